What follows belongs to an exercise in optimizing a design on an open flow for small area, a short achievable clock period and few clock cycles per item; a production flow would make more cautious choices. In this exercise RTL edits were held to simulation tests only and were not proved equivalent to the original. Runs are listed by start time; runs that overlapped did not see each other's results, and the first one shown may already differ from the original design. Not every run is shown, and edits may drop behaviour that the tests do not exercise.

==> flow/design.v <==
module md_ctrl #(
   parameter int MULT_CYCLES = 5,
   parameter int DIV_CYCLES  = 10
) (
   input  logic        Clk,
   input  logic        Reset,
   input  logic        Start,
   input  logic [2:0]  Op,
   input  logic [31:0] A,
   input  logic [31:0] B,
   input  logic        Flush,
   output logic        Busy,
   output logic [31:0] HI,
   output logic [31:0] LO
);
   localparam int MAXC = (MULT_CYCLES > DIV_CYCLES) ?
                         MULT_CYCLES : DIV_CYCLES;
   localparam int CW   = $clog2(MAXC + 1);
   typedef enum logic {
      S_IDLE,
      S_RUN
   } state_t;
   state_t          r_state;
   state_t          w_state_n;
   logic [CW-1:0]   r_cnt;
   logic [CW-1:0]   w_cnt_n;
   logic [1:0]      r_op;
   logic [1:0]      w_op_n;
   logic [31:0]     r_a;
   logic [31:0]     w_a_n;
   logic [31:0]     r_b;
   logic [31:0]     w_b_n;
   logic [31:0]     r_hi;
   logic [31:0]     w_hi_n;
   logic [31:0]     r_lo;
   logic [31:0]     w_lo_n;
   logic            w_sgn;
   logic            w_a_neg;
   logic            w_b_neg;
   logic [63:0]     w_a_ext;
   logic [63:0]     w_b_ext;
   logic [63:0]     w_prod;
   logic [31:0]     w_a_mag;
   logic [31:0]     w_b_mag;
   logic [31:0]     w_dvs;
   logic [31:0]     w_uq;
   logic [31:0]     w_ur;
   logic [31:0]     w_quo;
   logic [31:0]     w_rem;
   logic            w_b_zero;
   always_comb begin
      w_sgn    = ~r_op[0];
      w_a_neg  = w_sgn & r_a[31];
      w_b_neg  = w_sgn & r_b[31];
      w_a_ext  = {{32{w_a_neg}}, r_a};
      w_b_ext  = {{32{w_b_neg}}, r_b};
      w_prod   = w_a_ext * w_b_ext;
      w_a_mag  = w_a_neg ? (32'd0 - r_a) : r_a;
      w_b_mag  = w_b_neg ? (32'd0 - r_b) : r_b;
      w_b_zero = (r_b == 32'd0);
      w_dvs    = w_b_zero ? 32'd1 : w_b_mag;
      w_uq     = w_a_mag / w_dvs;
      w_ur     = w_a_mag % w_dvs;
      w_quo    = (w_a_neg ^ w_b_neg) ? (32'd0 - w_uq) : w_uq;
      w_rem    = w_a_neg ? (32'd0 - w_ur) : w_ur;
   end
   always_comb begin
      w_state_n = r_state;
      w_cnt_n   = r_cnt;
      w_op_n    = r_op;
      w_a_n     = r_a;
      w_b_n     = r_b;
      w_hi_n    = r_hi;
      w_lo_n    = r_lo;
      case (r_state)
         S_IDLE: begin
            if (Start && !Flush) begin
               case (Op)
                  3'd0, 3'd1: begin
                     w_state_n = S_RUN;
                     w_cnt_n   = CW'(MULT_CYCLES);
                     w_op_n    = Op[1:0];
                     w_a_n     = A;
                     w_b_n     = B;
                  end
                  3'd2, 3'd3: begin
                     w_state_n = S_RUN;
                     w_cnt_n   = CW'(DIV_CYCLES);
                     w_op_n    = Op[1:0];
                     w_a_n     = A;
                     w_b_n     = B;
                  end
                  3'd4:    w_hi_n = A;
                  3'd5:    w_lo_n = A;
                  default: ;
               endcase
            end
         end
         S_RUN: begin
            if (Flush) begin
               w_state_n = S_IDLE;
               w_cnt_n   = '0;
            end else if (r_cnt == CW'(1)) begin
               w_state_n = S_IDLE;
               w_cnt_n   = '0;
               if (!r_op[1]) begin
                  w_hi_n = w_prod[63:32];
                  w_lo_n = w_prod[31:0];
               end else if (!w_b_zero) begin
                  w_hi_n = w_rem;
                  w_lo_n = w_quo;
               end
            end else begin
               w_cnt_n = r_cnt - CW'(1);
            end
         end
         default: begin
            w_state_n = S_IDLE;
            w_cnt_n   = '0;
         end
      endcase
   end
   always_ff @(posedge Clk) begin
      if (!Reset) begin
         r_state <= S_IDLE;
         r_cnt   <= '0;
         r_op    <= '0;
         r_a     <= '0;
         r_b     <= '0;
         r_hi    <= '0;
         r_lo    <= '0;
      end else begin
         r_state <= w_state_n;
         r_cnt   <= w_cnt_n;
         r_op    <= w_op_n;
         r_a     <= w_a_n;
         r_b     <= w_b_n;
         r_hi    <= w_hi_n;
         r_lo    <= w_lo_n;
      end
   end
   assign Busy = (r_state == S_RUN);
   assign HI   = r_hi;
   assign LO   = r_lo;
endmodule
==> flow/run.sh <==
#!/bin/bash
# synth_recipe.tcl (not shown) runs the flow's synth.tcl, then flattens the netlist and writes it again
# the make line also repeats each setting of config.mk as NAME=value (left out here)
make -C /OpenROAD-flow-scripts/flow DESIGN_CONFIG=/design/flow/config.mk WORK_HOME=/design/flow/orfs CLKGATE_MAP_FILE= SYNTH_SCRIPT=/design/flow/synth_recipe.tcl finish
==> flow/config.mk <==
export PLATFORM = sky130hd
export DESIGN_NAME = md_ctrl
export DESIGN_NICKNAME = md_ctrl
export VERILOG_FILES = /design/flow/design.v
export SDC_FILE = /design/flow/constraint.sdc
export NUM_CORES = 4
export LEC_CHECK = 0
export CAP_MARGIN = 20
export CORE_MARGIN = 2
export CORE_UTILIZATION = 40
export SLEW_MARGIN = 20
==> flow/constraint.sdc <==
create_clock -name core_clock -period 80.0 [get_ports {Clk}]
set_input_delay 16.0000 -clock core_clock [delete_from_list [all_inputs] [get_ports {Clk}]]
set_output_delay 16.0000 -clock core_clock [all_outputs]
set_load 0.01 [all_outputs]
==> flow_metrics.py, run 1 <==
metrics = {
    "final_layout": {
        "fillers": 19100,
        "syn_to_final_growth_pct": 24.3,
        "fin_area_mm2": 0.0973,
        "drive_above_1_share": 0.196,
        "fin_nets": 13700,
        "final_cell_mix": "buf_4 (1852), nand2_1 (1624), inv_1 (1274)",
        "fin_cells": 14400,
        "final_common_cell": "buf_4",
    },
    "setup_path": {
        "crit_top_cell": "buf_4",
        "crit_required_ns": 80.39,
        "worstSetupEndpointType": "register",
        "critPathMaxFanout": 22,
        "critPathMaxStageDelay_ns": 0.67,
        "worst_ep_arrival_time_ns": 77.20,
        "crit_slowest_cell": "or4_1",
        "startpoint_type": "register",
        "critical_path_class": "register to register",
    },
    "global_route": {
        "grt_max_degree": 72,
        "antenna_found_initial": 24,
        "grt_pass1_vias": 87700,
        "use_met3": 0.0791,
        "grt_overflow": 0,
        "met1_usage": 0.523,
        "grtUsageTotal": 0.427,
        "grtUsageMet2": 0.668,
        "busiest_layer": "met2",
        "grt_pass1_wl_um": 614000,
    },
    "routing": {
        "dr.pass1.iters": 9,
        "vias_per_cell": 5.96,
        "drc": 0,
        "wl_per_cell_um": 29.8,
        "via_count": 85800,
        "ant_nets": 0,
        "first_iter_violations": 8668,
        "routed_wirelength_um": 430000,
    },
    "clocking": {
        "clk_pin_slew_ns": 0.08,
        "root_buffer": "clkbuf_16",
        "htree_levels": 4,
        "cts.path.max_buffers": 2,
        "clkSinkCount": 135,
        "numCtsBuffers": 17,
        "cts_tree": "built",
        "clock_latency_ns": 0.52,
    },
    "floorplan": {
        "die-area_mm2": 0.199,
        "core_mm2": 0.195,
        "fp.dieW_um": 446,
        "start_util": 0.402,
        "fp.dieH_um": 446,
        "io-pin-count": 136,
        "rows": 162,
    },
    "job": {
        "cap_viol_max_count": 0,
    },
    "yosys": {
        "async_flop_share": 0,
        "postSynthCellCount": 10200,
        "ys_types": 117,
        "ys_warn_count": 1,
        "synth_fp_nets": 12200,
        "avgSynthCellArea_um2": 7.66,
        "synthesis.area_mm2": 0.0783,
        "synthFlopType": "dfxtp_1",
        "synth_edf_count": 0,
        "synth-seq-cells": 135,
        "seq_area_frac_synth": 0.0345,
    },
    "timing": {
        "tightest_slew_ns": 1.21,
        "final_hold_viol_count": 0,
        "post-route-min-period_ns": 76.81,
        "worst_slack_ns": 3.19,
        "maxSlewViolCount": 0,
        "fmax_ghz": 0.0130,
        "finalSetupViolations": 0,
        "hold_slack_ns": 0.472,
        "fin_worst_skew_ns": 0.0303,
        "slew_headroom": 0.184,
        "timing.final.crit_share": 0.960,
    },
    "hold_path": {
        "hp-class": "register to register",
    },
    "placed_design": {
        "dp_cells": 14300,
        "gp_congestion": 1.11,
        "dpl_cell_area_mm2": 0.0958,
        "pre_cts_slack_ns": -3.86,
        "hpwl_um": 350000,
        "port_buffers": 135,
    },
    "run_status": {
        "outcome": "timing/DRC/antenna clean",
    },
}
metrics by stage:
step	utilization	TNS, ns
after floorplan	-	0
final	0.499	0
after CTS	0.496	0
after detailed placement	0.492	-155.44
after global placement	0.492	-99.55
after global routing	0.499	-0.488
area by class of cell:
type	instances	area, um^2	area share
Clock buffer	18	450	0.00463
Timing Repair Buffer	2024	15900	0.164
Inverter	1284	4820	0.0496
Sequential cell	135	2760	0.0284
Multi-Input combinational cell	8296	69900	0.719
Tap cell	2624	3280	0.0337
Antenna cell	11	27.5	0.000283
Clock inverter	14	125	0.00129
path summary, 6_finish.rpt:
path                            endpoint     start  slack, ns  depth (start not counted)
worst max-delay path            r_lo[25]    r_b[0]       3.19                        345
worst min-delay path            r_hi[10]  r_hi[10]       0.47                          2
worst max register to register  r_lo[25]    r_b[0]       3.19                        345
worst min register to register  r_hi[10]  r_hi[10]       0.47                          2
cell usage after synthesis, drive strengths merged (102+ instances only):
library cell / n / share of area
dfxtp: 135 / 0.035
inv: 1279 / 0.061
ha: 748 / 0.12
nand2: 1627 / 0.078
nand3: 213 / 0.014
clkbuf: 360 / 0.017
fa: 1126 / 0.29
a31oi: 110 / 0.0089
a21oi: 622 / 0.040
and2: 294 / 0.023
o211ai: 126 / 0.012
xor2: 226 / 0.025
xnor2: 349 / 0.039
o21a: 133 / 0.013
nor2: 667 / 0.032
buf: 143 / 0.0076
a21o: 193 / 0.019
a21boi: 102 / 0.0098
nor3: 189 / 0.012
o21ai: 391 / 0.025
worst max-delay path: cells and delay by family, from the launching register on:
| family | cells | cell delay, ns |
|---|---|---|
| XOR/XNOR | 2 | 0.44 |
| AND/OR/NAND/NOR | 102 | 19.00 |
| flip-flops | 1 | 0.39 |
| multiplexers | 8 | 2.67 |
| adder cells (fa/ha/maj) | 32 | 10.02 |
| AO/OA/AOI/OAI | 140 | 32.49 |
| buffers and inverters | 61 | 11.36 |
kinds of logic after synthesis:
logic type / count (synthesis) / share of synthesized area
and+or+nand+nor: 3526 / 0.207
AOI/OAI and AO/OA: 2257 / 0.192
adders and majority gates: 1874 / 0.407
buffers and inverters: 1787 / 0.0864
xor gates and xnor gates: 575 / 0.0644
DFF: 135 / 0.0345
muxes: 64 / 0.00880
registers in the layout (all words and copies together) (netlist names):
register / cells
r_a: 32
r_lo: 32
r_state: 1
r_op: 2
r_b: 32
r_cnt: 4
r_hi: 32
routing by layer:
metal / vias up / share of wire
met5: - / 0.00016
met4: 8 / 0.096
met3: 1450 / 0.089
li1: 37200 / -
met2: 4890 / 0.44
met1: 42300 / 0.38
timing repair:
item                                   4_1_cts  5_1_grt
endpoints found under the hold margin        0        0
gates cloned                                 0        0
pin swaps                                    3       12
setup buffers                                5       14
hold buffers                                 0        0
setup endpoints to repair                   64       64
gates resized for setup                     36      143
Testbench counts, summed over its fixed seeds: cycles 34,620, items 4,800.
Power of run 1 is not shown: default switching activity piles up to over one toggle a cycle in this logic, so the estimate is an artifact.
==> run 2: changes to the inputs <==
==> flow/design.v (replaced) <==
module md_ctrl (
   input  logic        Clk,
   input  logic        Reset,
   input  logic        Start,
   input  logic [2:0]  Op,
   input  logic [31:0] A,
   input  logic [31:0] B,
   input  logic        Flush,
   output logic        Busy,
   output logic [31:0] HI,
   output logic [31:0] LO
);
   logic        r_busy;
   logic        r_ph;       
   logic        r_div;      
   logic        r_uns;      
   logic [2:0]  r_cnt;      
   logic        r_qn;       
   logic        r_rn;       
   logic        r_y15;      
   logic [31:0] r_a;        
   logic [31:0] r_b;        
   logic [31:0] r_p;        
   logic [31:0] r_hi;
   logic [31:0] r_lo;
   logic [16:0] w_z;
   logic        w_msg;
   logic [33:0] w_m;
   logic [47:0] w_rows [8];
   logic [47:0] w_negs;
   logic [47:0] w_acc;
   logic [47:0] w_ext;
   logic [47:0] w_sum;
   always_comb begin
      w_z   = r_ph ? {r_b[31:16], r_y15} : {r_b[15:0], 1'b0};
      w_msg = ~r_uns & r_a[31];
      w_m   = {w_msg, w_msg, r_a};
      w_negs = '0;
      for (int j = 0; j < 8; j++) begin
         logic z0, z1, z2, neg, one, two;
         logic [33:0] sel;
         z0  = w_z[2*j];
         z1  = w_z[2*j+1];
         z2  = w_z[2*j+2];
         neg = z2 & ~(z1 & z0);
         one = z1 ^ z0;
         two = (z2 & ~z1 & ~z0) | (~z2 & z1 & z0);
         sel = ({34{one}} & w_m) | ({34{two}} & {w_m[32:0], 1'b0});
         sel = sel ^ {34{neg}};
         w_rows[j] = 48'({~sel[33], sel[32:0]}) << (2*j);
         w_negs[2*j] = neg;
      end
      w_acc = r_ph ? 48'({~r_p[31], r_p[30:0]}) : 48'd0;
      w_ext = (r_ph & r_uns & r_b[31]) ? {r_a, 16'd0} : 48'd0;
      w_sum = w_rows[0] + w_rows[1] + w_rows[2] + w_rows[3] +
              w_rows[4] + w_rows[5] + w_rows[6] + w_rows[7] +
              w_negs + w_acc + w_ext +
              (r_ph ? 48'h5555_8000_0000 : 48'h5556_0000_0000);
   end
   function automatic logic [5:0] bitlen(input logic [31:0] v);
      bitlen = 6'd0;
      for (int i = 0; i < 32; i++)
         if (v[i]) bitlen = 6'(i + 1);
   endfunction
   logic        w_an, w_bn;
   logic [31:0] w_ua, w_ub;
   logic [5:0]  w_la, w_lb;
   logic        w_bz;
   logic        w_short;    
   logic [5:0]  w_nq;       
   logic [2:0]  w_c;        
   logic [2:0]  w_sk;       
   logic [63:0] w_norm;
   always_comb begin
      w_an    = ~r_uns & r_a[31];
      w_bn    = ~r_uns & r_b[31];
      w_ua    = w_an ? (32'd0 - r_a) : r_a;
      w_ub    = w_bn ? (32'd0 - r_b) : r_b;
      w_la    = bitlen(w_ua);
      w_lb    = bitlen(w_ub);
      w_bz    = (r_b == 32'd0);
      w_short = (w_la < w_lb);
      w_nq    = w_la - w_lb + 6'd4;
      w_c     = w_nq[4:2];
      w_sk    = 3'd0 - w_nq[4:2];
      w_norm  = {32'd0, w_ua} << {w_sk, 2'b00};
   end
   logic [31:0] w_r [5];
   logic [31:0] w_q [5];
   logic [31:0] w_rf, w_qf;
   always_comb begin
      w_r[0] = r_p;
      w_q[0] = r_a;
      for (int i = 0; i < 4; i++) begin
         logic [32:0] t;
         t = {w_r[i], w_q[i][31]} - {1'b0, r_b};
         w_r[i+1] = t[32] ? {w_r[i][30:0], w_q[i][31]} : t[31:0];
         w_q[i+1] = {w_q[i][30:0], ~t[32]};
      end
      w_rf = r_rn ? (32'd0 - w_r[4]) : w_r[4];
      w_qf = r_qn ? (32'd0 - w_q[4]) : w_q[4];
   end
   always_ff @(posedge Clk) begin
      if (!Reset) begin
         r_busy <= 1'b0;
         r_hi   <= 32'd0;
         r_lo   <= 32'd0;
      end else if (!r_busy) begin
         if (Start && !Flush) begin
            case (Op)
               3'd0, 3'd1, 3'd2, 3'd3: r_busy <= 1'b1;
               3'd4: r_hi <= A;
               3'd5: r_lo <= A;
               default: ;
            endcase
         end
      end else if (Flush) begin
         r_busy <= 1'b0;
      end else if (!r_div) begin
         if (r_ph) begin
            r_busy <= 1'b0;
            r_hi   <= w_sum[47:16];
            r_lo   <= {w_sum[15:0], r_b[15:0]};
         end
      end else if (!r_ph) begin
         if (w_bz) begin
            r_busy <= 1'b0;
         end else if (w_short) begin
            r_busy <= 1'b0;
            r_hi   <= r_a;
            r_lo   <= 32'd0;
         end
      end else if (r_cnt == 3'd1) begin
         r_busy <= 1'b0;
         r_hi   <= w_rf;
         r_lo   <= w_qf;
      end
   end
   always_ff @(posedge Clk) begin
      if (!r_busy) begin
         r_ph  <= 1'b0;
         r_div <= Op[1];
         r_uns <= Op[0];
         r_a   <= A;
         r_b   <= B;
      end else begin
         r_ph <= 1'b1;
         if (!r_div) begin
            if (!r_ph) begin
               r_p        <= w_sum[47:16];
               r_b[15:0]  <= w_sum[15:0];
               r_y15      <= r_b[15];
            end
         end else if (!r_ph) begin
            r_qn  <= w_an ^ w_bn;
            r_rn  <= w_an;
            r_cnt <= w_c;
            r_p   <= w_norm[63:32];
            r_a   <= w_norm[31:0];
            r_b   <= w_ub;
         end else begin
            r_cnt <= r_cnt - 3'd1;
            r_p   <= w_r[4];
            r_a   <= w_q[4];
         end
      end
   end
   assign Busy = r_busy;
   assign HI   = r_hi;
   assign LO   = r_lo;
endmodule
==> run 2 against run 1 <==
  * Routed wire length fell by 59%
  * Worst setup slack improved by 59 ns
  * Register-to-register slack better by 59 ns
  * Via count decreased by 56%
  * Cell area shrank 59%
  * Core utilization fell by 6.0 points
  * Clock skew down 0.011 ns
  * Still clean
==> flow_metrics.py, run 2 <==
metrics = {
    "timing": {
        "fin_worst_skew_ns": 0.0192,
        "slew_headroom": 0.150,
        "finalSetupViolations": 0,
        "final.setup.tns_ns": 0,
        "final_hold_viol_count": 0,
        "maxSlewViolCount": 0,
        "tightest_slew_ns": 1.24,
        "rsz0062_at_grt": "no",
        "post-route-min-period_ns": 18.04,
        "timing.final.crit_share": 0.226,
        "fmax_ghz": 0.0554,
    },
    "yosys": {
        "async_flop_share": 0,
        "synth.most_common_cell": "xnor2_1",
        "ys_warn_count": 4,
        "seq_area_frac_synth": 0.121,
        "synth.top_cell.area_share": 0.139,
        "yosysTopAreaCell": "fa_1",
        "synthesis.area_mm2": 0.0366,
        "synth_fp_nets": 5241,
        "ys_types": 109,
        "postSynthCellCount": 4634,
        "synthFlopType": "edfxtp_1",
        "synth_common_cells": "xnor2_1 (435), inv_1 (404), nand2_1 (369)",
        "synthTopCellsByArea": "fa_1 (14%), xnor2_1 (10%), ha_1 (9.6%)",
        "synth-seq-cells": 170,
        "synth_edf_count": 104,
        "avgSynthCellArea_um2": 7.90,
    },
    "global_route": {
        "grt_max_degree": 83,
        "antenna_found_initial": 7,
        "grt_pass1_wl_um": 251000,
        "grt_pass1_vias": 35900,
        "grt_overflow": 0,
        "grtUsageTotal": 0.363,
    },
    "setup_path": {
        "critPathMaxFanout": 60,
        "critical_path_class": "register to register",
        "worstSetupEndpointType": "register",
        "startpoint_type": "register",
        "crit_top_cell": "buf_4",
        "crit_slowest_cell": "o41ai_1",
        "worst_ep_arrival_time_ns": 18.42,
        "cp-startpoint": "r_b[10]",
        "critPathMaxStageDelay_ns": 0.85,
        "r2r-end": "r_lo[10]",
        "reg2reg_slack_ns": 61.96,
        "timing.rr.start": "r_b[10]",
        "critical_path.top_delay_family": "compound AO/OA/AOI/OAI gates",
        "worst-path-buf-inv": 9,
        "r2r_cells": 56,
        "crit_required_ns": 80.38,
    },
    "clocking": {
        "cts.path.max_buffers": 2,
        "clkSinkCount": 170,
        "numCtsBuffers": 17,
        "clk_pin_slew_ns": 0.08,
        "post_cts_buffers": 0,
        "htree_levels": 4,
        "cts_tree": "built",
        "cts_resized": 0,
        "root_buffer": "clkbuf_16",
        "ctsHoldBuffers": 0,
        "clock_latency_ns": 0.49,
    },
    "final_layout": {
        "final_common_cell": "xnor2_1",
        "syn_to_final_growth_pct": 8.63,
        "fin_nets": 5178,
        "fin_area_mm2": 0.0398,
        "drive_above_1_share": 0.0567,
        "fillers": 9128,
        "final_cell_mix": "xnor2_1 (435), inv_1 (404), nand2_1 (367)",
    },
    "floorplan": {
        "die-area_mm2": 0.0940,
        "fp.dieH_um": 307,
        "start_util": 0.405,
        "rows": 110,
        "io-pin-count": 136,
        "fp.dieW_um": 307,
        "core_mm2": 0.0904,
    },
    "routing": {
        "dr.pass1.iters": 6,
        "drc": 0,
        "first_iter_violations": 5591,
        "wl_per_cell_um": 30.2,
        "ant_nets": 0,
        "via_count": 37600,
        "routed_wirelength_um": 174000,
        "vias_per_cell": 6.53,
    },
    "hold_path": {
        "hold_path_depth": 2,
        "worstHoldStart": "r_lo[25]",
        "hp-class": "register to register",
        "min_to": "r_lo[25]",
    },
    "placed_design": {
        "dpl_cell_area_mm2": 0.0391,
        "gp_congestion": 1.08,
        "port_buffers": 135,
        "hpwl_um": 131000,
    },
    "run_status": {
        "outcome": "timing/DRC/antenna clean",
    },
    "job": {
        "cap_viol_max_count": 0,
    },
}
==> run 2: per-stage QoR <==
stage	std cells	setup WS (ns)	hold WS, ns	utilization
6_report	5762	61.96	0.493	0.440
5_1_grt	5760	61.24	0.514	0.440
4_1_cts	5760	62.12	0.494	0.440
3_5_place_dp	5728	61.69	0.483	0.433
3_3_place_gp	5727	61.75	0.479	0.433
2_1_floorplan	4634	62.59	0.419	-
==> run 2: how the worst max path moves through the flow <==
stage,depth (start not counted),endpoint,slack [ns]
4_1_cts,1,Busy,62.12
3_3_place_gp,7,r_hi[31],61.75
3_5_place_dp,7,r_hi[31],61.69
2_1_floorplan,6,r_lo[10],62.59
6_report,56,r_lo[10],61.96
5_1_grt,57,r_lo[10],61.24
==> run 2: routing by layer <==
layer / GRT usage / vias to the layer above / wire length [um]
li1: - / 16200 / -
met1: 0.485 / 18300 / 69100
met2: 0.520 / 2620 / 70700
met3: 0.120 / 532 / 23600
met4: 0.184 / 4 / 10700
met5: 0 / - / 32
==> run 2: logic make-up (layout without fill, tap and decap cells) <==
family / after synthesis / in the layout / share of synthesized area
AO/OA/AOI/OAI: 1376 / 1376 / 0.255
AND/OR/NAND/NOR: 1166 / 1166 / 0.151
buffers and inverters: 737 / 687 / 0.0771
XOR/XNOR: 551 / 551 / 0.132
adder cells (fa/ha/maj): 536 / 536 / 0.235
flip-flops: 170 / 170 / 0.121
multiplexers: 98 / 98 / 0.0279
other: 0 / 2 / 0
==> run 2: final cells by class <==
| type | instances | area [um^2] | share of cell area |
|---|---|---|---|
| inverter | 412 | 1550 | 0.0389 |
| timing repair buffer | 243 | 2150 | 0.0542 |
| clock inverter | 15 | 216 | 0.00544 |
| multi-input combinational | 3727 | 29500 | 0.742 |
| sequential | 170 | 4450 | 0.112 |
| clock buffer | 17 | 425 | 0.0107 |
| antenna | 2 | 5.00 | 0.000126 |
| tap | 1176 | 1470 | 0.0370 |
==> run 2: tightest hold or removal path, delay by kind of cell, from the launching register on <==
kind               cells  cell delay (ns)
AOI/OAI and AO/OA      1             0.07
and+or+nand+nor        1             0.06
DFF                    1             0.32
Testbench counts for the RTL of run 2, summed over its fixed seeds: cycles 14,152, items 4,800.
Power of run 2 is left out for the same reason.
==> run 3: changes to the inputs <==
--- a/flow/design.v
+++ b/flow/design.v
@@ -11,6 +11,8 @@
    output logic [31:0] LO
 );
-   logic        r_busy;
+   logic        r_busy;     
+   logic        r_busy_o;   
    logic        r_ph;       
+   logic        r_fix;      
    logic        r_div;      
    logic        r_uns;      
@@ -24,5 +26,13 @@
    logic [31:0] r_hi;
    logic [31:0] r_lo;
+   logic        w_a16, w_b16, w_swap, w_mshort;
+   always_comb begin
+      w_a16    = (r_a[31:15] == 17'd0) | (~r_uns & (r_a[31:15] == '1));
+      w_b16    = (r_b[31:15] == 17'd0) | (~r_uns & (r_b[31:15] == '1));
+      w_swap   = ~r_ph & ~w_b16 & w_a16;
+      w_mshort = w_a16 | w_b16;
+   end
    logic [16:0] w_z;
+   logic [31:0] w_mc;
    logic        w_msg;
    logic [33:0] w_m;
@@ -33,7 +43,13 @@
    logic [47:0] w_sum;
    always_comb begin
-      w_z   = r_ph ? {r_b[31:16], r_y15} : {r_b[15:0], 1'b0};
-      w_msg = ~r_uns & r_a[31];
-      w_m   = {w_msg, w_msg, r_a};
+      if (r_ph)
+         w_z = {r_b[31:16], r_y15};
+      else if (w_swap)
+         w_z = {r_a[15:0], 1'b0};
+      else
+         w_z = {r_b[15:0], 1'b0};
+      w_mc  = w_swap ? r_b : r_a;
+      w_msg = ~r_uns & w_mc[31];
+      w_m   = {w_msg, w_msg, w_mc};
       w_negs = '0;
       for (int j = 0; j < 8; j++) begin
@@ -86,53 +102,91 @@
       w_norm  = {32'd0, w_ua} << {w_sk, 2'b00};
    end
+   function automatic logic [33:0] bksub(input logic [32:0] x,
+                                         input logic [32:0] y);
+      logic [32:0] p, g, pp, gg, c;
+      p = x ^ ~y;
+      g = x & ~y;
+      gg = g;
+      gg[0] = g[0] | p[0];    
+      pp = p;
+      for (int i = 1; i <= 6; i++)
+         for (int j = (1 << i) - 1; j < 33; j += (1 << i)) begin
+            gg[j] = gg[j] | (pp[j] & gg[j - (1 << (i-1))]);
+            pp[j] = pp[j] & pp[j - (1 << (i-1))];
+         end
+      for (int i = 6; i > 0; i--)
+         for (int j = (1 << i) + (1 << (i-1)) - 1; j < 33; j += (1 << i)) begin
+            gg[j] = gg[j] | (pp[j] & gg[j - (1 << (i-1))]);
+            pp[j] = pp[j] & pp[j - (1 << (i-1))];
+         end
+      c = {gg[31:0], 1'b1};
+      bksub = {gg[32], p ^ c};
+   endfunction
    logic [31:0] w_r [5];
    logic [31:0] w_q [5];
-   logic [31:0] w_rf, w_qf;
    always_comb begin
       w_r[0] = r_p;
       w_q[0] = r_a;
       for (int i = 0; i < 4; i++) begin
-         logic [32:0] t;
-         t = {w_r[i], w_q[i][31]} - {1'b0, r_b};
-         w_r[i+1] = t[32] ? {w_r[i][30:0], w_q[i][31]} : t[31:0];
-         w_q[i+1] = {w_q[i][30:0], ~t[32]};
-      end
-      w_rf = r_rn ? (32'd0 - w_r[4]) : w_r[4];
-      w_qf = r_qn ? (32'd0 - w_q[4]) : w_q[4];
+         logic [33:0] t;
+         t = bksub({w_r[i], w_q[i][31]}, {1'b0, r_b});
+         w_r[i+1] = t[33] ? t[31:0] : {w_r[i][30:0], w_q[i][31]};
+         w_q[i+1] = {w_q[i][30:0], t[33]};
+      end
+   end
+   logic w_done;
+   logic w_issue;
+   always_comb begin
+      w_issue = Start & ~Flush & ~Op[2];
+      if (Flush)
+         w_done = 1'b1;
+      else if (!r_div)
+         w_done = r_ph | w_mshort;
+      else if (r_fix)
+         w_done = 1'b1;
+      else if (!r_ph)
+         w_done = w_bz | w_short;
+      else
+         w_done = (r_cnt == 3'd1) & ~r_qn & ~r_rn;
    end
    always_ff @(posedge Clk) begin
       if (!Reset) begin
-         r_busy <= 1'b0;
-         r_hi   <= 32'd0;
-         r_lo   <= 32'd0;
+         r_busy   <= 1'b0;
+         r_busy_o <= 1'b0;
+      end else begin
+         r_busy   <= r_busy   ? ~w_done : w_issue;
+         r_busy_o <= r_busy_o ? ~w_done : w_issue;
+      end
+   end
+   always_ff @(posedge Clk) begin
+      if (!Reset) begin
+         r_hi <= 32'd0;
+         r_lo <= 32'd0;
       end else if (!r_busy) begin
          if (Start && !Flush) begin
-            case (Op)
-               3'd0, 3'd1, 3'd2, 3'd3: r_busy <= 1'b1;
-               3'd4: r_hi <= A;
-               3'd5: r_lo <= A;
-               default: ;
-            endcase
+            if (Op == 3'd4) r_hi <= A;
+            if (Op == 3'd5) r_lo <= A;
          end
       end else if (Flush) begin
-         r_busy <= 1'b0;
+         ;
       end else if (!r_div) begin
          if (r_ph) begin
-            r_busy <= 1'b0;
-            r_hi   <= w_sum[47:16];
-            r_lo   <= {w_sum[15:0], r_b[15:0]};
-         end
+            r_hi <= w_sum[47:16];
+            r_lo <= {w_sum[15:0], r_b[15:0]};
+         end else if (w_mshort) begin
+            r_hi <= {{16{w_sum[47]}}, w_sum[47:32]};
+            r_lo <= w_sum[31:0];
+         end
+      end else if (r_fix) begin
+         r_hi <= r_rn ? (32'd0 - r_p) : r_p;
+         r_lo <= r_qn ? (32'd0 - r_a) : r_a;
       end else if (!r_ph) begin
-         if (w_bz) begin
-            r_busy <= 1'b0;
-         end else if (w_short) begin
-            r_busy <= 1'b0;
-            r_hi   <= r_a;
-            r_lo   <= 32'd0;
-         end
-      end else if (r_cnt == 3'd1) begin
-         r_busy <= 1'b0;
-         r_hi   <= w_rf;
-         r_lo   <= w_qf;
+         if (!w_bz && w_short) begin
+            r_hi <= r_a;
+            r_lo <= 32'd0;
+         end
+      end else if (r_cnt == 3'd1 && !r_qn && !r_rn) begin
+         r_hi <= w_r[4];
+         r_lo <= w_q[4];
       end
    end
@@ -140,4 +194,5 @@
       if (!r_busy) begin
          r_ph  <= 1'b0;
+         r_fix <= 1'b0;
          r_div <= Op[1];
          r_uns <= Op[0];
@@ -163,8 +218,9 @@
             r_p   <= w_r[4];
             r_a   <= w_q[4];
-         end
-      end
-   end
-   assign Busy = r_busy;
+            if (r_cnt == 3'd1) r_fix <= 1'b1;
+         end
+      end
+   end
+   assign Busy = r_busy_o;
    assign HI   = r_hi;
    assign LO   = r_lo;
==> flow/flow/run.sh (new file) <==
#!/bin/bash
# Standard layout, except that the port buffers are buf_2 cells rather than
# the default delay buffers, so the fixed input/output delays are not
# lengthened by the port buffers themselves.
set -euo pipefail
export BUFFER_PORTS_ARGS="-buffer_cell sky130_fd_sc_hd__buf_2"
bash standard.sh finish > standard_flow.log 2>&1
==> flow/standard.sh (new file) <==
#!/bin/bash
# synth_recipe.tcl (not shown) runs the flow's synth.tcl, then flattens the netlist and writes it again
# the make line also repeats each setting of config.mk as NAME=value (left out here)
make -C /OpenROAD-flow-scripts/flow DESIGN_CONFIG=/design/flow/config.mk WORK_HOME=/design/flow/orfs CLKGATE_MAP_FILE= SYNTH_SCRIPT=/design/flow/synth_recipe.tcl "${@:-finish}"
removed: flow/run.sh
==> run 3 against run 2 <==
  * Still clean
  * First-iteration DRC count increased by 6.9%
  * Critical path depth is 48 lower
  * Core utilization decreased by 0.64 points
  * Routed wire length rose by 5.2%
  * Maximum frequency rose by 2.3%
  * Clock-buffer cell count grew 1
  * Global-route usage up 0.47 points
  * Cell area up 3.2%
  * Worst setup slack better by 0.41 ns
  * Critical path type is now input port to register
==> flow_metrics.py, run 3 <==
metrics = {
    "global_route": {
        "grt_max_degree": 82,
        "met1_usage": 0.460,
        "grtUsageTotal": 0.368,
        "antenna_found_initial": 15,
        "grt_overflow": 0,
        "grtUsageMet2": 0.511,
        "use_met3": 0.162,
        "grt_pass1_wl_um": 262000,
        "grt_pass1_vias": 36700,
        "busiest_layer": "met2",
    },
    "yosys": {
        "avgSynthCellArea_um2": 8.12,
        "ys_warn_count": 4,
        "seq_area_frac_synth": 0.118,
        "yosysTopAreaCell": "fa_1",
        "yosys.area_share.simple": 0.134,
        "synth_comb_area_leader": "adder cells",
        "synth-seq-cells": 172,
        "synth_compound_area_frac": 0.238,
        "async_flop_share": 0,
        "muxShareOfSynthArea": 0.0581,
        "synth_common_cells": "inv_1 (415), xnor2_1 (356), a21oi_1 (341)",
        "synth_edf_count": 104,
        "synthTopCellsByArea": "fa_1 (17%), ha_1 (9.1%), edfxtp_1 (8.2%)",
        "synthFlopType": "edfxtp_1",
        "synth.top_cell.area_share": 0.165,
        "synth_fp_nets": 5356,
        "synth.most_common_cell": "inv_1",
        "synthesis.area_mm2": 0.0381,
        "ys_types": 95,
        "postSynthCellCount": 4694,
        "synth-adder-area-share": 0.256,
        "synth_xor_area_frac": 0.120,
    },
    "clocking": {
        "clkSinkCount": 172,
        "cts_resized": 0,
        "cts_tree": "built",
        "ctsHoldBuffers": 0,
        "post_cts_buffers": 0,
        "clk_pin_slew_ns": 0.08,
        "htree_levels": 4,
        "root_buffer": "clkbuf_16",
        "clock_latency_ns": 0.54,
        "cts.path.max_buffers": 2,
        "numCtsBuffers": 17,
    },
    "timing": {
        "final_hold_viol_count": 0,
        "final.setup.tns_ns": 0,
        "fmax_ghz": 0.0567,
        "finalSetupViolations": 0,
        "hold_slack_ns": 0.485,
        "slew_headroom": 0.131,
        "post-route-min-period_ns": 17.63,
        "worst_slack_ns": 62.37,
        "tightest_slew_ns": 1.29,
        "fin_worst_skew_ns": 0.0284,
        "maxSlewViolCount": 0,
        "rsz0062_at_grt": "no",
        "timing.final.crit_share": 0.220,
    },
    "routing": {
        "dr.pass1.iters": 10,
        "wl_per_cell_um": 30.9,
        "via_count": 39100,
        "ant_nets": 0,
        "routed_wirelength_um": 183000,
        "drc": 0,
        "first_iter_violations": 5978,
        "vias_per_cell": 6.59,
    },
    "floorplan": {
        "core_mm2": 0.0947,
        "fp.dieW_um": 313,
        "start_util": 0.403,
        "io-pin-count": 136,
        "fp.dieH_um": 313,
        "rows": 113,
        "die-area_mm2": 0.0978,
    },
    "setup_path": {
        "worstSetupEndpointType": "register",
        "reg2reg_slack_ns": 62.41,
        "worst_ep_arrival_time_ns": 18.01,
        "critical_path_class": "input port to register",
        "r2r-end": "r_hi[5]",
        "r2r_cells": 51,
        "timing.rr.start": "r_a[31]",
        "crit_required_ns": 80.38,
        "critPathMaxFanout": 61,
        "cp-startpoint": "Start",
        "startpoint_type": "input port",
        "crit_end": "r_hi[28]",
    },
    "final_layout": {
        "final_common_cell": "inv_1",
        "drive_above_1_share": 0.104,
        "fillers": 9592,
        "syn_to_final_growth_pct": 7.68,
        "postLayoutCoreUtil": 0.434,
        "final_cell_mix": "inv_1 (415), xnor2_1 (352), a21oi_1 (341)",
        "fin_nets": 5304,
    },
    "placed_design": {
        "port_buffers": 135,
        "hpwl_um": 139000,
        "pre_cts_slack_ns": 61.86,
        "gp_congestion": 1.15,
    },
    "hold_path": {
        "hp-class": "register to register",
    },
    "job": {
        "cap_viol_max_count": 0,
    },
    "run_status": {
        "outcome": "timing/DRC/antenna clean",
    },
}
## run 3: cell count changes after synthesis, moves of 40 or more
cell,before,now
mux2i_1,65,129
mux2_2,32,82
nand2_1,369,323
fa_1,255,315
nor2_1,314,274
xor2_1,113,155
xnor2_1,435,356
## run 3: layer usage
| metal | wire (um) | vias to the layer above |
|---|---|---|
| li1 | - | 16500 |
| met1 | 68300 | 18900 |
| met2 | 73100 | 2950 |
| met3 | 27100 | 743 |
| met4 | 14500 | 24 |
| met5 | 246 | - |
## run 3: layout make-up
class / instances / area [um^2] / share of cell area
well taps: 1265 / 1580 / 0.0385
clock buffers: 18 / 450 / 0.0110
repair buffers: 279 / 1800 / 0.0438
flip-flops and latches: 172 / 4490 / 0.109
clock inverters: 14 / 183 / 0.00445
diodes: 15 / 37.5 / 0.000914
multi-input cells: 3748 / 30900 / 0.753
inverters: 424 / 1590 / 0.0388
## run 3: kinds of logic (layout without fill, tap and decap cells)
| group | Yosys count | in the layout |
|---|---|---|
| adders and majority gates | 591 | 591 |
| muxes | 211 | 211 |
| buffers and inverters | 774 | 735 |
| other | 0 | 15 |
| xor gates and xnor gates | 516 | 516 |
| AOI/OAI and AO/OA | 1366 | 1366 |
| and+or+nand+nor | 1064 | 1064 |
| DFF | 172 | 172 |
## run 3: worst max-delay path, stage by stage
cell	delay, ns
buf_2	0.09
nor2_1	0.04
a2111o_1	0.41
a21oi_1	0.20
a21boi_4	0.19
buf_4	0.46
a21boi_0	0.44
a31oi_1	0.15
## run 3: worst min-delay path by stage
stage,startpoint,end,slack [ns],cells past startpoint
after global placement,r_busy_o,r_busy_o,0.48,1
final,r_busy_o,r_busy_o,0.48,1
after detailed placement,r_busy_o,r_busy_o,0.47,1
after global routing,r_busy_o,r_busy_o,0.52,1
after CTS,r_busy_o,r_busy_o,0.49,1
after floorplan,r_busy,r_ph,0.35,0
## run 3: per-stage QoR
step           cells  instance area (um^2)
2_1_floorplan   4694                 38100
3_3_place_gp    5879                 40200
6_report        5935                 41100
5_1_grt         5922                 41000
4_1_cts         5911                 40900
3_5_place_dp    5879                 40200
Testbench counts for the RTL of run 3, summed over its fixed seeds: cycles 13,576, items 4,800.
Power of run 3 is left out for the same reason.
==> run 4: changes to the inputs <==
==> flow/run.sh (new file) <==
#!/bin/bash
# synth_recipe.tcl (not shown) runs the flow's synth.tcl, then flattens the netlist and writes it again
# the make line also repeats each setting of config.mk as NAME=value (left out here)
make -C /OpenROAD-flow-scripts/flow DESIGN_CONFIG=/design/flow/config.mk WORK_HOME=/design/flow/orfs CLKGATE_MAP_FILE= SYNTH_SCRIPT=/design/flow/synth_recipe.tcl finish
removed: flow/flow/run.sh
removed: flow/standard.sh
==> run 4 against run 3 <==
  * Still clean on timing, DRC and antenna
  * First-iteration DRC count is 3.4% lower
  * Worst setup slack lost 0.41 ns
  * Sequential cell count is the same
  * Global-route usage rose by 0.94 points
  * Core utilization up 0.62 points
  * Via count fell by 0.66%
  * Critical path depth stayed put
==> flow_metrics.py, run 4 <==
metrics = {
    "floorplan": {
        "fp.dieW_um": 313,
        "io-pin-count": 136,
        "fp.dieH_um": 313,
        "start_util": 0.403,
        "core_mm2": 0.0947,
        "die-area_mm2": 0.0978,
        "rows": 113,
    },
    "placed_design": {
        "hpwl_um": 143000,
        "gp_congestion": 1.14,
        "port_buffers": 135,
    },
    "timing": {
        "post-route-min-period_ns": 18.04,
        "final.setup.tns_ns": 0,
        "maxSlewViolCount": 0,
        "fin_worst_skew_ns": 0.0207,
        "finalSetupViolations": 0,
        "slew_headroom": 0.0986,
        "final_hold_viol_count": 0,
        "fmax_ghz": 0.0554,
        "tightest_slew_ns": 1.34,
        "timing.final.crit_share": 0.226,
        "rsz0062_at_grt": "no",
    },
    "clocking": {
        "clock_latency_ns": 0.53,
        "htree_levels": 4,
        "root_buffer": "clkbuf_16",
        "cts_resized": 0,
        "cts_tree": "built",
        "numCtsBuffers": 17,
        "clkSinkCount": 172,
        "cts.path.max_buffers": 2,
        "clk_pin_slew_ns": 0.08,
        "ctsHoldBuffers": 0,
        "post_cts_buffers": 0,
    },
    "routing": {
        "routed_wirelength_um": 187000,
        "ant_nets": 0,
        "dr.pass1.iters": 9,
        "first_iter_violations": 5772,
        "drc": 0,
        "vias_per_cell": 6.56,
        "wl_per_cell_um": 31.7,
        "via_count": 38800,
    },
    "global_route": {
        "grtUsageTotal": 0.377,
        "grt_pass1_vias": 36900,
        "grt_overflow": 0,
        "antenna_found_initial": 11,
        "grt_pass1_wl_um": 269000,
        "grt_max_degree": 67,
    },
    "hold_path": {
        "hp-class": "register to register",
    },
    "yosys": {
        "synthFlopType": "edfxtp_1",
        "synthesis.area_mm2": 0.0381,
        "async_flop_share": 0,
        "synth_edf_count": 104,
        "synth-seq-cells": 172,
        "seq_area_frac_synth": 0.118,
        "ys_types": 95,
        "avgSynthCellArea_um2": 8.12,
        "synth_common_cells": "inv_1 (415), xnor2_1 (356), a21oi_1 (341)",
        "yosysTopAreaCell": "fa_1",
        "synthTopCellsByArea": "fa_1 (17%), ha_1 (9.1%), edfxtp_1 (8.2%)",
        "synth.most_common_cell": "inv_1",
        "synth_fp_nets": 5356,
        "synth.top_cell.area_share": 0.165,
        "ys_warn_count": 4,
        "postSynthCellCount": 4694,
    },
    "job": {
        "cap_viol_max_count": 0,
    },
    "setup_path": {
        "reg2reg_slack_ns": 62.75,
        "worst_ep_arrival_time_ns": 18.42,
        "critPathMaxFanout": 61,
        "startpoint_type": "input port",
        "crit_required_ns": 80.38,
        "critical_path_class": "input port to register",
        "worstSetupEndpointType": "register",
    },
    "final_layout": {
        "syn_to_final_growth_pct": 9.23,
        "postLayoutCoreUtil": 0.440,
        "fin_nets": 5304,
        "final_common_cell": "inv_1",
        "drive_above_1_share": 0.0754,
        "final_cell_mix": "inv_1 (415), xnor2_1 (351), a21oi_1 (341)",
    },
    "run_status": {
        "outcome": "timing/DRC/antenna clean",
    },
}
## run 4: cell count changes in the layout (fill, tap and decap cells not counted), moves of 3 or more
cell	change
buf_2	-134
mux2i_2	-3
mux2i_1	+3
diode_2	-12
clkdlybuf4s50_1	+134
inv_12	-3
ha_1	-3
buf_4	+6
buf_6	-4
ha_2	+3
## run 4: metrics by stage
step | setup WS (ns) | hold WS [ns] | area (um^2) | cells
after detailed placement | 61.47 | 0.461 | 41000 | 5886
final | 61.96 | 0.476 | 41700 | 5923
after global placement | 61.54 | 0.462 | 40900 | 5886
after global routing | 61.76 | 0.512 | 41600 | 5920
after floorplan | 62.34 | 0.354 | 38100 | 4694
after CTS | 62.03 | 0.481 | 41600 | 5918
## run 4: cells by family after synthesis
logic type / count (synthesis) / share of synthesized area
AO/OA/AOI/OAI: 1366 / 0.238
AND/OR/NAND/NOR: 1064 / 0.134
buffers and inverters: 774 / 0.0769
adder cells (fa/ha/maj): 591 / 0.256
XOR/XNOR: 516 / 0.120
multiplexers: 211 / 0.0581
flip-flops: 172 / 0.118
## run 4: worst max-delay path, stage by stage
cell and delay (ns):
clkdlybuf4s50_1 0.47, nor2_1 0.05, a2111o_1 0.41, a21oi_1 0.18, a21boi_4 0.19, buf_4 0.49
a21boi_0 0.48, a31oi_1 0.13
## run 4: cell type report
class | instances | area, um^2
Fill cell | 9635 | 53100
Multi-Input combinational cell | 3748 | 30900
Sequential cell | 172 | 4490
Timing Repair Buffer | 279 | 2430
Inverter | 424 | 1590
Tap cell | 1265 | 1580
Clock buffer | 19 | 475
Clock inverter | 13 | 156
Antenna cell | 3 | 7.51
## run 4: routing by layer
layer  vias to the layer above  share of wire  global-route usage
li1                      16500              -                   -
met1                     18900           0.38               0.478
met2                      2835           0.40               0.535
met3                       626           0.14               0.143
met4                        16          0.078               0.239
met5                         -         0.0018              0.0189
## run 4: path summary, 6_finish.rpt
check	start	endpoint	depth (start not counted)
worst max-delay path	Start	r_hi[28]	8
worst min-delay path	r_busy_o	r_busy_o	1
worst max register to register	r_a[31]	r_hi[12]	50
worst min register to register	r_busy_o	r_busy_o	1
Power of run 4 is left out for the same reason.
==> run 5: changes to the inputs <==
--- a/flow/design.v
+++ b/flow/design.v
@@ -38,5 +38,5 @@
    logic [33:0] w_m;
    logic [47:0] w_rows [8];
-   logic [47:0] w_negs;
+   logic [7:0]  w_neg;
    logic [47:0] w_acc;
    logic [47:0] w_ext;
@@ -52,25 +52,25 @@
       w_msg = ~r_uns & w_mc[31];
       w_m   = {w_msg, w_msg, w_mc};
-      w_negs = '0;
       for (int j = 0; j < 8; j++) begin
-         logic z0, z1, z2, neg, one, two;
+         logic z0, z1, z2, one, two;
          logic [33:0] sel;
          z0  = w_z[2*j];
          z1  = w_z[2*j+1];
          z2  = w_z[2*j+2];
-         neg = z2 & ~(z1 & z0);
+         w_neg[j] = z2 & ~(z1 & z0);
          one = z1 ^ z0;
          two = (z2 & ~z1 & ~z0) | (~z2 & z1 & z0);
          sel = ({34{one}} & w_m) | ({34{two}} & {w_m[32:0], 1'b0});
-         sel = sel ^ {34{neg}};
+         sel = sel ^ {34{w_neg[j]}};
          w_rows[j] = 48'({~sel[33], sel[32:0]}) << (2*j);
-         w_negs[2*j] = neg;
-      end
-      w_acc = r_ph ? 48'({~r_p[31], r_p[30:0]}) : 48'd0;
+      end
+      for (int j = 0; j < 7; j++)
+         w_rows[j+1][2*j] = w_neg[j];
+      w_acc = 48'({~(r_ph & r_p[31]), r_p[30:0] & {31{r_ph}}});
       w_ext = (r_ph & r_uns & r_b[31]) ? {r_a, 16'd0} : 48'd0;
+      w_ext[14] = w_neg[7];
       w_sum = w_rows[0] + w_rows[1] + w_rows[2] + w_rows[3] +
               w_rows[4] + w_rows[5] + w_rows[6] + w_rows[7] +
-              w_negs + w_acc + w_ext +
-              (r_ph ? 48'h5555_8000_0000 : 48'h5556_0000_0000);
+              w_acc + w_ext + 48'h5555_8000_0000;
    end
    function automatic logic [5:0] bitlen(input logic [31:0] v);
@@ -91,6 +91,6 @@
       w_an    = ~r_uns & r_a[31];
       w_bn    = ~r_uns & r_b[31];
-      w_ua    = w_an ? (32'd0 - r_a) : r_a;
-      w_ub    = w_bn ? (32'd0 - r_b) : r_b;
+      w_ua    = (r_fix ? r_qn : w_an) ? (32'd0 - r_a) : r_a;
+      w_ub    = (r_fix ? r_rn : w_bn) ? (32'd0 - r_b) : r_b;
       w_la    = bitlen(w_ua);
       w_lb    = bitlen(w_ub);
@@ -164,10 +164,6 @@
          r_lo <= 32'd0;
       end else if (!r_busy) begin
-         if (Start && !Flush) begin
-            if (Op == 3'd4) r_hi <= A;
-            if (Op == 3'd5) r_lo <= A;
-         end
-      end else if (Flush) begin
-         ;
+         if (Start && !Flush && Op == 3'd4) r_hi <= A;
+         if (Start && !Flush && Op == 3'd5) r_lo <= A;
       end else if (!r_div) begin
          if (r_ph) begin
@@ -179,6 +175,6 @@
          end
       end else if (r_fix) begin
-         r_hi <= r_rn ? (32'd0 - r_p) : r_p;
-         r_lo <= r_qn ? (32'd0 - r_a) : r_a;
+         r_hi <= w_ub;
+         r_lo <= w_ua;
       end else if (!r_ph) begin
          if (!w_bz && w_short) begin
@@ -218,5 +214,8 @@
             r_p   <= w_r[4];
             r_a   <= w_q[4];
-            if (r_cnt == 3'd1) r_fix <= 1'b1;
+            if (r_cnt == 3'd1) begin
+               r_fix <= 1'b1;
+               r_b   <= w_r[4];
+            end
          end
       end
==> flow/flow/run.sh (new file) <==
#!/bin/bash
# Standard layout, except that the port buffers are buf_2 cells rather than
# the default delay buffers, so the fixed input/output delays are not
# lengthened by the port buffers themselves.
set -euo pipefail
export BUFFER_PORTS_ARGS="-buffer_cell sky130_fd_sc_hd__buf_2"
bash standard.sh finish > standard_flow.log 2>&1
==> flow/standard.sh (new file) <==
#!/bin/bash
# synth_recipe.tcl (not shown) runs the flow's synth.tcl, then flattens the netlist and writes it again
# the make line also repeats each setting of config.mk as NAME=value (left out here)
make -C /OpenROAD-flow-scripts/flow DESIGN_CONFIG=/design/flow/config.mk WORK_HOME=/design/flow/orfs CLKGATE_MAP_FILE= SYNTH_SCRIPT=/design/flow/synth_recipe.tcl "${@:-finish}"
removed: flow/run.sh
==> run 5 against run 4 <==
  * Global-route usage shrank 2.0 points
  * Critical path depth shrank 1
  * Register-to-register slack gained 1.1 ns
  * Final cell count shrank 5.1%
  * Hold slack gained 0.025 ns
  * Routed wire length shrank 8.4%
  * Via count shrank 5.2%
  * Clock skew grew 0.0022 ns
  * Die area shrank 4.0%
  * Cell area shrank 5.8%
  * Sequential cell count is the same
==> flow_metrics.py, run 5 <==
metrics = {
    "run_status": {
        "outcome": "timing/DRC/antenna clean",
    },
    "global_route": {
        "grtUsageTotal": 0.357,
        "antenna_found_initial": 19,
        "grt_overflow": 0,
        "grt_pass1_vias": 33900,
        "grt_pass1_wl_um": 245000,
        "grt_max_degree": 68,
    },
    "floorplan": {
        "die-area_mm2": 0.0939,
        "io-pin-count": 136,
        "rows": 110,
        "fp.dieW_um": 306,
        "fp.dieH_um": 306,
        "start_util": 0.405,
        "core_mm2": 0.0903,
    },
    "routing": {
        "drc": 0,
        "via_count": 36800,
        "routed_wirelength_um": 172000,
        "wl_per_cell_um": 30.6,
        "first_iter_violations": 5310,
        "dr.pass1.iters": 12,
        "ant_nets": 0,
        "vias_per_cell": 6.55,
    },
    "setup_path": {
        "critPathMaxFanout": 64,
        "worst_ep_arrival_time_ns": 17.77,
        "worstSetupEndpointType": "register",
        "critical_path_class": "input port to register",
        "crit_required_ns": 80.39,
        "r2r_cells": 54,
        "reg2reg_slack_ns": 63.85,
        "r2r-end": "r_hi[20]",
        "startpoint_type": "input port",
        "timing.rr.start": "r_a[31]",
    },
    "timing": {
        "tightest_slew_ns": 1.28,
        "finalSetupViolations": 0,
        "fmax_ghz": 0.0575,
        "post-route-min-period_ns": 17.38,
        "rsz0062_at_grt": "no",
        "fin_worst_skew_ns": 0.0229,
        "slew_headroom": 0.147,
        "maxSlewViolCount": 0,
        "final_hold_viol_count": 0,
        "timing.final.crit_share": 0.217,
        "worst_slack_ns": 62.62,
        "final.setup.tns_ns": 0,
    },
    "placed_design": {
        "hpwl_um": 132000,
        "pre_cts_slack_ns": 62.19,
        "port_buffers": 135,
        "gp_congestion": 1.10,
        "dp_cells": 5576,
    },
    "hold_path": {
        "hold_path_depth": 1,
        "hp-class": "register to register",
        "min_to": "r_lo[21]",
        "worstHoldStart": "r_lo[21]",
    },
    "yosys": {
        "synthTopCellsByArea": "fa_1 (17%), ha_1 (9.4%), xnor2_1 (8.8%)",
        "synth_common_cells": "inv_1 (403), xnor2_1 (366), fa_1 (313)",
        "synth_xor_area_frac": 0.109,
        "ys_warn_count": 4,
        "synth_fp_nets": 5123,
        "async_flop_share": 0,
        "yosysTopAreaCell": "fa_1",
        "synth.top_cell.area_share": 0.171,
        "synthFlopType": "edfxtp_1",
        "ys_types": 92,
        "yosys.area_share.simple": 0.130,
        "postSynthCellCount": 4463,
        "synth.most_common_cell": "inv_1",
        "synthesis.area_mm2": 0.0366,
        "muxShareOfSynthArea": 0.0521,
        "synth_edf_count": 104,
        "synth_compound_area_frac": 0.245,
        "seq_area_frac_synth": 0.123,
        "synth_comb_area_leader": "adder cells",
        "synth-adder-area-share": 0.266,
        "avgSynthCellArea_um2": 8.20,
        "synth-seq-cells": 172,
    },
    "clocking": {
        "cts_resized": 0,
        "cts.path.max_buffers": 2,
        "root_buffer": "clkbuf_16",
        "post_cts_buffers": 0,
        "htree_levels": 4,
        "cts_tree": "built",
        "ctsHoldBuffers": 0,
        "clock_latency_ns": 0.49,
        "numCtsBuffers": 17,
        "clk_pin_slew_ns": 0.09,
        "clkSinkCount": 172,
    },
    "final_layout": {
        "final_cell_mix": "inv_1 (401), xnor2_1 (363), fa_1 (313)",
        "fin_cells": 5618,
        "final_common_cell": "inv_1",
        "fin_nets": 5079,
        "postLayoutCoreUtil": 0.435,
        "syn_to_final_growth_pct": 7.27,
        "drive_above_1_share": 0.0991,
    },
    "job": {
        "cap_viol_max_count": 0,
    },
}
==> run 5: changes by cell type after synthesis, sizes merged, moves of 22 or more <==
cell	delta
nand3	-23
xor2	-69
clkbuf	-33
a21oi	-42
o211ai	+22
nor3	-22
==> run 5: logic make-up (layout without fill, tap and decap cells) <==
group                    after synthesis  in the layout
buffers and inverters                736            705
multiplexers                         182            182
AO/OA/AOI/OAI                       1345           1345
other                                  0             10
XOR/XNOR                             453            453
flip-flops                           172            172
AND/OR/NAND/NOR                      986            986
adder cells (fa/ha/maj)              589            589
==> run 5: routing by layer <==
| metal | global-route usage | wire length, um | vias up |
|---|---|---|---|
| met3 | 0.118 | 23000 | 581 |
| met5 | 0 | 67 | - |
| met2 | 0.508 | 69800 | 2542 |
| li1 | - | - | 15700 |
| met1 | 0.467 | 65800 | 18000 |
| met4 | 0.216 | 13100 | 10 |
==> run 5: critical path, stage by stage <==
cell and delay (ns):
buf_2 0.10, nand2b_1 0.14, nor3_1 0.28, a21o_2 0.18, buf_4 0.56, o311ai_0 0.27, o211a_1 0.19
==> run 5: cell type report <==
| cell class | count | area [um^2] |
|---|---|---|
| repair buffers | 263 | 1640 |
| clock inverters | 14 | 146 |
| flip-flops and latches | 172 | 4490 |
| multi-input cells | 3555 | 29500 |
| inverters | 410 | 1540 |
| fillers | 9155 | 51000 |
| clock buffers | 18 | 439 |
| well taps | 1176 | 1470 |
| diodes | 10 | 25.0 |
==> run 5: how the worst max path moves through the flow <==
stage	slack (ns)	startpoint	endpoint
2_1_floorplan	62.59	Flush	r_lo[14]
3_3_place_gp	62.26	Flush	r_hi[0]
3_5_place_dp	62.19	Flush	r_lo[10]
4_1_cts	62.69	Flush	r_hi[0]
5_1_grt	62.44	Flush	r_lo[10]
6_report	62.62	Flush	r_lo[10]
==> run 5: through the flow <==
step / hold slack, ns / cell area (um^2)
after floorplan: 0.390 / 36600
after global placement: 0.478 / 38600
after detailed placement: 0.481 / 38600
after CTS: 0.502 / 39200
after global routing: 0.524 / 39200
final: 0.501 / 39300
Testbench counts for the RTL of run 5, summed over its fixed seeds: cycles 13,576, items 4,800.
Power of run 5 is left out for the same reason.
==> run 6: changes to the inputs <==
--- a/flow/config.mk
+++ b/flow/config.mk
@@ -8,4 +8,4 @@
 export CAP_MARGIN = 20
 export CORE_MARGIN = 2
-export CORE_UTILIZATION = 40
+export CORE_UTILIZATION = 55
 export SLEW_MARGIN = 20
==> run 6 against run 5 <==
  * Via count is 1.5% higher
  * First-iteration DRC count is 13% higher
  * Final cell count is 5.6% lower
  * Largest cell class unchanged
  * Still clean on timing, DRC and antenna
==> flow_metrics.py, run 6 <==
metrics = {
    "run_status": {
        "outcome": "timing/DRC/antenna clean",
    },
    "clocking": {
        "root_buffer": "clkbuf_16",
        "clk_pin_slew_ns": 0.10,
        "clkSinkCount": 172,
        "htree_levels": 4,
        "post_cts_buffers": 0,
        "cts.path.max_buffers": 2,
        "numCtsBuffers": 17,
        "clock_latency_ns": 0.49,
        "cts_resized": 0,
        "ctsHoldBuffers": 0,
        "cts_tree": "built",
    },
    "floorplan": {
        "start_util": 0.556,
        "die-area_mm2": 0.0686,
        "rows": 94,
        "fp.dieW_um": 262,
        "io-pin-count": 136,
        "core_mm2": 0.0659,
        "fp.dieH_um": 262,
    },
    "global_route": {
        "grt_pass1_wl_um": 240000,
        "use_met3": 0.196,
        "busiest_layer": "met2",
        "grt_pass1_vias": 33600,
        "grt_overflow": 0,
        "grtUsageMet2": 0.671,
        "grt_max_degree": 149,
        "antenna_found_initial": 13,
        "met1_usage": 0.645,
        "grtUsageTotal": 0.488,
    },
    "yosys": {
        "synthTopCellsByArea": "fa_1 (17%), ha_1 (9.4%), xnor2_1 (8.8%)",
        "avgSynthCellArea_um2": 8.20,
        "ys_types": 92,
        "synth_edf_count": 104,
        "synth_fp_nets": 5123,
        "synthesis.area_mm2": 0.0366,
        "synthFlopType": "edfxtp_1",
        "yosysTopAreaCell": "fa_1",
        "synth.most_common_cell": "inv_1",
        "seq_area_frac_synth": 0.123,
        "ys_warn_count": 4,
        "synth-seq-cells": 172,
        "async_flop_share": 0,
        "synth.top_cell.area_share": 0.171,
        "postSynthCellCount": 4463,
        "synth_common_cells": "inv_1 (403), xnor2_1 (366), fa_1 (313)",
    },
    "setup_path": {
        "r2r_cells": 54,
        "critPathMaxStageDelay_ns": 0.56,
        "reg2reg_slack_ns": 63.86,
        "critical_path_class": "input port to register",
        "crit_required_ns": 80.39,
        "startpoint_type": "input port",
        "critPathMaxFanout": 64,
        "worstSetupEndpointType": "register",
        "timing.rr.start": "r_a[31]",
        "crit_slowest_cell": "buf_4",
        "r2r-end": "r_hi[20]",
        "cp_cell_sequence": "buf_2 > nand2b_1 > nor3_1 > a21o_2 > buf_4 > o311ai_0 > o211a_1",
        "worst_ep_arrival_time_ns": 17.74,
    },
    "timing": {
        "final.setup.tns_ns": 0,
        "finalSetupViolations": 0,
        "timing.final.crit_share": 0.217,
        "post-route-min-period_ns": 17.34,
        "rsz0062_at_grt": "no",
        "fin_worst_skew_ns": 0.0198,
        "fmax_ghz": 0.0577,
        "slew_headroom": 0.108,
        "final_hold_viol_count": 0,
        "tightest_slew_ns": 1.33,
        "maxSlewViolCount": 0,
    },
    "routing": {
        "drc": 0,
        "first_iter_violations": 5987,
        "vias_per_cell": 7.05,
        "ant_nets": 0,
        "wl_per_cell_um": 32.0,
        "dr.pass1.iters": 10,
        "via_count": 37400,
        "routed_wirelength_um": 169000,
    },
    "final_layout": {
        "final_common_cell": "inv_1",
        "fin_cells": 5301,
        "syn_to_final_growth_pct": 6.29,
        "drive_above_1_share": 0.0981,
        "fin_nets": 5071,
        "final_cell_mix": "inv_1 (401), xnor2_1 (362), fa_1 (313)",
    },
    "hold_path": {
        "hp-class": "register to register",
        "min_to": "r_lo[25]",
        "hold_path_depth": 1,
        "worstHoldStart": "r_lo[25]",
    },
    "placed_design": {
        "gp_congestion": 1.14,
        "port_buffers": 135,
        "hpwl_um": 129000,
        "dp_cells": 5254,
    },
    "job": {
        "cap_viol_max_count": 0,
    },
}
[run 6: cell type report]
type | instances | area (um^2)
Multi-Input combinational cell | 3555 | 29500
Fill cell | 6139 | 27000
Sequential cell | 172 | 4490
Timing Repair Buffer | 255 | 1590
Inverter | 410 | 1540
Tap cell | 864 | 1080
Clock buffer | 17 | 425
Clock inverter | 15 | 221
Antenna cell | 13 | 32.5
[run 6: metrics by stage]
| stage | worst slack [ns] | utilization | instance area (um^2) | hold slack (ns) |
|---|---|---|---|---|
| 4_1_cts | 62.72 | 0.589 | 38800 | 0.503 |
| 2_1_floorplan | 62.59 | - | 36600 | 0.390 |
| 3_3_place_gp | 62.27 | 0.579 | 38200 | 0.478 |
| 6_report | 62.66 | 0.591 | 38900 | 0.505 |
| 5_1_grt | 62.56 | 0.590 | 38900 | 0.537 |
| 3_5_place_dp | 62.23 | 0.579 | 38200 | 0.480 |
[run 6: critical path: cells and delay by family]
kind,cells,cell delay [ns]
buf+inv,2,0.67
compound gates,3,0.64
simple gates,2,0.39
[run 6: kinds of logic after synthesis]
kind of cell    synth area share
xor+xnor                   0.109
compound gates             0.245
flops                      0.123
mux                       0.0521
buf+inv                   0.0763
fa+ha+maj                  0.266
simple gates               0.130
[run 6: how the worst max path moves through the flow]
stage	end	slack, ns	start	cells after the start
floorplan	r_lo[14]	62.59	Flush	7
global placement	r_lo[10]	62.27	Flush	7
detailed placement	r_lo[10]	62.23	Flush	7
CTS	r_lo[10]	62.72	Flush	7
global route	r_lo[10]	62.56	Flush	7
finish	r_lo[10]	62.66	Flush	7
[run 6: layer usage]
layer  part of all wire  wire (um)  up-vias
met5            0.00092        155        -
met4              0.077      13000       10
met3               0.15      25200      660
met2               0.39      66800     2773
met1               0.38      64200    18200
li1                   -          -    15700
Power of run 6 is left out for the same reason.
==> run 7: changes to the inputs <==
--- a/flow/config.mk
+++ b/flow/config.mk
@@ -6,6 +6,6 @@
 export NUM_CORES = 4
 export LEC_CHECK = 0
-export CAP_MARGIN = 20
+export CAP_MARGIN = 60
 export CORE_MARGIN = 2
 export CORE_UTILIZATION = 55
-export SLEW_MARGIN = 20
+export SLEW_MARGIN = 60
==> run 7 against run 6 <==
  * Still clean
  * Sequential share of layout area fell by 0.38 points
  * Routed wire length barely moved
  * Clock skew hardly changed
  * Clock-buffer cell count up 1
  * Non-clock buffer count grew 38
  * Via count increased by 0.18%
  * First-iteration DRC count is 2.2% lower
  * Critical path depth is 6 lower
  * Global-route usage is 0.22 points higher
  * Synthesized cell count stayed put
  * Core utilization up 2.0 points
  * Critical endpoint is now LO[4]
  * Highest routed layer unchanged
==> flow_metrics.py, run 7 <==
metrics = {
    "yosys": {
        "synth_common_cells": "inv_1 (403), xnor2_1 (366), fa_1 (313)",
        "postSynthCellCount": 4463,
        "synthFlopType": "edfxtp_1",
        "muxShareOfSynthArea": 0.0521,
        "synth_fp_nets": 5123,
        "synthesis.area_mm2": 0.0366,
        "synth.most_common_cell": "inv_1",
        "synth.top_cell.area_share": 0.171,
        "synthTopCellsByArea": "fa_1 (17%), ha_1 (9.4%), xnor2_1 (8.8%)",
        "seq_area_frac_synth": 0.123,
        "synth-seq-cells": 172,
        "ys_types": 92,
        "synth-adder-area-share": 0.266,
        "synth_comb_area_leader": "adder cells",
        "yosysTopAreaCell": "fa_1",
        "async_flop_share": 0,
        "synth_xor_area_frac": 0.109,
        "yosys.area_share.simple": 0.130,
        "synth_compound_area_frac": 0.245,
        "ys_warn_count": 4,
        "synth_edf_count": 104,
        "avgSynthCellArea_um2": 8.20,
    },
    "routing": {
        "dr.pass1.iters": 9,
        "drc": 0,
        "first_iter_violations": 5858,
        "wl_per_cell_um": 31.7,
        "vias_per_cell": 7.01,
        "routed_wirelength_um": 169000,
        "ant_nets": 0,
        "via_count": 37400,
    },
    "hold_path": {
        "worstHoldStart": "r_lo[25]",
        "min_to": "r_lo[25]",
        "hp-class": "register to register",
        "hold_path_depth": 1,
    },
    "timing": {
        "fin_worst_skew_ns": 0.0201,
        "rsz0062_at_grt": "no",
        "fmax_ghz": 0.0580,
        "timing.final.crit_share": 0.216,
        "worst_slack_ns": 62.76,
        "final_hold_viol_count": 0,
        "final.setup.tns_ns": 0,
        "post-route-min-period_ns": 17.24,
        "hold_slack_ns": 0.504,
        "maxSlewViolCount": 0,
        "finalSetupViolations": 0,
        "tightest_slew_ns": 0.743,
        "slew_headroom": 0.502,
    },
    "setup_path": {
        "worst-path-buf-inv": 1,
        "r2r-end": "r_hi[12]",
        "critical_path.top_delay_family": "flip-flops",
        "cp_cell_sequence": "buf_2",
        "startpoint_type": "register",
        "critical_path_class": "register to primary output",
        "reg2reg_slack_ns": 64.78,
        "worstSetupEndpointType": "primary output",
        "crit_required_ns": 64.00,
        "timing.rr.start": "r_a[31]",
        "critPathMaxFanout": 2,
        "critPathMaxStageDelay_ns": 0.55,
        "r2r_cells": 55,
        "crit_slowest_cell": "dfxtp_1",
        "worst_ep_arrival_time_ns": 1.24,
    },
    "placed_design": {
        "gp_congestion": 1.14,
        "pre_cts_slack_ns": 62.24,
        "port_buffers": 135,
        "hpwl_um": 130000,
    },
    "run_status": {
        "outcome": "timing/DRC/antenna clean",
    },
    "clocking": {
        "post_cts_buffers": 0,
        "htree_levels": 4,
        "root_buffer": "clkbuf_16",
        "cts_resized": 0,
        "clock_latency_ns": 0.49,
        "clk_pin_slew_ns": 0.09,
        "clkSinkCount": 172,
        "cts_tree": "built",
        "ctsHoldBuffers": 0,
        "numCtsBuffers": 17,
        "cts.path.max_buffers": 2,
    },
    "final_layout": {
        "syn_to_final_growth_pct": 9.91,
        "fin_nets": 5109,
        "final_cell_mix": "inv_1 (398), xnor2_1 (335), fa_1 (313)",
        "final_common_cell": "inv_1",
        "postLayoutCoreUtil": 0.611,
        "fillers": 6081,
        "multi_input_area_mm2": 0.0304,
        "drive_above_1_share": 0.132,
        "seqCellArea_mm2": 0.00449,
    },
    "global_route": {
        "grt_pass1_vias": 33800,
        "grt_max_degree": 80,
        "antenna_found_initial": 8,
        "grtUsageTotal": 0.490,
        "grt_pass1_wl_um": 242000,
        "grt_overflow": 0,
    },
    "floorplan": {
        "core_mm2": 0.0659,
        "io-pin-count": 136,
        "fp.dieW_um": 262,
        "start_util": 0.556,
        "die-area_mm2": 0.0686,
        "rows": 94,
        "fp.dieH_um": 262,
    },
    "job": {
        "cap_viol_max_count": 0,
    },
}
[run 7: changes by cell type in the layout (fill, tap and decap cells not counted), sizes merged]
cell	previous run	this run
buf	255	292
clkbuf	17	19
inv	413	411
clkinv	12	13
diode	13	12
[run 7: worst max path at each step]
stage / start / to / slack, ns / depth (start not counted)
after global placement: Flush / r_lo[10] / 62.27 / 7
final: r_lo[4] / LO[4] / 62.76 / 1
after detailed placement: Flush / r_hi[0] / 62.24 / 7
after global routing: Flush / r_lo[10] / 62.72 / 7
after floorplan: Flush / r_lo[14] / 62.59 / 7
after CTS: Flush / r_hi[0] / 62.73 / 7
[run 7: cells by family (layout without fill, tap and decap cells)]
kind of cell	after synthesis	count (layout)
compound gates	1345	1345
xor+xnor	453	453
fa+ha+maj	589	589
buf+inv	736	735
flops	172	172
mux	182	182
other cells	0	12
simple gates	986	986
[run 7: cell type report]
type,count,area share
antenna,12,0.000747
multi-input combinational,3555,0.756
clock buffer,18,0.0112
timing repair buffer,293,0.0498
clock inverter,14,0.00516
tap,864,0.0269
sequential,172,0.112
inverter,410,0.0383
[run 7: per-stage QoR]
stage / area (um^2) / std cells
3_5_place_dp: 39200 / 5287
4_1_cts: 39800 / 5319
2_1_floorplan: 36600 / 4463
6_report: 40200 / 5338
5_1_grt: 40200 / 5326
3_3_place_gp: 38200 / 5254
[run 7: layer usage]
layer  GRT usage  wire [um]  up-vias
met5     0.00417         74        -
met4       0.279      12600        8
met3       0.193      25600      618
met2       0.680      67400     2782
met1       0.645      63700    18300
li1            -          -    15800
Power of run 7 is left out for the same reason.
==> run 8: changes to the inputs <==
--- a/flow/config.mk
+++ b/flow/config.mk
@@ -6,6 +6,7 @@
 export NUM_CORES = 4
 export LEC_CHECK = 0
-export CAP_MARGIN = 60
+export CAP_MARGIN = 20
 export CORE_MARGIN = 2
 export CORE_UTILIZATION = 55
-export SLEW_MARGIN = 60
+export GPL_TIMING_DRIVEN = 1
+export SLEW_MARGIN = 20
==> run 8 against run 7 <==
  * Worst setup slack got worse by 0.099 ns
  * Final cell count decreased by 0.69%
  * Maximum frequency decreased by 0.57%
  * Global-route usage decreased by 0.22 points
  * Synthesized area unchanged
  * Register-to-register slack got worse by 0.92 ns
  * Clock-buffer cell count decreased by 1
  * Clock skew about the same
  * Die area unchanged
  * Critical path depth increased by 6
  * Critical path type is now input port to register
  * Largest cell class unchanged
==> flow_metrics.py, run 8 <==
metrics = {
    "run_status": {
        "outcome": "timing/DRC/antenna clean",
    },
    "clocking": {
        "post_cts_buffers": 0,
        "cts_tree": "built",
        "ctsHoldBuffers": 0,
        "numCtsBuffers": 17,
        "htree_levels": 4,
        "clkSinkCount": 172,
        "cts_resized": 0,
        "root_buffer": "clkbuf_16",
        "cts.path.max_buffers": 2,
        "clk_pin_slew_ns": 0.10,
        "clock_latency_ns": 0.49,
    },
    "routing": {
        "routed_wirelength_um": 169000,
        "ant_nets": 0,
        "vias_per_cell": 7.05,
        "first_iter_violations": 5987,
        "drc": 0,
        "dr.pass1.iters": 10,
        "via_count": 37400,
        "wl_per_cell_um": 32.0,
    },
    "yosys": {
        "synthFlopType": "edfxtp_1",
        "seq_area_frac_synth": 0.123,
        "async_flop_share": 0,
        "postSynthCellCount": 4463,
        "synth_common_cells": "inv_1 (403), xnor2_1 (366), fa_1 (313)",
        "synth_fp_nets": 5123,
        "synthesis.area_mm2": 0.0366,
        "ys_types": 92,
        "synth-seq-cells": 172,
        "avgSynthCellArea_um2": 8.20,
        "synth.top_cell.area_share": 0.171,
        "synth.most_common_cell": "inv_1",
        "yosysTopAreaCell": "fa_1",
        "synth_edf_count": 104,
        "ys_warn_count": 4,
        "synthTopCellsByArea": "fa_1 (17%), ha_1 (9.4%), xnor2_1 (8.8%)",
    },
    "hold_path": {
        "hp-class": "register to register",
    },
    "global_route": {
        "grtUsageTotal": 0.488,
        "grt_pass1_wl_um": 240000,
        "grt_pass1_vias": 33600,
        "grt_max_degree": 149,
        "grt_overflow": 0,
        "antenna_found_initial": 13,
    },
    "floorplan": {
        "die-area_mm2": 0.0686,
        "fp.dieH_um": 262,
        "fp.dieW_um": 262,
        "core_mm2": 0.0659,
        "io-pin-count": 136,
        "rows": 94,
        "start_util": 0.556,
    },
    "placed_design": {
        "gp_congestion": 1.14,
        "port_buffers": 135,
        "dp_cells": 5254,
        "dpl_cell_area_mm2": 0.0382,
        "hpwl_um": 129000,
    },
    "final_layout": {
        "syn_to_final_growth_pct": 6.29,
        "fin_nets": 5071,
        "fin_cells": 5301,
        "fillers": 6139,
        "multi_input_area_mm2": 0.0295,
        "fin_area_mm2": 0.0389,
        "final_cell_mix": "inv_1 (401), xnor2_1 (362), fa_1 (313)",
        "final_common_cell": "inv_1",
        "drive_above_1_share": 0.0981,
        "seqCellArea_mm2": 0.00449,
    },
    "timing": {
        "tightest_slew_ns": 1.33,
        "timing.final.crit_share": 0.217,
        "rsz0062_at_grt": "no",
        "finalSetupViolations": 0,
        "fmax_ghz": 0.0577,
        "final.setup.tns_ns": 0,
        "fin_worst_skew_ns": 0.0198,
        "post-route-min-period_ns": 17.34,
        "slew_headroom": 0.108,
        "maxSlewViolCount": 0,
        "hold_slack_ns": 0.505,
        "final_hold_viol_count": 0,
    },
    "setup_path": {
        "reg2reg_slack_ns": 63.86,
        "startpoint_type": "input port",
        "worstSetupEndpointType": "register",
        "critical_path_class": "input port to register",
        "worst_ep_arrival_time_ns": 17.74,
        "critPathMaxFanout": 64,
        "crit_required_ns": 80.39,
    },
    "job": {
        "cap_viol_max_count": 0,
    },
}
run 8: cell counts after synthesis:
Identical to the previous run, type by type.
run 8: logic make-up (layout without fill, tap and decap cells):
family          Yosys count  in the layout  synth area share
compound gates         1345           1345             0.245
simple gates            986            986             0.130
buf+inv                 736            697            0.0763
fa+ha+maj               589            589             0.266
xor+xnor                453            453             0.109
mux                     182            182            0.0521
flops                   172            172             0.123
other cells               0             13                 0
run 8: metal layers:
layer | part of all wire | track usage
met4 | 0.077 | 0.276
met1 | 0.38 | 0.645
met2 | 0.39 | 0.671
met5 | 0.00092 | 0.00139
met3 | 0.15 | 0.196
run 8: final cells by class:
class	count	area share
Tap cell	864	0.0278
Sequential cell	172	0.116
Clock buffer	17	0.0109
Clock inverter	15	0.00569
Inverter	410	0.0396
Antenna cell	13	0.000836
Multi-Input combinational cell	3555	0.759
Timing Repair Buffer	255	0.0409
run 8: worst paths after layout:
check,start,endpoint,cells past startpoint
hold reg to reg,r_lo[25],r_lo[25],1
hold / removal,r_lo[25],r_lo[25],1
setup reg to reg,r_a[31],r_hi[20],54
setup / recovery,Flush,r_lo[10],7
run 8: stage by stage:
| stage | utilization | worst slack, ns |
|---|---|---|
| finish | 0.591 | 62.66 |
| global route | 0.590 | 62.56 |
| CTS | 0.589 | 62.72 |
| detailed placement | 0.579 | 62.23 |
| global placement | 0.579 | 62.27 |
| floorplan | - | 62.59 |
run 8: critical path, stage by stage:
cell	delay, ns
buf_2	0.11
nand2b_1	0.15
nor3_1	0.24
a21o_2	0.16
buf_4	0.56
o311ai_0	0.29
o211a_1	0.19
Power of run 8 is left out for the same reason.
==> run 9: changes to the inputs <==
--- a/flow/design.v
+++ b/flow/design.v
@@ -70,8 +70,604 @@
       w_ext = (r_ph & r_uns & r_b[31]) ? {r_a, 16'd0} : 48'd0;
       w_ext[14] = w_neg[7];
-      w_sum = w_rows[0] + w_rows[1] + w_rows[2] + w_rows[3] +
-              w_rows[4] + w_rows[5] + w_rows[6] + w_rows[7] +
-              w_acc + w_ext + 48'h5555_8000_0000;
    end
+   logic c1, c2, c3, c4, c5, c6, c7, c8, c9, c10, c11, c12, c13, c14, c15, c16, c17, c18, c19, c20, c21, c22, c23, c24, c25, c26, c27, c28, c29, c30, c31, c32, c33, c34, c35, c36, c37, c38, c39, c40, c41, c42, c43, c44, c45, c46, c47, c48, c49, c50, c51, c52, c53, c54, c55, c56, c57, c58, c59, c60, c61, c62, c63, c64, c65, c66, c67, c68, c69, c70, c71, c72, c73, c74, c75, c76, c77, c78, c79, c80, c81, c82, c83, c84, c85, c86, c87, c88, c89, c90, c91, c92, c93, c94, c95, c96, c97, c98, c99, c100, c101, c102, c103, c104, c105, c106, c107, c108, c109, c110, c111, c112, c113, c114, c115, c116, c117, c118, c119, c120, c121, c122, c123, c124, c125, c126, c127, c128, c129, c130, c131, c132, c133, c134, c135, c136, c137, c138, c139, c140, c141, c142, c143, c144, c145, c146, c147, c148, c149, c150, c151, c152, c153, c154, c155, c156, c157, c158, c159, c160, c161, c162, c163, c164, c165, c166, c167, c168, c169, c170, c171, c172, c173, c174, c175, c176, c177, c178, c179, c180, c181, c182, c183, c184, c185, c186, c187, c188, c189, c190, c191, c192, c193, c194, c195, c196, c197, c198, c199, c200, c201, c202, c203, c204, c205, c206, c207, c208, c209, c210, c211, c212, c213, c214, c215, c216, c217, c218, c219, c220, c221, c222, c223, c224, c225, c226, c227, c228, c229, c230, c231, c232, c233, c234, c235, c236, c237, c238, c239, c240, c241, c242, c243, c244, c245, c246, c247, c248, c249, c250, c251, c252, c253, c254, c255, c256, c257, c258, c259, c260, c261, c262, c263, c264, c265, c266, c267, c268, c269, c270, c271, c272, c273, c274, c275, c276, c277, c278, c279, c280, c281, c282, c283, c284, c285, c286, c287, c288, c289, c290, c291, c292, c293, c294, c295, c296, c297, c298, c299, c300, c301, c302, c303, c304, c305, c306, c307, c308, c309, c310, c311, c312, c313, c314, c315, c316, c317, c318, c319, c320, c321, c322, c323, c324, c325, c326, c327, c328, c329, c330, c331, c332, c333, c334, c335, c336, c337, c338, c339, c340, c341, c342, c343, c344, c345, c346, c347, c348, c349, c350, c351, c352, c353, c354, c355, c356, c357, c358, c359, c360, c361, c362, c363, c364, c365, c366, c367, c368, c369, c370, c371, c372, c373, c374, c375, c376, c377, c378, c379, c380, c381, c382, c383, c384, c385, c386, c387, c388, c389, c390, c391, c392, c393, c394, c395, c396, c397, c398, c399, c400, c401, c402, c403, c404, c405, c406, c407, c408, c409, c410, c411, c412, c413, c414, c415, c416, c417, c418, c419, c420, c421, c422, c423, c424, c425, c426, c427, c428, c429, c430, c431, c432, c433, c434, c435, c436, c437, c438, c439, c440, c441, c442, c443, c444, c445, c446, c447, c448, c449, c450, c451, c452, c453, c454, c455, c456, c457, c458, c459, c460, c461, c462, c463, c464, c465, c466, c467, c468, c469, c470, c471, c472, c473, c474, c475, c476, c477, c478, c479, c480, c481, c482, c483, c484, c485, c486, c487, c488, c489, c490, c491, c492, c493, c494, c495, c496, c497, c498, c499, c500, c501, c502, c503, c504, c505, c506, c507, c508, c509, c510, c511, c512, c513, c514, c515, c516, c517, c518, c519, c520, c521, c522, c523, c524, c525, c526, c527, c528, c529, c530, c531, c532, c533, c534, c535, c536, c537, c538, c539, c540, c541, c542, c543, c544, c545, c546, c547, c548, c549, c550, c551, c552, c553, c554, c555, c556, c557, c558, c559, c560, c561, c562;
+   logic [47:0] w_ta, w_tb;
+   always_comb begin
+      c1 = w_rows[0][14] ^ w_rows[1][14];
+      c2 = w_rows[0][14] & w_rows[1][14];
+      c3 = w_rows[0][15] ^ w_rows[1][15];
+      c4 = w_rows[0][15] & w_rows[1][15];
+      c5 = w_rows[0][16] ^ w_rows[1][16] ^ w_rows[2][16];
+      c6 = (w_rows[0][16] & w_rows[1][16]) | (w_rows[0][16] & w_rows[2][16]) | (w_rows[1][16] & w_rows[2][16]);
+      c7 = w_rows[0][17] ^ w_rows[1][17] ^ w_rows[2][17];
+      c8 = (w_rows[0][17] & w_rows[1][17]) | (w_rows[0][17] & w_rows[2][17]) | (w_rows[1][17] & w_rows[2][17]);
+      c9 = w_rows[0][18] ^ w_rows[1][18] ^ w_rows[2][18];
+      c10 = (w_rows[0][18] & w_rows[1][18]) | (w_rows[0][18] & w_rows[2][18]) | (w_rows[1][18] & w_rows[2][18]);
+      c11 = w_rows[0][19] ^ w_rows[1][19] ^ w_rows[2][19];
+      c12 = (w_rows[0][19] & w_rows[1][19]) | (w_rows[0][19] & w_rows[2][19]) | (w_rows[1][19] & w_rows[2][19]);
+      c13 = w_rows[0][20] ^ w_rows[1][20] ^ w_rows[2][20];
+      c14 = (w_rows[0][20] & w_rows[1][20]) | (w_rows[0][20] & w_rows[2][20]) | (w_rows[1][20] & w_rows[2][20]);
+      c15 = w_rows[0][21] ^ w_rows[1][21] ^ w_rows[2][21];
+      c16 = (w_rows[0][21] & w_rows[1][21]) | (w_rows[0][21] & w_rows[2][21]) | (w_rows[1][21] & w_rows[2][21]);
+      c17 = w_rows[0][22] ^ w_rows[1][22] ^ w_rows[2][22];
+      c18 = (w_rows[0][22] & w_rows[1][22]) | (w_rows[0][22] & w_rows[2][22]) | (w_rows[1][22] & w_rows[2][22]);
+      c19 = w_rows[0][23] ^ w_rows[1][23] ^ w_rows[2][23];
+      c20 = (w_rows[0][23] & w_rows[1][23]) | (w_rows[0][23] & w_rows[2][23]) | (w_rows[1][23] & w_rows[2][23]);
+      c21 = w_rows[0][24] ^ w_rows[1][24] ^ w_rows[2][24];
+      c22 = (w_rows[0][24] & w_rows[1][24]) | (w_rows[0][24] & w_rows[2][24]) | (w_rows[1][24] & w_rows[2][24]);
+      c23 = w_rows[0][25] ^ w_rows[1][25] ^ w_rows[2][25];
+      c24 = (w_rows[0][25] & w_rows[1][25]) | (w_rows[0][25] & w_rows[2][25]) | (w_rows[1][25] & w_rows[2][25]);
+      c25 = w_rows[0][26] ^ w_rows[1][26] ^ w_rows[2][26];
+      c26 = (w_rows[0][26] & w_rows[1][26]) | (w_rows[0][26] & w_rows[2][26]) | (w_rows[1][26] & w_rows[2][26]);
+      c27 = w_rows[0][27] ^ w_rows[1][27] ^ w_rows[2][27];
+      c28 = (w_rows[0][27] & w_rows[1][27]) | (w_rows[0][27] & w_rows[2][27]) | (w_rows[1][27] & w_rows[2][27]);
+      c29 = w_rows[0][28] ^ w_rows[1][28] ^ w_rows[2][28];
+      c30 = (w_rows[0][28] & w_rows[1][28]) | (w_rows[0][28] & w_rows[2][28]) | (w_rows[1][28] & w_rows[2][28]);
+      c31 = w_rows[0][29] ^ w_rows[1][29] ^ w_rows[2][29];
+      c32 = (w_rows[0][29] & w_rows[1][29]) | (w_rows[0][29] & w_rows[2][29]) | (w_rows[1][29] & w_rows[2][29]);
+      c33 = w_rows[0][30] ^ w_rows[1][30] ^ w_rows[2][30];
+      c34 = (w_rows[0][30] & w_rows[1][30]) | (w_rows[0][30] & w_rows[2][30]) | (w_rows[1][30] & w_rows[2][30]);
+      c35 = w_rows[0][31] ^ w_rows[1][31] ^ w_rows[2][31];
+      c36 = (w_rows[0][31] & w_rows[1][31]) | (w_rows[0][31] & w_rows[2][31]) | (w_rows[1][31] & w_rows[2][31]);
+      c37 = w_rows[3][31] ^ w_rows[4][31];
+      c38 = w_rows[3][31] & w_rows[4][31];
+      c39 = w_rows[0][32] ^ w_rows[1][32] ^ w_rows[2][32];
+      c40 = (w_rows[0][32] & w_rows[1][32]) | (w_rows[0][32] & w_rows[2][32]) | (w_rows[1][32] & w_rows[2][32]);
+      c41 = w_rows[3][32] ^ w_rows[4][32];
+      c42 = w_rows[3][32] & w_rows[4][32];
+      c43 = w_rows[0][33] ^ w_rows[1][33] ^ w_rows[2][33];
+      c44 = (w_rows[0][33] & w_rows[1][33]) | (w_rows[0][33] & w_rows[2][33]) | (w_rows[1][33] & w_rows[2][33]);
+      c45 = w_rows[1][34] ^ w_rows[2][34];
+      c46 = w_rows[1][34] & w_rows[2][34];
+      c47 = w_rows[0][8] ^ w_rows[1][8];
+      c48 = w_rows[0][8] & w_rows[1][8];
+      c49 = w_rows[0][9] ^ w_rows[1][9];
+      c50 = w_rows[0][9] & w_rows[1][9];
+      c51 = w_rows[0][10] ^ w_rows[1][10] ^ w_rows[2][10];
+      c52 = (w_rows[0][10] & w_rows[1][10]) | (w_rows[0][10] & w_rows[2][10]) | (w_rows[1][10] & w_rows[2][10]);
+      c53 = w_rows[3][10] ^ w_rows[4][10];
+      c54 = w_rows[3][10] & w_rows[4][10];
+      c55 = w_rows[0][11] ^ w_rows[1][11] ^ w_rows[2][11];
+      c56 = (w_rows[0][11] & w_rows[1][11]) | (w_rows[0][11] & w_rows[2][11]) | (w_rows[1][11] & w_rows[2][11]);
+      c57 = w_rows[3][11] ^ w_rows[4][11];
+      c58 = w_rows[3][11] & w_rows[4][11];
+      c59 = w_rows[0][12] ^ w_rows[1][12] ^ w_rows[2][12];
+      c60 = (w_rows[0][12] & w_rows[1][12]) | (w_rows[0][12] & w_rows[2][12]) | (w_rows[1][12] & w_rows[2][12]);
+      c61 = w_rows[3][12] ^ w_rows[4][12] ^ w_rows[5][12];
+      c62 = (w_rows[3][12] & w_rows[4][12]) | (w_rows[3][12] & w_rows[5][12]) | (w_rows[4][12] & w_rows[5][12]);
+      c63 = w_rows[6][12] ^ w_rows[7][12];
+      c64 = w_rows[6][12] & w_rows[7][12];
+      c65 = w_rows[0][13] ^ w_rows[1][13] ^ w_rows[2][13];
+      c66 = (w_rows[0][13] & w_rows[1][13]) | (w_rows[0][13] & w_rows[2][13]) | (w_rows[1][13] & w_rows[2][13]);
+      c67 = w_rows[3][13] ^ w_rows[4][13] ^ w_rows[5][13];
+      c68 = (w_rows[3][13] & w_rows[4][13]) | (w_rows[3][13] & w_rows[5][13]) | (w_rows[4][13] & w_rows[5][13]);
+      c69 = w_rows[6][13] ^ w_acc[13];
+      c70 = w_rows[6][13] & w_acc[13];
+      c71 = c1 ^ w_rows[2][14] ^ w_rows[3][14];
+      c72 = (c1 & w_rows[2][14]) | (c1 & w_rows[3][14]) | (w_rows[2][14] & w_rows[3][14]);
+      c73 = w_rows[4][14] ^ w_rows[5][14] ^ w_rows[6][14];
+      c74 = (w_rows[4][14] & w_rows[5][14]) | (w_rows[4][14] & w_rows[6][14]) | (w_rows[5][14] & w_rows[6][14]);
+      c75 = w_rows[7][14] ^ w_acc[14] ^ w_ext[14];
+      c76 = (w_rows[7][14] & w_acc[14]) | (w_rows[7][14] & w_ext[14]) | (w_acc[14] & w_ext[14]);
+      c77 = c3 ^ w_rows[2][15] ^ w_rows[3][15];
+      c78 = (c3 & w_rows[2][15]) | (c3 & w_rows[3][15]) | (w_rows[2][15] & w_rows[3][15]);
+      c79 = w_rows[4][15] ^ w_rows[5][15] ^ w_rows[6][15];
+      c80 = (w_rows[4][15] & w_rows[5][15]) | (w_rows[4][15] & w_rows[6][15]) | (w_rows[5][15] & w_rows[6][15]);
+      c81 = w_rows[7][15] ^ w_acc[15] ^ c2;
+      c82 = (w_rows[7][15] & w_acc[15]) | (w_rows[7][15] & c2) | (w_acc[15] & c2);
+      c83 = c5 ^ w_rows[3][16] ^ w_rows[4][16];
+      c84 = (c5 & w_rows[3][16]) | (c5 & w_rows[4][16]) | (w_rows[3][16] & w_rows[4][16]);
+      c85 = w_rows[5][16] ^ w_rows[6][16] ^ w_rows[7][16];
+      c86 = (w_rows[5][16] & w_rows[6][16]) | (w_rows[5][16] & w_rows[7][16]) | (w_rows[6][16] & w_rows[7][16]);
+      c87 = w_acc[16] ^ w_ext[16] ^ c4;
+      c88 = (w_acc[16] & w_ext[16]) | (w_acc[16] & c4) | (w_ext[16] & c4);
+      c89 = c7 ^ w_rows[3][17] ^ w_rows[4][17];
+      c90 = (c7 & w_rows[3][17]) | (c7 & w_rows[4][17]) | (w_rows[3][17] & w_rows[4][17]);
+      c91 = w_rows[5][17] ^ w_rows[6][17] ^ w_rows[7][17];
+      c92 = (w_rows[5][17] & w_rows[6][17]) | (w_rows[5][17] & w_rows[7][17]) | (w_rows[6][17] & w_rows[7][17]);
+      c93 = w_acc[17] ^ w_ext[17] ^ c6;
+      c94 = (w_acc[17] & w_ext[17]) | (w_acc[17] & c6) | (w_ext[17] & c6);
+      c95 = c9 ^ w_rows[3][18] ^ w_rows[4][18];
+      c96 = (c9 & w_rows[3][18]) | (c9 & w_rows[4][18]) | (w_rows[3][18] & w_rows[4][18]);
+      c97 = w_rows[5][18] ^ w_rows[6][18] ^ w_rows[7][18];
+      c98 = (w_rows[5][18] & w_rows[6][18]) | (w_rows[5][18] & w_rows[7][18]) | (w_rows[6][18] & w_rows[7][18]);
+      c99 = w_acc[18] ^ w_ext[18] ^ c8;
+      c100 = (w_acc[18] & w_ext[18]) | (w_acc[18] & c8) | (w_ext[18] & c8);
+      c101 = c11 ^ w_rows[3][19] ^ w_rows[4][19];
+      c102 = (c11 & w_rows[3][19]) | (c11 & w_rows[4][19]) | (w_rows[3][19] & w_rows[4][19]);
+      c103 = w_rows[5][19] ^ w_rows[6][19] ^ w_rows[7][19];
+      c104 = (w_rows[5][19] & w_rows[6][19]) | (w_rows[5][19] & w_rows[7][19]) | (w_rows[6][19] & w_rows[7][19]);
+      c105 = w_acc[19] ^ w_ext[19] ^ c10;
+      c106 = (w_acc[19] & w_ext[19]) | (w_acc[19] & c10) | (w_ext[19] & c10);
+      c107 = c13 ^ w_rows[3][20] ^ w_rows[4][20];
+      c108 = (c13 & w_rows[3][20]) | (c13 & w_rows[4][20]) | (w_rows[3][20] & w_rows[4][20]);
+      c109 = w_rows[5][20] ^ w_rows[6][20] ^ w_rows[7][20];
+      c110 = (w_rows[5][20] & w_rows[6][20]) | (w_rows[5][20] & w_rows[7][20]) | (w_rows[6][20] & w_rows[7][20]);
+      c111 = w_acc[20] ^ w_ext[20] ^ c12;
+      c112 = (w_acc[20] & w_ext[20]) | (w_acc[20] & c12) | (w_ext[20] & c12);
+      c113 = c15 ^ w_rows[3][21] ^ w_rows[4][21];
+      c114 = (c15 & w_rows[3][21]) | (c15 & w_rows[4][21]) | (w_rows[3][21] & w_rows[4][21]);
+      c115 = w_rows[5][21] ^ w_rows[6][21] ^ w_rows[7][21];
+      c116 = (w_rows[5][21] & w_rows[6][21]) | (w_rows[5][21] & w_rows[7][21]) | (w_rows[6][21] & w_rows[7][21]);
+      c117 = w_acc[21] ^ w_ext[21] ^ c14;
+      c118 = (w_acc[21] & w_ext[21]) | (w_acc[21] & c14) | (w_ext[21] & c14);
+      c119 = c17 ^ w_rows[3][22] ^ w_rows[4][22];
+      c120 = (c17 & w_rows[3][22]) | (c17 & w_rows[4][22]) | (w_rows[3][22] & w_rows[4][22]);
+      c121 = w_rows[5][22] ^ w_rows[6][22] ^ w_rows[7][22];
+      c122 = (w_rows[5][22] & w_rows[6][22]) | (w_rows[5][22] & w_rows[7][22]) | (w_rows[6][22] & w_rows[7][22]);
+      c123 = w_acc[22] ^ w_ext[22] ^ c16;
+      c124 = (w_acc[22] & w_ext[22]) | (w_acc[22] & c16) | (w_ext[22] & c16);
+      c125 = c19 ^ w_rows[3][23] ^ w_rows[4][23];
+      c126 = (c19 & w_rows[3][23]) | (c19 & w_rows[4][23]) | (w_rows[3][23] & w_rows[4][23]);
+      c127 = w_rows[5][23] ^ w_rows[6][23] ^ w_rows[7][23];
+      c128 = (w_rows[5][23] & w_rows[6][23]) | (w_rows[5][23] & w_rows[7][23]) | (w_rows[6][23] & w_rows[7][23]);
+      c129 = w_acc[23] ^ w_ext[23] ^ c18;
+      c130 = (w_acc[23] & w_ext[23]) | (w_acc[23] & c18) | (w_ext[23] & c18);
+      c131 = c21 ^ w_rows[3][24] ^ w_rows[4][24];
+      c132 = (c21 & w_rows[3][24]) | (c21 & w_rows[4][24]) | (w_rows[3][24] & w_rows[4][24]);
+      c133 = w_rows[5][24] ^ w_rows[6][24] ^ w_rows[7][24];
+      c134 = (w_rows[5][24] & w_rows[6][24]) | (w_rows[5][24] & w_rows[7][24]) | (w_rows[6][24] & w_rows[7][24]);
+      c135 = w_acc[24] ^ w_ext[24] ^ c20;
+      c136 = (w_acc[24] & w_ext[24]) | (w_acc[24] & c20) | (w_ext[24] & c20);
+      c137 = c23 ^ w_rows[3][25] ^ w_rows[4][25];
+      c138 = (c23 & w_rows[3][25]) | (c23 & w_rows[4][25]) | (w_rows[3][25] & w_rows[4][25]);
+      c139 = w_rows[5][25] ^ w_rows[6][25] ^ w_rows[7][25];
+      c140 = (w_rows[5][25] & w_rows[6][25]) | (w_rows[5][25] & w_rows[7][25]) | (w_rows[6][25] & w_rows[7][25]);
+      c141 = w_acc[25] ^ w_ext[25] ^ c22;
+      c142 = (w_acc[25] & w_ext[25]) | (w_acc[25] & c22) | (w_ext[25] & c22);
+      c143 = c25 ^ w_rows[3][26] ^ w_rows[4][26];
+      c144 = (c25 & w_rows[3][26]) | (c25 & w_rows[4][26]) | (w_rows[3][26] & w_rows[4][26]);
+      c145 = w_rows[5][26] ^ w_rows[6][26] ^ w_rows[7][26];
+      c146 = (w_rows[5][26] & w_rows[6][26]) | (w_rows[5][26] & w_rows[7][26]) | (w_rows[6][26] & w_rows[7][26]);
+      c147 = w_acc[26] ^ w_ext[26] ^ c24;
+      c148 = (w_acc[26] & w_ext[26]) | (w_acc[26] & c24) | (w_ext[26] & c24);
+      c149 = c27 ^ w_rows[3][27] ^ w_rows[4][27];
+      c150 = (c27 & w_rows[3][27]) | (c27 & w_rows[4][27]) | (w_rows[3][27] & w_rows[4][27]);
+      c151 = w_rows[5][27] ^ w_rows[6][27] ^ w_rows[7][27];
+      c152 = (w_rows[5][27] & w_rows[6][27]) | (w_rows[5][27] & w_rows[7][27]) | (w_rows[6][27] & w_rows[7][27]);
+      c153 = w_acc[27] ^ w_ext[27] ^ c26;
+      c154 = (w_acc[27] & w_ext[27]) | (w_acc[27] & c26) | (w_ext[27] & c26);
+      c155 = c29 ^ w_rows[3][28] ^ w_rows[4][28];
+      c156 = (c29 & w_rows[3][28]) | (c29 & w_rows[4][28]) | (w_rows[3][28] & w_rows[4][28]);
+      c157 = w_rows[5][28] ^ w_rows[6][28] ^ w_rows[7][28];
+      c158 = (w_rows[5][28] & w_rows[6][28]) | (w_rows[5][28] & w_rows[7][28]) | (w_rows[6][28] & w_rows[7][28]);
+      c159 = w_acc[28] ^ w_ext[28] ^ c28;
+      c160 = (w_acc[28] & w_ext[28]) | (w_acc[28] & c28) | (w_ext[28] & c28);
+      c161 = c31 ^ w_rows[3][29] ^ w_rows[4][29];
+      c162 = (c31 & w_rows[3][29]) | (c31 & w_rows[4][29]) | (w_rows[3][29] & w_rows[4][29]);
+      c163 = w_rows[5][29] ^ w_rows[6][29] ^ w_rows[7][29];
+      c164 = (w_rows[5][29] & w_rows[6][29]) | (w_rows[5][29] & w_rows[7][29]) | (w_rows[6][29] & w_rows[7][29]);
+      c165 = w_acc[29] ^ w_ext[29] ^ c30;
+      c166 = (w_acc[29] & w_ext[29]) | (w_acc[29] & c30) | (w_ext[29] & c30);
+      c167 = c33 ^ w_rows[3][30] ^ w_rows[4][30];
+      c168 = (c33 & w_rows[3][30]) | (c33 & w_rows[4][30]) | (w_rows[3][30] & w_rows[4][30]);
+      c169 = w_rows[5][30] ^ w_rows[6][30] ^ w_rows[7][30];
+      c170 = (w_rows[5][30] & w_rows[6][30]) | (w_rows[5][30] & w_rows[7][30]) | (w_rows[6][30] & w_rows[7][30]);
+      c171 = w_acc[30] ^ w_ext[30] ^ c32;
+      c172 = (w_acc[30] & w_ext[30]) | (w_acc[30] & c32) | (w_ext[30] & c32);
+      c173 = c35 ^ c37 ^ w_rows[5][31];
+      c174 = (c35 & c37) | (c35 & w_rows[5][31]) | (c37 & w_rows[5][31]);
+      c175 = w_rows[6][31] ^ w_rows[7][31] ^ w_acc[31];
+      c176 = (w_rows[6][31] & w_rows[7][31]) | (w_rows[6][31] & w_acc[31]) | (w_rows[7][31] & w_acc[31]);
+      c177 = w_ext[31] ^ c34 ^ 1'b1;
+      c178 = (w_ext[31] & c34) | (w_ext[31] & 1'b1) | (c34 & 1'b1);
+      c179 = c39 ^ c41 ^ w_rows[5][32];
+      c180 = (c39 & c41) | (c39 & w_rows[5][32]) | (c41 & w_rows[5][32]);
+      c181 = w_rows[6][32] ^ w_rows[7][32] ^ w_ext[32];
+      c182 = (w_rows[6][32] & w_rows[7][32]) | (w_rows[6][32] & w_ext[32]) | (w_rows[7][32] & w_ext[32]);
+      c183 = c36 ^ c38 ^ 1'b1;
+      c184 = (c36 & c38) | (c36 & 1'b1) | (c38 & 1'b1);
+      c185 = c43 ^ w_rows[3][33] ^ w_rows[4][33];
+      c186 = (c43 & w_rows[3][33]) | (c43 & w_rows[4][33]) | (w_rows[3][33] & w_rows[4][33]);
+      c187 = w_rows[5][33] ^ w_rows[6][33] ^ w_rows[7][33];
+      c188 = (w_rows[5][33] & w_rows[6][33]) | (w_rows[5][33] & w_rows[7][33]) | (w_rows[6][33] & w_rows[7][33]);
+      c189 = w_ext[33] ^ c40 ^ c42;
+      c190 = (w_ext[33] & c40) | (w_ext[33] & c42) | (c40 & c42);
+      c191 = c45 ^ w_rows[3][34] ^ w_rows[4][34];
+      c192 = (c45 & w_rows[3][34]) | (c45 & w_rows[4][34]) | (w_rows[3][34] & w_rows[4][34]);
+      c193 = w_rows[5][34] ^ w_rows[6][34] ^ w_rows[7][34];
+      c194 = (w_rows[5][34] & w_rows[6][34]) | (w_rows[5][34] & w_rows[7][34]) | (w_rows[6][34] & w_rows[7][34]);
+      c195 = w_ext[34] ^ c44 ^ 1'b1;
+      c196 = (w_ext[34] & c44) | (w_ext[34] & 1'b1) | (c44 & 1'b1);
+      c197 = w_rows[1][35] ^ w_rows[2][35] ^ w_rows[3][35];
+      c198 = (w_rows[1][35] & w_rows[2][35]) | (w_rows[1][35] & w_rows[3][35]) | (w_rows[2][35] & w_rows[3][35]);
+      c199 = w_rows[4][35] ^ w_rows[5][35] ^ w_rows[6][35];
+      c200 = (w_rows[4][35] & w_rows[5][35]) | (w_rows[4][35] & w_rows[6][35]) | (w_rows[5][35] & w_rows[6][35]);
+      c201 = w_rows[7][35] ^ w_ext[35] ^ c46;
+      c202 = (w_rows[7][35] & w_ext[35]) | (w_rows[7][35] & c46) | (w_ext[35] & c46);
+      c203 = w_rows[2][36] ^ w_rows[3][36] ^ w_rows[4][36];
+      c204 = (w_rows[2][36] & w_rows[3][36]) | (w_rows[2][36] & w_rows[4][36]) | (w_rows[3][36] & w_rows[4][36]);
+      c205 = w_rows[5][36] ^ w_rows[6][36] ^ w_rows[7][36];
+      c206 = (w_rows[5][36] & w_rows[6][36]) | (w_rows[5][36] & w_rows[7][36]) | (w_rows[6][36] & w_rows[7][36]);
+      c207 = w_ext[36] ^ 1'b1;
+      c208 = w_ext[36] & 1'b1;
+      c209 = w_rows[2][37] ^ w_rows[3][37] ^ w_rows[4][37];
+      c210 = (w_rows[2][37] & w_rows[3][37]) | (w_rows[2][37] & w_rows[4][37]) | (w_rows[3][37] & w_rows[4][37]);
+      c211 = w_rows[5][37] ^ w_rows[6][37] ^ w_rows[7][37];
+      c212 = (w_rows[5][37] & w_rows[6][37]) | (w_rows[5][37] & w_rows[7][37]) | (w_rows[6][37] & w_rows[7][37]);
+      c213 = w_rows[3][38] ^ w_rows[4][38] ^ w_rows[5][38];
+      c214 = (w_rows[3][38] & w_rows[4][38]) | (w_rows[3][38] & w_rows[5][38]) | (w_rows[4][38] & w_rows[5][38]);
+      c215 = w_rows[6][38] ^ w_rows[7][38];
+      c216 = w_rows[6][38] & w_rows[7][38];
+      c217 = w_rows[3][39] ^ w_rows[4][39] ^ w_rows[5][39];
+      c218 = (w_rows[3][39] & w_rows[4][39]) | (w_rows[3][39] & w_rows[5][39]) | (w_rows[4][39] & w_rows[5][39]);
+      c219 = w_rows[4][40] ^ w_rows[5][40];
+      c220 = w_rows[4][40] & w_rows[5][40];
+      c221 = w_rows[0][4] ^ w_rows[1][4];
+      c222 = w_rows[0][4] & w_rows[1][4];
+      c223 = w_rows[0][5] ^ w_rows[1][5];
+      c224 = w_rows[0][5] & w_rows[1][5];
+      c225 = w_rows[0][6] ^ w_rows[1][6] ^ w_rows[2][6];
+      c226 = (w_rows[0][6] & w_rows[1][6]) | (w_rows[0][6] & w_rows[2][6]) | (w_rows[1][6] & w_rows[2][6]);
+      c227 = w_rows[3][6] ^ w_rows[4][6];
+      c228 = w_rows[3][6] & w_rows[4][6];
+      c229 = w_rows[0][7] ^ w_rows[1][7] ^ w_rows[2][7];
+      c230 = (w_rows[0][7] & w_rows[1][7]) | (w_rows[0][7] & w_rows[2][7]) | (w_rows[1][7] & w_rows[2][7]);
+      c231 = w_rows[3][7] ^ w_acc[7];
+      c232 = w_rows[3][7] & w_acc[7];
+      c233 = c47 ^ w_rows[2][8] ^ w_rows[3][8];
+      c234 = (c47 & w_rows[2][8]) | (c47 & w_rows[3][8]) | (w_rows[2][8] & w_rows[3][8]);
+      c235 = w_rows[4][8] ^ w_rows[5][8] ^ w_acc[8];
+      c236 = (w_rows[4][8] & w_rows[5][8]) | (w_rows[4][8] & w_acc[8]) | (w_rows[5][8] & w_acc[8]);
+      c237 = c49 ^ w_rows[2][9] ^ w_rows[3][9];
+      c238 = (c49 & w_rows[2][9]) | (c49 & w_rows[3][9]) | (w_rows[2][9] & w_rows[3][9]);
+      c239 = w_rows[4][9] ^ w_acc[9] ^ c48;
+      c240 = (w_rows[4][9] & w_acc[9]) | (w_rows[4][9] & c48) | (w_acc[9] & c48);
+      c241 = c51 ^ c53 ^ w_rows[5][10];
+      c242 = (c51 & c53) | (c51 & w_rows[5][10]) | (c53 & w_rows[5][10]);
+      c243 = w_rows[6][10] ^ w_acc[10] ^ c50;
+      c244 = (w_rows[6][10] & w_acc[10]) | (w_rows[6][10] & c50) | (w_acc[10] & c50);
+      c245 = c55 ^ c57 ^ w_rows[5][11];
+      c246 = (c55 & c57) | (c55 & w_rows[5][11]) | (c57 & w_rows[5][11]);
+      c247 = w_acc[11] ^ c52 ^ c54;
+      c248 = (w_acc[11] & c52) | (w_acc[11] & c54) | (c52 & c54);
+      c249 = c59 ^ c61 ^ c63;
+      c250 = (c59 & c61) | (c59 & c63) | (c61 & c63);
+      c251 = w_acc[12] ^ c56 ^ c58;
+      c252 = (w_acc[12] & c56) | (w_acc[12] & c58) | (c56 & c58);
+      c253 = c65 ^ c67 ^ c69;
+      c254 = (c65 & c67) | (c65 & c69) | (c67 & c69);
+      c255 = c60 ^ c62 ^ c64;
+      c256 = (c60 & c62) | (c60 & c64) | (c62 & c64);
+      c257 = c71 ^ c73 ^ c75;
+      c258 = (c71 & c73) | (c71 & c75) | (c73 & c75);
+      c259 = c66 ^ c68 ^ c70;
+      c260 = (c66 & c68) | (c66 & c70) | (c68 & c70);
+      c261 = c77 ^ c79 ^ c81;
+      c262 = (c77 & c79) | (c77 & c81) | (c79 & c81);
+      c263 = c72 ^ c74 ^ c76;
+      c264 = (c72 & c74) | (c72 & c76) | (c74 & c76);
+      c265 = c83 ^ c85 ^ c87;
+      c266 = (c83 & c85) | (c83 & c87) | (c85 & c87);
+      c267 = c78 ^ c80 ^ c82;
+      c268 = (c78 & c80) | (c78 & c82) | (c80 & c82);
+      c269 = c89 ^ c91 ^ c93;
+      c270 = (c89 & c91) | (c89 & c93) | (c91 & c93);
+      c271 = c84 ^ c86 ^ c88;
+      c272 = (c84 & c86) | (c84 & c88) | (c86 & c88);
+      c273 = c95 ^ c97 ^ c99;
+      c274 = (c95 & c97) | (c95 & c99) | (c97 & c99);
+      c275 = c90 ^ c92 ^ c94;
+      c276 = (c90 & c92) | (c90 & c94) | (c92 & c94);
+      c277 = c101 ^ c103 ^ c105;
+      c278 = (c101 & c103) | (c101 & c105) | (c103 & c105);
+      c279 = c96 ^ c98 ^ c100;
+      c280 = (c96 & c98) | (c96 & c100) | (c98 & c100);
+      c281 = c107 ^ c109 ^ c111;
+      c282 = (c107 & c109) | (c107 & c111) | (c109 & c111);
+      c283 = c102 ^ c104 ^ c106;
+      c284 = (c102 & c104) | (c102 & c106) | (c104 & c106);
+      c285 = c113 ^ c115 ^ c117;
+      c286 = (c113 & c115) | (c113 & c117) | (c115 & c117);
+      c287 = c108 ^ c110 ^ c112;
+      c288 = (c108 & c110) | (c108 & c112) | (c110 & c112);
+      c289 = c119 ^ c121 ^ c123;
+      c290 = (c119 & c121) | (c119 & c123) | (c121 & c123);
+      c291 = c114 ^ c116 ^ c118;
+      c292 = (c114 & c116) | (c114 & c118) | (c116 & c118);
+      c293 = c125 ^ c127 ^ c129;
+      c294 = (c125 & c127) | (c125 & c129) | (c127 & c129);
+      c295 = c120 ^ c122 ^ c124;
+      c296 = (c120 & c122) | (c120 & c124) | (c122 & c124);
+      c297 = c131 ^ c133 ^ c135;
+      c298 = (c131 & c133) | (c131 & c135) | (c133 & c135);
+      c299 = c126 ^ c128 ^ c130;
+      c300 = (c126 & c128) | (c126 & c130) | (c128 & c130);
+      c301 = c137 ^ c139 ^ c141;
+      c302 = (c137 & c139) | (c137 & c141) | (c139 & c141);
+      c303 = c132 ^ c134 ^ c136;
+      c304 = (c132 & c134) | (c132 & c136) | (c134 & c136);
+      c305 = c143 ^ c145 ^ c147;
+      c306 = (c143 & c145) | (c143 & c147) | (c145 & c147);
+      c307 = c138 ^ c140 ^ c142;
+      c308 = (c138 & c140) | (c138 & c142) | (c140 & c142);
+      c309 = c149 ^ c151 ^ c153;
+      c310 = (c149 & c151) | (c149 & c153) | (c151 & c153);
+      c311 = c144 ^ c146 ^ c148;
+      c312 = (c144 & c146) | (c144 & c148) | (c146 & c148);
+      c313 = c155 ^ c157 ^ c159;
+      c314 = (c155 & c157) | (c155 & c159) | (c157 & c159);
+      c315 = c150 ^ c152 ^ c154;
+      c316 = (c150 & c152) | (c150 & c154) | (c152 & c154);
+      c317 = c161 ^ c163 ^ c165;
+      c318 = (c161 & c163) | (c161 & c165) | (c163 & c165);
+      c319 = c156 ^ c158 ^ c160;
+      c320 = (c156 & c158) | (c156 & c160) | (c158 & c160);
+      c321 = c167 ^ c169 ^ c171;
+      c322 = (c167 & c169) | (c167 & c171) | (c169 & c171);
+      c323 = c162 ^ c164 ^ c166;
+      c324 = (c162 & c164) | (c162 & c166) | (c164 & c166);
+      c325 = c173 ^ c175 ^ c177;
+      c326 = (c173 & c175) | (c173 & c177) | (c175 & c177);
+      c327 = c168 ^ c170 ^ c172;
+      c328 = (c168 & c170) | (c168 & c172) | (c170 & c172);
+      c329 = c179 ^ c181 ^ c183;
+      c330 = (c179 & c181) | (c179 & c183) | (c181 & c183);
+      c331 = c174 ^ c176 ^ c178;
+      c332 = (c174 & c176) | (c174 & c178) | (c176 & c178);
+      c333 = c185 ^ c187 ^ c189;
+      c334 = (c185 & c187) | (c185 & c189) | (c187 & c189);
+      c335 = c180 ^ c182 ^ c184;
+      c336 = (c180 & c182) | (c180 & c184) | (c182 & c184);
+      c337 = c191 ^ c193 ^ c195;
+      c338 = (c191 & c193) | (c191 & c195) | (c193 & c195);
+      c339 = c186 ^ c188 ^ c190;
+      c340 = (c186 & c188) | (c186 & c190) | (c188 & c190);
+      c341 = c197 ^ c199 ^ c201;
+      c342 = (c197 & c199) | (c197 & c201) | (c199 & c201);
+      c343 = c192 ^ c194 ^ c196;
+      c344 = (c192 & c194) | (c192 & c196) | (c194 & c196);
+      c345 = c203 ^ c205 ^ c207;
+      c346 = (c203 & c205) | (c203 & c207) | (c205 & c207);
+      c347 = c198 ^ c200 ^ c202;
+      c348 = (c198 & c200) | (c198 & c202) | (c200 & c202);
+      c349 = c209 ^ c211 ^ w_ext[37];
+      c350 = (c209 & c211) | (c209 & w_ext[37]) | (c211 & w_ext[37]);
+      c351 = c204 ^ c206 ^ c208;
+      c352 = (c204 & c206) | (c204 & c208) | (c206 & c208);
+      c353 = c213 ^ c215 ^ w_ext[38];
+      c354 = (c213 & c215) | (c213 & w_ext[38]) | (c215 & w_ext[38]);
+      c355 = c210 ^ c212 ^ 1'b1;
+      c356 = (c210 & c212) | (c210 & 1'b1) | (c212 & 1'b1);
+      c357 = c217 ^ w_rows[6][39] ^ w_rows[7][39];
+      c358 = (c217 & w_rows[6][39]) | (c217 & w_rows[7][39]) | (w_rows[6][39] & w_rows[7][39]);
+      c359 = w_ext[39] ^ c214 ^ c216;
+      c360 = (w_ext[39] & c214) | (w_ext[39] & c216) | (c214 & c216);
+      c361 = c219 ^ w_rows[6][40] ^ w_rows[7][40];
+      c362 = (c219 & w_rows[6][40]) | (c219 & w_rows[7][40]) | (w_rows[6][40] & w_rows[7][40]);
+      c363 = w_ext[40] ^ c218 ^ 1'b1;
+      c364 = (w_ext[40] & c218) | (w_ext[40] & 1'b1) | (c218 & 1'b1);
+      c365 = w_rows[4][41] ^ w_rows[5][41] ^ w_rows[6][41];
+      c366 = (w_rows[4][41] & w_rows[5][41]) | (w_rows[4][41] & w_rows[6][41]) | (w_rows[5][41] & w_rows[6][41]);
+      c367 = w_rows[7][41] ^ w_ext[41] ^ c220;
+      c368 = (w_rows[7][41] & w_ext[41]) | (w_rows[7][41] & c220) | (w_ext[41] & c220);
+      c369 = w_rows[5][42] ^ w_rows[6][42] ^ w_rows[7][42];
+      c370 = (w_rows[5][42] & w_rows[6][42]) | (w_rows[5][42] & w_rows[7][42]) | (w_rows[6][42] & w_rows[7][42]);
+      c371 = w_ext[42] ^ 1'b1;
+      c372 = w_ext[42] & 1'b1;
+      c373 = w_rows[5][43] ^ w_rows[6][43] ^ w_rows[7][43];
+      c374 = (w_rows[5][43] & w_rows[6][43]) | (w_rows[5][43] & w_rows[7][43]) | (w_rows[6][43] & w_rows[7][43]);
+      c375 = w_rows[6][44] ^ w_rows[7][44];
+      c376 = w_rows[6][44] & w_rows[7][44];
+      c377 = w_rows[0][2] ^ w_rows[1][2];
+      c378 = w_rows[0][2] & w_rows[1][2];
+      c379 = w_rows[0][3] ^ w_rows[1][3];
+      c380 = w_rows[0][3] & w_rows[1][3];
+      c381 = c221 ^ w_rows[2][4] ^ w_rows[3][4];
+      c382 = (c221 & w_rows[2][4]) | (c221 & w_rows[3][4]) | (w_rows[2][4] & w_rows[3][4]);
+      c383 = c223 ^ w_rows[2][5] ^ w_acc[5];
+      c384 = (c223 & w_rows[2][5]) | (c223 & w_acc[5]) | (w_rows[2][5] & w_acc[5]);
+      c385 = c225 ^ c227 ^ w_acc[6];
+      c386 = (c225 & c227) | (c225 & w_acc[6]) | (c227 & w_acc[6]);
+      c387 = c229 ^ c231 ^ c226;
+      c388 = (c229 & c231) | (c229 & c226) | (c231 & c226);
+      c389 = c233 ^ c235 ^ c230;
+      c390 = (c233 & c235) | (c233 & c230) | (c235 & c230);
+      c391 = c237 ^ c239 ^ c234;
+      c392 = (c237 & c239) | (c237 & c234) | (c239 & c234);
+      c393 = c241 ^ c243 ^ c238;
+      c394 = (c241 & c243) | (c241 & c238) | (c243 & c238);
+      c395 = c245 ^ c247 ^ c242;
+      c396 = (c245 & c247) | (c245 & c242) | (c247 & c242);
+      c397 = c249 ^ c251 ^ c246;
+      c398 = (c249 & c251) | (c249 & c246) | (c251 & c246);
+      c399 = c253 ^ c255 ^ c250;
+      c400 = (c253 & c255) | (c253 & c250) | (c255 & c250);
+      c401 = c257 ^ c259 ^ c254;
+      c402 = (c257 & c259) | (c257 & c254) | (c259 & c254);
+      c403 = c261 ^ c263 ^ c258;
+      c404 = (c261 & c263) | (c261 & c258) | (c263 & c258);
+      c405 = c265 ^ c267 ^ c262;
+      c406 = (c265 & c267) | (c265 & c262) | (c267 & c262);
+      c407 = c269 ^ c271 ^ c266;
+      c408 = (c269 & c271) | (c269 & c266) | (c271 & c266);
+      c409 = c273 ^ c275 ^ c270;
+      c410 = (c273 & c275) | (c273 & c270) | (c275 & c270);
+      c411 = c277 ^ c279 ^ c274;
+      c412 = (c277 & c279) | (c277 & c274) | (c279 & c274);
+      c413 = c281 ^ c283 ^ c278;
+      c414 = (c281 & c283) | (c281 & c278) | (c283 & c278);
+      c415 = c285 ^ c287 ^ c282;
+      c416 = (c285 & c287) | (c285 & c282) | (c287 & c282);
+      c417 = c289 ^ c291 ^ c286;
+      c418 = (c289 & c291) | (c289 & c286) | (c291 & c286);
+      c419 = c293 ^ c295 ^ c290;
+      c420 = (c293 & c295) | (c293 & c290) | (c295 & c290);
+      c421 = c297 ^ c299 ^ c294;
+      c422 = (c297 & c299) | (c297 & c294) | (c299 & c294);
+      c423 = c301 ^ c303 ^ c298;
+      c424 = (c301 & c303) | (c301 & c298) | (c303 & c298);
+      c425 = c305 ^ c307 ^ c302;
+      c426 = (c305 & c307) | (c305 & c302) | (c307 & c302);
+      c427 = c309 ^ c311 ^ c306;
+      c428 = (c309 & c311) | (c309 & c306) | (c311 & c306);
+      c429 = c313 ^ c315 ^ c310;
+      c430 = (c313 & c315) | (c313 & c310) | (c315 & c310);
+      c431 = c317 ^ c319 ^ c314;
+      c432 = (c317 & c319) | (c317 & c314) | (c319 & c314);
+      c433 = c321 ^ c323 ^ c318;
+      c434 = (c321 & c323) | (c321 & c318) | (c323 & c318);
+      c435 = c325 ^ c327 ^ c322;
+      c436 = (c325 & c327) | (c325 & c322) | (c327 & c322);
+      c437 = c329 ^ c331 ^ c326;
+      c438 = (c329 & c331) | (c329 & c326) | (c331 & c326);
+      c439 = c333 ^ c335 ^ c330;
+      c440 = (c333 & c335) | (c333 & c330) | (c335 & c330);
+      c441 = c337 ^ c339 ^ c334;
+      c442 = (c337 & c339) | (c337 & c334) | (c339 & c334);
+      c443 = c341 ^ c343 ^ c338;
+      c444 = (c341 & c343) | (c341 & c338) | (c343 & c338);
+      c445 = c345 ^ c347 ^ c342;
+      c446 = (c345 & c347) | (c345 & c342) | (c347 & c342);
+      c447 = c349 ^ c351 ^ c346;
+      c448 = (c349 & c351) | (c349 & c346) | (c351 & c346);
+      c449 = c353 ^ c355 ^ c350;
+      c450 = (c353 & c355) | (c353 & c350) | (c355 & c350);
+      c451 = c357 ^ c359 ^ c354;
+      c452 = (c357 & c359) | (c357 & c354) | (c359 & c354);
+      c453 = c361 ^ c363 ^ c358;
+      c454 = (c361 & c363) | (c361 & c358) | (c363 & c358);
+      c455 = c365 ^ c367 ^ c362;
+      c456 = (c365 & c367) | (c365 & c362) | (c367 & c362);
+      c457 = c369 ^ c371 ^ c366;
+      c458 = (c369 & c371) | (c369 & c366) | (c371 & c366);
+      c459 = c373 ^ w_ext[43] ^ c370;
+      c460 = (c373 & w_ext[43]) | (c373 & c370) | (w_ext[43] & c370);
+      c461 = c375 ^ w_ext[44] ^ c374;
+      c462 = (c375 & w_ext[44]) | (c375 & c374) | (w_ext[44] & c374);
+      c463 = w_rows[6][45] ^ w_rows[7][45] ^ w_ext[45];
+      c464 = (w_rows[6][45] & w_rows[7][45]) | (w_rows[6][45] & w_ext[45]) | (w_rows[7][45] & w_ext[45]);
+      c465 = w_rows[7][46] ^ w_ext[46];
+      c466 = w_rows[7][46] & w_ext[46];
+      c467 = w_rows[0][0] ^ w_rows[1][0];
+      c468 = w_rows[0][0] & w_rows[1][0];
+      c469 = w_rows[0][1] ^ w_acc[1];
+      c470 = w_rows[0][1] & w_acc[1];
+      c471 = c377 ^ w_rows[2][2] ^ w_acc[2];
+      c472 = (c377 & w_rows[2][2]) | (c377 & w_acc[2]) | (w_rows[2][2] & w_acc[2]);
+      c473 = c379 ^ w_acc[3] ^ c378;
+      c474 = (c379 & w_acc[3]) | (c379 & c378) | (w_acc[3] & c378);
+      c475 = c381 ^ w_acc[4] ^ c380;
+      c476 = (c381 & w_acc[4]) | (c381 & c380) | (w_acc[4] & c380);
+      c477 = c383 ^ c222 ^ c382;
+      c478 = (c383 & c222) | (c383 & c382) | (c222 & c382);
+      c479 = c385 ^ c224 ^ c384;
+      c480 = (c385 & c224) | (c385 & c384) | (c224 & c384);
+      c481 = c387 ^ c228 ^ c386;
+      c482 = (c387 & c228) | (c387 & c386) | (c228 & c386);
+      c483 = c389 ^ c232 ^ c388;
+      c484 = (c389 & c232) | (c389 & c388) | (c232 & c388);
+      c485 = c391 ^ c236 ^ c390;
+      c486 = (c391 & c236) | (c391 & c390) | (c236 & c390);
+      c487 = c393 ^ c240 ^ c392;
+      c488 = (c393 & c240) | (c393 & c392) | (c240 & c392);
+      c489 = c395 ^ c244 ^ c394;
+      c490 = (c395 & c244) | (c395 & c394) | (c244 & c394);
+      c491 = c397 ^ c248 ^ c396;
+      c492 = (c397 & c248) | (c397 & c396) | (c248 & c396);
+      c493 = c399 ^ c252 ^ c398;
+      c494 = (c399 & c252) | (c399 & c398) | (c252 & c398);
+      c495 = c401 ^ c256 ^ c400;
+      c496 = (c401 & c256) | (c401 & c400) | (c256 & c400);
+      c497 = c403 ^ c260 ^ c402;
+      c498 = (c403 & c260) | (c403 & c402) | (c260 & c402);
+      c499 = c405 ^ c264 ^ c404;
+      c500 = (c405 & c264) | (c405 & c404) | (c264 & c404);
+      c501 = c407 ^ c268 ^ c406;
+      c502 = (c407 & c268) | (c407 & c406) | (c268 & c406);
+      c503 = c409 ^ c272 ^ c408;
+      c504 = (c409 & c272) | (c409 & c408) | (c272 & c408);
+      c505 = c411 ^ c276 ^ c410;
+      c506 = (c411 & c276) | (c411 & c410) | (c276 & c410);
+      c507 = c413 ^ c280 ^ c412;
+      c508 = (c413 & c280) | (c413 & c412) | (c280 & c412);
+      c509 = c415 ^ c284 ^ c414;
+      c510 = (c415 & c284) | (c415 & c414) | (c284 & c414);
+      c511 = c417 ^ c288 ^ c416;
+      c512 = (c417 & c288) | (c417 & c416) | (c288 & c416);
+      c513 = c419 ^ c292 ^ c418;
+      c514 = (c419 & c292) | (c419 & c418) | (c292 & c418);
+      c515 = c421 ^ c296 ^ c420;
+      c516 = (c421 & c296) | (c421 & c420) | (c296 & c420);
+      c517 = c423 ^ c300 ^ c422;
+      c518 = (c423 & c300) | (c423 & c422) | (c300 & c422);
+      c519 = c425 ^ c304 ^ c424;
+      c520 = (c425 & c304) | (c425 & c424) | (c304 & c424);
+      c521 = c427 ^ c308 ^ c426;
+      c522 = (c427 & c308) | (c427 & c426) | (c308 & c426);
+      c523 = c429 ^ c312 ^ c428;
+      c524 = (c429 & c312) | (c429 & c428) | (c312 & c428);
+      c525 = c431 ^ c316 ^ c430;
+      c526 = (c431 & c316) | (c431 & c430) | (c316 & c430);
+      c527 = c433 ^ c320 ^ c432;
+      c528 = (c433 & c320) | (c433 & c432) | (c320 & c432);
+      c529 = c435 ^ c324 ^ c434;
+      c530 = (c435 & c324) | (c435 & c434) | (c324 & c434);
+      c531 = c437 ^ c328 ^ c436;
+      c532 = (c437 & c328) | (c437 & c436) | (c328 & c436);
+      c533 = c439 ^ c332 ^ c438;
+      c534 = (c439 & c332) | (c439 & c438) | (c332 & c438);
+      c535 = c441 ^ c336 ^ c440;
+      c536 = (c441 & c336) | (c441 & c440) | (c336 & c440);
+      c537 = c443 ^ c340 ^ c442;
+      c538 = (c443 & c340) | (c443 & c442) | (c340 & c442);
+      c539 = c445 ^ c344 ^ c444;
+      c540 = (c445 & c344) | (c445 & c444) | (c344 & c444);
+      c541 = c447 ^ c348 ^ c446;
+      c542 = (c447 & c348) | (c447 & c446) | (c348 & c446);
+      c543 = c449 ^ c352 ^ c448;
+      c544 = (c449 & c352) | (c449 & c448) | (c352 & c448);
+      c545 = c451 ^ c356 ^ c450;
+      c546 = (c451 & c356) | (c451 & c450) | (c356 & c450);
+      c547 = c453 ^ c360 ^ c452;
+      c548 = (c453 & c360) | (c453 & c452) | (c360 & c452);
+      c549 = c455 ^ c364 ^ c454;
+      c550 = (c455 & c364) | (c455 & c454) | (c364 & c454);
+      c551 = c457 ^ c368 ^ c456;
+      c552 = (c457 & c368) | (c457 & c456) | (c368 & c456);
+      c553 = c459 ^ c372 ^ c458;
+      c554 = (c459 & c372) | (c459 & c458) | (c372 & c458);
+      c555 = c461 ^ c460 ^ 1'b1;
+      c556 = (c461 & c460) | (c461 & 1'b1) | (c460 & 1'b1);
+      c557 = c463 ^ c376 ^ c462;
+      c558 = (c463 & c376) | (c463 & c462) | (c376 & c462);
+      c559 = c465 ^ c464 ^ 1'b1;
+      c560 = (c465 & c464) | (c465 & 1'b1) | (c464 & 1'b1);
+      c561 = w_rows[7][47] ^ w_ext[47] ^ c466;
+      c562 = (w_rows[7][47] & w_ext[47]) | (w_rows[7][47] & c466) | (w_ext[47] & c466);
+      w_ta = {c561, c559, c557, c555, c553, c551, c549, c547, c545, c543, c541, c539, c537, c535, c533, c531, c529, c527, c525, c523, c521, c519, c517, c515, c513, c511, c509, c507, c505, c503, c501, c499, c497, c495, c493, c491, c489, c487, c485, c483, c481, c479, c477, c475, c473, c471, c469, c467};
+      w_tb = {c560, c558, c556, c554, c552, c550, c548, c546, c544, c542, c540, c538, c536, c534, c532, c530, c528, c526, c524, c522, c520, c518, c516, c514, c512, c510, c508, c506, c504, c502, c500, c498, c496, c494, c492, c490, c488, c486, c484, c482, c480, c478, c476, c474, c472, c470, c468, w_acc[0]};
+   end
+   function automatic logic [47:0] bkadd(input logic [47:0] x,
+                                         input logic [47:0] y);
+      logic [47:0] p, g, pp, gg;
+      p = x ^ y;
+      g = x & y;
+      gg = g;
+      pp = p;
+      for (int i = 1; i <= 6; i++)
+         for (int j = (1 << i) - 1; j < 48; j += (1 << i)) begin
+            gg[j] = gg[j] | (pp[j] & gg[j - (1 << (i-1))]);
+            pp[j] = pp[j] & pp[j - (1 << (i-1))];
+         end
+      for (int i = 6; i > 0; i--)
+         for (int j = (1 << i) + (1 << (i-1)) - 1; j < 48; j += (1 << i)) begin
+            gg[j] = gg[j] | (pp[j] & gg[j - (1 << (i-1))]);
+            pp[j] = pp[j] & pp[j - (1 << (i-1))];
+         end
+      bkadd = p ^ {gg[46:0], 1'b0};
+   endfunction
+   assign w_sum = bkadd(w_ta, w_tb);
+   function automatic logic [31:0] cneg(input logic [31:0] x,
+                                        input logic c);
+      logic [31:0] t;
+      logic        k;
+      t = x ^ {32{c}};
+      k = c;
+      for (int i = 0; i < 32; i++) begin
+         cneg[i] = t[i] ^ k;
+         k = t[i] & k;
+      end
+   endfunction
    function automatic logic [5:0] bitlen(input logic [31:0] v);
       bitlen = 6'd0;
@@ -91,6 +687,6 @@
       w_an    = ~r_uns & r_a[31];
       w_bn    = ~r_uns & r_b[31];
-      w_ua    = (r_fix ? r_qn : w_an) ? (32'd0 - r_a) : r_a;
-      w_ub    = (r_fix ? r_rn : w_bn) ? (32'd0 - r_b) : r_b;
+      w_ua    = cneg(r_a, r_fix ? r_qn : w_an);
+      w_ub    = cneg(r_b, r_fix ? r_rn : w_bn);
       w_la    = bitlen(w_ua);
       w_lb    = bitlen(w_ub);
--- a/flow/config.mk
+++ b/flow/config.mk
@@ -8,5 +8,4 @@
 export CAP_MARGIN = 20
 export CORE_MARGIN = 2
-export CORE_UTILIZATION = 55
-export GPL_TIMING_DRIVEN = 1
+export CORE_UTILIZATION = 40
 export SLEW_MARGIN = 20
==> run 9 against run 8 <==
  * Sequential cell count unchanged
  * Non-clock buffer count decreased by 6
  * Synthesized cell count decreased by 6.5%
  * Via count decreased by 7.9%
  * First-iteration DRC count decreased by 18%
==> flow_metrics.py, run 9 <==
metrics = {
    "run_status": {
        "outcome": "timing/DRC/antenna clean",
    },
    "placed_design": {
        "port_buffers": 135,
        "dpl_cell_area_mm2": 0.0370,
        "hpwl_um": 125000,
        "gp_congestion": 1.06,
        "dp_cells": 5283,
    },
    "setup_path": {
        "startpoint_type": "input port",
        "critical_path_class": "input port to register",
        "r2r_cells": 47,
        "r2r-end": "r_hi[30]",
        "worstSetupEndpointType": "register",
        "cp_cell_sequence": "buf_2 > nand2b_1 > or4b_2 > o21a_1 > nor2_4 > buf_4 > o31ai_4 > nand3b_1 > o221a_2",
        "timing.rr.start": "r_b[8]",
        "worst_ep_arrival_time_ns": 18.55,
        "critPathMaxFanout": 49,
        "reg2reg_slack_ns": 64.00,
        "critPathMaxStageDelay_ns": 0.64,
        "crit_required_ns": 80.38,
        "crit_slowest_cell": "or4b_2",
    },
    "yosys": {
        "postSynthCellCount": 4173,
        "avgSynthCellArea_um2": 8.40,
        "yosysTopAreaCell": "fa_1",
        "synthFlopType": "edfxtp_1",
        "synthTopCellsByArea": "fa_1 (19%), ha_1 (10%), edfxtp_1 (8.9%)",
        "ys_warn_count": 4,
        "synth_fp_nets": 4858,
        "ys_types": 89,
        "async_flop_share": 0,
        "seq_area_frac_synth": 0.128,
        "synth_common_cells": "inv_1 (432), fa_1 (334), nand2_1 (292)",
        "synth.top_cell.area_share": 0.191,
        "synth_edf_count": 104,
        "synth.most_common_cell": "inv_1",
        "synth-seq-cells": 172,
        "synthesis.area_mm2": 0.0350,
    },
    "hold_path": {
        "hp-class": "register to register",
        "worstHoldStart": "r_lo[19]",
        "min_to": "r_lo[19]",
        "hold_path_depth": 2,
    },
    "timing": {
        "tightest_slew_ns": 1.21,
        "fin_worst_skew_ns": 0.0177,
        "final.setup.tns_ns": 0,
        "timing.final.crit_share": 0.227,
        "post-route-min-period_ns": 18.17,
        "finalSetupViolations": 0,
        "fmax_ghz": 0.0550,
        "final_hold_viol_count": 0,
        "rsz0062_at_grt": "no",
        "maxSlewViolCount": 0,
        "slew_headroom": 0.185,
    },
    "global_route": {
        "grt_overflow": 0,
        "grt_pass1_wl_um": 236000,
        "grt_pass1_vias": 32800,
        "grtUsageTotal": 0.362,
        "antenna_found_initial": 14,
        "grt_max_degree": 101,
    },
    "job": {
        "cap_viol_max_count": 0,
    },
    "routing": {
        "vias_per_cell": 6.47,
        "wl_per_cell_um": 31.1,
        "ant_nets": 0,
        "routed_wirelength_um": 166000,
        "first_iter_violations": 4881,
        "drc": 0,
        "via_count": 34400,
        "dr.pass1.iters": 8,
    },
    "clocking": {
        "htree_levels": 4,
        "cts_tree": "built",
        "clk_pin_slew_ns": 0.08,
        "clkSinkCount": 172,
        "root_buffer": "clkbuf_16",
        "clock_latency_ns": 0.48,
        "post_cts_buffers": 0,
        "cts_resized": 0,
        "cts.path.max_buffers": 2,
        "ctsHoldBuffers": 0,
        "numCtsBuffers": 17,
    },
    "final_layout": {
        "fin_cells": 5323,
        "fillers": 8859,
        "final_cell_mix": "inv_1 (431), fa_1 (333), nand2_1 (291)",
        "drive_above_1_share": 0.101,
        "fin_area_mm2": 0.0376,
        "fin_nets": 4834,
        "final_common_cell": "inv_1",
        "postLayoutCoreUtil": 0.434,
        "syn_to_final_growth_pct": 7.38,
    },
    "floorplan": {
        "start_util": 0.404,
        "io-pin-count": 136,
        "rows": 108,
        "fp.dieH_um": 300,
        "fp.dieW_um": 300,
        "die-area_mm2": 0.0900,
        "core_mm2": 0.0868,
    },
}
[run 9: cell types whose count changed after synthesis, sizes merged, moves of 23 or more]
cell / change
xnor2: -154
a21oi: -72
xor2: +130
and2: -33
a31oi: -39
inv: +31
mux2i: -36
o211a: -23
clkbuf: -62
buf: +28
[run 9: cells by family (layout without fill, tap and decap cells)]
group                    Yosys count  count (layout)  synth area share
multiplexers                     147             147            0.0448
AO/OA/AOI/OAI                   1204            1204             0.233
XOR/XNOR                         429             429             0.108
AND/OR/NAND/NOR                  880             880             0.116
other                              0               6                 0
buffers and inverters            727             716            0.0804
flip-flops                       172             172             0.128
adder cells (fa/ha/maj)          614             614             0.291
[run 9: through the flow]
| stage | worst slack (ns) | hold WS, ns |
|---|---|---|
| after floorplan | 62.22 | 0.329 |
| after global placement | 61.43 | 0.475 |
| after detailed placement | 61.40 | 0.480 |
| after CTS | 61.90 | 0.500 |
| after global routing | 61.78 | 0.516 |
| final | 61.83 | 0.500 |
[run 9: worst max-delay path, delay by kind of cell]
kind / cells / cell delay (ns)
buffers and inverters: 2 / 0.57
AND/OR/NAND/NOR: 4 / 1.13
AO/OA/AOI/OAI: 3 / 0.84
[run 9: worst max-delay path by stage]
stage                     depth (start not counted)        to  start
final                                             9  r_hi[21]  Flush
after global routing                              9  r_hi[21]  Flush
after CTS                                         9  r_hi[21]  Flush
after detailed placement                          9  r_hi[21]  Flush
after global placement                            9  r_hi[21]  Flush
after floorplan                                   7  r_hi[21]  Flush
[run 9: layout make-up]
class	count	area, um^2	share of cell area
multi-input cells	3274	27900	0.741
clock inverters	11	110	0.00293
repair buffers	249	1560	0.0416
flip-flops and latches	172	4490	0.119
well taps	1155	1450	0.0384
inverters	435	1630	0.0434
diodes	6	15.0	0.000399
clock buffers	21	493	0.0131
[run 9: layer usage]
layer / vias to the layer above / global-route usage / routed length [um]
met4: 18 / 0.215 / 12200
li1: 14600 / - / -
met2: 2254 / 0.526 / 68600
met1: 17000 / 0.468 / 63100
met3: 525 / 0.119 / 21700
met5: - / 0.00476 / 161
Testbench counts for the RTL of run 9, summed over its fixed seeds: cycles 13,576, items 4,800.
Power of run 9 is left out for the same reason.
==> run 10: changes to the inputs <==
--- a/flow/config.mk
+++ b/flow/config.mk
@@ -6,4 +6,5 @@
 export NUM_CORES = 4
 export LEC_CHECK = 0
+export ABC_AREA = 1
 export CAP_MARGIN = 20
 export CORE_MARGIN = 2
==> run 10 against run 9 <==
  * Critical path depth rose by 2
  * Sequential share of layout area rose by 0.25 points
  * Die area fell by 2.3%
  * Global-route usage rose by 1.2 points
  * Routed wire length fell by 0.32%
  * Clock skew rose by 0.0027 ns
  * Synthesized area fell by 2.4%
  * Non-clock buffer count rose by 4
  * Sequential cell count did not move
  * Final cell count rose by 7.7%
  * Register-to-register slack got worse by 0.53 ns
  * Synthesized cell count rose by 9.6%
==> flow_metrics.py, run 10 <==
metrics = {
    "run_status": {
        "outcome": "timing/DRC/antenna clean",
    },
    "yosys": {
        "avgSynthCellArea_um2": 7.48,
        "synthTopCellsByArea": "fa_1 (20%), ha_1 (10%), xor2_1 (9.8%)",
        "synth_xor_area_frac": 0.107,
        "synthesis.area_mm2": 0.0342,
        "synthFlopType": "edfxtp_1",
        "postSynthCellCount": 4575,
        "seq_area_frac_synth": 0.131,
        "synth_common_cells": "nand2_1 (878), inv_1 (638), xor2_1 (381)",
        "yosysTopAreaCell": "fa_1",
        "synth_compound_area_frac": 0.188,
        "synth-seq-cells": 172,
        "synth.most_common_cell": "nand2_1",
        "synth-adder-area-share": 0.298,
        "ys_warn_count": 4,
        "yosys.area_share.simple": 0.165,
        "muxShareOfSynthArea": 0.00571,
        "synth_edf_count": 104,
        "synth.top_cell.area_share": 0.195,
        "ys_types": 59,
        "async_flop_share": 0,
        "synth_comb_area_leader": "adder cells",
        "synth_fp_nets": 5260,
    },
    "final_layout": {
        "seqCellArea_mm2": 0.00449,
        "multi_input_area_mm2": 0.0262,
        "drive_above_1_share": 0.0818,
        "fin_nets": 5254,
        "fillers": 8855,
        "final_common_cell": "nand2_1",
        "syn_to_final_growth_pct": 7.59,
        "final_cell_mix": "nand2_1 (873), inv_1 (636), xor2_1 (381)",
    },
    "global_route": {
        "antenna_found_initial": 16,
        "grt_pass1_vias": 33200,
        "grtUsageTotal": 0.374,
        "grt_max_degree": 71,
        "grt_pass1_wl_um": 235000,
        "grt_overflow": 0,
    },
    "hold_path": {
        "hold_path_depth": 1,
        "hp-class": "register to register",
        "min_to": "r_busy_o",
        "worstHoldStart": "r_busy_o",
    },
    "clocking": {
        "post_cts_buffers": 0,
        "clock_latency_ns": 0.52,
        "htree_levels": 4,
        "root_buffer": "clkbuf_16",
        "cts.path.max_buffers": 2,
        "clk_pin_slew_ns": 0.09,
        "numCtsBuffers": 17,
        "clkSinkCount": 172,
        "cts_resized": 0,
        "cts_tree": "built",
        "ctsHoldBuffers": 0,
    },
    "setup_path": {
        "r2r_cells": 72,
        "cp_cell_sequence": "buf_2 > inv_1 > nand2_1 > nor3_1 > a21oi_1 > nor2_2 > buf_4 > nand3_1 > buf_4 > nand2_1 > a21boi_0",
        "critical_path.top_delay_family": "buffers and inverters",
        "r2r-end": "r_hi[18]",
        "critPathMaxFanout": 33,
        "critPathMaxStageDelay_ns": 0.33,
        "worst-path-buf-inv": 4,
        "worst_ep_arrival_time_ns": 17.67,
        "crit_required_ns": 80.39,
        "reg2reg_slack_ns": 63.47,
        "startpoint_type": "input port",
        "critical_path_class": "input port to register",
        "worstSetupEndpointType": "register",
        "crit_slowest_cell": "buf_4",
        "timing.rr.start": "r_b[2]",
    },
    "floorplan": {
        "die-area_mm2": 0.0879,
        "fp.dieH_um": 296,
        "fp.dieW_um": 296,
        "start_util": 0.402,
        "io-pin-count": 136,
        "core_mm2": 0.0850,
        "rows": 107,
    },
    "routing": {
        "vias_per_cell": 6.07,
        "via_count": 34800,
        "wl_per_cell_um": 28.8,
        "drc": 0,
        "first_iter_violations": 4727,
        "dr.pass1.iters": 6,
        "routed_wirelength_um": 165000,
        "ant_nets": 0,
    },
    "job": {
        "cap_viol_max_count": 0,
    },
    "timing": {
        "tightest_slew_ns": 1.29,
        "post-route-min-period_ns": 17.28,
        "maxSlewViolCount": 0,
        "final_hold_viol_count": 0,
        "slew_headroom": 0.137,
        "fin_worst_skew_ns": 0.0204,
        "fmax_ghz": 0.0579,
        "final.setup.tns_ns": 0,
        "timing.final.crit_share": 0.216,
        "finalSetupViolations": 0,
        "rsz0062_at_grt": "no",
    },
    "placed_design": {
        "port_buffers": 135,
        "hpwl_um": 125000,
        "gp_congestion": 1.09,
    },
}
[run 10: cell types whose count changed in the layout (fill, tap and decap cells not counted), sizes merged, moves of 62 or more]
cell / delta
inv: +218
a22oi: -227
mux2i: -73
o22ai: +235
nand3: +128
nand2: +589
nor2b: -63
xnor2: -175
o21ai: +117
a21o: -62
xor2: +164
[run 10: worst max-delay path by stage]
| stage | start | endpoint | slack, ns | cells after the start |
|---|---|---|---|---|
| floorplan | Flush | r_lo[0] | 62.82 | 8 |
| global placement | Flush | r_lo[8] | 62.22 | 12 |
| detailed placement | Flush | r_lo[30] | 62.22 | 11 |
| CTS | Flush | r_lo[7] | 62.75 | 11 |
| global route | r_b[2] | r_hi[18] | 62.43 | 72 |
| finish | Flush | r_lo[7] | 62.72 | 11 |
[run 10: cell type report]
cell class                      instances  area share
Tap cell                             1144      0.0389
Multi-Input combinational cell       3465       0.711
Timing Repair Buffer                  253      0.0425
Antenna cell                            5    0.000340
Clock inverter                         15     0.00605
Inverter                              660      0.0675
Sequential cell                       172       0.122
Clock buffer                           17      0.0116
[run 10: logic make-up after synthesis]
logic type	Yosys count
muxes	18
xor gates and xnor gates	418
adders and majority gates	614
buffers and inverters	938
DFF	172
and+or+nand+nor	1360
AOI/OAI and AO/OA	1055
[run 10: per-stage QoR]
step / hold slack (ns) / worst slack, ns / cells / utilization / cell area (um^2)
after floorplan: 0.329 / 62.82 / 4575 / - / 34200
after global placement: 0.446 / 62.22 / 5693 / 0.425 / 36100
after detailed placement: 0.454 / 62.22 / 5693 / 0.425 / 36100
after CTS: 0.473 / 62.75 / 5725 / 0.433 / 36800
after global routing: 0.507 / 62.43 / 5726 / 0.433 / 36800
final: 0.471 / 62.72 / 5731 / 0.433 / 36800
[run 10: layer usage]
layer / up-vias / wire, um / GRT usage
met5: - / 133 / 0
met4: 20 / 15900 / 0.294
met3: 654 / 19100 / 0.111
met2: 2346 / 67900 / 0.543
met1: 16600 / 62100 / 0.463
li1: 15200 / - / -
Power of run 10 is left out for the same reason.
==> run 11: changes to the inputs <==
==> flow/run.sh (new file) <==
#!/bin/bash
# synth_recipe.tcl (not shown) runs the flow's synth.tcl, then flattens the netlist and writes it again
# the make line also repeats each setting of config.mk as NAME=value (left out here)
make -C /OpenROAD-flow-scripts/flow DESIGN_CONFIG=/design/flow/config.mk WORK_HOME=/design/flow/orfs CLKGATE_MAP_FILE= SYNTH_SCRIPT=/design/flow/synth_recipe.tcl finish
removed: flow/flow/run.sh
removed: flow/standard.sh
==> run 11 against run 10 <==
  * Critical endpoint is now r_hi[27]
  * Register-to-register slack worse by 0.36 ns
  * Synthesized cell count did not move
  * Hold slack improved by 0.0061 ns
  * Sequential cell count did not move
  * Worst setup slack worse by 0.80 ns
  * Final cell count hardly changed
  * Cell area grew 1.7%
==> flow_metrics.py, run 11 <==
metrics = {
    "clocking": {
        "root_buffer": "clkbuf_16",
        "clock_latency_ns": 0.50,
        "numCtsBuffers": 17,
        "clkSinkCount": 172,
        "htree_levels": 4,
        "cts.path.max_buffers": 2,
        "ctsHoldBuffers": 0,
        "cts_tree": "built",
        "post_cts_buffers": 0,
        "cts_resized": 0,
        "clk_pin_slew_ns": 0.08,
    },
    "routing": {
        "routed_wirelength_um": 169000,
        "first_iter_violations": 4535,
        "vias_per_cell": 6.02,
        "ant_nets": 0,
        "drc": 0,
        "dr.pass1.iters": 8,
        "via_count": 34500,
        "wl_per_cell_um": 29.4,
    },
    "job": {
        "cap_viol_max_count": 0,
    },
    "yosys": {
        "ys_types": 59,
        "postSynthCellCount": 4575,
        "synth-seq-cells": 172,
        "ys_warn_count": 4,
        "synth_common_cells": "nand2_1 (878), inv_1 (638), xor2_1 (381)",
        "async_flop_share": 0,
        "synthFlopType": "edfxtp_1",
        "yosysTopAreaCell": "fa_1",
        "synth_fp_nets": 5260,
        "synthTopCellsByArea": "fa_1 (20%), ha_1 (10%), xor2_1 (9.8%)",
        "avgSynthCellArea_um2": 7.48,
        "synth.most_common_cell": "nand2_1",
        "synth_edf_count": 104,
        "synth.top_cell.area_share": 0.195,
        "synthesis.area_mm2": 0.0342,
        "seq_area_frac_synth": 0.131,
    },
    "floorplan": {
        "core_mm2": 0.0850,
        "start_util": 0.402,
        "fp.dieW_um": 296,
        "io-pin-count": 136,
        "fp.dieH_um": 296,
        "rows": 107,
        "die-area_mm2": 0.0879,
    },
    "global_route": {
        "grtUsageTotal": 0.384,
        "grt_pass1_wl_um": 240000,
        "grt_pass1_vias": 33100,
        "grt_max_degree": 67,
        "antenna_found_initial": 9,
        "grt_overflow": 0,
    },
    "final_layout": {
        "fillers": 8799,
        "final_common_cell": "nand2_1",
        "fin_area_mm2": 0.0374,
        "drive_above_1_share": 0.0534,
        "final_cell_mix": "nand2_1 (874), inv_1 (632), xor2_1 (381)",
        "syn_to_final_growth_pct": 9.44,
        "multi_input_area_mm2": 0.0262,
        "fin_nets": 5257,
        "seqCellArea_mm2": 0.00449,
    },
    "setup_path": {
        "worst_ep_arrival_time_ns": 18.50,
        "critical_path_class": "input port to register",
        "crit_required_ns": 80.42,
        "startpoint_type": "input port",
        "worstSetupEndpointType": "register",
        "critPathMaxFanout": 38,
        "r2r_cells": 70,
    },
    "timing": {
        "maxSlewViolCount": 0,
        "slew_headroom": 0.115,
        "rsz0062_at_grt": "no",
        "tightest_slew_ns": 1.31,
        "fin_worst_skew_ns": 0.0200,
        "final_hold_viol_count": 0,
        "final.setup.tns_ns": 0,
        "timing.final.crit_share": 0.226,
        "finalSetupViolations": 0,
        "fmax_ghz": 0.0553,
        "post-route-min-period_ns": 18.08,
    },
    "placed_design": {
        "dpl_cell_area_mm2": 0.0368,
        "port_buffers": 135,
        "hpwl_um": 129000,
        "gp_congestion": 1.05,
    },
    "hold_path": {
        "hp-class": "register to register",
        "hold_path_depth": 1,
    },
    "run_status": {
        "outcome": "timing/DRC/antenna clean",
    },
}
==> run 11: cell types whose count changed in the layout (fill, tap and decap cells not counted), sizes merged <==
| cell | before | now |
|---|---|---|
| clkbuf | 18 | 17 |
| buf | 252 | 122 |
| inv | 662 | 658 |
| diode | 5 | 6 |
| clkinv | 13 | 17 |
| clkdlybuf4s50 | 0 | 134 |
==> run 11: path summary, 6_finish.rpt <==
kind,startpoint,endpoint,slack [ns]
max reg2reg,r_b[4],r_hi[22],63.11
max,Op[2],r_hi[27],61.92
min reg2reg,r_busy_o,r_busy_o,0.48
min,r_busy_o,r_busy_o,0.48
==> run 11: area by class of cell <==
type,count,area share
antenna,6,0.000401
clock buffer,17,0.0114
clock inverter,15,0.00465
inverter,660,0.0663
multi-input combinational,3465,0.699
sequential,172,0.120
tap,1144,0.0382
timing repair buffer,256,0.0602
==> run 11: per-layer routing <==
| metal | vias to the layer above | wire, um | track usage |
|---|---|---|---|
| li1 | 15200 | - | - |
| met1 | 16500 | 65900 | 0.493 |
| met2 | 2331 | 69800 | 0.561 |
| met3 | 511 | 18600 | 0.0983 |
| met4 | 6 | 14400 | 0.272 |
| met5 | - | 48 | 0 |
==> run 11: kinds of logic after synthesis <==
family | share of synthesized area
simple gates | 0.165
fa+ha+maj | 0.298
xor+xnor | 0.107
mux | 0.00571
compound gates | 0.188
buf+inv | 0.106
flops | 0.131
==> run 11: critical path, cell delays in order <==
cell and delay [ns]:
clkdlybuf4s50_1 0.48, inv_1 0.05, nor4_1 0.23, o21bai_1 0.08, nand3b_1 0.81, buf_4 0.56
nand2_1 0.10, nand2_1 0.05, nor2_1 0.13
==> run 11: stage by stage <==
step                setup slack, ns   util  hold slack, ns  cells
detailed placement            61.45  0.433           0.445   5697
global route                  61.74  0.440           0.487   5729
floorplan                     62.82      -           0.329   4575
global placement              61.52  0.433           0.449   5697
finish                        61.92  0.440           0.477   5735
CTS                           61.94  0.440           0.472   5729
Power of run 11 is left out for the same reason.
==> run 12: changes to the inputs <==
==> flow/flow/run.sh (new file) <==
#!/bin/bash
# Standard layout, except that the port buffers are buf_2 cells rather than
# the default delay buffers, so the fixed input/output delays are not
# lengthened by the port buffers themselves.
set -euo pipefail
export BUFFER_PORTS_ARGS="-buffer_cell sky130_fd_sc_hd__buf_2"
bash standard.sh finish > standard_flow.log 2>&1
==> flow/standard.sh (new file) <==
#!/bin/bash
# synth_recipe.tcl (not shown) runs the flow's synth.tcl, then flattens the netlist and writes it again
# the make line also repeats each setting of config.mk as NAME=value (left out here)
make -C /OpenROAD-flow-scripts/flow DESIGN_CONFIG=/design/flow/config.mk WORK_HOME=/design/flow/orfs CLKGATE_MAP_FILE= SYNTH_SCRIPT=/design/flow/synth_recipe.tcl "${@:-finish}"
--- a/flow/config.mk
+++ b/flow/config.mk
@@ -9,4 +9,4 @@
 export CAP_MARGIN = 20
 export CORE_MARGIN = 2
-export CORE_UTILIZATION = 40
+export CORE_UTILIZATION = 55
 export SLEW_MARGIN = 20
removed: flow/run.sh
==> run 12 against run 11 <==
  * Clock-buffer cell count stayed put
  * Hold slack worse by 0.022 ns
  * Still clean on timing, DRC and antenna
  * Synthesized cell count stayed put
  * Core utilization is 15 points higher
==> flow_metrics.py, run 12 <==
metrics = {
    "run_status": {
        "outcome": "timing/DRC/antenna clean",
    },
    "routing": {
        "vias_per_cell": 6.52,
        "first_iter_violations": 5094,
        "routed_wirelength_um": 163000,
        "dr.pass1.iters": 7,
        "drc": 0,
        "via_count": 35400,
        "wl_per_cell_um": 30.0,
        "ant_nets": 0,
    },
    "timing": {
        "final.setup.tns_ns": 0,
        "maxSlewViolCount": 0,
        "final_hold_viol_count": 0,
        "slew_headroom": 0.131,
        "tightest_slew_ns": 1.29,
        "timing.final.crit_share": 0.217,
        "finalSetupViolations": 0,
        "fin_worst_skew_ns": 0.0255,
        "post-route-min-period_ns": 17.39,
        "fmax_ghz": 0.0575,
        "rsz0062_at_grt": "no",
    },
    "floorplan": {
        "die-area_mm2": 0.0642,
        "core_mm2": 0.0616,
        "io-pin-count": 136,
        "start_util": 0.555,
        "fp.dieW_um": 253,
        "rows": 91,
        "fp.dieH_um": 253,
    },
    "clocking": {
        "clock_latency_ns": 0.51,
        "root_buffer": "clkbuf_16",
        "post_cts_buffers": 0,
        "clk_pin_slew_ns": 0.08,
        "cts.path.max_buffers": 2,
        "htree_levels": 4,
        "cts_tree": "built",
        "clkSinkCount": 172,
        "ctsHoldBuffers": 0,
        "cts_resized": 0,
        "numCtsBuffers": 17,
    },
    "global_route": {
        "grtUsageTotal": 0.509,
        "grt_overflow": 0,
        "grt_max_degree": 83,
        "grt_pass1_wl_um": 232000,
        "antenna_found_initial": 16,
        "grt_pass1_vias": 33500,
    },
    "yosys": {
        "ys_types": 59,
        "synth_edf_count": 104,
        "synth.top_cell.area_share": 0.195,
        "synthTopCellsByArea": "fa_1 (20%), ha_1 (10%), xor2_1 (9.8%)",
        "async_flop_share": 0,
        "synthesis.area_mm2": 0.0342,
        "synth_fp_nets": 5260,
        "synth.most_common_cell": "nand2_1",
        "synthFlopType": "edfxtp_1",
        "synth-seq-cells": 172,
        "synth_common_cells": "nand2_1 (878), inv_1 (638), xor2_1 (381)",
        "seq_area_frac_synth": 0.131,
        "avgSynthCellArea_um2": 7.48,
        "postSynthCellCount": 4575,
        "yosysTopAreaCell": "fa_1",
        "ys_warn_count": 4,
    },
    "final_layout": {
        "final_cell_mix": "nand2_1 (875), inv_1 (635), xor2_1 (381)",
        "multi_input_area_mm2": 0.0262,
        "fillers": 5981,
        "syn_to_final_growth_pct": 6.26,
        "fin_area_mm2": 0.0364,
        "drive_above_1_share": 0.0814,
        "final_common_cell": "nand2_1",
        "seqCellArea_mm2": 0.00449,
        "fin_nets": 5252,
    },
    "setup_path": {
        "cp_cell_sequence": "buf_2 > inv_1 > nand2_1 > nor3_1 > a21oi_1 > nor2_2 > buf_4 > nand3_1 > buf_4 > nand2_1 > a21boi_0",
        "startpoint_type": "input port",
        "worstSetupEndpointType": "register",
        "worst_ep_arrival_time_ns": 17.78,
        "critPathMaxStageDelay_ns": 0.36,
        "critical_path_class": "input port to register",
        "crit_slowest_cell": "buf_4",
        "crit_required_ns": 80.38,
        "critPathMaxFanout": 33,
    },
    "placed_design": {
        "gp_congestion": 1.10,
        "port_buffers": 135,
        "dpl_cell_area_mm2": 0.0357,
        "hpwl_um": 124000,
    },
    "hold_path": {
        "hp-class": "register to register",
    },
    "job": {
        "cap_viol_max_count": 0,
    },
}
-- run 12: cell counts after synthesis --
Identical to the previous run, type by type.
-- run 12: layer usage --
| layer | up-vias | global-route usage | wire length (um) |
|---|---|---|---|
| met5 | - | 0 | 57 |
| met4 | 8 | 0.417 | 16400 |
| met3 | 772 | 0.179 | 22600 |
| met2 | 2616 | 0.742 | 67200 |
| met1 | 16800 | 0.602 | 56600 |
| li1 | 15200 | - | - |
-- run 12: final timing paths --
| check | startpoint | end | slack [ns] | cells past startpoint |
|---|---|---|---|---|
| max | Flush | r_lo[27] | 62.61 | 11 |
| min | r_busy_o | r_busy_o | 0.45 | 1 |
| max reg2reg | r_a[31] | r_hi[16] | 63.68 | 73 |
| min reg2reg | r_busy_o | r_busy_o | 0.45 | 1 |
-- run 12: area by class of cell --
class                           instances  area share
Antenna cell                           11    0.000757
Clock buffer                           17      0.0117
Clock inverter                         15     0.00406
Inverter                              660      0.0683
Multi-Input combinational cell       3465       0.720
Sequential cell                       172       0.123
Tap cell                              837      0.0288
Timing Repair Buffer                  251      0.0425
-- run 12: cells by family (layout without fill, tap and decap cells) --
family / Yosys count / after routing / synth area share
mux: 18 / 18 / 0.00571
xor+xnor: 418 / 418 / 0.107
simple gates: 1360 / 1360 / 0.165
buf+inv: 938 / 943 / 0.106
flops: 172 / 172 / 0.131
fa+ha+maj: 614 / 614 / 0.298
compound gates: 1055 / 1055 / 0.188
other cells: 0 / 11 / 0
-- run 12: per-stage QoR --
stage	util	instances	setup slack, ns	hold WS (ns)
6_report	0.590	5428	62.61	0.454
5_1_grt	0.590	5417	62.48	0.477
4_1_cts	0.589	5417	62.64	0.456
3_5_place_dp	0.580	5385	62.10	0.447
3_3_place_gp	0.580	5385	62.14	0.444
2_1_floorplan	-	4575	62.82	0.329
-- run 12: critical path: cells and delay by family --
kind	cells	cell delay (ns)
and+or+nand+nor	5	0.69
buffers and inverters	4	0.87
AOI/OAI and AO/OA	2	0.20
Power of run 12 is left out for the same reason.
==> run 13: changes to the inputs <==
==> flow/design.v (replaced) <==
module md_ctrl (
   input  logic        Clk,
   input  logic        Reset,
   input  logic        Start,
   input  logic [2:0]  Op,
   input  logic [31:0] A,
   input  logic [31:0] B,
   input  logic        Flush,
   output logic        Busy,
   output logic [31:0] HI,
   output logic [31:0] LO
);
   logic        r_busy;     
   logic        r_busy_o;   
   logic        r_ph;       
   logic        r_fix;      
   logic        r_div;      
   logic        r_uns;      
   logic [2:0]  r_cnt;      
   logic        r_qn;       
   logic        r_rn;       
   logic        r_y15;      
   logic [31:0] r_a;        
   logic [31:0] r_b;        
   logic [31:0] r_p;        
   logic [31:0] r_hi;
   logic [31:0] r_lo;
   logic        w_a16, w_b16, w_swap, w_mshort;
   always_comb begin
      w_a16    = (r_a[31:15] == 17'd0) | (~r_uns & (r_a[31:15] == '1));
      w_b16    = (r_b[31:15] == 17'd0) | (~r_uns & (r_b[31:15] == '1));
      w_swap   = ~r_ph & ~w_b16 & w_a16;
      w_mshort = w_a16 | w_b16;
   end
   logic [16:0] w_z;
   logic [31:0] w_mc;
   logic        w_msg;
   logic [33:0] w_m;
   logic [47:0] w_rows [8];
   logic [7:0]  w_neg;
   logic [47:0] w_acc;
   logic [47:0] w_ext;
   logic [47:0] w_sum;
   always_comb begin
      if (r_ph)
         w_z = {r_b[31:16], r_y15};
      else if (w_swap)
         w_z = {r_a[15:0], 1'b0};
      else
         w_z = {r_b[15:0], 1'b0};
      w_mc  = w_swap ? r_b : r_a;
      w_msg = ~r_uns & w_mc[31];
      w_m   = {w_msg, w_msg, w_mc};
      for (int j = 0; j < 8; j++) begin
         logic z0, z1, z2, one, two;
         logic [33:0] sel;
         z0  = w_z[2*j];
         z1  = w_z[2*j+1];
         z2  = w_z[2*j+2];
         w_neg[j] = z2 & ~(z1 & z0);
         one = z1 ^ z0;
         two = (z2 & ~z1 & ~z0) | (~z2 & z1 & z0);
         sel = ({34{one}} & w_m) | ({34{two}} & {w_m[32:0], 1'b0});
         sel = sel ^ {34{w_neg[j]}};
         w_rows[j] = 48'({~sel[33], sel[32:0]}) << (2*j);
      end
      for (int j = 0; j < 7; j++)
         w_rows[j+1][2*j] = w_neg[j];
      w_acc = 48'({~(r_ph & r_p[31]), r_p[30:0] & {31{r_ph}}});
      w_ext = (r_ph & r_uns & r_b[31]) ? {r_a, 16'd0} : 48'd0;
      w_ext[14] = w_neg[7];
   end
   logic c1, c2, c3, c4, c5, c6, c7, c8, c9, c10, c11, c12, c13, c14, c15, c16, c17, c18, c19, c20, c21, c22, c23, c24, c25, c26, c27, c28, c29, c30, c31, c32, c33, c34, c35, c36, c37, c38, c39, c40, c41, c42, c43, c44, c45, c46, c47, c48, c49, c50, c51, c52, c53, c54, c55, c56, c57, c58, c59, c60, c61, c62, c63, c64, c65, c66, c67, c68, c69, c70, c71, c72, c73, c74, c75, c76, c77, c78, c79, c80, c81, c82, c83, c84, c85, c86, c87, c88, c89, c90, c91, c92, c93, c94, c95, c96, c97, c98, c99, c100, c101, c102, c103, c104, c105, c106, c107, c108, c109, c110, c111, c112, c113, c114, c115, c116, c117, c118, c119, c120, c121, c122, c123, c124, c125, c126, c127, c128, c129, c130, c131, c132, c133, c134, c135, c136, c137, c138, c139, c140, c141, c142, c143, c144, c145, c146, c147, c148, c149, c150, c151, c152, c153, c154, c155, c156, c157, c158, c159, c160, c161, c162, c163, c164, c165, c166, c167, c168, c169, c170, c171, c172, c173, c174, c175, c176, c177, c178, c179, c180, c181, c182, c183, c184, c185, c186, c187, c188, c189, c190, c191, c192, c193, c194, c195, c196, c197, c198, c199, c200, c201, c202, c203, c204, c205, c206, c207, c208, c209, c210, c211, c212, c213, c214, c215, c216, c217, c218, c219, c220, c221, c222, c223, c224, c225, c226, c227, c228, c229, c230, c231, c232, c233, c234, c235, c236, c237, c238, c239, c240, c241, c242, c243, c244, c245, c246, c247, c248, c249, c250, c251, c252, c253, c254, c255, c256, c257, c258, c259, c260, c261, c262, c263, c264, c265, c266, c267, c268, c269, c270, c271, c272, c273, c274, c275, c276, c277, c278, c279, c280, c281, c282, c283, c284, c285, c286, c287, c288, c289, c290, c291, c292, c293, c294, c295, c296, c297, c298, c299, c300, c301, c302, c303, c304, c305, c306, c307, c308, c309, c310, c311, c312, c313, c314, c315, c316, c317, c318, c319, c320, c321, c322, c323, c324, c325, c326, c327, c328, c329, c330, c331, c332, c333, c334, c335, c336, c337, c338, c339, c340, c341, c342, c343, c344, c345, c346, c347, c348, c349, c350, c351, c352, c353, c354, c355, c356, c357, c358, c359, c360, c361, c362, c363, c364, c365, c366, c367, c368, c369, c370, c371, c372, c373, c374, c375, c376, c377, c378, c379, c380, c381, c382, c383, c384, c385, c386, c387, c388, c389, c390, c391, c392, c393, c394, c395, c396, c397, c398, c399, c400, c401, c402, c403, c404, c405, c406, c407, c408, c409, c410, c411, c412, c413, c414, c415, c416, c417, c418, c419, c420, c421, c422, c423, c424, c425, c426, c427, c428, c429, c430, c431, c432, c433, c434, c435, c436, c437, c438, c439, c440, c441, c442, c443, c444, c445, c446, c447, c448, c449, c450, c451, c452, c453, c454, c455, c456, c457, c458, c459, c460, c461, c462, c463, c464, c465, c466, c467, c468, c469, c470, c471, c472, c473, c474, c475, c476, c477, c478, c479, c480, c481, c482, c483, c484, c485, c486, c487, c488, c489, c490, c491, c492, c493, c494, c495, c496, c497, c498, c499, c500, c501, c502, c503, c504, c505, c506, c507, c508, c509, c510, c511, c512, c513, c514, c515, c516, c517, c518, c519, c520, c521, c522, c523, c524, c525, c526, c527, c528, c529, c530, c531, c532, c533, c534, c535, c536, c537, c538, c539, c540, c541, c542, c543, c544, c545, c546, c547, c548, c549, c550, c551, c552, c553, c554, c555, c556, c557, c558, c559, c560, c561, c562;
   logic [47:0] w_ta, w_tb;
   md_ha u_c1 (.a(w_rows[0][14]), .b(w_rows[1][14]), .s(c1), .co(c2));
   md_ha u_c3 (.a(w_rows[0][15]), .b(w_rows[1][15]), .s(c3), .co(c4));
   md_fa u_c5 (.a(w_rows[0][16]), .b(w_rows[1][16]), .c(w_rows[2][16]), .s(c5), .co(c6));
   md_fa u_c7 (.a(w_rows[0][17]), .b(w_rows[1][17]), .c(w_rows[2][17]), .s(c7), .co(c8));
   md_fa u_c9 (.a(w_rows[0][18]), .b(w_rows[1][18]), .c(w_rows[2][18]), .s(c9), .co(c10));
   md_fa u_c11 (.a(w_rows[0][19]), .b(w_rows[1][19]), .c(w_rows[2][19]), .s(c11), .co(c12));
   md_fa u_c13 (.a(w_rows[0][20]), .b(w_rows[1][20]), .c(w_rows[2][20]), .s(c13), .co(c14));
   md_fa u_c15 (.a(w_rows[0][21]), .b(w_rows[1][21]), .c(w_rows[2][21]), .s(c15), .co(c16));
   md_fa u_c17 (.a(w_rows[0][22]), .b(w_rows[1][22]), .c(w_rows[2][22]), .s(c17), .co(c18));
   md_fa u_c19 (.a(w_rows[0][23]), .b(w_rows[1][23]), .c(w_rows[2][23]), .s(c19), .co(c20));
   md_fa u_c21 (.a(w_rows[0][24]), .b(w_rows[1][24]), .c(w_rows[2][24]), .s(c21), .co(c22));
   md_fa u_c23 (.a(w_rows[0][25]), .b(w_rows[1][25]), .c(w_rows[2][25]), .s(c23), .co(c24));
   md_fa u_c25 (.a(w_rows[0][26]), .b(w_rows[1][26]), .c(w_rows[2][26]), .s(c25), .co(c26));
   md_fa u_c27 (.a(w_rows[0][27]), .b(w_rows[1][27]), .c(w_rows[2][27]), .s(c27), .co(c28));
   md_fa u_c29 (.a(w_rows[0][28]), .b(w_rows[1][28]), .c(w_rows[2][28]), .s(c29), .co(c30));
   md_fa u_c31 (.a(w_rows[0][29]), .b(w_rows[1][29]), .c(w_rows[2][29]), .s(c31), .co(c32));
   md_fa u_c33 (.a(w_rows[0][30]), .b(w_rows[1][30]), .c(w_rows[2][30]), .s(c33), .co(c34));
   md_fa u_c35 (.a(w_rows[0][31]), .b(w_rows[1][31]), .c(w_rows[2][31]), .s(c35), .co(c36));
   md_ha u_c37 (.a(w_rows[3][31]), .b(w_rows[4][31]), .s(c37), .co(c38));
   md_fa u_c39 (.a(w_rows[0][32]), .b(w_rows[1][32]), .c(w_rows[2][32]), .s(c39), .co(c40));
   md_ha u_c41 (.a(w_rows[3][32]), .b(w_rows[4][32]), .s(c41), .co(c42));
   md_fa u_c43 (.a(w_rows[0][33]), .b(w_rows[1][33]), .c(w_rows[2][33]), .s(c43), .co(c44));
   md_ha u_c45 (.a(w_rows[1][34]), .b(w_rows[2][34]), .s(c45), .co(c46));
   md_ha u_c47 (.a(w_rows[0][8]), .b(w_rows[1][8]), .s(c47), .co(c48));
   md_ha u_c49 (.a(w_rows[0][9]), .b(w_rows[1][9]), .s(c49), .co(c50));
   md_fa u_c51 (.a(w_rows[0][10]), .b(w_rows[1][10]), .c(w_rows[2][10]), .s(c51), .co(c52));
   md_ha u_c53 (.a(w_rows[3][10]), .b(w_rows[4][10]), .s(c53), .co(c54));
   md_fa u_c55 (.a(w_rows[0][11]), .b(w_rows[1][11]), .c(w_rows[2][11]), .s(c55), .co(c56));
   md_ha u_c57 (.a(w_rows[3][11]), .b(w_rows[4][11]), .s(c57), .co(c58));
   md_fa u_c59 (.a(w_rows[0][12]), .b(w_rows[1][12]), .c(w_rows[2][12]), .s(c59), .co(c60));
   md_fa u_c61 (.a(w_rows[3][12]), .b(w_rows[4][12]), .c(w_rows[5][12]), .s(c61), .co(c62));
   md_ha u_c63 (.a(w_rows[6][12]), .b(w_rows[7][12]), .s(c63), .co(c64));
   md_fa u_c65 (.a(w_rows[0][13]), .b(w_rows[1][13]), .c(w_rows[2][13]), .s(c65), .co(c66));
   md_fa u_c67 (.a(w_rows[3][13]), .b(w_rows[4][13]), .c(w_rows[5][13]), .s(c67), .co(c68));
   md_ha u_c69 (.a(w_rows[6][13]), .b(w_acc[13]), .s(c69), .co(c70));
   md_fa u_c71 (.a(c1), .b(w_rows[2][14]), .c(w_rows[3][14]), .s(c71), .co(c72));
   md_fa u_c73 (.a(w_rows[4][14]), .b(w_rows[5][14]), .c(w_rows[6][14]), .s(c73), .co(c74));
   md_fa u_c75 (.a(w_rows[7][14]), .b(w_acc[14]), .c(w_ext[14]), .s(c75), .co(c76));
   md_fa u_c77 (.a(c3), .b(w_rows[2][15]), .c(w_rows[3][15]), .s(c77), .co(c78));
   md_fa u_c79 (.a(w_rows[4][15]), .b(w_rows[5][15]), .c(w_rows[6][15]), .s(c79), .co(c80));
   md_fa u_c81 (.a(w_rows[7][15]), .b(w_acc[15]), .c(c2), .s(c81), .co(c82));
   md_fa u_c83 (.a(c5), .b(w_rows[3][16]), .c(w_rows[4][16]), .s(c83), .co(c84));
   md_fa u_c85 (.a(w_rows[5][16]), .b(w_rows[6][16]), .c(w_rows[7][16]), .s(c85), .co(c86));
   md_fa u_c87 (.a(w_acc[16]), .b(w_ext[16]), .c(c4), .s(c87), .co(c88));
   md_fa u_c89 (.a(c7), .b(w_rows[3][17]), .c(w_rows[4][17]), .s(c89), .co(c90));
   md_fa u_c91 (.a(w_rows[5][17]), .b(w_rows[6][17]), .c(w_rows[7][17]), .s(c91), .co(c92));
   md_fa u_c93 (.a(w_acc[17]), .b(w_ext[17]), .c(c6), .s(c93), .co(c94));
   md_fa u_c95 (.a(c9), .b(w_rows[3][18]), .c(w_rows[4][18]), .s(c95), .co(c96));
   md_fa u_c97 (.a(w_rows[5][18]), .b(w_rows[6][18]), .c(w_rows[7][18]), .s(c97), .co(c98));
   md_fa u_c99 (.a(w_acc[18]), .b(w_ext[18]), .c(c8), .s(c99), .co(c100));
   md_fa u_c101 (.a(c11), .b(w_rows[3][19]), .c(w_rows[4][19]), .s(c101), .co(c102));
   md_fa u_c103 (.a(w_rows[5][19]), .b(w_rows[6][19]), .c(w_rows[7][19]), .s(c103), .co(c104));
   md_fa u_c105 (.a(w_acc[19]), .b(w_ext[19]), .c(c10), .s(c105), .co(c106));
   md_fa u_c107 (.a(c13), .b(w_rows[3][20]), .c(w_rows[4][20]), .s(c107), .co(c108));
   md_fa u_c109 (.a(w_rows[5][20]), .b(w_rows[6][20]), .c(w_rows[7][20]), .s(c109), .co(c110));
   md_fa u_c111 (.a(w_acc[20]), .b(w_ext[20]), .c(c12), .s(c111), .co(c112));
   md_fa u_c113 (.a(c15), .b(w_rows[3][21]), .c(w_rows[4][21]), .s(c113), .co(c114));
   md_fa u_c115 (.a(w_rows[5][21]), .b(w_rows[6][21]), .c(w_rows[7][21]), .s(c115), .co(c116));
   md_fa u_c117 (.a(w_acc[21]), .b(w_ext[21]), .c(c14), .s(c117), .co(c118));
   md_fa u_c119 (.a(c17), .b(w_rows[3][22]), .c(w_rows[4][22]), .s(c119), .co(c120));
   md_fa u_c121 (.a(w_rows[5][22]), .b(w_rows[6][22]), .c(w_rows[7][22]), .s(c121), .co(c122));
   md_fa u_c123 (.a(w_acc[22]), .b(w_ext[22]), .c(c16), .s(c123), .co(c124));
   md_fa u_c125 (.a(c19), .b(w_rows[3][23]), .c(w_rows[4][23]), .s(c125), .co(c126));
   md_fa u_c127 (.a(w_rows[5][23]), .b(w_rows[6][23]), .c(w_rows[7][23]), .s(c127), .co(c128));
   md_fa u_c129 (.a(w_acc[23]), .b(w_ext[23]), .c(c18), .s(c129), .co(c130));
   md_fa u_c131 (.a(c21), .b(w_rows[3][24]), .c(w_rows[4][24]), .s(c131), .co(c132));
   md_fa u_c133 (.a(w_rows[5][24]), .b(w_rows[6][24]), .c(w_rows[7][24]), .s(c133), .co(c134));
   md_fa u_c135 (.a(w_acc[24]), .b(w_ext[24]), .c(c20), .s(c135), .co(c136));
   md_fa u_c137 (.a(c23), .b(w_rows[3][25]), .c(w_rows[4][25]), .s(c137), .co(c138));
   md_fa u_c139 (.a(w_rows[5][25]), .b(w_rows[6][25]), .c(w_rows[7][25]), .s(c139), .co(c140));
   md_fa u_c141 (.a(w_acc[25]), .b(w_ext[25]), .c(c22), .s(c141), .co(c142));
   md_fa u_c143 (.a(c25), .b(w_rows[3][26]), .c(w_rows[4][26]), .s(c143), .co(c144));
   md_fa u_c145 (.a(w_rows[5][26]), .b(w_rows[6][26]), .c(w_rows[7][26]), .s(c145), .co(c146));
   md_fa u_c147 (.a(w_acc[26]), .b(w_ext[26]), .c(c24), .s(c147), .co(c148));
   md_fa u_c149 (.a(c27), .b(w_rows[3][27]), .c(w_rows[4][27]), .s(c149), .co(c150));
   md_fa u_c151 (.a(w_rows[5][27]), .b(w_rows[6][27]), .c(w_rows[7][27]), .s(c151), .co(c152));
   md_fa u_c153 (.a(w_acc[27]), .b(w_ext[27]), .c(c26), .s(c153), .co(c154));
   md_fa u_c155 (.a(c29), .b(w_rows[3][28]), .c(w_rows[4][28]), .s(c155), .co(c156));
   md_fa u_c157 (.a(w_rows[5][28]), .b(w_rows[6][28]), .c(w_rows[7][28]), .s(c157), .co(c158));
   md_fa u_c159 (.a(w_acc[28]), .b(w_ext[28]), .c(c28), .s(c159), .co(c160));
   md_fa u_c161 (.a(c31), .b(w_rows[3][29]), .c(w_rows[4][29]), .s(c161), .co(c162));
   md_fa u_c163 (.a(w_rows[5][29]), .b(w_rows[6][29]), .c(w_rows[7][29]), .s(c163), .co(c164));
   md_fa u_c165 (.a(w_acc[29]), .b(w_ext[29]), .c(c30), .s(c165), .co(c166));
   md_fa u_c167 (.a(c33), .b(w_rows[3][30]), .c(w_rows[4][30]), .s(c167), .co(c168));
   md_fa u_c169 (.a(w_rows[5][30]), .b(w_rows[6][30]), .c(w_rows[7][30]), .s(c169), .co(c170));
   md_fa u_c171 (.a(w_acc[30]), .b(w_ext[30]), .c(c32), .s(c171), .co(c172));
   md_fa u_c173 (.a(c35), .b(c37), .c(w_rows[5][31]), .s(c173), .co(c174));
   md_fa u_c175 (.a(w_rows[6][31]), .b(w_rows[7][31]), .c(w_acc[31]), .s(c175), .co(c176));
   md_fa u_c179 (.a(c39), .b(c41), .c(w_rows[5][32]), .s(c179), .co(c180));
   md_fa u_c181 (.a(w_rows[6][32]), .b(w_rows[7][32]), .c(w_ext[32]), .s(c181), .co(c182));
   md_fa u_c185 (.a(c43), .b(w_rows[3][33]), .c(w_rows[4][33]), .s(c185), .co(c186));
   md_fa u_c187 (.a(w_rows[5][33]), .b(w_rows[6][33]), .c(w_rows[7][33]), .s(c187), .co(c188));
   md_fa u_c189 (.a(w_ext[33]), .b(c40), .c(c42), .s(c189), .co(c190));
   md_fa u_c191 (.a(c45), .b(w_rows[3][34]), .c(w_rows[4][34]), .s(c191), .co(c192));
   md_fa u_c193 (.a(w_rows[5][34]), .b(w_rows[6][34]), .c(w_rows[7][34]), .s(c193), .co(c194));
   md_fa u_c197 (.a(w_rows[1][35]), .b(w_rows[2][35]), .c(w_rows[3][35]), .s(c197), .co(c198));
   md_fa u_c199 (.a(w_rows[4][35]), .b(w_rows[5][35]), .c(w_rows[6][35]), .s(c199), .co(c200));
   md_fa u_c201 (.a(w_rows[7][35]), .b(w_ext[35]), .c(c46), .s(c201), .co(c202));
   md_fa u_c203 (.a(w_rows[2][36]), .b(w_rows[3][36]), .c(w_rows[4][36]), .s(c203), .co(c204));
   md_fa u_c205 (.a(w_rows[5][36]), .b(w_rows[6][36]), .c(w_rows[7][36]), .s(c205), .co(c206));
   md_fa u_c209 (.a(w_rows[2][37]), .b(w_rows[3][37]), .c(w_rows[4][37]), .s(c209), .co(c210));
   md_fa u_c211 (.a(w_rows[5][37]), .b(w_rows[6][37]), .c(w_rows[7][37]), .s(c211), .co(c212));
   md_fa u_c213 (.a(w_rows[3][38]), .b(w_rows[4][38]), .c(w_rows[5][38]), .s(c213), .co(c214));
   md_ha u_c215 (.a(w_rows[6][38]), .b(w_rows[7][38]), .s(c215), .co(c216));
   md_fa u_c217 (.a(w_rows[3][39]), .b(w_rows[4][39]), .c(w_rows[5][39]), .s(c217), .co(c218));
   md_ha u_c219 (.a(w_rows[4][40]), .b(w_rows[5][40]), .s(c219), .co(c220));
   md_ha u_c221 (.a(w_rows[0][4]), .b(w_rows[1][4]), .s(c221), .co(c222));
   md_ha u_c223 (.a(w_rows[0][5]), .b(w_rows[1][5]), .s(c223), .co(c224));
   md_fa u_c225 (.a(w_rows[0][6]), .b(w_rows[1][6]), .c(w_rows[2][6]), .s(c225), .co(c226));
   md_ha u_c227 (.a(w_rows[3][6]), .b(w_rows[4][6]), .s(c227), .co(c228));
   md_fa u_c229 (.a(w_rows[0][7]), .b(w_rows[1][7]), .c(w_rows[2][7]), .s(c229), .co(c230));
   md_ha u_c231 (.a(w_rows[3][7]), .b(w_acc[7]), .s(c231), .co(c232));
   md_fa u_c233 (.a(c47), .b(w_rows[2][8]), .c(w_rows[3][8]), .s(c233), .co(c234));
   md_fa u_c235 (.a(w_rows[4][8]), .b(w_rows[5][8]), .c(w_acc[8]), .s(c235), .co(c236));
   md_fa u_c237 (.a(c49), .b(w_rows[2][9]), .c(w_rows[3][9]), .s(c237), .co(c238));
   md_fa u_c239 (.a(w_rows[4][9]), .b(w_acc[9]), .c(c48), .s(c239), .co(c240));
   md_fa u_c241 (.a(c51), .b(c53), .c(w_rows[5][10]), .s(c241), .co(c242));
   md_fa u_c243 (.a(w_rows[6][10]), .b(w_acc[10]), .c(c50), .s(c243), .co(c244));
   md_fa u_c245 (.a(c55), .b(c57), .c(w_rows[5][11]), .s(c245), .co(c246));
   md_fa u_c247 (.a(w_acc[11]), .b(c52), .c(c54), .s(c247), .co(c248));
   md_fa u_c249 (.a(c59), .b(c61), .c(c63), .s(c249), .co(c250));
   md_fa u_c251 (.a(w_acc[12]), .b(c56), .c(c58), .s(c251), .co(c252));
   md_fa u_c253 (.a(c65), .b(c67), .c(c69), .s(c253), .co(c254));
   md_fa u_c255 (.a(c60), .b(c62), .c(c64), .s(c255), .co(c256));
   md_fa u_c257 (.a(c71), .b(c73), .c(c75), .s(c257), .co(c258));
   md_fa u_c259 (.a(c66), .b(c68), .c(c70), .s(c259), .co(c260));
   md_fa u_c261 (.a(c77), .b(c79), .c(c81), .s(c261), .co(c262));
   md_fa u_c263 (.a(c72), .b(c74), .c(c76), .s(c263), .co(c264));
   md_fa u_c265 (.a(c83), .b(c85), .c(c87), .s(c265), .co(c266));
   md_fa u_c267 (.a(c78), .b(c80), .c(c82), .s(c267), .co(c268));
   md_fa u_c269 (.a(c89), .b(c91), .c(c93), .s(c269), .co(c270));
   md_fa u_c271 (.a(c84), .b(c86), .c(c88), .s(c271), .co(c272));
   md_fa u_c273 (.a(c95), .b(c97), .c(c99), .s(c273), .co(c274));
   md_fa u_c275 (.a(c90), .b(c92), .c(c94), .s(c275), .co(c276));
   md_fa u_c277 (.a(c101), .b(c103), .c(c105), .s(c277), .co(c278));
   md_fa u_c279 (.a(c96), .b(c98), .c(c100), .s(c279), .co(c280));
   md_fa u_c281 (.a(c107), .b(c109), .c(c111), .s(c281), .co(c282));
   md_fa u_c283 (.a(c102), .b(c104), .c(c106), .s(c283), .co(c284));
   md_fa u_c285 (.a(c113), .b(c115), .c(c117), .s(c285), .co(c286));
   md_fa u_c287 (.a(c108), .b(c110), .c(c112), .s(c287), .co(c288));
   md_fa u_c289 (.a(c119), .b(c121), .c(c123), .s(c289), .co(c290));
   md_fa u_c291 (.a(c114), .b(c116), .c(c118), .s(c291), .co(c292));
   md_fa u_c293 (.a(c125), .b(c127), .c(c129), .s(c293), .co(c294));
   md_fa u_c295 (.a(c120), .b(c122), .c(c124), .s(c295), .co(c296));
   md_fa u_c297 (.a(c131), .b(c133), .c(c135), .s(c297), .co(c298));
   md_fa u_c299 (.a(c126), .b(c128), .c(c130), .s(c299), .co(c300));
   md_fa u_c301 (.a(c137), .b(c139), .c(c141), .s(c301), .co(c302));
   md_fa u_c303 (.a(c132), .b(c134), .c(c136), .s(c303), .co(c304));
   md_fa u_c305 (.a(c143), .b(c145), .c(c147), .s(c305), .co(c306));
   md_fa u_c307 (.a(c138), .b(c140), .c(c142), .s(c307), .co(c308));
   md_fa u_c309 (.a(c149), .b(c151), .c(c153), .s(c309), .co(c310));
   md_fa u_c311 (.a(c144), .b(c146), .c(c148), .s(c311), .co(c312));
   md_fa u_c313 (.a(c155), .b(c157), .c(c159), .s(c313), .co(c314));
   md_fa u_c315 (.a(c150), .b(c152), .c(c154), .s(c315), .co(c316));
   md_fa u_c317 (.a(c161), .b(c163), .c(c165), .s(c317), .co(c318));
   md_fa u_c319 (.a(c156), .b(c158), .c(c160), .s(c319), .co(c320));
   md_fa u_c321 (.a(c167), .b(c169), .c(c171), .s(c321), .co(c322));
   md_fa u_c323 (.a(c162), .b(c164), .c(c166), .s(c323), .co(c324));
   md_fa u_c325 (.a(c173), .b(c175), .c(c177), .s(c325), .co(c326));
   md_fa u_c327 (.a(c168), .b(c170), .c(c172), .s(c327), .co(c328));
   md_fa u_c329 (.a(c179), .b(c181), .c(c183), .s(c329), .co(c330));
   md_fa u_c331 (.a(c174), .b(c176), .c(c178), .s(c331), .co(c332));
   md_fa u_c333 (.a(c185), .b(c187), .c(c189), .s(c333), .co(c334));
   md_fa u_c335 (.a(c180), .b(c182), .c(c184), .s(c335), .co(c336));
   md_fa u_c337 (.a(c191), .b(c193), .c(c195), .s(c337), .co(c338));
   md_fa u_c339 (.a(c186), .b(c188), .c(c190), .s(c339), .co(c340));
   md_fa u_c341 (.a(c197), .b(c199), .c(c201), .s(c341), .co(c342));
   md_fa u_c343 (.a(c192), .b(c194), .c(c196), .s(c343), .co(c344));
   md_fa u_c345 (.a(c203), .b(c205), .c(c207), .s(c345), .co(c346));
   md_fa u_c347 (.a(c198), .b(c200), .c(c202), .s(c347), .co(c348));
   md_fa u_c349 (.a(c209), .b(c211), .c(w_ext[37]), .s(c349), .co(c350));
   md_fa u_c351 (.a(c204), .b(c206), .c(c208), .s(c351), .co(c352));
   md_fa u_c353 (.a(c213), .b(c215), .c(w_ext[38]), .s(c353), .co(c354));
   md_fa u_c357 (.a(c217), .b(w_rows[6][39]), .c(w_rows[7][39]), .s(c357), .co(c358));
   md_fa u_c359 (.a(w_ext[39]), .b(c214), .c(c216), .s(c359), .co(c360));
   md_fa u_c361 (.a(c219), .b(w_rows[6][40]), .c(w_rows[7][40]), .s(c361), .co(c362));
   md_fa u_c365 (.a(w_rows[4][41]), .b(w_rows[5][41]), .c(w_rows[6][41]), .s(c365), .co(c366));
   md_fa u_c367 (.a(w_rows[7][41]), .b(w_ext[41]), .c(c220), .s(c367), .co(c368));
   md_fa u_c369 (.a(w_rows[5][42]), .b(w_rows[6][42]), .c(w_rows[7][42]), .s(c369), .co(c370));
   md_fa u_c373 (.a(w_rows[5][43]), .b(w_rows[6][43]), .c(w_rows[7][43]), .s(c373), .co(c374));
   md_ha u_c375 (.a(w_rows[6][44]), .b(w_rows[7][44]), .s(c375), .co(c376));
   md_ha u_c377 (.a(w_rows[0][2]), .b(w_rows[1][2]), .s(c377), .co(c378));
   md_ha u_c379 (.a(w_rows[0][3]), .b(w_rows[1][3]), .s(c379), .co(c380));
   md_fa u_c381 (.a(c221), .b(w_rows[2][4]), .c(w_rows[3][4]), .s(c381), .co(c382));
   md_fa u_c383 (.a(c223), .b(w_rows[2][5]), .c(w_acc[5]), .s(c383), .co(c384));
   md_fa u_c385 (.a(c225), .b(c227), .c(w_acc[6]), .s(c385), .co(c386));
   md_fa u_c387 (.a(c229), .b(c231), .c(c226), .s(c387), .co(c388));
   md_fa u_c389 (.a(c233), .b(c235), .c(c230), .s(c389), .co(c390));
   md_fa u_c391 (.a(c237), .b(c239), .c(c234), .s(c391), .co(c392));
   md_fa u_c393 (.a(c241), .b(c243), .c(c238), .s(c393), .co(c394));
   md_fa u_c395 (.a(c245), .b(c247), .c(c242), .s(c395), .co(c396));
   md_fa u_c397 (.a(c249), .b(c251), .c(c246), .s(c397), .co(c398));
   md_fa u_c399 (.a(c253), .b(c255), .c(c250), .s(c399), .co(c400));
   md_fa u_c401 (.a(c257), .b(c259), .c(c254), .s(c401), .co(c402));
   md_fa u_c403 (.a(c261), .b(c263), .c(c258), .s(c403), .co(c404));
   md_fa u_c405 (.a(c265), .b(c267), .c(c262), .s(c405), .co(c406));
   md_fa u_c407 (.a(c269), .b(c271), .c(c266), .s(c407), .co(c408));
   md_fa u_c409 (.a(c273), .b(c275), .c(c270), .s(c409), .co(c410));
   md_fa u_c411 (.a(c277), .b(c279), .c(c274), .s(c411), .co(c412));
   md_fa u_c413 (.a(c281), .b(c283), .c(c278), .s(c413), .co(c414));
   md_fa u_c415 (.a(c285), .b(c287), .c(c282), .s(c415), .co(c416));
   md_fa u_c417 (.a(c289), .b(c291), .c(c286), .s(c417), .co(c418));
   md_fa u_c419 (.a(c293), .b(c295), .c(c290), .s(c419), .co(c420));
   md_fa u_c421 (.a(c297), .b(c299), .c(c294), .s(c421), .co(c422));
   md_fa u_c423 (.a(c301), .b(c303), .c(c298), .s(c423), .co(c424));
   md_fa u_c425 (.a(c305), .b(c307), .c(c302), .s(c425), .co(c426));
   md_fa u_c427 (.a(c309), .b(c311), .c(c306), .s(c427), .co(c428));
   md_fa u_c429 (.a(c313), .b(c315), .c(c310), .s(c429), .co(c430));
   md_fa u_c431 (.a(c317), .b(c319), .c(c314), .s(c431), .co(c432));
   md_fa u_c433 (.a(c321), .b(c323), .c(c318), .s(c433), .co(c434));
   md_fa u_c435 (.a(c325), .b(c327), .c(c322), .s(c435), .co(c436));
   md_fa u_c437 (.a(c329), .b(c331), .c(c326), .s(c437), .co(c438));
   md_fa u_c439 (.a(c333), .b(c335), .c(c330), .s(c439), .co(c440));
   md_fa u_c441 (.a(c337), .b(c339), .c(c334), .s(c441), .co(c442));
   md_fa u_c443 (.a(c341), .b(c343), .c(c338), .s(c443), .co(c444));
   md_fa u_c445 (.a(c345), .b(c347), .c(c342), .s(c445), .co(c446));
   md_fa u_c447 (.a(c349), .b(c351), .c(c346), .s(c447), .co(c448));
   md_fa u_c449 (.a(c353), .b(c355), .c(c350), .s(c449), .co(c450));
   md_fa u_c451 (.a(c357), .b(c359), .c(c354), .s(c451), .co(c452));
   md_fa u_c453 (.a(c361), .b(c363), .c(c358), .s(c453), .co(c454));
   md_fa u_c455 (.a(c365), .b(c367), .c(c362), .s(c455), .co(c456));
   md_fa u_c457 (.a(c369), .b(c371), .c(c366), .s(c457), .co(c458));
   md_fa u_c459 (.a(c373), .b(w_ext[43]), .c(c370), .s(c459), .co(c460));
   md_fa u_c461 (.a(c375), .b(w_ext[44]), .c(c374), .s(c461), .co(c462));
   md_fa u_c463 (.a(w_rows[6][45]), .b(w_rows[7][45]), .c(w_ext[45]), .s(c463), .co(c464));
   md_ha u_c465 (.a(w_rows[7][46]), .b(w_ext[46]), .s(c465), .co(c466));
   md_ha u_c467 (.a(w_rows[0][0]), .b(w_rows[1][0]), .s(c467), .co(c468));
   md_ha u_c469 (.a(w_rows[0][1]), .b(w_acc[1]), .s(c469), .co(c470));
   md_fa u_c471 (.a(c377), .b(w_rows[2][2]), .c(w_acc[2]), .s(c471), .co(c472));
   md_fa u_c473 (.a(c379), .b(w_acc[3]), .c(c378), .s(c473), .co(c474));
   md_fa u_c475 (.a(c381), .b(w_acc[4]), .c(c380), .s(c475), .co(c476));
   md_fa u_c477 (.a(c383), .b(c222), .c(c382), .s(c477), .co(c478));
   md_fa u_c479 (.a(c385), .b(c224), .c(c384), .s(c479), .co(c480));
   md_fa u_c481 (.a(c387), .b(c228), .c(c386), .s(c481), .co(c482));
   md_fa u_c483 (.a(c389), .b(c232), .c(c388), .s(c483), .co(c484));
   md_fa u_c485 (.a(c391), .b(c236), .c(c390), .s(c485), .co(c486));
   md_fa u_c487 (.a(c393), .b(c240), .c(c392), .s(c487), .co(c488));
   md_fa u_c489 (.a(c395), .b(c244), .c(c394), .s(c489), .co(c490));
   md_fa u_c491 (.a(c397), .b(c248), .c(c396), .s(c491), .co(c492));
   md_fa u_c493 (.a(c399), .b(c252), .c(c398), .s(c493), .co(c494));
   md_fa u_c495 (.a(c401), .b(c256), .c(c400), .s(c495), .co(c496));
   md_fa u_c497 (.a(c403), .b(c260), .c(c402), .s(c497), .co(c498));
   md_fa u_c499 (.a(c405), .b(c264), .c(c404), .s(c499), .co(c500));
   md_fa u_c501 (.a(c407), .b(c268), .c(c406), .s(c501), .co(c502));
   md_fa u_c503 (.a(c409), .b(c272), .c(c408), .s(c503), .co(c504));
   md_fa u_c505 (.a(c411), .b(c276), .c(c410), .s(c505), .co(c506));
   md_fa u_c507 (.a(c413), .b(c280), .c(c412), .s(c507), .co(c508));
   md_fa u_c509 (.a(c415), .b(c284), .c(c414), .s(c509), .co(c510));
   md_fa u_c511 (.a(c417), .b(c288), .c(c416), .s(c511), .co(c512));
   md_fa u_c513 (.a(c419), .b(c292), .c(c418), .s(c513), .co(c514));
   md_fa u_c515 (.a(c421), .b(c296), .c(c420), .s(c515), .co(c516));
   md_fa u_c517 (.a(c423), .b(c300), .c(c422), .s(c517), .co(c518));
   md_fa u_c519 (.a(c425), .b(c304), .c(c424), .s(c519), .co(c520));
   md_fa u_c521 (.a(c427), .b(c308), .c(c426), .s(c521), .co(c522));
   md_fa u_c523 (.a(c429), .b(c312), .c(c428), .s(c523), .co(c524));
   md_fa u_c525 (.a(c431), .b(c316), .c(c430), .s(c525), .co(c526));
   md_fa u_c527 (.a(c433), .b(c320), .c(c432), .s(c527), .co(c528));
   md_fa u_c529 (.a(c435), .b(c324), .c(c434), .s(c529), .co(c530));
   md_fa u_c531 (.a(c437), .b(c328), .c(c436), .s(c531), .co(c532));
   md_fa u_c533 (.a(c439), .b(c332), .c(c438), .s(c533), .co(c534));
   md_fa u_c535 (.a(c441), .b(c336), .c(c440), .s(c535), .co(c536));
   md_fa u_c537 (.a(c443), .b(c340), .c(c442), .s(c537), .co(c538));
   md_fa u_c539 (.a(c445), .b(c344), .c(c444), .s(c539), .co(c540));
   md_fa u_c541 (.a(c447), .b(c348), .c(c446), .s(c541), .co(c542));
   md_fa u_c543 (.a(c449), .b(c352), .c(c448), .s(c543), .co(c544));
   md_fa u_c545 (.a(c451), .b(c356), .c(c450), .s(c545), .co(c546));
   md_fa u_c547 (.a(c453), .b(c360), .c(c452), .s(c547), .co(c548));
   md_fa u_c549 (.a(c455), .b(c364), .c(c454), .s(c549), .co(c550));
   md_fa u_c551 (.a(c457), .b(c368), .c(c456), .s(c551), .co(c552));
   md_fa u_c553 (.a(c459), .b(c372), .c(c458), .s(c553), .co(c554));
   md_fa u_c557 (.a(c463), .b(c376), .c(c462), .s(c557), .co(c558));
   md_fa u_c561 (.a(w_rows[7][47]), .b(w_ext[47]), .c(c466), .s(c561), .co(c562));
   always_comb begin
      c177 = w_ext[31] ^ c34 ^ 1'b1;
      c178 = (w_ext[31] & c34) | (w_ext[31] & 1'b1) | (c34 & 1'b1);
      c183 = c36 ^ c38 ^ 1'b1;
      c184 = (c36 & c38) | (c36 & 1'b1) | (c38 & 1'b1);
      c195 = w_ext[34] ^ c44 ^ 1'b1;
      c196 = (w_ext[34] & c44) | (w_ext[34] & 1'b1) | (c44 & 1'b1);
      c207 = w_ext[36] ^ 1'b1;
      c208 = w_ext[36] & 1'b1;
      c355 = c210 ^ c212 ^ 1'b1;
      c356 = (c210 & c212) | (c210 & 1'b1) | (c212 & 1'b1);
      c363 = w_ext[40] ^ c218 ^ 1'b1;
      c364 = (w_ext[40] & c218) | (w_ext[40] & 1'b1) | (c218 & 1'b1);
      c371 = w_ext[42] ^ 1'b1;
      c372 = w_ext[42] & 1'b1;
      c555 = c461 ^ c460 ^ 1'b1;
      c556 = (c461 & c460) | (c461 & 1'b1) | (c460 & 1'b1);
      c559 = c465 ^ c464 ^ 1'b1;
      c560 = (c465 & c464) | (c465 & 1'b1) | (c464 & 1'b1);
      w_ta = {c561, c559, c557, c555, c553, c551, c549, c547, c545, c543, c541, c539, c537, c535, c533, c531, c529, c527, c525, c523, c521, c519, c517, c515, c513, c511, c509, c507, c505, c503, c501, c499, c497, c495, c493, c491, c489, c487, c485, c483, c481, c479, c477, c475, c473, c471, c469, c467};
      w_tb = {c560, c558, c556, c554, c552, c550, c548, c546, c544, c542, c540, c538, c536, c534, c532, c530, c528, c526, c524, c522, c520, c518, c516, c514, c512, c510, c508, c506, c504, c502, c500, c498, c496, c494, c492, c490, c488, c486, c484, c482, c480, c478, c476, c474, c472, c470, c468, w_acc[0]};
   end
   function automatic logic [47:0] bkadd(input logic [47:0] x,
                                         input logic [47:0] y);
      logic [47:0] p, g, pp, gg;
      p = x ^ y;
      g = x & y;
      gg = g;
      pp = p;
      for (int i = 1; i <= 6; i++)
         for (int j = (1 << i) - 1; j < 48; j += (1 << i)) begin
            gg[j] = gg[j] | (pp[j] & gg[j - (1 << (i-1))]);
            pp[j] = pp[j] & pp[j - (1 << (i-1))];
         end
      for (int i = 6; i > 0; i--)
         for (int j = (1 << i) + (1 << (i-1)) - 1; j < 48; j += (1 << i)) begin
            gg[j] = gg[j] | (pp[j] & gg[j - (1 << (i-1))]);
            pp[j] = pp[j] & pp[j - (1 << (i-1))];
         end
      bkadd = p ^ {gg[46:0], 1'b0};
   endfunction
   assign w_sum = bkadd(w_ta, w_tb);
   function automatic logic [31:0] cneg(input logic [31:0] x,
                                        input logic c);
      logic [31:0] t;
      logic        k;
      t = x ^ {32{c}};
      k = c;
      for (int i = 0; i < 32; i++) begin
         cneg[i] = t[i] ^ k;
         k = t[i] & k;
      end
   endfunction
   function automatic logic [5:0] bitlen(input logic [31:0] v);
      bitlen = 6'd0;
      for (int i = 0; i < 32; i++)
         if (v[i]) bitlen = 6'(i + 1);
   endfunction
   logic        w_an, w_bn;
   logic [31:0] w_ua, w_ub;
   logic [5:0]  w_la, w_lb;
   logic        w_bz;
   logic        w_short;    
   logic [5:0]  w_nq;       
   logic [2:0]  w_c;        
   logic [2:0]  w_sk;       
   logic [63:0] w_norm;
   always_comb begin
      w_an    = ~r_uns & r_a[31];
      w_bn    = ~r_uns & r_b[31];
      w_ua    = cneg(r_a, r_fix ? r_qn : w_an);
      w_ub    = cneg(r_b, r_fix ? r_rn : w_bn);
      w_la    = bitlen(w_ua);
      w_lb    = bitlen(w_ub);
      w_bz    = (r_b == 32'd0);
      w_short = (w_la < w_lb);
      w_nq    = w_la - w_lb + 6'd4;
      w_c     = w_nq[4:2];
      w_sk    = 3'd0 - w_nq[4:2];
      w_norm  = {32'd0, w_ua} << {w_sk, 2'b00};
   end
   function automatic logic [33:0] bksub(input logic [32:0] x,
                                         input logic [32:0] y);
      logic [32:0] p, g, pp, gg, c;
      p = x ^ ~y;
      g = x & ~y;
      gg = g;
      gg[0] = g[0] | p[0];    
      pp = p;
      for (int i = 1; i <= 6; i++)
         for (int j = (1 << i) - 1; j < 33; j += (1 << i)) begin
            gg[j] = gg[j] | (pp[j] & gg[j - (1 << (i-1))]);
            pp[j] = pp[j] & pp[j - (1 << (i-1))];
         end
      for (int i = 6; i > 0; i--)
         for (int j = (1 << i) + (1 << (i-1)) - 1; j < 33; j += (1 << i)) begin
            gg[j] = gg[j] | (pp[j] & gg[j - (1 << (i-1))]);
            pp[j] = pp[j] & pp[j - (1 << (i-1))];
         end
      c = {gg[31:0], 1'b1};
      bksub = {gg[32], p ^ c};
   endfunction
   logic [31:0] w_r [5];
   logic [31:0] w_q [5];
   always_comb begin
      w_r[0] = r_p;
      w_q[0] = r_a;
      for (int i = 0; i < 4; i++) begin
         logic [33:0] t;
         t = bksub({w_r[i], w_q[i][31]}, {1'b0, r_b});
         w_r[i+1] = t[33] ? t[31:0] : {w_r[i][30:0], w_q[i][31]};
         w_q[i+1] = {w_q[i][30:0], t[33]};
      end
   end
   logic w_done;
   logic w_issue;
   always_comb begin
      w_issue = Start & ~Flush & ~Op[2];
      if (Flush)
         w_done = 1'b1;
      else if (!r_div)
         w_done = r_ph | w_mshort;
      else if (r_fix)
         w_done = 1'b1;
      else if (!r_ph)
         w_done = w_bz | w_short;
      else
         w_done = (r_cnt == 3'd1) & ~r_qn & ~r_rn;
   end
   always_ff @(posedge Clk) begin
      if (!Reset) begin
         r_busy   <= 1'b0;
         r_busy_o <= 1'b0;
      end else begin
         r_busy   <= r_busy   ? ~w_done : w_issue;
         r_busy_o <= r_busy_o ? ~w_done : w_issue;
      end
   end
   always_ff @(posedge Clk) begin
      if (!Reset) begin
         r_hi <= 32'd0;
         r_lo <= 32'd0;
      end else if (!r_busy) begin
         if (Start && !Flush && Op == 3'd4) r_hi <= A;
         if (Start && !Flush && Op == 3'd5) r_lo <= A;
      end else if (!r_div) begin
         if (r_ph) begin
            r_hi <= w_sum[47:16];
            r_lo <= {w_sum[15:0], r_b[15:0]};
         end else if (w_mshort) begin
            r_hi <= {{16{w_sum[47]}}, w_sum[47:32]};
            r_lo <= w_sum[31:0];
         end
      end else if (r_fix) begin
         r_hi <= w_ub;
         r_lo <= w_ua;
      end else if (!r_ph) begin
         if (!w_bz && w_short) begin
            r_hi <= r_a;
            r_lo <= 32'd0;
         end
      end else if (r_cnt == 3'd1 && !r_qn && !r_rn) begin
         r_hi <= w_r[4];
         r_lo <= w_q[4];
      end
   end
   always_ff @(posedge Clk) begin
      if (!r_busy) begin
         r_ph  <= 1'b0;
         r_fix <= 1'b0;
         r_div <= Op[1];
         r_uns <= Op[0];
         r_a   <= A;
         r_b   <= B;
      end else begin
         r_ph <= 1'b1;
         if (!r_div) begin
            if (!r_ph) begin
               r_p        <= w_sum[47:16];
               r_b[15:0]  <= w_sum[15:0];
               r_y15      <= r_b[15];
            end
         end else if (!r_ph) begin
            r_qn  <= w_an ^ w_bn;
            r_rn  <= w_an;
            r_cnt <= w_c;
            r_p   <= w_norm[63:32];
            r_a   <= w_norm[31:0];
            r_b   <= w_ub;
         end else begin
            r_cnt <= r_cnt - 3'd1;
            r_p   <= w_r[4];
            r_a   <= w_q[4];
            if (r_cnt == 3'd1) begin
               r_fix <= 1'b1;
               r_b   <= w_r[4];
            end
         end
      end
   end
   assign Busy = r_busy_o;
   assign HI   = r_hi;
   assign LO   = r_lo;
endmodule
module md_fa (
   input  logic a,
   input  logic b,
   input  logic c,
   output logic s,
   output logic co
);
   assign s  = a ^ b ^ c;
   assign co = (a & b) | (a & c) | (b & c);
endmodule
module md_ha (
   input  logic a,
   input  logic b,
   output logic s,
   output logic co
);
   assign s  = a ^ b;
   assign co = a & b;
endmodule
--- a/flow/config.mk
+++ b/flow/config.mk
@@ -9,4 +9,5 @@
 export CAP_MARGIN = 20
 export CORE_MARGIN = 2
-export CORE_UTILIZATION = 55
+export CORE_UTILIZATION = 40
 export SLEW_MARGIN = 20
+export SYNTH_HIERARCHICAL = 1
==> run 13 against run 12 <==
  * Sequential cell count unchanged
  * Cell area decreased by 1.5%
  * Synthesized area decreased by 2.3%
  * Via count decreased by 5.2%
  * Largest cell class unchanged
  * Worst setup slack got worse by 0.12 ns
==> flow_metrics.py, run 13 <==
metrics = {
    "run_status": {
        "outcome": "timing/DRC/antenna clean",
    },
    "placed_design": {
        "dpl_cell_area_mm2": 0.0352,
        "hpwl_um": 120000,
        "gp_congestion": 1.08,
        "port_buffers": 135,
        "dp_cells": 5386,
    },
    "timing": {
        "final.setup.tns_ns": 0,
        "fmax_ghz": 0.0571,
        "hold_slack_ns": 0.477,
        "post-route-min-period_ns": 17.51,
        "final_hold_viol_count": 0,
        "rsz0062_at_grt": "no",
        "slew_headroom": 0.187,
        "fin_worst_skew_ns": 0.0167,
        "tightest_slew_ns": 1.21,
        "timing.final.crit_share": 0.219,
        "finalSetupViolations": 0,
        "maxSlewViolCount": 0,
    },
    "floorplan": {
        "rows": 105,
        "fp.dieH_um": 293,
        "io-pin-count": 136,
        "start_util": 0.406,
        "fp.dieW_um": 293,
        "die-area_mm2": 0.0858,
        "core_mm2": 0.0824,
    },
    "final_layout": {
        "syn_to_final_growth_pct": 7.22,
        "multi_input_area_mm2": 0.0262,
        "fin_nets": 5026,
        "final_common_cell": "nand2_1",
        "drive_above_1_share": 0.0892,
        "fin_cells": 5425,
        "fin_area_mm2": 0.0358,
        "fillers": 8392,
        "seqCellArea_mm2": 0.00449,
        "final_cell_mix": "nand2_1 (840), inv_1 (419), xor2_1 (379)",
    },
    "setup_path": {
        "critPathMaxFanout": 33,
        "critical_path_class": "input port to register",
        "critPathMaxStageDelay_ns": 0.60,
        "worstSetupEndpointType": "register",
        "cp_cell_sequence": "buf_2 > inv_1 > nand2_1 > nor3_1 > a21oi_1 > nor2_2 > buf_4 > nand3_2 > nor2_1 > nor2_1",
        "startpoint_type": "input port",
        "worst_ep_arrival_time_ns": 17.90,
        "crit_required_ns": 80.38,
        "crit_slowest_cell": "nand3_2",
        "crit_top_cell": "nor2_1",
    },
    "clocking": {
        "cts.path.max_buffers": 2,
        "htree_levels": 4,
        "post_cts_buffers": 0,
        "ctsHoldBuffers": 0,
        "clk_pin_slew_ns": 0.08,
        "cts_tree": "built",
        "root_buffer": "clkbuf_16",
        "clkSinkCount": 172,
        "numCtsBuffers": 17,
        "cts_resized": 0,
        "clock_latency_ns": 0.49,
    },
    "yosys": {
        "yosysTopAreaCell": "fa_1",
        "async_flop_share": 0,
        "synthTopCellsByArea": "fa_1 (20%), ha_1 (10%), xor2_1 (10%)",
        "synth_edf_count": 104,
        "synth-seq-cells": 172,
        "avgSynthCellArea_um2": 7.67,
        "synthesis.area_mm2": 0.0334,
        "seq_area_frac_synth": 0.134,
        "synth_common_cells": "nand2_1 (846), inv_1 (420), xor2_1 (380)",
        "postSynthCellCount": 4358,
        "synth.most_common_cell": "nand2_1",
        "ys_types": 56,
        "synthFlopType": "edfxtp_1",
        "ys_warn_count": 13,
        "synth_fp_nets": 5047,
        "synth.top_cell.area_share": 0.203,
    },
    "global_route": {
        "grt_overflow": 0,
        "grt_pass1_vias": 31700,
        "antenna_found_initial": 8,
        "grtUsageTotal": 0.365,
        "grt_max_degree": 80,
        "grt_pass1_wl_um": 227000,
    },
    "routing": {
        "dr.pass1.iters": 6,
        "via_count": 33600,
        "ant_nets": 0,
        "drc": 0,
        "wl_per_cell_um": 29.2,
        "routed_wirelength_um": 158000,
        "first_iter_violations": 4786,
        "vias_per_cell": 6.19,
    },
    "hold_path": {
        "hp-class": "register to register",
    },
    "job": {
        "cap_viol_max_count": 0,
    },
}
run 13: cell types whose count changed after synthesis, moves of 15 or more:
cell,change
nor2_1,+23
nand2_1,-32
o21ai_0,-44
inv_1,-218
o21ai_1,+37
a21oi_1,+45
buf_1,-15
nand3_1,-27
run 13: final timing paths:
check / startpoint / end / slack (ns) / cells after the start
max reg2reg: r_a[31] / r_hi[16] / 62.50 / 73
min reg2reg: r_lo[24] / r_lo[24] / 0.48 / 2
max: Flush / r_lo[0] / 62.49 / 10
min: r_lo[24] / r_lo[24] / 0.48 / 2
run 13: cells by family after synthesis:
| group | share of synthesized area |
|---|---|
| xor gates and xnor gates | 0.109 |
| AOI/OAI and AO/OA | 0.197 |
| muxes | 0.00461 |
| and+or+nand+nor | 0.164 |
| adders and majority gates | 0.307 |
| buffers and inverters | 0.0846 |
| DFF | 0.134 |
run 13: area by class of cell:
type	instances	area share
Timing Repair Buffer	247	0.0424
Clock inverter	14	0.00370
Inverter	439	0.0461
Antenna cell	5	0.000349
Sequential cell	172	0.125
Multi-Input combinational cell	3460	0.733
Tap cell	1070	0.0374
Clock buffer	18	0.0120
run 13: layer usage:
metal	routed length, um	global-route usage	vias up
met1	59800	0.468	16100
met5	102	0	-
met3	18100	0.0896	509
li1	-	-	14700
met4	13600	0.255	6
met2	66800	0.540	2217
run 13: Yosys stat by module, one instance, submodules excluded:
module   flops+latches  cell area, um^2
md_fa                0             20.0
md_ha                0             12.5
md_ctrl            172            28100
run 13: critical path: cells and delay by family:
kind                   cells  cell delay, ns
and+or+nand+nor            6            1.29
buffers and inverters      3            0.48
AOI/OAI and AO/OA          1            0.09
run 13: per-stage QoR:
stage | worst slack (ns) | utilization
2_1_floorplan | 62.85 | -
3_3_place_gp | 61.55 | 0.427
3_5_place_dp | 62.04 | 0.427
4_1_cts | 62.55 | 0.434
5_1_grt | 61.61 | 0.435
6_report | 62.49 | 0.435
Testbench counts for the RTL of run 13, summed over its fixed seeds: cycles 13,576, items 4,800.
Power of run 13 is left out for the same reason.
==> run 14: changes to the inputs <==
--- a/flow/config.mk
+++ b/flow/config.mk
@@ -10,4 +10,4 @@
 export CORE_MARGIN = 2
 export CORE_UTILIZATION = 40
-export SLEW_MARGIN = 20
+export SLEW_MARGIN = 40
 export SYNTH_HIERARCHICAL = 1
==> run 14 against run 13 <==
  * Still clean on timing, DRC and antenna
  * Sequential share of layout area about the same
  * Final cell count about the same
  * Routed wire length about the same
  * Sequential cell count is the same
  * Clock-buffer cell count unchanged
  * First-iteration DRC count decreased by 3.5%
  * Register-to-register slack gained 0.13 ns
  * Critical path depth is the same
  * Synthesized area stayed put
  * Hold slack is essentially flat
  * Non-clock buffer count down 1
  * Synthesized cell count unchanged
  * Critical path type unchanged
  * Critical endpoint unchanged
  * Highest routed layer unchanged
==> flow_metrics.py, run 14 <==
metrics = {
    "run_status": {
        "outcome": "timing/DRC/antenna clean",
    },
    "yosys": {
        "yosysTopAreaCell": "fa_1",
        "synthFlopType": "edfxtp_1",
        "synth_common_cells": "nand2_1 (846), inv_1 (420), xor2_1 (380)",
        "avgSynthCellArea_um2": 7.67,
        "seq_area_frac_synth": 0.134,
        "synth_fp_nets": 5047,
        "synthTopCellsByArea": "fa_1 (20%), ha_1 (10%), xor2_1 (10%)",
        "postSynthCellCount": 4358,
        "synth.top_cell.area_share": 0.203,
        "synth.most_common_cell": "nand2_1",
        "ys_types": 56,
        "synth-seq-cells": 172,
        "synth_edf_count": 104,
        "async_flop_share": 0,
        "synthesis.area_mm2": 0.0334,
        "ys_warn_count": 13,
    },
    "setup_path": {
        "critPathMaxFanout": 33,
        "crit_required_ns": 80.39,
        "critical_path.top_delay_family": "simple AND/OR/NAND/NOR gates",
        "worst_ep_arrival_time_ns": 17.88,
        "worst-path-buf-inv": 3,
        "crit_top_cell": "nor2_1",
        "cp_cell_sequence": "buf_2 > inv_1 > nand2_1 > nor3_1 > a21oi_1 > nor2_2 > buf_4 > nand3_2 > nor2_1 > nor2_1",
        "critical_path_class": "input port to register",
        "startpoint_type": "input port",
        "crit_slowest_cell": "nand3_2",
        "critPathMaxStageDelay_ns": 0.59,
        "worstSetupEndpointType": "register",
    },
    "timing": {
        "post-route-min-period_ns": 17.49,
        "timing.final.crit_share": 0.219,
        "fin_worst_skew_ns": 0.0194,
        "maxSlewViolCount": 0,
        "tightest_slew_ns": 1.02,
        "rsz0062_at_grt": "no",
        "final.setup.tns_ns": 0,
        "fmax_ghz": 0.0572,
        "slew_headroom": 0.314,
        "finalSetupViolations": 0,
        "final_hold_viol_count": 0,
    },
    "floorplan": {
        "fp.dieW_um": 293,
        "rows": 105,
        "core_mm2": 0.0824,
        "fp.dieH_um": 293,
        "die-area_mm2": 0.0858,
        "start_util": 0.406,
        "io-pin-count": 136,
    },
    "final_layout": {
        "syn_to_final_growth_pct": 7.51,
        "fin_nets": 5025,
        "final_common_cell": "nand2_1",
        "drive_above_1_share": 0.0913,
        "seqCellArea_mm2": 0.00449,
        "multi_input_area_mm2": 0.0263,
        "fillers": 8401,
        "fin_cells": 5424,
        "final_cell_mix": "nand2_1 (840), inv_1 (418), xor2_1 (378)",
    },
    "placed_design": {
        "hpwl_um": 120000,
        "gp_congestion": 1.08,
        "dp_cells": 5386,
        "port_buffers": 135,
    },
    "routing": {
        "drc": 0,
        "routed_wirelength_um": 158000,
        "via_count": 33600,
        "wl_per_cell_um": 29.2,
        "ant_nets": 0,
        "first_iter_violations": 4619,
        "vias_per_cell": 6.19,
        "dr.pass1.iters": 9,
    },
    "global_route": {
        "grt_pass1_vias": 31800,
        "grtUsageTotal": 0.364,
        "grt_overflow": 0,
        "grt_pass1_wl_um": 227000,
        "grt_max_degree": 80,
        "antenna_found_initial": 10,
    },
    "clocking": {
        "clock_latency_ns": 0.50,
        "clk_pin_slew_ns": 0.09,
        "post_cts_buffers": 0,
        "cts_resized": 0,
        "htree_levels": 4,
        "ctsHoldBuffers": 0,
        "numCtsBuffers": 17,
        "cts_tree": "built",
        "clkSinkCount": 172,
        "cts.path.max_buffers": 2,
        "root_buffer": "clkbuf_16",
    },
    "hold_path": {
        "hp-class": "register to register",
    },
    "job": {
        "cap_viol_max_count": 0,
    },
}
run 14: changes by cell type in the layout (fill, tap and decap cells not counted), sizes merged:
| cell | delta |
|---|---|
| buf | -1 |
| inv | +1 |
| clkinv | -2 |
| clkinvlp | +1 |
run 14: logic make-up (layout without fill, tap and decap cells):
family	count (synthesis)	after routing	synth area share
simple gates	1326	1326	0.164
compound gates	1087	1087	0.197
buf+inv	726	717	0.0846
fa+ha+maj	618	618	0.307
xor+xnor	415	415	0.109
flops	172	172	0.134
mux	14	14	0.00461
other cells	0	5	0
run 14: through the flow:
step	cell area, um^2	hold WS [ns]	utilization	setup WS (ns)
after floorplan	33400	0.329	-	62.85
after global placement	35200	0.442	0.427	61.55
after detailed placement	35300	0.463	0.428	62.03
after CTS	35900	0.476	0.435	62.54
after global routing	35900	0.493	0.436	61.84
final	35900	0.477	0.436	62.51
run 14: final timing paths:
check / startpoint / endpoint / slack (ns) / cells after the start
setup / recovery: Flush / r_lo[0] / 62.51 / 10
hold / removal: r_busy_o / r_busy_o / 0.48 / 1
setup reg to reg: r_a[31] / r_hi[31] / 62.63 / 75
hold reg to reg: r_busy_o / r_busy_o / 0.48 / 1
run 14: final cells by class:
cell class	count	share of cell area
multi-input combinational	3460	0.732
antenna	5	0.000348
clock buffer	18	0.0122
timing repair buffer	246	0.0424
inverter	439	0.0460
clock inverter	14	0.00463
sequential	172	0.125
tap	1070	0.0373
run 14: Yosys stat by module (local to each module, per instance):
module	cell area [um^2]	copies in the design	cells
md_fa	20.0	249	1
md_ha	12.5	23	1
md_ctrl	28100	1	4086
run 14: per-layer routing:
layer  GRT usage  vias up  share of wire
met1       0.464    16100           0.38
met3      0.0911      522           0.12
met2       0.542     2219           0.42
li1            -    14700              -
met5           0        -        0.00039
met4       0.250       12          0.083
Power of run 14 is left out for the same reason.
==> run 15: changes to the inputs <==
--- a/flow/config.mk
+++ b/flow/config.mk
@@ -10,4 +10,4 @@
 export CORE_MARGIN = 2
 export CORE_UTILIZATION = 40
-export SLEW_MARGIN = 40
+export SLEW_MARGIN = 80
 export SYNTH_HIERARCHICAL = 1
==> run 15 against run 14 <==
  * Die area unchanged
  * Cell area increased by 13%
  * Routed wire length increased by 2.2%
  * Global-route usage increased by 0.95 points
  * Clock skew increased by 0.0028 ns
  * Synthesized cell count unchanged
  * Highest routed layer unchanged
  * First-iteration DRC count increased by 0.74%
  * Final cell count increased by 4.7%
  * Synthesized area unchanged
  * Maximum frequency increased by 2.5%
==> flow_metrics.py, run 15 <==
metrics = {
    "timing": {
        "final_hold_viol_count": 0,
        "tightest_slew_ns": 0.362,
        "rsz0062_at_grt": "no",
        "fin_worst_skew_ns": 0.0222,
        "final.setup.tns_ns": 0,
        "fmax_ghz": 0.0586,
        "finalSetupViolations": 0,
        "slew_headroom": 0.759,
        "worst_slack_ns": 62.93,
        "timing.final.crit_share": 0.213,
        "post-route-min-period_ns": 17.07,
        "maxSlewViolCount": 0,
    },
    "routing": {
        "wl_per_cell_um": 28.5,
        "via_count": 35100,
        "first_iter_violations": 4653,
        "routed_wirelength_um": 162000,
        "drc": 0,
        "vias_per_cell": 6.18,
        "dr.pass1.iters": 7,
        "ant_nets": 0,
    },
    "floorplan": {
        "start_util": 0.406,
        "fp.dieH_um": 293,
        "rows": 105,
        "die-area_mm2": 0.0858,
        "fp.dieW_um": 293,
        "core_mm2": 0.0824,
        "io-pin-count": 136,
    },
    "clocking": {
        "ctsHoldBuffers": 0,
        "cts_resized": 0,
        "cts.path.max_buffers": 2,
        "cts_tree": "built",
        "clk_pin_slew_ns": 0.08,
        "root_buffer": "clkbuf_16",
        "clkSinkCount": 172,
        "numCtsBuffers": 17,
        "htree_levels": 4,
        "post_cts_buffers": 0,
        "clock_latency_ns": 0.50,
    },
    "yosys": {
        "synth-seq-cells": 172,
        "synth_comb_area_leader": "adder cells",
        "synth.top_cell.area_share": 0.203,
        "synth_compound_area_frac": 0.197,
        "seq_area_frac_synth": 0.134,
        "async_flop_share": 0,
        "synth_fp_nets": 5047,
        "synthTopCellsByArea": "fa_1 (20%), ha_1 (10%), xor2_1 (10%)",
        "synth.most_common_cell": "nand2_1",
        "synth_common_cells": "nand2_1 (846), inv_1 (420), xor2_1 (380)",
        "yosysTopAreaCell": "fa_1",
        "postSynthCellCount": 4358,
        "avgSynthCellArea_um2": 7.67,
        "synth_edf_count": 104,
        "muxShareOfSynthArea": 0.00461,
        "synthesis.area_mm2": 0.0334,
        "ys_types": 56,
        "ys_warn_count": 13,
        "synth-adder-area-share": 0.307,
        "synth_xor_area_frac": 0.109,
        "synthFlopType": "edfxtp_1",
        "yosys.area_share.simple": 0.164,
    },
    "setup_path": {
        "critPathMaxFanout": 2,
        "critical_path_class": "register to primary output",
        "worst_ep_arrival_time_ns": 1.07,
        "cp_cell_sequence": "buf_2",
        "crit_required_ns": 64.00,
        "critPathMaxStageDelay_ns": 0.40,
        "worst-path-buf-inv": 1,
        "timing.rr.start": "r_a[31]",
        "worstSetupEndpointType": "primary output",
        "r2r-end": "r_hi[31]",
        "r2r_cells": 89,
        "reg2reg_slack_ns": 64.67,
        "critical_path.top_delay_family": "flip-flops",
        "startpoint_type": "register",
        "crit_slowest_cell": "dfxtp_1",
    },
    "final_layout": {
        "fin_cells": 5677,
        "syn_to_final_growth_pct": 21.9,
        "final_cell_mix": "nand2_1 (832), inv_1 (393), xor2_1 (365)",
        "final_common_cell": "nand2_1",
        "drive_above_1_share": 0.188,
        "fillers": 7859,
        "fin_nets": 5276,
        "multi_input_area_mm2": 0.0281,
        "seqCellArea_mm2": 0.00449,
    },
    "hold_path": {
        "hp-class": "register to register",
        "min_to": "r_busy_o",
        "hold_path_depth": 1,
        "worstHoldStart": "r_busy_o",
    },
    "placed_design": {
        "hpwl_um": 127000,
        "dp_cells": 5615,
        "port_buffers": 135,
        "gp_congestion": 1.08,
        "pre_cts_slack_ns": 62.45,
    },
    "global_route": {
        "grt_pass1_wl_um": 234000,
        "antenna_found_initial": 10,
        "grt_overflow": 0,
        "grt_pass1_vias": 33400,
        "grtUsageTotal": 0.374,
        "grt_max_degree": 53,
    },
    "job": {
        "cap_viol_max_count": 0,
    },
    "run_status": {
        "outcome": "timing/DRC/antenna clean",
    },
}
run 15: Yosys stat by module (local to each module, per instance):
module | cells | flip-flops and latches | cell area [um^2] | copies in the design
md_ctrl | 4086 | 172 | 28100 | 1
md_ha | 1 | 0 | 12.5 | 23
md_fa | 1 | 0 | 20.0 | 249
run 15: how the worst max path moves through the flow:
| stage | to | slack (ns) | start | depth (start not counted) |
|---|---|---|---|---|
| 2_1_floorplan | r_lo[16] | 62.85 | Flush | 8 |
| 3_3_place_gp | r_lo[0] | 61.55 | Flush | 10 |
| 3_5_place_dp | r_lo[17] | 62.45 | Flush | 11 |
| 4_1_cts | LO[14] | 62.92 | r_lo[14] | 1 |
| 5_1_grt | r_lo[0] | 62.79 | Flush | 12 |
| 6_report | LO[12] | 62.93 | r_lo[12] | 1 |
run 15: cells by family (layout without fill, tap and decap cells):
| family | count (synthesis) | in the layout |
|---|---|---|
| xor+xnor | 415 | 415 |
| buf+inv | 726 | 968 |
| flops | 172 | 172 |
| simple gates | 1326 | 1326 |
| other cells | 0 | 7 |
| compound gates | 1087 | 1087 |
| mux | 14 | 14 |
| fa+ha+maj | 618 | 618 |
run 15: cell type report:
type                       count  share of cell area
multi-input combinational   3460               0.689
tap                         1070              0.0329
timing repair buffer         497               0.110
clock buffer                  20              0.0118
antenna                        7            0.000430
clock inverter                12             0.00286
inverter                     439              0.0426
sequential                   172               0.110
run 15: routing by layer:
layer,GRT usage,share of wire,vias up
met5,0.0108,0.0010,-
met4,0.269,0.092,8
met3,0.102,0.11,645
met2,0.552,0.42,2423
met1,0.469,0.37,16800
li1,-,-,15200
run 15: per-stage QoR:
step / util / hold WS, ns / instance area, um^2
2_1_floorplan: - / 0.329 / 33400
3_3_place_gp: 0.427 / 0.442 / 35200
3_5_place_dp: 0.479 / 0.463 / 39500
4_1_cts: 0.486 / 0.474 / 40000
5_1_grt: 0.494 / 0.485 / 40700
6_report: 0.495 / 0.472 / 40700
Power of run 15 is left out for the same reason.
==> run 16: changes to the inputs <==
--- a/flow/config.mk
+++ b/flow/config.mk
@@ -7,7 +7,7 @@
 export LEC_CHECK = 0
 export ABC_AREA = 1
-export CAP_MARGIN = 20
+export CAP_MARGIN = 50
 export CORE_MARGIN = 2
 export CORE_UTILIZATION = 40
-export SLEW_MARGIN = 80
+export SLEW_MARGIN = 60
 export SYNTH_HIERARCHICAL = 1
==> run 16 against run 15 <==
  * Critical path type is now input port to register
  * Highest routed layer unchanged
  * Die area stayed put
  * Critical path depth increased by 9
  * Non-clock buffer count shrank 237
  * Synthesized cell count unchanged
  * Sequential share of layout area grew 1.3 points
  * Synthesized area stayed put
  * Worst setup slack got worse by 0.16 ns
==> flow_metrics.py, run 16 <==
metrics = {
    "hold_path": {
        "worstHoldStart": "r_lo[17]",
        "hp-class": "register to register",
    },
    "timing": {
        "worst_slack_ns": 62.77,
        "fin_worst_skew_ns": 0.0166,
        "timing.final.crit_share": 0.215,
        "finalSetupViolations": 0,
        "maxSlewViolCount": 0,
        "fmax_ghz": 0.0580,
        "final_hold_viol_count": 0,
        "final.setup.tns_ns": 0,
        "rsz0062_at_grt": "no",
        "post-route-min-period_ns": 17.23,
        "slew_headroom": 0.523,
        "tightest_slew_ns": 0.708,
    },
    "final_layout": {
        "fin_area_mm2": 0.0363,
        "final_cell_mix": "nand2_1 (840), inv_1 (405), xor2_1 (371)",
        "fillers": 8349,
        "drive_above_1_share": 0.102,
        "final_common_cell": "nand2_1",
        "syn_to_final_growth_pct": 8.78,
        "fin_nets": 5039,
        "postLayoutCoreUtil": 0.441,
    },
    "job": {
        "cap_viol_max_count": 0,
    },
    "placed_design": {
        "gp_congestion": 1.08,
        "port_buffers": 135,
        "dpl_cell_area_mm2": 0.0356,
        "hpwl_um": 121000,
        "pre_cts_slack_ns": 62.29,
    },
    "global_route": {
        "grt_max_degree": 80,
        "grt_pass1_vias": 31900,
        "grtUsageTotal": 0.365,
        "grt_pass1_wl_um": 227000,
        "antenna_found_initial": 7,
        "grt_overflow": 0,
    },
    "yosys": {
        "synthFlopType": "edfxtp_1",
        "synth-seq-cells": 172,
        "synth_common_cells": "nand2_1 (846), inv_1 (420), xor2_1 (380)",
        "synthTopCellsByArea": "fa_1 (20%), ha_1 (10%), xor2_1 (10%)",
        "synth_fp_nets": 5047,
        "synth.most_common_cell": "nand2_1",
        "ys_types": 56,
        "synthesis.area_mm2": 0.0334,
        "avgSynthCellArea_um2": 7.67,
        "synth.top_cell.area_share": 0.203,
        "yosysTopAreaCell": "fa_1",
        "async_flop_share": 0,
        "synth_edf_count": 104,
        "seq_area_frac_synth": 0.134,
        "ys_warn_count": 13,
        "postSynthCellCount": 4358,
    },
    "clocking": {
        "cts_tree": "built",
        "ctsHoldBuffers": 0,
        "clock_latency_ns": 0.48,
        "clkSinkCount": 172,
        "cts.path.max_buffers": 2,
        "clk_pin_slew_ns": 0.08,
        "htree_levels": 4,
        "numCtsBuffers": 17,
        "post_cts_buffers": 0,
        "cts_resized": 0,
        "root_buffer": "clkbuf_16",
    },
    "floorplan": {
        "fp.dieW_um": 293,
        "core_mm2": 0.0824,
        "start_util": 0.406,
        "die-area_mm2": 0.0858,
        "rows": 105,
        "fp.dieH_um": 293,
        "io-pin-count": 136,
    },
    "setup_path": {
        "worstSetupEndpointType": "register",
        "cp-startpoint": "Flush",
        "critical_path_class": "input port to register",
        "timing.rr.start": "r_b[4]",
        "crit_required_ns": 80.37,
        "critPathMaxFanout": 33,
        "startpoint_type": "input port",
        "worst_ep_arrival_time_ns": 17.60,
    },
    "routing": {
        "first_iter_violations": 4709,
        "ant_nets": 0,
        "wl_per_cell_um": 29.0,
        "drc": 0,
        "routed_wirelength_um": 158000,
        "dr.pass1.iters": 8,
        "via_count": 33700,
        "vias_per_cell": 6.20,
    },
    "run_status": {
        "outcome": "timing/DRC/antenna clean",
    },
}
run 16: per-layer routing:
| layer | up-vias | share of wire | global-route usage |
|---|---|---|---|
| met3 | 529 | 0.11 | 0.0843 |
| met1 | 16300 | 0.38 | 0.465 |
| met4 | 2 | 0.084 | 0.256 |
| met2 | 2157 | 0.43 | 0.542 |
| met5 | - | 0.0015 | 0.0199 |
| li1 | 14700 | - | - |
run 16: worst paths after layout:
path,to,slack [ns],cells past startpoint
max reg2reg,r_hi[31],63.51,74
min reg2reg,r_lo[17],0.48,2
min,r_lo[17],0.48,2
max,r_lo[0],62.77,10
run 16: area by class of cell:
cell class	instances	area, um^2	share of cell area
diodes	5	12.5	0.000344
clock buffers	17	425	0.0117
clock inverters	14	171	0.00472
inverters	439	1660	0.0457
multi-input cells	3460	26500	0.730
flip-flops and latches	172	4490	0.123
well taps	1070	1340	0.0368
repair buffers	260	1720	0.0473
run 16: metrics by stage:
step	hold WS [ns]	cells
after detailed placement	0.468	5397
after global placement	0.442	5386
after CTS	0.481	5428
final	0.479	5437
after floorplan	0.329	4358
after global routing	0.507	5432
run 16: worst max-delay path, cell delays in order:
cell	delay, ns
buf_2	0.09
inv_1	0.06
nand2_1	0.08
nor3_1	0.13
a21oi_1	0.09
nor2_2	0.12
buf_4	0.34
nand3_4	0.38
nor2_1	0.21
nor2_1	0.06
run 16: cells by family after synthesis:
| family | synth area share |
|---|---|
| mux | 0.00461 |
| buf+inv | 0.0846 |
| simple gates | 0.164 |
| xor+xnor | 0.109 |
| fa+ha+maj | 0.307 |
| compound gates | 0.197 |
| flops | 0.134 |
run 16: per-module statistics from Yosys, one instance, submodules excluded:
module / flip-flops and latches / area (um^2) / times used / cells
md_ctrl: 172 / 28100 / 1 / 4086
md_ha: 0 / 12.5 / 23 / 1
md_fa: 0 / 20.0 / 249 / 1
Power of run 16 is left out for the same reason.
==> run 17: changes to the inputs <==
--- a/flow/config.mk
+++ b/flow/config.mk
@@ -7,7 +7,7 @@
 export LEC_CHECK = 0
 export ABC_AREA = 1
-export CAP_MARGIN = 50
+export CAP_MARGIN = 20
 export CORE_MARGIN = 2
 export CORE_UTILIZATION = 40
-export SLEW_MARGIN = 60
+export SLEW_MARGIN = 50
 export SYNTH_HIERARCHICAL = 1
==> run 17 against run 16 <==
  * Final cell count down 0.24%
  * Synthesized cell count unchanged
  * Critical path depth unchanged
  * Clock skew up 0.0044 ns
  * Worst setup slack worse by 0.28 ns
  * Synthesized area unchanged
==> flow_metrics.py, run 17 <==
metrics = {
    "global_route": {
        "antenna_found_initial": 12,
        "grt_pass1_vias": 31900,
        "grt_overflow": 0,
        "grt_pass1_wl_um": 228000,
        "grt_max_degree": 80,
        "grtUsageTotal": 0.366,
    },
    "final_layout": {
        "fin_cells": 5424,
        "fin_area_mm2": 0.0360,
        "syn_to_final_growth_pct": 7.63,
        "fin_nets": 5026,
        "final_cell_mix": "nand2_1 (840), inv_1 (414), xor2_1 (375)",
        "final_common_cell": "nand2_1",
        "drive_above_1_share": 0.0943,
    },
    "timing": {
        "finalSetupViolations": 0,
        "hold_slack_ns": 0.467,
        "fin_worst_skew_ns": 0.0210,
        "rsz0062_at_grt": "no",
        "slew_headroom": 0.471,
        "maxSlewViolCount": 0,
        "timing.final.crit_share": 0.219,
        "post-route-min-period_ns": 17.51,
        "final.setup.tns_ns": 0,
        "tightest_slew_ns": 0.793,
        "final_hold_viol_count": 0,
        "fmax_ghz": 0.0571,
    },
    "clocking": {
        "root_buffer": "clkbuf_16",
        "ctsHoldBuffers": 0,
        "clk_pin_slew_ns": 0.08,
        "htree_levels": 4,
        "numCtsBuffers": 17,
        "cts_resized": 0,
        "cts_tree": "built",
        "clkSinkCount": 172,
        "post_cts_buffers": 0,
        "cts.path.max_buffers": 2,
        "clock_latency_ns": 0.49,
    },
    "setup_path": {
        "critPathMaxFanout": 33,
        "startpoint_type": "input port",
        "crit_required_ns": 80.38,
        "worstSetupEndpointType": "register",
        "worst_ep_arrival_time_ns": 17.89,
        "critical_path_class": "input port to register",
    },
    "routing": {
        "wl_met3_um": 18200,
        "wl_met2_um": 66800,
        "routed_wirelength_um": 158000,
        "drc": 0,
        "first_iter_violations": 4641,
        "dr.pass1.iters": 8,
        "via_count": 33600,
        "vias_per_cell": 6.19,
        "wl_met1_um": 59200,
        "maxUsedRoutingLayer": "met5",
        "wl_per_cell_um": 29.2,
        "ant_nets": 0,
    },
    "yosys": {
        "synth_edf_count": 104,
        "ys_warn_count": 13,
        "yosysTopAreaCell": "fa_1",
        "synthesis.area_mm2": 0.0334,
        "synthFlopType": "edfxtp_1",
        "synth_fp_nets": 5047,
        "ys_types": 56,
        "seq_area_frac_synth": 0.134,
        "avgSynthCellArea_um2": 7.67,
        "synth-seq-cells": 172,
        "synthTopCellsByArea": "fa_1 (20%), ha_1 (10%), xor2_1 (10%)",
        "async_flop_share": 0,
        "synth.top_cell.area_share": 0.203,
        "synth_common_cells": "nand2_1 (846), inv_1 (420), xor2_1 (380)",
        "synth.most_common_cell": "nand2_1",
        "postSynthCellCount": 4358,
    },
    "placed_design": {
        "dpl_cell_area_mm2": 0.0353,
        "gp_congestion": 1.08,
        "hpwl_um": 120000,
        "port_buffers": 135,
        "dp_cells": 5387,
    },
    "hold_path": {
        "hp-class": "register to register",
    },
    "job": {
        "cap_viol_max_count": 0,
    },
    "floorplan": {
        "die-area_mm2": 0.0858,
        "fp.dieW_um": 293,
        "fp.dieH_um": 293,
        "start_util": 0.406,
        "io-pin-count": 136,
        "core_mm2": 0.0824,
        "rows": 105,
    },
    "run_status": {
        "outcome": "timing/DRC/antenna clean",
    },
}
[run 17: cell types whose count changed in the layout (fill, tap and decap cells not counted), moves of 3 or more]
cell     before  now
o21ai_2      24   21
xor2_1      371  375
inv_2        17   11
o21ai_0     233  243
buf_6        15    3
inv_1       405  414
buf_4       105  108
o21ai_4       5    0
[run 17: worst paths after layout]
check	slack [ns]	from	depth (start not counted)	endpoint
worst min register to register	0.47	r_busy_o	1	r_busy_o
worst max-delay path	62.49	Flush	10	r_lo[0]
worst min-delay path	0.47	r_busy_o	1	r_busy_o
worst max register to register	62.93	r_a[31]	76	r_hi[31]
[run 17: critical path, stage by stage]
cell,delay [ns]
buf_2,0.09
inv_1,0.06
nand2_1,0.08
nor3_1,0.13
a21oi_1,0.09
nor2_2,0.13
buf_4,0.33
nand3_2,0.61
nor2_1,0.27
nor2_1,0.07
[run 17: per-layer routing]
metal / vias to the layer above / global-route usage
met5: - / 0.00737
met2: 2196 / 0.542
met1: 16100 / 0.459
met3: 541 / 0.102
met4: 18 / 0.259
li1: 14700 / -
[run 17: stage by stage]
stage / setup WS [ns] / util
after floorplan: 62.85 / -
after global placement: 61.55 / 0.427
after detailed placement: 62.02 / 0.429
after CTS: 62.55 / 0.435
after global routing: 62.04 / 0.436
final: 62.49 / 0.437
[run 17: kinds of logic (layout without fill, tap and decap cells)]
| kind of cell | Yosys count | count (layout) | synth area share |
|---|---|---|---|
| AND/OR/NAND/NOR | 1326 | 1326 | 0.164 |
| AO/OA/AOI/OAI | 1087 | 1087 | 0.197 |
| buffers and inverters | 726 | 718 | 0.0846 |
| adder cells (fa/ha/maj) | 618 | 618 | 0.307 |
| XOR/XNOR | 415 | 415 | 0.109 |
| flip-flops | 172 | 172 | 0.134 |
| multiplexers | 14 | 14 | 0.00461 |
| other | 0 | 4 | 0 |
[run 17: cell type report]
class,instances,area [um^2]
Clock inverter,13,118
Antenna cell,4,10.0
Fill cell,8380,46400
Timing Repair Buffer,247,1540
Inverter,439,1660
Sequential cell,172,4490
Tap cell,1070,1340
Multi-Input combinational cell,3460,26400
Clock buffer,19,443
[run 17: per-module statistics from Yosys (local to each module, per instance)]
module	flip-flops and latches	cells inside	times used	area [um^2]
md_fa	0	1	249	20.0
md_ha	0	1	23	12.5
md_ctrl	172	4086	1	28100
Power of run 17 is left out for the same reason.
==> run 18: changes to the inputs <==
--- a/flow/config.mk
+++ b/flow/config.mk
@@ -10,4 +10,4 @@
 export CORE_MARGIN = 2
 export CORE_UTILIZATION = 40
-export SLEW_MARGIN = 50
+export SLEW_MARGIN = 70
 export SYNTH_HIERARCHICAL = 1
==> run 18 against run 17 <==
  * Synthesized area stayed put
  * Highest routed layer unchanged
  * Final cell count is 1.1% higher
  * Core utilization is 1.6 points higher
  * Clock skew is 0.0027 ns lower
  * Die area stayed put
  * Worst setup slack better by 0.37 ns
  * Maximum frequency is 2.1% higher
  * First-iteration DRC count is 0.60% higher
  * Non-clock buffer count is 56 higher
  * Critical path depth is 1 higher
  * Sequential cell count stayed put
  * Largest cell class unchanged
  * Still clean on timing, DRC and antenna
  * Clock-buffer cell count is 2 lower
==> flow_metrics.py, run 18 <==
metrics = {
    "yosys": {
        "seq_area_frac_synth": 0.134,
        "ys_types": 56,
        "synth_xor_area_frac": 0.109,
        "avgSynthCellArea_um2": 7.67,
        "yosys.area_share.simple": 0.164,
        "synth_fp_nets": 5047,
        "synth_common_cells": "nand2_1 (846), inv_1 (420), xor2_1 (380)",
        "synthFlopType": "edfxtp_1",
        "synthesis.area_mm2": 0.0334,
        "synth-adder-area-share": 0.307,
        "synthTopCellsByArea": "fa_1 (20%), ha_1 (10%), xor2_1 (10%)",
        "synth.most_common_cell": "nand2_1",
        "postSynthCellCount": 4358,
        "synth.top_cell.area_share": 0.203,
        "async_flop_share": 0,
        "yosysTopAreaCell": "fa_1",
        "ys_warn_count": 13,
        "muxShareOfSynthArea": 0.00461,
        "synth_compound_area_frac": 0.197,
        "synth_comb_area_leader": "adder cells",
        "synth-seq-cells": 172,
        "synth_edf_count": 104,
    },
    "timing": {
        "final.setup.tns_ns": 0,
        "final_hold_viol_count": 0,
        "finalSetupViolations": 0,
        "timing.final.crit_share": 0.214,
        "fmax_ghz": 0.0583,
        "fin_worst_skew_ns": 0.0183,
        "post-route-min-period_ns": 17.15,
        "rsz0062_at_grt": "no",
        "maxSlewViolCount": 0,
        "slew_headroom": 0.632,
        "tightest_slew_ns": 0.551,
    },
    "routing": {
        "ant_nets": 0,
        "wl_per_cell_um": 29.1,
        "routed_wirelength_um": 159000,
        "via_count": 33900,
        "drc": 0,
        "first_iter_violations": 4669,
        "dr.pass1.iters": 9,
        "vias_per_cell": 6.19,
    },
    "setup_path": {
        "critPathMaxFanout": 32,
        "critical_path_class": "input port to register",
        "worst_ep_arrival_time_ns": 17.52,
        "worstSetupEndpointType": "register",
        "timing.rr.start": "r_a[31]",
        "reg2reg_slack_ns": 63.86,
        "crit_required_ns": 80.37,
        "startpoint_type": "input port",
        "r2r_cells": 81,
        "r2r-end": "r_hi[31]",
    },
    "placed_design": {
        "gp_congestion": 1.08,
        "port_buffers": 135,
        "hpwl_um": 122000,
    },
    "global_route": {
        "antenna_found_initial": 8,
        "grt_overflow": 0,
        "grt_pass1_wl_um": 230000,
        "grt_max_degree": 71,
        "grt_pass1_vias": 32000,
        "grtUsageTotal": 0.369,
    },
    "hold_path": {
        "hold_path_depth": 2,
        "hp-class": "register to register",
        "min_to": "r_lo[21]",
        "worstHoldStart": "r_lo[21]",
    },
    "floorplan": {
        "rows": 105,
        "io-pin-count": 136,
        "fp.dieW_um": 293,
        "start_util": 0.406,
        "die-area_mm2": 0.0858,
        "fp.dieH_um": 293,
        "core_mm2": 0.0824,
    },
    "final_layout": {
        "final_common_cell": "nand2_1",
        "drive_above_1_share": 0.125,
        "final_cell_mix": "nand2_1 (840), inv_1 (397), xor2_1 (368)",
        "syn_to_final_growth_pct": 11.7,
        "fin_nets": 5082,
    },
    "clocking": {
        "post_cts_buffers": 0,
        "clkSinkCount": 172,
        "ctsHoldBuffers": 0,
        "clk_pin_slew_ns": 0.08,
        "numCtsBuffers": 17,
        "htree_levels": 4,
        "cts_tree": "built",
        "cts.path.max_buffers": 2,
        "root_buffer": "clkbuf_16",
        "cts_resized": 0,
        "clock_latency_ns": 0.49,
    },
    "run_status": {
        "outcome": "timing/DRC/antenna clean",
    },
    "job": {
        "cap_viol_max_count": 0,
    },
}
[run 18: how the worst max path moves through the flow]
stage / end / slack [ns] / from / cells after the start
finish: r_lo[4] / 62.85 / Flush / 11
global route: r_lo[0] / 62.65 / Flush / 12
CTS: r_lo[0] / 62.82 / Flush / 10
detailed placement: r_lo[0] / 62.30 / Flush / 10
global placement: r_lo[0] / 61.55 / Flush / 10
floorplan: r_lo[16] / 62.85 / Flush / 8
[run 18: critical path, cell delays in order]
cell	delay (ns)
buf_2	0.09
inv_1	0.06
nand2_1	0.08
nor3_1	0.13
a21oi_1	0.09
nor2_2	0.11
buf_4	0.34
nand3_4	0.22
buf_16	0.23
nand2_1	0.06
a21boi_0	0.07
[run 18: per-module statistics from Yosys (local to each module, per instance)]
module | cells inside | cell area, um^2 | flip-flops and latches
md_ctrl | 4086 | 28100 | 172
md_fa | 1 | 20.0 | 0
md_ha | 1 | 12.5 | 0
[run 18: logic make-up (layout without fill, tap and decap cells)]
logic type	count (synthesis)	after routing
compound gates	1087	1087
fa+ha+maj	618	618
simple gates	1326	1326
flops	172	172
other cells	0	7
buf+inv	726	774
xor+xnor	415	415
mux	14	14
[run 18: through the flow]
| stage | setup slack (ns) | cells | instance area, um^2 | hold slack (ns) | utilization |
|---|---|---|---|---|---|
| 2_1_floorplan | 62.85 | 4358 | 33400 | 0.329 | - |
| 3_3_place_gp | 61.55 | 5386 | 35200 | 0.442 | 0.427 |
| 3_5_place_dp | 62.30 | 5436 | 36400 | 0.463 | 0.442 |
| 4_1_cts | 62.82 | 5468 | 37100 | 0.476 | 0.450 |
| 5_1_grt | 62.65 | 5477 | 37300 | 0.491 | 0.453 |
| 6_report | 62.85 | 5483 | 37300 | 0.472 | 0.453 |
[run 18: final cells by class]
class                           instances  area, um^2
Fill cell                            8242       45100
Multi-Input combinational cell       3460       26900
Sequential cell                       172        4490
Clock buffer                           17         425
Timing Repair Buffer                  303        2220
Clock inverter                         15         218
Inverter                              439        1680
Antenna cell                            7        17.5
Tap cell                             1070        1340
[run 18: routing by layer]
metal  vias up  share of wire  track usage
li1      14800              -            -
met1     16300           0.38        0.474
met2      2316           0.42        0.545
met3       518           0.11       0.0897
met4         8          0.085        0.255
met5         -        0.00028            0
Power of run 18 is left out for the same reason.
==> run 19: changes to the inputs <==
--- a/flow/config.mk
+++ b/flow/config.mk
@@ -10,4 +10,4 @@
 export CORE_MARGIN = 2
 export CORE_UTILIZATION = 40
-export SLEW_MARGIN = 70
+export SLEW_MARGIN = 60
 export SYNTH_HIERARCHICAL = 1
==> run 19 against run 18 <==
  * Routed wire length decreased by 1.1%
  * Hold slack improved by 0.0066 ns
  * Critical path type unchanged
  * Clock skew decreased by 0.0017 ns
==> flow_metrics.py, run 19 <==
metrics = {
    "timing": {
        "fin_worst_skew_ns": 0.0166,
        "tightest_slew_ns": 0.708,
        "timing.final.crit_share": 0.215,
        "slew_headroom": 0.523,
        "worst_slack_ns": 62.77,
        "final_hold_viol_count": 0,
        "maxSlewViolCount": 0,
        "final.setup.tns_ns": 0,
        "finalSetupViolations": 0,
        "rsz0062_at_grt": "no",
        "post-route-min-period_ns": 17.23,
        "fmax_ghz": 0.0580,
    },
    "global_route": {
        "antenna_found_initial": 7,
        "grt_overflow": 0,
        "grt_pass1_vias": 31900,
        "grt_max_degree": 80,
        "grt_pass1_wl_um": 227000,
        "grtUsageTotal": 0.365,
    },
    "clocking": {
        "post_cts_buffers": 0,
        "clk_pin_slew_ns": 0.08,
        "cts_resized": 0,
        "root_buffer": "clkbuf_16",
        "numCtsBuffers": 17,
        "cts.path.max_buffers": 2,
        "ctsHoldBuffers": 0,
        "htree_levels": 4,
        "clock_latency_ns": 0.48,
        "cts_tree": "built",
        "clkSinkCount": 172,
    },
    "placed_design": {
        "gp_congestion": 1.08,
        "port_buffers": 135,
        "pre_cts_slack_ns": 62.29,
        "hpwl_um": 121000,
    },
    "yosys": {
        "synth_edf_count": 104,
        "synthFlopType": "edfxtp_1",
        "synth.most_common_cell": "nand2_1",
        "synthesis.area_mm2": 0.0334,
        "async_flop_share": 0,
        "synth-seq-cells": 172,
        "synthTopCellsByArea": "fa_1 (20%), ha_1 (10%), xor2_1 (10%)",
        "ys_types": 56,
        "postSynthCellCount": 4358,
        "synth.top_cell.area_share": 0.203,
        "synth_common_cells": "nand2_1 (846), inv_1 (420), xor2_1 (380)",
        "ys_warn_count": 13,
        "yosysTopAreaCell": "fa_1",
        "seq_area_frac_synth": 0.134,
        "synth_fp_nets": 5047,
        "avgSynthCellArea_um2": 7.67,
    },
    "setup_path": {
        "crit_slowest_cell": "nand3_4",
        "crit_required_ns": 80.37,
        "worst-path-buf-inv": 3,
        "startpoint_type": "input port",
        "worst_ep_arrival_time_ns": 17.60,
        "crit_top_cell": "nor2_1",
        "critPathMaxStageDelay_ns": 0.38,
        "cp_cell_sequence": "buf_2 > inv_1 > nand2_1 > nor3_1 > a21oi_1 > nor2_2 > buf_4 > nand3_4 > nor2_1 > nor2_1",
        "critical_path.top_delay_family": "simple AND/OR/NAND/NOR gates",
        "critical_path_class": "input port to register",
        "critPathMaxFanout": 33,
        "worstSetupEndpointType": "register",
    },
    "floorplan": {
        "io-pin-count": 136,
        "core_mm2": 0.0824,
        "start_util": 0.406,
        "fp.dieH_um": 293,
        "rows": 105,
        "die-area_mm2": 0.0858,
        "fp.dieW_um": 293,
    },
    "routing": {
        "ant_nets": 0,
        "first_iter_violations": 4709,
        "routed_wirelength_um": 158000,
        "vias_per_cell": 6.20,
        "wl_per_cell_um": 29.0,
        "drc": 0,
        "via_count": 33700,
        "dr.pass1.iters": 8,
    },
    "hold_path": {
        "hp-class": "register to register",
    },
    "run_status": {
        "outcome": "timing/DRC/antenna clean",
    },
    "final_layout": {
        "drive_above_1_share": 0.102,
        "final_common_cell": "nand2_1",
        "final_cell_mix": "nand2_1 (840), inv_1 (405), xor2_1 (371)",
        "fin_nets": 5039,
        "syn_to_final_growth_pct": 8.78,
    },
    "job": {
        "cap_viol_max_count": 0,
    },
}
==> run 19: cell types whose count changed in the layout (fill, tap and decap cells not counted), sizes merged <==
| cell | delta |
|---|---|
| buf | -37 |
| clkdlybuf4s15 | -4 |
| clkbuf | -3 |
| clkinv | -2 |
| diode | -2 |
| clkdlybuf4s18 | +1 |
| inv | +1 |
==> run 19: path summary, 6_finish.rpt <==
kind / from / to / slack (ns) / cells past startpoint
min reg2reg: r_lo[17] / r_lo[17] / 0.48 / 2
max reg2reg: r_b[4] / r_hi[31] / 63.51 / 74
min: r_lo[17] / r_lo[17] / 0.48 / 2
max: Flush / r_lo[0] / 62.77 / 10
==> run 19: metrics by stage <==
| step | hold slack (ns) | utilization | cell area, um^2 | instances |
|---|---|---|---|---|
| 3_3_place_gp | 0.442 | 0.427 | 35200 | 5386 |
| 3_5_place_dp | 0.468 | 0.432 | 35600 | 5397 |
| 6_report | 0.479 | 0.441 | 36300 | 5437 |
| 2_1_floorplan | 0.329 | - | 33400 | 4358 |
| 5_1_grt | 0.507 | 0.441 | 36300 | 5432 |
| 4_1_cts | 0.481 | 0.439 | 36200 | 5428 |
==> run 19: per-layer routing <==
metal,vias up,share of wire,global-route usage
li1,14700,-,-
met1,16300,0.38,0.465
met2,2157,0.43,0.542
met3,529,0.11,0.0843
met4,2,0.084,0.256
met5,-,0.0015,0.0199
==> run 19: cells by family after synthesis <==
family,share of synthesized area
fa+ha+maj,0.307
simple gates,0.164
flops,0.134
buf+inv,0.0846
xor+xnor,0.109
compound gates,0.197
mux,0.00461
==> run 19: modules after synthesis (local to each module, per instance) <==
module   cells inside  copies in the design  flops+latches
md_ctrl          4086                     1            172
md_fa               1                   249              0
md_ha               1                    23              0
==> run 19: tightest hold or removal path, cell delays in order (launching register included) <==
cell,delay [ns]
dfxtp_1,0.31
nand2_1,0.06
a21boi_0,0.07
==> run 19: layout make-up <==
class,count,area (um^2)
well taps,1070,1340
clock buffers,17,425
flip-flops and latches,172,4490
fillers,8349,46000
inverters,439,1660
diodes,5,12.5
clock inverters,14,171
multi-input cells,3460,26500
repair buffers,260,1720
Power of run 19 is left out for the same reason.
==> run 20: changes to the inputs <==
--- a/flow/config.mk
+++ b/flow/config.mk
@@ -9,5 +9,5 @@
 export CAP_MARGIN = 20
 export CORE_MARGIN = 2
-export CORE_UTILIZATION = 40
+export CORE_UTILIZATION = 50
 export SLEW_MARGIN = 60
 export SYNTH_HIERARCHICAL = 1
==> run 20 against run 19 <==
  * Still clean
  * Die area decreased by 20%
  * Final cell count down 3.3%
  * Via count rose by 1.1%
  * Sequential cell count unchanged
  * Non-clock buffer count increased by 20
  * Synthesized area unchanged
  * Critical endpoint is now LO[2]
  * Highest routed layer unchanged
==> flow_metrics.py, run 20 <==
metrics = {
    "setup_path": {
        "worst-path-buf-inv": 1,
        "startpoint_type": "register",
        "cp_cell_sequence": "buf_2",
        "critPathMaxFanout": 2,
        "crit_slowest_cell": "dfxtp_1",
        "worstSetupEndpointType": "primary output",
        "r2r_cells": 72,
        "crit_cells": 1,
        "critPathMaxStageDelay_ns": 0.42,
        "worst_ep_arrival_time_ns": 1.12,
        "crit_required_ns": 64.00,
        "critical_path.top_delay_family": "flip-flops",
        "critical_path_class": "register to primary output",
    },
    "floorplan": {
        "io-pin-count": 136,
        "core_mm2": 0.0660,
        "fp.dieW_um": 262,
        "die-area_mm2": 0.0689,
        "rows": 94,
        "fp.dieH_um": 262,
        "start_util": 0.506,
    },
    "yosys": {
        "postSynthCellCount": 4358,
        "yosysTopAreaCell": "fa_1",
        "ys_types": 56,
        "synth_edf_count": 104,
        "seq_area_frac_synth": 0.134,
        "synth.top_cell.area_share": 0.203,
        "synthesis.area_mm2": 0.0334,
        "ys_warn_count": 13,
        "async_flop_share": 0,
        "synth.most_common_cell": "nand2_1",
        "avgSynthCellArea_um2": 7.67,
        "synthFlopType": "edfxtp_1",
        "synth_common_cells": "nand2_1 (846), inv_1 (420), xor2_1 (380)",
        "synth_fp_nets": 5047,
        "synth-seq-cells": 172,
        "synthTopCellsByArea": "fa_1 (20%), ha_1 (10%), xor2_1 (10%)",
    },
    "run_status": {
        "outcome": "timing/DRC/antenna clean",
    },
    "timing": {
        "finalSetupViolations": 0,
        "maxSlewViolCount": 0,
        "fmax_ghz": 0.0584,
        "rsz0062_at_grt": "no",
        "fin_worst_skew_ns": 0.0218,
        "final.setup.tns_ns": 0,
        "tightest_slew_ns": 0.683,
        "final_hold_viol_count": 0,
        "timing.final.crit_share": 0.214,
        "slew_headroom": 0.540,
        "post-route-min-period_ns": 17.12,
    },
    "final_layout": {
        "fin_area_mm2": 0.0363,
        "final_common_cell": "nand2_1",
        "drive_above_1_share": 0.103,
        "seqCellArea_mm2": 0.00449,
        "syn_to_final_growth_pct": 8.52,
        "fillers": 6531,
        "fin_nets": 5059,
        "final_cell_mix": "nand2_1 (842), inv_1 (413), xor2_1 (374)",
        "fin_cells": 5256,
        "multi_input_area_mm2": 0.0265,
    },
    "global_route": {
        "grt_overflow": 0,
        "grt_max_degree": 68,
        "antenna_found_initial": 7,
        "grt_pass1_wl_um": 231000,
        "grtUsageTotal": 0.465,
        "grt_pass1_vias": 32000,
    },
    "clocking": {
        "htree_levels": 4,
        "post_cts_buffers": 0,
        "cts.path.max_buffers": 2,
        "cts_resized": 0,
        "clk_pin_slew_ns": 0.10,
        "root_buffer": "clkbuf_16",
        "clkSinkCount": 172,
        "cts_tree": "built",
        "ctsHoldBuffers": 0,
        "numCtsBuffers": 17,
        "clock_latency_ns": 0.53,
    },
    "routing": {
        "wl_per_cell_um": 30.5,
        "routed_wirelength_um": 160000,
        "drc": 0,
        "dr.pass1.iters": 7,
        "ant_nets": 0,
        "via_count": 34100,
        "first_iter_violations": 4931,
        "vias_per_cell": 6.48,
    },
    "hold_path": {
        "hp-class": "register to register",
        "hold_path_depth": 1,
    },
    "placed_design": {
        "dpl_cell_area_mm2": 0.0354,
        "gp_congestion": 1.13,
        "hpwl_um": 122000,
        "dp_cells": 5209,
        "port_buffers": 135,
    },
    "job": {
        "cap_viol_max_count": 0,
    },
}
-- run 20: cell counts after synthesis --
Identical to the previous run, type by type.
-- run 20: worst paths after layout --
path | from | to | slack (ns)
setup / recovery | r_lo[2] | LO[2] | 62.88
hold / removal | r_busy_o | r_busy_o | 0.47
setup reg to reg | r_b[4] | r_hi[31] | 64.40
hold reg to reg | r_busy_o | r_busy_o | 0.47
-- run 20: cell families after synthesis --
family / after synthesis / synth area share
AO/OA/AOI/OAI: 1087 / 0.197
adder cells (fa/ha/maj): 618 / 0.307
XOR/XNOR: 415 / 0.109
multiplexers: 14 / 0.00461
flip-flops: 172 / 0.134
AND/OR/NAND/NOR: 1326 / 0.164
buffers and inverters: 726 / 0.0846
-- run 20: layer usage --
metal  GRT usage  vias up  wire (um)
met5           0        -         22
met3       0.132      573      20100
met2       0.653     2420      65000
met4       0.346        4      14500
met1       0.607    16300      60400
li1            -    14800          -
-- run 20: final cells by class --
type | instances | share of cell area
well taps | 864 | 0.0298
inverters | 439 | 0.0458
flip-flops and latches | 172 | 0.124
repair buffers | 280 | 0.0516
clock buffers | 17 | 0.0117
multi-input cells | 3460 | 0.731
clock inverters | 15 | 0.00607
diodes | 9 | 0.000621
-- run 20: per-module statistics from Yosys, one instance, submodules excluded --
module / copies in the design / area [um^2] / cells / flops+latches
md_ctrl: 1 / 28100 / 4086 / 172
md_fa: 249 / 20.0 / 1 / 0
md_ha: 23 / 12.5 / 1 / 0
-- run 20: per-stage QoR --
stage / utilization / setup slack [ns] / hold slack, ns
after floorplan: - / 62.85 / 0.329
after global placement: 0.531 / 62.45 / 0.441
after detailed placement: 0.537 / 62.45 / 0.455
after CTS: 0.546 / 62.87 / 0.471
after global routing: 0.549 / 62.79 / 0.491
final: 0.549 / 62.88 / 0.466
Power of run 20 is left out for the same reason.
==> run 21: changes to the inputs <==
--- a/flow/config.mk
+++ b/flow/config.mk
@@ -9,5 +9,5 @@
 export CAP_MARGIN = 20
 export CORE_MARGIN = 2
-export CORE_UTILIZATION = 50
+export CORE_UTILIZATION = 60
 export SLEW_MARGIN = 60
 export SYNTH_HIERARCHICAL = 1
==> run 21 against run 20 <==
  * Still clean on timing, DRC and antenna
  * Clock skew is 0.00060 ns higher
  * Register-to-register slack worse by 0.36 ns
  * Routed wire length is 3.9% lower
  * Sequential share of layout area is 0.053 points higher
  * Critical endpoint is now r_lo[6]
==> flow_metrics.py, run 21 <==
metrics = {
    "setup_path": {
        "crit_required_ns": 80.39,
        "critPathMaxStageDelay_ns": 0.36,
        "crit_slowest_cell": "nand3_4",
        "worst-path-buf-inv": 3,
        "worst_ep_arrival_time_ns": 17.55,
        "critical_path.top_delay_family": "simple AND/OR/NAND/NOR gates",
        "startpoint_type": "input port",
        "critical_path_class": "input port to register",
        "worstSetupEndpointType": "register",
        "critPathMaxFanout": 33,
        "cp_cell_sequence": "buf_2 > inv_1 > nand2_1 > nor3_1 > a21oi_1 > nor2_2 > buf_4 > nand3_4 > nand2_1 > a21boi_0",
        "crit_top_cell": "nand2_1",
    },
    "yosys": {
        "async_flop_share": 0,
        "synth_edf_count": 104,
        "synthFlopType": "edfxtp_1",
        "muxShareOfSynthArea": 0.00461,
        "synth.most_common_cell": "nand2_1",
        "avgSynthCellArea_um2": 7.67,
        "synthesis.area_mm2": 0.0334,
        "synth-seq-cells": 172,
        "synth.top_cell.area_share": 0.203,
        "synth_common_cells": "nand2_1 (846), inv_1 (420), xor2_1 (380)",
        "ys_warn_count": 13,
        "synth_xor_area_frac": 0.109,
        "seq_area_frac_synth": 0.134,
        "synth_comb_area_leader": "adder cells",
        "ys_types": 56,
        "synth_compound_area_frac": 0.197,
        "synth-adder-area-share": 0.307,
        "synth_fp_nets": 5047,
        "postSynthCellCount": 4358,
        "yosysTopAreaCell": "fa_1",
        "synthTopCellsByArea": "fa_1 (20%), ha_1 (10%), xor2_1 (10%)",
        "yosys.area_share.simple": 0.164,
    },
    "routing": {
        "ant_nets": 0,
        "wl_per_cell_um": 30.0,
        "routed_wirelength_um": 154000,
        "drc": 0,
        "vias_per_cell": 6.79,
        "via_count": 34800,
        "first_iter_violations": 5514,
        "dr.pass1.iters": 13,
    },
    "clocking": {
        "clkSinkCount": 172,
        "root_buffer": "clkbuf_16",
        "ctsHoldBuffers": 0,
        "htree_levels": 4,
        "cts_resized": 0,
        "numCtsBuffers": 17,
        "cts_tree": "built",
        "clk_pin_slew_ns": 0.08,
        "post_cts_buffers": 0,
        "cts.path.max_buffers": 2,
        "clock_latency_ns": 0.52,
    },
    "floorplan": {
        "die-area_mm2": 0.0576,
        "fp.dieH_um": 240,
        "core_mm2": 0.0551,
        "fp.dieW_um": 240,
        "io-pin-count": 136,
        "rows": 86,
        "start_util": 0.606,
    },
    "timing": {
        "fmax_ghz": 0.0583,
        "slew_headroom": 0.538,
        "timing.final.crit_share": 0.214,
        "maxSlewViolCount": 0,
        "final.setup.tns_ns": 0,
        "post-route-min-period_ns": 17.16,
        "finalSetupViolations": 0,
        "final_hold_viol_count": 0,
        "rsz0062_at_grt": "no",
        "fin_worst_skew_ns": 0.0224,
        "tightest_slew_ns": 0.691,
    },
    "final_layout": {
        "drive_above_1_share": 0.103,
        "syn_to_final_growth_pct": 8.06,
        "final_common_cell": "nand2_1",
        "postLayoutCoreUtil": 0.655,
        "final_cell_mix": "nand2_1 (842), inv_1 (407), xor2_1 (371)",
        "fillers": 5061,
        "fin_nets": 5041,
    },
    "global_route": {
        "grt_pass1_vias": 32400,
        "grt_overflow": 0,
        "grt_pass1_wl_um": 220000,
        "antenna_found_initial": 13,
        "grt_max_degree": 67,
        "grtUsageTotal": 0.534,
    },
    "hold_path": {
        "hp-class": "register to register",
    },
    "run_status": {
        "outcome": "timing/DRC/antenna clean",
    },
    "placed_design": {
        "port_buffers": 135,
        "gp_congestion": 1.19,
        "hpwl_um": 115000,
    },
    "job": {
        "cap_viol_max_count": 0,
    },
}
[run 21: final cells by class]
cell class                 count  area [um^2]  area share
antenna                       13         32.5    0.000901
timing repair buffer         262         1760      0.0488
clock buffer                  17          425      0.0118
tap                          748          936      0.0259
multi-input combinational   3460        26600       0.737
sequential                   172         4490       0.124
clock inverter                15          191     0.00530
inverter                     439         1660      0.0461
[run 21: Yosys stat by module, one instance, submodules excluded]
module / cells / cell area (um^2) / flops+latches / copies in the design
md_ctrl: 4086 / 28100 / 172 / 1
md_fa: 1 / 20.0 / 0 / 249
md_ha: 1 / 12.5 / 0 / 23
[run 21: worst reg2reg max path: cells and delay by family (launching register included)]
kind,cells,cell delay (ns)
simple gates,24,3.75
mux,1,0.31
flops,1,0.53
fa+ha+maj,4,1.48
compound gates,33,7.80
buf+inv,7,1.96
[run 21: final timing paths]
kind / slack (ns) / cells past startpoint / to / from
worst max-delay path: 62.84 / 10 / r_lo[6] / Flush
worst min-delay path: 0.48 / 2 / r_lo[29] / r_lo[29]
worst max register to register: 64.04 / 69 / r_hi[6] / r_b[4]
worst min register to register: 0.48 / 2 / r_lo[29] / r_lo[29]
[run 21: cells by family (layout without fill, tap and decap cells)]
kind of cell / Yosys count / after routing
adder cells (fa/ha/maj): 618 / 618
buffers and inverters: 726 / 733
flip-flops: 172 / 172
XOR/XNOR: 415 / 415
other: 0 / 13
AND/OR/NAND/NOR: 1326 / 1326
multiplexers: 14 / 14
AO/OA/AOI/OAI: 1087 / 1087
[run 21: routing by layer]
layer	part of all wire	routed length (um)	global-route usage	up-vias
met2	0.40	61400	0.747	2841
met4	0.10	15500	0.415	6
met5	0.00066	102	0.0121	-
met1	0.34	53000	0.652	16400
met3	0.15	23800	0.213	815
li1	-	-	-	14800
[run 21: per-stage QoR]
step | std cells | cell area [um^2] | hold WS (ns) | setup slack, ns
after detailed placement | 5073 | 35300 | 0.468 | 62.33
after global routing | 5116 | 36100 | 0.506 | 62.59
after global placement | 5061 | 34800 | 0.461 | 61.66
final | 5126 | 36100 | 0.479 | 62.84
after floorplan | 4358 | 33400 | 0.329 | 62.85
after CTS | 5105 | 35900 | 0.481 | 62.86
Power of run 21 is left out for the same reason.
==> run 22: changes to the inputs <==
--- a/flow/config.mk
+++ b/flow/config.mk
@@ -9,5 +9,5 @@
 export CAP_MARGIN = 20
 export CORE_MARGIN = 2
-export CORE_UTILIZATION = 60
-export SLEW_MARGIN = 60
+export CORE_UTILIZATION = 50
+export SLEW_MARGIN = 55
 export SYNTH_HIERARCHICAL = 1
==> run 22 against run 21 <==
  * Still clean
  * Maximum frequency rose by 0.24%
  * Global-route usage shrank 7.0 points
  * Final cell count rose by 2.2%
  * Synthesized area unchanged
  * Largest cell class unchanged
==> flow_metrics.py, run 22 <==
metrics = {
    "floorplan": {
        "core_mm2": 0.0660,
        "rows": 94,
        "die-area_mm2": 0.0689,
        "start_util": 0.506,
        "fp.dieW_um": 262,
        "io-pin-count": 136,
        "fp.dieH_um": 262,
    },
    "yosys": {
        "synth_common_cells": "nand2_1 (846), inv_1 (420), xor2_1 (380)",
        "seq_area_frac_synth": 0.134,
        "synth_edf_count": 104,
        "async_flop_share": 0,
        "yosysTopAreaCell": "fa_1",
        "synthTopCellsByArea": "fa_1 (20%), ha_1 (10%), xor2_1 (10%)",
        "synth.most_common_cell": "nand2_1",
        "synth.top_cell.area_share": 0.203,
        "synthesis.area_mm2": 0.0334,
        "postSynthCellCount": 4358,
        "avgSynthCellArea_um2": 7.67,
        "synth-seq-cells": 172,
        "synth_fp_nets": 5047,
        "ys_warn_count": 13,
        "ys_types": 56,
        "synthFlopType": "edfxtp_1",
    },
    "routing": {
        "vias_per_cell": 6.50,
        "wl_per_cell_um": 30.7,
        "ant_nets": 0,
        "dr.pass1.iters": 6,
        "first_iter_violations": 5191,
        "routed_wirelength_um": 161000,
        "via_count": 34000,
        "drc": 0,
    },
    "clocking": {
        "clock_latency_ns": 0.52,
        "clk_pin_slew_ns": 0.10,
        "clkSinkCount": 172,
        "ctsHoldBuffers": 0,
        "cts.path.max_buffers": 2,
        "cts_resized": 0,
        "post_cts_buffers": 0,
        "cts_tree": "built",
        "htree_levels": 4,
        "numCtsBuffers": 17,
        "root_buffer": "clkbuf_16",
    },
    "timing": {
        "fmax_ghz": 0.0584,
        "final_hold_viol_count": 0,
        "rsz0062_at_grt": "no",
        "finalSetupViolations": 0,
        "maxSlewViolCount": 0,
        "post-route-min-period_ns": 17.12,
        "final.setup.tns_ns": 0,
        "slew_headroom": 0.492,
        "fin_worst_skew_ns": 0.0195,
        "tightest_slew_ns": 0.758,
        "timing.final.crit_share": 0.214,
    },
    "final_layout": {
        "fin_nets": 5046,
        "fin_area_mm2": 0.0360,
        "final_cell_mix": "nand2_1 (842), inv_1 (414), xor2_1 (376)",
        "syn_to_final_growth_pct": 7.77,
        "final_common_cell": "nand2_1",
        "fillers": 6534,
        "drive_above_1_share": 0.0977,
        "seqCellArea_mm2": 0.00449,
        "multi_input_area_mm2": 0.0264,
        "fin_cells": 5238,
    },
    "placed_design": {
        "port_buffers": 135,
        "hpwl_um": 122000,
        "dp_cells": 5198,
        "gp_congestion": 1.13,
        "dpl_cell_area_mm2": 0.0352,
    },
    "setup_path": {
        "crit_end": "LO[2]",
        "crit_required_ns": 64.00,
        "worst-path-buf-inv": 1,
        "critical_path_class": "register to primary output",
        "crit_slowest_cell": "dfxtp_1",
        "r2r-end": "r_hi[31]",
        "critPathMaxStageDelay_ns": 0.43,
        "cp-startpoint": "r_lo[2]",
        "critPathMaxFanout": 2,
        "cp_cell_sequence": "buf_2",
        "worst_ep_arrival_time_ns": 1.12,
        "reg2reg_slack_ns": 64.18,
        "startpoint_type": "register",
        "critical_path.top_delay_family": "flip-flops",
        "timing.rr.start": "r_b[4]",
        "worstSetupEndpointType": "primary output",
        "r2r_cells": 73,
        "crit_cells": 1,
    },
    "global_route": {
        "grt_pass1_vias": 32100,
        "grtUsageTotal": 0.463,
        "grt_overflow": 0,
        "antenna_found_initial": 5,
        "grt_max_degree": 68,
        "grt_pass1_wl_um": 231000,
    },
    "hold_path": {
        "hp-class": "register to register",
    },
    "run_status": {
        "outcome": "timing/DRC/antenna clean",
    },
    "job": {
        "cap_viol_max_count": 0,
    },
}
run 22: cell count changes in the layout (fill, tap and decap cells not counted), sizes merged:
cell and delta:
clkinv -6, inv +6, buf +7, diode -9
clkbuf -2
run 22: modules after synthesis, one instance, submodules excluded:
module	copies in the design	cell area [um^2]	flip-flops and latches	cells inside
md_fa	249	20.0	0	1
md_ha	23	12.5	0	1
md_ctrl	1	28100	172	4086
run 22: worst reg2reg max path, delay by kind of cell, from the launching register on:
| family | cells | cell delay [ns] |
|---|---|---|
| buffers and inverters | 8 | 2.48 |
| AND/OR/NAND/NOR | 28 | 3.13 |
| flip-flops | 1 | 0.77 |
| adder cells (fa/ha/maj) | 4 | 1.26 |
| multiplexers | 1 | 0.39 |
| AO/OA/AOI/OAI | 32 | 7.73 |
run 22: worst min path at each step:
stage                   from        to  slack [ns]  depth (start not counted)
global placement    r_busy_o  r_busy_o        0.44                          1
floorplan             r_busy      r_ph        0.33                          0
finish              r_busy_o  r_busy_o        0.47                          1
CTS                 r_busy_o  r_busy_o        0.48                          1
detailed placement  r_busy_o  r_busy_o        0.46                          1
global route        r_lo[19]  r_lo[19]        0.50                          2
run 22: metrics by stage:
step                hold slack [ns]  setup WS [ns]   util
global placement              0.441          62.45  0.531
floorplan                     0.329          62.85      -
detailed placement            0.459          62.42  0.534
finish                        0.474          62.88  0.546
global route                  0.496          62.77  0.546
CTS                           0.475          62.87  0.544
run 22: cell type report:
cell class              instances  share of cell area
clock buffers                  17              0.0118
flip-flops and latches        172               0.125
repair buffers                267              0.0482
clock inverters                15             0.00612
inverters                     439              0.0460
diodes                          4            0.000278
multi-input cells            3460               0.733
well taps                     864              0.0300
run 22: kinds of logic after synthesis:
family | Yosys count | share of synthesized area
simple gates | 1326 | 0.164
compound gates | 1087 | 0.197
fa+ha+maj | 618 | 0.307
xor+xnor | 415 | 0.109
flops | 172 | 0.134
buf+inv | 726 | 0.0846
mux | 14 | 0.00461
run 22: metal layers:
metal | track usage | vias up | share of wire
li1 | - | 14700 | -
met5 | 0 | - | 0.00015
met2 | 0.653 | 2527 | 0.40
met1 | 0.604 | 16200 | 0.38
met4 | 0.347 | 4 | 0.092
met3 | 0.128 | 581 | 0.13
Power of run 22 is left out for the same reason.

-- what the ideal ports hide --
Ports are ideal in the flow. The routed layouts listed here were re-timed in OpenROAD. Step 1: set_driving_cell puts a clkbuf_16 on Clk and a buf_2 on each other input, an assumption about the parent block. Step 2 moves the port delays by t, midway between the first and last clock arrival at a register: inputs arrive t later, outputs are due t later. That takes back most of the time a late clock gives input paths. Slacks: no drivers / after step 1 / after step 2; pairs: no drivers / after step 1.
run | t (ns) | setup slack, ns | hold WS [ns] | worst setup path at the end | clock arrival spread, ns
run 1 | 0.574 | 3.193 / 3.193 / 3.193 | 0.472 / 0.472 / 0.472 | register to register | 0.030 / 0.030
run 2 | 0.546 | 61.959 / 61.959 / 61.579 | 0.493 / 0.493 / 0.493 | input to register | 0.019 / 0.019
run 3 | 0.584 | 62.370 / 62.409 / 61.825 | 0.485 / 0.485 / 0.485 | input to register | 0.028 / 0.028
run 4 | 0.577 | 61.957 / 61.993 / 61.416 | 0.476 / 0.476 / 0.476 | input to register | 0.021 / 0.021
run 5 | 0.532 | 62.622 / 62.581 / 62.128 | 0.501 / 0.501 / 0.501 | input to register | 0.022 / 0.023
run 6 | 0.544 | 62.659 / 62.700 / 62.155 | 0.505 / 0.505 / 0.505 | input to register | 0.020 / 0.019
run 7 | 0.546 | 62.758 / 62.694 / 62.297 | 0.504 / 0.504 / 0.504 | input to register | 0.020 / 0.020
run 8 | 0.544 | 62.659 / 62.700 / 62.155 | 0.505 / 0.505 / 0.505 | input to register | 0.020 / 0.019
run 9 | 0.534 | 61.825 / 61.863 / 61.329 | 0.500 / 0.500 / 0.500 | input to register | 0.018 / 0.018
run 10 | 0.575 | 62.722 / 62.764 / 62.189 | 0.471 / 0.471 / 0.471 | input to register | 0.020 / 0.021
run 11 | 0.546 | 61.925 / 61.962 / 61.416 | 0.477 / 0.477 / 0.477 | input to register | 0.020 / 0.020
run 12 | 0.565 | 62.608 / 62.649 / 62.085 | 0.454 / 0.454 / 0.454 | input to register | 0.025 / 0.025
run 13 | 0.548 | 62.490 / 62.501 / 61.987 | 0.477 / 0.477 / 0.477 | input to register | 0.016 / 0.016
run 14 | 0.545 | 62.509 / 62.548 / 62.003 | 0.477 / 0.477 / 0.477 | input to register | 0.019 / 0.020
run 15 | 0.550 | 62.930 / 62.867 / 62.431 | 0.472 / 0.472 / 0.472 | input to register | 0.023 / 0.022
run 16 | 0.534 | 62.769 / 62.789 / 62.255 | 0.479 / 0.479 / 0.479 | input to register | 0.017 / 0.017
run 17 | 0.542 | 62.487 / 62.530 / 61.989 | 0.467 / 0.467 / 0.467 | input to register | 0.021 / 0.021
run 18 | 0.544 | 62.854 / 62.845 / 62.350 | 0.472 / 0.473 / 0.473 | input to register | 0.018 / 0.019
run 19 | 0.534 | 62.769 / 62.789 / 62.255 | 0.479 / 0.479 / 0.479 | input to register | 0.017 / 0.017
run 20 | 0.586 | 62.885 / 62.817 / 62.423 | 0.466 / 0.466 / 0.466 | input to register | 0.022 / 0.022
run 21 | 0.577 | 62.842 / 62.829 / 62.310 | 0.479 / 0.479 / 0.479 | input to register | 0.022 / 0.022
run 22 | 0.570 | 62.884 / 62.820 / 62.423 | 0.474 / 0.474 / 0.474 | input to register | 0.019 / 0.020
After both steps every run listed still meets setup and hold. For run 3, which loses most, drivers alone change the setup slack by +0.039 ns; drivers and shift together by -0.545 ns.
